Background: an optimization exercise with open tools, aiming at small area, a short achievable clock period and few clock cycles per item. Do not read the settings as production practice.
In this exercise RTL edits were held to simulation tests only and were not proved equivalent to the original.
Runs are listed by start time; runs that overlapped did not see each other's results, and the first one shown may already differ from the original design.
Not every run is shown, and edits may drop behaviour that the tests do not exercise.

===== design/flow/run.sh =====
#!/bin/bash
# synth_recipe.tcl (not shown) runs the flow's synth.tcl, then flattens the netlist and writes it again
# the make line also repeats each setting of config.mk as NAME=value (left out here)
make -C /OpenROAD-flow-scripts/flow DESIGN_CONFIG=/design/flow/config.mk WORK_HOME=/design/flow/orfs CLKGATE_MAP_FILE= SYNTH_SCRIPT=/design/flow/synth_recipe.tcl finish

===== design/flow/config.mk =====
export PLATFORM = sky130hd
export DESIGN_NAME = pe_injection_port
export DESIGN_NICKNAME = pe_injection_port
export VERILOG_FILES = /design/flow/design.v
export SDC_FILE = /design/flow/constraint.sdc
export NUM_CORES = 4
export LEC_CHECK = 0
export CAP_MARGIN = 20
export CORE_MARGIN = 2
export CORE_UTILIZATION = 40
export SLEW_MARGIN = 20

===== design/flow/constraint.sdc =====
create_clock -name core_clock -period 7.0 [get_ports {clk}]
set_input_delay 1.4000 -clock core_clock [delete_from_list [all_inputs] [get_ports {clk}]]
set_output_delay 1.4000 -clock core_clock [all_outputs]
set_load 0.01 [all_outputs]

===== design/flow/design.v =====
package noc_pkg;
    localparam int PHIT_SIZE          = 16;
    localparam int VC_IDX_W           = 4;
    localparam int LENGTH_PHIT_INDEX  = 1;
    localparam int LENGTH_FIELD_WIDTH = 16;
    localparam int CNT_W              = 17;
    typedef logic [PHIT_SIZE-1:0] phit_t;
    typedef logic [VC_IDX_W-1:0]  vc_idx_t;
    typedef enum logic {
        ARB  = 1'b0,
        SEND = 1'b1
    } out_state_t;
    function automatic logic [CNT_W-1:0] pkt_phits(
        input logic [LENGTH_FIELD_WIDTH-1:0] len,
        input int                            fs
    );
        logic [CNT_W-1:0] p;
        p = CNT_W'(len * fs);
        if (p < CNT_W'(2)) p = CNT_W'(2);
        pkt_phits = p;
    endfunction
endpackage
module inj_vc_fifo #(
    parameter int W     = 17,
    parameter int DEPTH = 4
) (
    input  logic         clk,
    input  logic         rst,
    input  logic         push,
    input  logic [W-1:0] din,
    input  logic         pop,
    output logic [W-1:0] dout,
    output logic         full,
    output logic         empty
);
    localparam int AW = $clog2(DEPTH);
    logic [W-1:0]  mem [DEPTH];
    logic [AW-1:0] wr_ptr;
    logic [AW-1:0] rd_ptr;
    logic [AW:0]   count;
    logic          do_push;
    logic          do_pop;
    assign full    = (count == (AW+1)'(DEPTH));
    assign empty   = (count == '0);
    assign do_push = push & ~full;
    assign do_pop  = pop & ~empty;
    assign dout    = mem[rd_ptr];
    always_ff @(posedge clk) begin
        if (rst) begin
            wr_ptr <= '0;
            rd_ptr <= '0;
            count  <= '0;
        end else begin
            if (do_push) wr_ptr <= wr_ptr + AW'(1);
            if (do_pop)  rd_ptr <= rd_ptr + AW'(1);
            case ({do_push, do_pop})
                2'b10:   count <= count + (AW+1)'(1);
                2'b01:   count <= count - (AW+1)'(1);
                default: count <= count;
            endcase
        end
    end
    always_ff @(posedge clk) begin
        if (do_push) mem[wr_ptr] <= din;
    end
endmodule
module pe_injection_port #(
    parameter int phit_size               = noc_pkg::PHIT_SIZE,
    parameter int flit_size               = 1,
    parameter int addr_length             = 8,
    parameter int addr_place_in_header    = 0,
    parameter int no_vc                   = 8,
    parameter int floorplusone_log2_no_vc = noc_pkg::VC_IDX_W,
    parameter int buf_depth               = 4
) (
    input  logic                               clk,
    input  logic                               full_reset,
    input  logic [phit_size-1:0]               in_data,
    input  logic                               in_sent_req,
    input  logic                               in_new,
    input  logic [floorplusone_log2_no_vc-1:0] in_vc_no,
    output logic                               out_ready,
    output logic [phit_size-1:0]               out_data,
    output logic                               out_sent_req,
    output logic                               out_new,
    output logic                               out_tail,
    output logic [floorplusone_log2_no_vc-1:0] out_vc_no,
    input  logic                               in_ready,
    output logic [addr_length-1:0]             out_dest_addr,
    output logic                               protocol_error,
    output logic [31:0]                        no_packet_inject_report,
    output logic [31:0]                        stall_cycles_report
);
    localparam int CNT_W              = noc_pkg::CNT_W;
    localparam int LENGTH_PHIT_INDEX  = noc_pkg::LENGTH_PHIT_INDEX;
    localparam int LENGTH_FIELD_WIDTH = noc_pkg::LENGTH_FIELD_WIDTH;
    localparam int VW = floorplusone_log2_no_vc;
    localparam int EW = phit_size + 1;
    logic [no_vc-1:0] full, empty, push, pop, bad, req;
    logic [EW-1:0]    head [no_vc];
    logic             sel_full, wr;
    logic [EW-1:0]    g_head;
    logic             g_empty;
    noc_pkg::out_state_t    state, state_nxt;
    logic [VW-1:0]          grant, grant_nxt, winner;
    logic [CNT_W-1:0]       ocnt, ocnt_nxt, oplen, oplen_nxt, plen_cur;
    logic [addr_length-1:0] dest, dest_nxt;
    logic [EW-1:0]          win_head;
    logic                   found, hs, is_len_phit, tail_raw;
    always_comb begin
        sel_full = 1'b1;
        g_head   = '0;
        g_empty  = 1'b1;
        for (int v = 0; v < no_vc; v++) begin
            if (in_vc_no == VW'(v)) sel_full = full[v];
            if (grant == VW'(v)) begin
                g_head  = head[v];
                g_empty = empty[v];
            end
        end
    end
    assign out_ready = ~sel_full;
    assign wr        = in_sent_req & out_ready;
    for (genvar v = 0; v < no_vc; v++) begin : g_vc
        logic             body, hit, ok, last;
        logic [CNT_W-1:0] idx, plen, plen_now;
        assign hit      = wr & (in_vc_no == VW'(v));
        assign ok       = in_new ^ body;
        assign plen_now = (idx == CNT_W'(LENGTH_PHIT_INDEX))
                        ? noc_pkg::pkt_phits(in_data[LENGTH_FIELD_WIDTH-1:0],
                                    flit_size)
                        : plen;
        assign last     = (idx == plen_now - CNT_W'(1));
        assign push[v]  = hit & ok;
        assign bad[v]   = hit & ~ok;
        assign req[v]   = ~empty[v] & head[v][phit_size];
        always_ff @(posedge clk) begin
            if (full_reset) begin
                body <= 1'b0;
                idx  <= '0;
                plen <= '0;
            end else if (push[v]) begin
                if (in_new) begin
                    body <= 1'b1;
                    idx  <= CNT_W'(1);
                end else begin
                    if (idx == CNT_W'(LENGTH_PHIT_INDEX)) plen <= plen_now;
                    if (last) body <= 1'b0;
                    else      idx  <= idx + CNT_W'(1);
                end
            end
        end
        inj_vc_fifo #(
            .W     (EW),
            .DEPTH (buf_depth)
        ) u_fifo (
            .clk   (clk),
            .rst   (full_reset),
            .push  (push[v]),
            .din   ({in_new, in_data}),
            .pop   (pop[v]),
            .dout  (head[v]),
            .full  (full[v]),
            .empty (empty[v])
        );
    end
    always_comb begin
        found    = 1'b0;
        winner   = grant;
        win_head = '0;
        for (int v = 0; v < no_vc; v++) begin
            if (!found && req[v] && (VW'(v) > grant)) begin
                found    = 1'b1;
                winner   = VW'(v);
                win_head = head[v];
            end
        end
        for (int v = 0; v < no_vc; v++) begin
            if (!found && req[v] && (VW'(v) <= grant)) begin
                found    = 1'b1;
                winner   = VW'(v);
                win_head = head[v];
            end
        end
    end
    assign is_len_phit = (ocnt == CNT_W'(LENGTH_PHIT_INDEX));
    assign plen_cur    = is_len_phit
                       ? noc_pkg::pkt_phits(g_head[LENGTH_FIELD_WIDTH-1:0], flit_size)
                       : oplen;
    assign tail_raw    = (ocnt != '0) && (ocnt == plen_cur - CNT_W'(1));
    assign out_sent_req  = (state == noc_pkg::SEND) & ~g_empty;
    assign hs            = out_sent_req & in_ready;
    assign out_data      = out_sent_req ? g_head[phit_size-1:0] : '0;
    assign out_new       = out_sent_req & g_head[phit_size];
    assign out_tail      = out_sent_req & tail_raw;
    assign out_vc_no     = (state == noc_pkg::SEND) ? grant : '0;
    assign out_dest_addr = dest;
    always_comb begin
        state_nxt = state;
        grant_nxt = grant;
        ocnt_nxt  = ocnt;
        oplen_nxt = oplen;
        dest_nxt  = dest;
        pop       = '0;
        unique case (state)
            noc_pkg::ARB: begin
                if (found) begin
                    state_nxt = noc_pkg::SEND;
                    grant_nxt = winner;
                    ocnt_nxt  = '0;
                    dest_nxt  = win_head[addr_place_in_header +: addr_length];
                end
            end
            noc_pkg::SEND: begin
                if (hs) begin
                    for (int v = 0; v < no_vc; v++)
                        pop[v] = (grant == VW'(v));
                    ocnt_nxt = ocnt + CNT_W'(1);
                    if (is_len_phit) oplen_nxt = plen_cur;
                    if (tail_raw)    state_nxt = noc_pkg::ARB;
                end
            end
        endcase
    end
    always_ff @(posedge clk) begin
        if (full_reset) begin
            state          <= noc_pkg::ARB;
            grant          <= VW'(no_vc - 1);
            ocnt           <= '0;
            oplen          <= '0;
            dest           <= '0;
            protocol_error <= 1'b0;
        end else begin
            state          <= state_nxt;
            grant          <= grant_nxt;
            ocnt           <= ocnt_nxt;
            oplen          <= oplen_nxt;
            dest           <= dest_nxt;
            protocol_error <= protocol_error | (|bad);
        end
    end
    logic [31:0] pkt_cnt, stall_cnt;
    always_ff @(posedge clk) begin
        if (full_reset) begin
            pkt_cnt   <= '0;
            stall_cnt <= '0;
        end else begin
            if (hs & tail_raw)             pkt_cnt   <= pkt_cnt + 32'd1;
            if (in_sent_req & ~out_ready) stall_cnt <= stall_cnt + 32'd1;
        end
    end
    assign no_packet_inject_report = pkt_cnt;
    assign stall_cycles_report     = stall_cnt;
endmodule

==> flow_summary.toml, run 1 <==
[outcome]
status = "finished clean"

[final_layout]
areaGrowthSynthToFinish_pct = 14.9
multiInputGateArea_um2 = 24400
nets = 5061
num-fill-cells = 11700
drive_above_1_share = 0.137
layoutNonFillerInstCount = 6717
register_area_um2 = 25600

[hold_path]
min-delay-path-class = "reg2reg"
hold_depth = 2

[worst_setup_path]
path_max_fanout = 13
worst-r2r-setup-slack_ns = 1.21
worst_ep_arrival_time_ns = 5.43
cp.required_ns = 5.60
cp-start-kind = "flip-flop"
critPathCaptureType = "primary output"
path_class = "reg2out"
ff2ff_path_depth = 21

[cts]
cts.sinks = 1007
cts_buffers = 107
root_buffer = "clkbuf_16"
tritoncts = "done"
htreeDepth = 3
cts_buffer_depth = 3
clk_transition_reported_paths_ns = 0.06
clock_latency_ns = 0.76
hold_buffers = 0

[route]
first_pass_iters = 8
drt_wl_total_um = 163000
ant_nets = 0
vias_per_cell = 5.87
vias = 39400
drc = 0
drtIter0Drc = 4100
routedWlPerCell_um = 24.2

[global_routing]
grt_pass1_wl_um = 243000
grtUsageTotal = 0.242
grt-ovfl-total = 0
grt_max_degree = 144
antenna_found_initial = 14
grt_pass1_vias = 37300

[logic_synthesis]
yosys_warnings = 3
syn_area_um2 = 51500
synth-seq-area-share = 0.498
synth_cell_types = 116
synth.avg_cell_area_um2 = 10.7
ys.flop_type = "edfxtp_1"
synth-seq-cells = 1007
syn_inst = 4806
ys_async_sr_fraction = 0
synth_edf_count = 544

[floorplanning]
fp.coreArea_um2 = 128000
initial_core_util = 0.403
fp-row-count = 131
dieArea_um2 = 132000
die_y_um = 363
fp.dieW_um = 363
ios = 122

[sta]
min_period_ns = 6.83
setup_violations = 0
worst_slew_pin_slew_ns = 1.16
fmax_ghz = 0.146
finalCritPeriodShare = 0.975
fin_worst_skew_ns = 0.0420
hold_viol = 0
final_max_slew_viol_count = 0
max_slew_margin = 0.225

[place]
gp_congestion = 1.04
io_buffers = 120
hpwl_um = 113000
placedCellCount = 6476

[job]
drv_cap = 0
-- synth_stat cells (42+ instances only) --
master,n,area [um2]
a21oi_1,268,1340
and3_1,83,519
buf_2,45,225
clkbuf_1,192,721
dfxtp_1,463,9270
edfxtp_1,544,16300
ha_1,70,876
inv_1,108,405
mux2_2,46,518
mux2i_1,258,2580
mux4_2,116,2610
nand2_1,377,1420
nand3_1,110,551
nand4_1,85,532
nor2_1,494,1850
nor2b_1,54,338
nor3_1,112,561
nor4_1,91,569
o21ai_0,142,711
or3_1,97,607
or4_1,42,315
xnor2_1,183,1600
xor2_1,139,1220
-- cells by family (layout without fill, tap and decap cells) --
logic type / Yosys count / after routing / share of synthesized area
and+or+nand+nor: 1775 / 1775 / 0.177
DFF: 1007 / 1007 / 0.498
AOI/OAI and AO/OA: 782 / 782 / 0.101
muxes: 444 / 444 / 0.116
buffers and inverters: 396 / 641 / 0.0331
xor gates and xnor gates: 323 / 323 / 0.0552
adders and majority gates: 78 / 78 / 0.0201
other: 1 / 5 / 0.0000729
-- layout make-up --
cell class | count | area share
Clock buffer | 142 | 0.0499
Timing Repair Buffer | 325 | 0.0489
Clock inverter | 60 | 0.0130
Multi-Input combinational cell | 3403 | 0.412
Tap cell | 1662 | 0.0352
Inverter | 114 | 0.00723
Antenna cell | 4 | 0.000169
Sequential cell | 1007 | 0.433
-- sequential cells by signal, summed over array words and instances (netlist names), named ones only --
name	cells
dest	8
g_vc.u_fifo.wr_ptr	16
g_vc.plen	136
protocol_error	1
g_vc.u_fifo.rd_ptr	16
state	1
g_vc.u_fifo.count	24
oplen	17
ocnt	17
g_vc.idx	136
stall_cnt	32
grant	3
pkt_cnt	32
g_vc.u_fifo.mem	544
g_vc.body	8
-- routing by layer --
metal	share of wire	global-route usage	vias to the layer above
li1	-	-	18200
met1	0.43	0.334	19600
met2	0.46	0.382	1361
met3	0.071	0.0406	287
met4	0.039	0.0907	8
met5	0.00031	0	-
-- final timing paths --
path / to / start
hold reg to reg: g_vc[6].plen[6]$_SDFFE_PP0P_ / g_vc[6].plen[6]$_SDFFE_PP0P_
setup reg to reg: pkt_cnt[0]$_SDFFE_PP0P_ / flip-flop
setup / recovery: out_tail / flip-flop
hold / removal: g_vc[6].plen[6]$_SDFFE_PP0P_ / g_vc[6].plen[6]$_SDFFE_PP0P_
-- cell usage in the layout (no fill, tap or decap), drive strengths merged, types with 18 or more instances in the layout --
master           n
a31oi           27
or3             98
buf            218
mux2i          258
o21ai          148
a21oi          269
mux2            70
o211ai          29
xor2           139
o22ai           25
ha              70
a211oi          43
and3            83
nor3           113
nand2b          25
clkdlybuf4s50  103
and4            23
nand4           85
or4             42
xnor2          183
edfxtp         544
a22oi           18
dfxtp          463
o31ai           24
or2             22
nor3b           28
nor2b           54
inv            115
clkbuf         143
and2            38
nor4           104
nor2           494
nand3b          19
mux4           116
nand3          110
nand2          377
clkinv          38
-- worst max-delay path: stages (launching register included) --
cell       delay [ns]
dfxtp_2          0.34
buf_12           0.15
mux4_2           0.58
o21ai_2          0.18
nand4b_1         0.29
a221oi_4         0.38
buf_4            0.16
buf_4            0.09
buf_4            0.20
nand4_1          0.20
or4_1            0.58
and2_4           0.24
a311oi_2         0.39
o2111ai_1        0.20
nor4_2           0.41
buf_4            0.17
clkbuf_2         0.12
-- metrics by stage --
step / cell area (um2) / hold slack [ns] / utilization / setup WS (ns) / TNS (ns)
floorplan: 51500 / 0.431 / - / 1.21 / 0
global placement: 54800 / 0.439 / 0.429 / -0.107 / -0.107
detailed placement: 54800 / 0.446 / 0.429 / -0.189 / -0.189
CTS: 58900 / 0.454 / 0.461 / 0.0452 / 0
global route: 59100 / 0.483 / 0.463 / -0.0251 / -0.0251
finish: 59100 / 0.453 / 0.463 / 0.172 / 0
-- what timing repair did --
action | 4_1_cts | 5_1_grt
setup endpoints to repair | 1 | 1
setup buffers | 13 | 18
gates cloned | 3 | 0
gates resized for setup | 38 | 26
pin swaps | 6 | 13
Testbench counts, summed over its fixed seeds: cycles 12,987, packets 2,400.
Power of run 1 is not shown: the default activity estimate is doubtful for this run.
==> run 2, diff against run 1 <==
==> design/flow/design.v (replaced) <==
package noc_pkg;
    localparam int PHIT_SIZE          = 16;
    localparam int VC_IDX_W           = 4;
    localparam int LENGTH_PHIT_INDEX  = 1;
    localparam int LENGTH_FIELD_WIDTH = 16;
    localparam int CNT_W              = 17;
    typedef logic [PHIT_SIZE-1:0] phit_t;
    typedef logic [VC_IDX_W-1:0]  vc_idx_t;
    typedef enum logic {
        ARB  = 1'b0,
        SEND = 1'b1
    } out_state_t;
    function automatic logic [CNT_W-1:0] pkt_phits(
        input logic [LENGTH_FIELD_WIDTH-1:0] len,
        input int                            fs
    );
        logic [CNT_W-1:0] p;
        p = CNT_W'(len * fs);
        if (p < CNT_W'(2)) p = CNT_W'(2);
        pkt_phits = p;
    endfunction
endpackage
module inj_vc_fifo #(
    parameter int W     = 17,
    parameter int DEPTH = 4
) (
    input  logic         clk,
    input  logic         rst,
    input  logic         push,
    input  logic [W-1:0] din,
    input  logic         pop,
    output logic [W-1:0] dout,
    output logic         full,
    output logic         empty
);
    localparam int AW = $clog2(DEPTH);
    logic [W-1:0]  mem [DEPTH];
    logic [AW-1:0] wr_ptr;
    logic [AW-1:0] rd_ptr;
    logic [AW:0]   count;
    assign full  = count[AW];
    assign empty = (count == '0);
    assign dout  = mem[rd_ptr];
    always_ff @(posedge clk) begin
        if (rst) begin
            wr_ptr <= '0;
            rd_ptr <= '0;
            count  <= '0;
        end else begin
            if (push) wr_ptr <= wr_ptr + AW'(1);
            if (pop)  rd_ptr <= rd_ptr + AW'(1);
            case ({push, pop})
                2'b10:   count <= count + (AW+1)'(1);
                2'b01:   count <= count - (AW+1)'(1);
                default: count <= count;
            endcase
        end
    end
    always_ff @(posedge clk) begin
        if (push) mem[wr_ptr] <= din;
    end
endmodule
module pe_injection_port #(
    parameter int phit_size               = noc_pkg::PHIT_SIZE,
    parameter int flit_size               = 1,
    parameter int addr_length             = 8,
    parameter int addr_place_in_header    = 0,
    parameter int no_vc                   = 8,
    parameter int floorplusone_log2_no_vc = noc_pkg::VC_IDX_W,
    parameter int buf_depth               = 4
) (
    input  logic                               clk,
    input  logic                               full_reset,
    input  logic [phit_size-1:0]               in_data,
    input  logic                               in_sent_req,
    input  logic                               in_new,
    input  logic [floorplusone_log2_no_vc-1:0] in_vc_no,
    output logic                               out_ready,
    output logic [phit_size-1:0]               out_data,
    output logic                               out_sent_req,
    output logic                               out_new,
    output logic                               out_tail,
    output logic [floorplusone_log2_no_vc-1:0] out_vc_no,
    input  logic                               in_ready,
    output logic [addr_length-1:0]             out_dest_addr,
    output logic                               protocol_error,
    output logic [31:0]                        no_packet_inject_report,
    output logic [31:0]                        stall_cycles_report
);
    localparam int LFW = noc_pkg::LENGTH_FIELD_WIDTH;
    localparam int VW  = floorplusone_log2_no_vc;
    localparam int SW  = $clog2(no_vc);
    localparam int EW  = phit_size + 1;
    logic [no_vc-1:0] full, empty, push, pop;
    logic [EW-1:0]    head [no_vc];
    logic [no_vc-1:0] body, lenx;
    logic [LFW-1:0]   rem [no_vc];
    logic [SW-1:0]  iv;
    logic           in_range, sel_full, sel_body, sel_lenx;
    logic [LFW-1:0] sel_rem, rem_nxt;
    logic           wr, ok, last;
    assign iv       = in_vc_no[SW-1:0];
    assign in_range = (in_vc_no < VW'(no_vc));
    always_comb begin
        sel_full = 1'b1;
        sel_body = 1'b0;
        sel_lenx = 1'b0;
        sel_rem  = '0;
        for (int v = 0; v < no_vc; v++) begin
            if (iv == SW'(v)) begin
                sel_full = full[v];
                sel_body = body[v];
                sel_lenx = lenx[v];
                sel_rem  = rem[v];
            end
        end
    end
    assign out_ready = in_range & ~sel_full;
    assign wr        = in_sent_req & out_ready;
    assign ok        = in_new ^ sel_body;
    assign last      = ~in_new & (sel_lenx ? (in_data[LFW-1:0] < LFW'(3))
                                           : (sel_rem == '0));
    assign rem_nxt   = sel_lenx ? (in_data[LFW-1:0] - LFW'(3))
                                : (sel_rem - LFW'(1));
    for (genvar v = 0; v < no_vc; v++) begin : g_vc
        logic hit;
        assign hit     = wr & (iv == SW'(v));
        assign push[v] = hit & ok;
        always_ff @(posedge clk) begin
            if (full_reset) begin
                body[v] <= 1'b0;
                lenx[v] <= 1'b0;
            end else if (push[v]) begin
                body[v] <= in_new | ~last;
                lenx[v] <= in_new;
            end
        end
        always_ff @(posedge clk) begin
            if (push[v] & ~in_new) rem[v] <= rem_nxt;
        end
        inj_vc_fifo #(
            .W     (EW),
            .DEPTH (buf_depth)
        ) u_fifo (
            .clk   (clk),
            .rst   (full_reset),
            .push  (push[v]),
            .din   ({last, in_data}),
            .pop   (pop[v]),
            .dout  (head[v]),
            .full  (full[v]),
            .empty (empty[v])
        );
    end
    logic                   lock, first, hs;
    logic [SW-1:0]          grant, winner, sel;
    logic                   found;
    logic [EW-1:0]          s_head;
    logic                   s_empty;
    logic [addr_length-1:0] dest;
    always_comb begin
        found  = 1'b0;
        winner = grant;
        for (int v = 0; v < no_vc; v++) begin
            if (!found && !empty[v] && (SW'(v) > grant)) begin
                found  = 1'b1;
                winner = SW'(v);
            end
        end
        for (int v = 0; v < no_vc; v++) begin
            if (!found && !empty[v] && (SW'(v) <= grant)) begin
                found  = 1'b1;
                winner = SW'(v);
            end
        end
    end
    assign sel = lock ? grant : winner;
    always_comb begin
        s_head  = '0;
        s_empty = 1'b1;
        for (int v = 0; v < no_vc; v++) begin
            if (sel == SW'(v)) begin
                s_head  = head[v];
                s_empty = empty[v];
            end
        end
    end
    assign out_sent_req  = ~s_empty;
    assign hs            = out_sent_req & in_ready;
    assign out_data      = s_head[phit_size-1:0];
    assign out_new       = ~lock | first;
    assign out_tail      = s_head[phit_size];
    assign out_vc_no     = VW'(sel);
    assign out_dest_addr = lock ? dest
                                : s_head[addr_place_in_header +: addr_length];
    always_comb begin
        pop = '0;
        for (int v = 0; v < no_vc; v++)
            pop[v] = hs & (sel == SW'(v));
    end
    always_ff @(posedge clk) begin
        if (full_reset) begin
            lock  <= 1'b0;
            first <= 1'b0;
            grant <= SW'(no_vc - 1);
        end else if (!lock) begin
            if (found) begin
                lock  <= 1'b1;
                first <= ~in_ready;
                grant <= winner;
            end
        end else if (hs) begin
            first <= 1'b0;
            if (s_head[phit_size]) lock <= 1'b0;
        end
    end
    always_ff @(posedge clk) begin
        if (!lock) dest <= s_head[addr_place_in_header +: addr_length];
    end
    always_ff @(posedge clk) begin
        if (full_reset) protocol_error <= 1'b0;
        else if (wr & ~ok) protocol_error <= 1'b1;
    end
    logic [31:0] pkt_cnt, stall_cnt;
    always_ff @(posedge clk) begin
        if (full_reset) begin
            pkt_cnt   <= '0;
            stall_cnt <= '0;
        end else begin
            if (hs & out_tail)            pkt_cnt   <= pkt_cnt + 32'd1;
            if (in_sent_req & ~out_ready) stall_cnt <= stall_cnt + 32'd1;
        end
    end
    assign no_packet_inject_report = pkt_cnt;
    assign stall_cycles_report     = stall_cnt;
endmodule
==> run 2 against run 1 <==
Net effect: still clean on timing, DRC and antenna; setup slack better by 0.30 ns; worst hold slack improved by 0.020 ns; utilization is 1.1 points higher; cell area shrank 32%; largest cell class unchanged.
==> flow_summary.toml, run 2 <==
[sta]
setup_tns_ns = 0
finalCritPeriodShare = 0.933
final_max_slew_viol_count = 0
fmax_ghz = 0.153
setup_violations = 0
hold_viol = 0
fin_worst_skew_ns = 0.0289
max_slew_margin = 0.246
worst_slew_pin_slew_ns = 1.13
rsz0062_at_grt = "false"
min_period_ns = 6.53

[logic_synthesis]
ys_async_sr_fraction = 0
synth_common_cells = "672 x edfxtp_1, 212 x nor2_1, 166 x dfxtp_1, 145 x mux4_2, 118 x nand2_1"
synthMuxAreaShare = 0.118
yosys.area.top_type_share = 0.585
synth_cell_types = 78
yosys.area_share.simple = 0.0794
synthAdderAreaFrac = 0.0206
synth_xor_xnor_area_share = 0.0251
synth_comb_area_leader = "multiplexers"
yosys_warnings = 5
synth_top_area_cell = "edfxtp_1"
synth.most_common_cell = "edfxtp_1"
synth.area.top_cells = "edfxtp_1 58%, dfxtp_1 9.6%, mux4_2 9.5%"
syn_inst = 2257
synth_edf_count = 672
synth_compound_area_frac = 0.0549
synth-seq-cells = 838
ys.flop_type = "edfxtp_1"
synth-seq-area-share = 0.681
syn_area_um2 = 34500
synth.avg_cell_area_um2 = 15.3

[route]
first_pass_iters = 6
ant_nets = 0
drt_wl_total_um = 89000
drc = 0
routedWlPerCell_um = 24.3
vias_per_cell = 5.57
vias = 20400
drtIter0Drc = 1920

[worst_setup_path]
path_class = "reg2out"
cp_top_family = "compound AO/OA/AOI/OAI gates"
critPathLaunch = "grant[2]$_SDFFE_PP1P_"
cp.required_ns = 5.60
worst-r2r-setup-slack_ns = 1.65
path_max_fanout = 53
slowest_delay_ns = 0.63
worst_ep_arrival_time_ns = 5.13
path_buf_inv = 4
critPathCaptureType = "primary output"
cp-start-kind = "flip-flop"
path_cells = "o21ai_0, a222oi_1, buf_4, buf_4, nor4b_2, a21o_1, a22o_1, inv_4, or3_1, a21oi_1, nor2_1, clkdlybuf4s50_1"
crit_slowest_cell = "dfxtp_1"
cpMostUsedCell = "buf_4"
timing.rr.start = "grant[2]$_SDFFE_PP1P_"

[global_routing]
grt_pass1_wl_um = 133000
grt_pass1_vias = 20500
antenna_found_initial = 0
grt-ovfl-total = 0
grt_max_degree = 78
grtUsageTotal = 0.200

[final_layout]
drive_above_1_share = 0.166
design_area_um2 = 40400
areaGrowthSynthToFinish_pct = 17.1
most-common-layout-cells = "672 x edfxtp_1, 211 x nor2_1, 164 x dfxtp_1"
largest_register = "g_vc.u_fifo.mem"
reg_top3 = "g_vc.u_fifo.mem: 544 flops, rem: 128 flops"
final_common_cell = "edfxtp_1"
largest_register_ffs = 544
nets = 2527

[hold_path]
min-delay-path-class = "reg2reg"
min_from = "dest[0]$_DFF_P_"

[floorplanning]
fp.coreArea_um2 = 85300
fp-row-count = 107
initial_core_util = 0.404
dieArea_um2 = 88600
fp.dieW_um = 298
ios = 122
die_y_um = 298

[cts]
hold_buffers = 0
clk_transition_reported_paths_ns = 0.06
tritoncts = "done"
cts_buffer_depth = 3
htreeDepth = 3
cts.sinks = 838
root_buffer = "clkbuf_16"
cts.repair.resized = 0
clock_latency_ns = 0.64
cts_buffers = 85

[job]
drv_cap = 0

[place]
hpwl_um = 57800
place_area_um2 = 37400
gp_congestion = 0.875
io_buffers = 120

[outcome]
status = "finished clean"
run 2: cell count changes in the layout (fill, tap and decap cells not counted), sizes merged, moves of 128 or more:
| cell | delta |
|---|---|
| dfxtp | -297 |
| nor2 | -282 |
| nand2 | -259 |
| mux2i | -195 |
| a21oi | -165 |
| xnor2 | -143 |
| edfxtp | +128 |
run 2: routing by layer:
layer / global-route usage / share of wire / wire length (um)
met1: 0.268 / 0.42 / 37600
met2: 0.337 / 0.49 / 43900
met3: 0.0288 / 0.060 / 5310
met4: 0.0600 / 0.024 / 2180
met5: 0 / 0 / 0
run 2: cells by family after synthesis:
logic type               Yosys count
XOR/XNOR                          99
AND/OR/NAND/NOR                  572
AO/OA/AOI/OAI                    291
flip-flops                       838
other                              1
multiplexers                     223
adder cells (fa/ha/maj)           52
buffers and inverters            181
run 2: worst paths after layout:
check / to / depth (start not counted)
max: out_tail / 12
min: dest[0]$_DFF_P_ / 1
max reg2reg: g_vc[4].u_fifo.count[2]$_SDFFE_PP0P_ / 15
min reg2reg: dest[0]$_DFF_P_ / 1
run 2: worst register-to-register path: stages (launching register included):
cell and delay, ns:
dfxtp_1 0.63, o21ai_0 0.32, a222oi_1 0.35, buf_4 0.21, buf_4 0.13, nor4b_2 0.23, a21o_1 0.20, a22o_1 0.45
inv_4 0.36, nor4_1 1.00, ha_1 0.34, inv_1 0.07, fa_1 0.37, xor2_1 0.16, or3_1 0.30, a21oi_1 0.16
run 2: repair_timing:
| action | in CTS | in global routing |
|---|---|---|
| setup buffers | 2 | 8 |
| pin swaps | 1 | 2 |
| setup endpoints to repair | 2 | 16 |
| endpoints found under the hold margin | 0 | 0 |
run 2: final cells by class:
class                      count  area, um2
fill                        7295      44900
timing repair buffer         216       1920
tap                         1144       1430
antenna                        1       2.50
clock buffer                 117       2440
sequential                   838      23500
clock inverter                42        502
inverter                      71        269
multi-input combinational   1238      10300
run 2: stage by stage:
stage	utilization	setup WS [ns]	hold slack [ns]	std cells
floorplan	-	1.65	0.435	2257
global placement	0.438	0.869	0.460	3497
detailed placement	0.438	0.673	0.462	3497
CTS	0.473	0.251	0.476	3658
global route	0.474	0.175	0.484	3666
finish	0.474	0.468	0.473	3667
Testbench counts for the RTL of run 2, summed over its fixed seeds: cycles 10,587, packets 2,400.
Power of run 2 is not shown: the default activity estimate is doubtful for this run.
==> run 3, diff against run 2 <==
--- a/design/flow/design.v
+++ b/design/flow/design.v
@@ -29,35 +29,44 @@
     input  logic         push,
     input  logic [W-1:0] din,
     input  logic         pop,
+    input  logic         rsel,
     output logic [W-1:0] dout,
     output logic         full,
     output logic         empty
 );
-    localparam int AW = $clog2(DEPTH);
-    logic [W-1:0]  mem [DEPTH];
-    logic [AW-1:0] wr_ptr;
-    logic [AW-1:0] rd_ptr;
-    logic [AW:0]   count;
-    assign full  = count[AW];
-    assign empty = (count == '0);
-    assign dout  = mem[rd_ptr];
+    localparam logic [7:0] CODES = 8'b10_11_01_00;
+    logic [W-1:0] mem [4];
+    logic [1:0]   wp, rp, wp_n, rp_n;
+    assign wp_n = {wp[0], ~wp[1]};
+    assign rp_n = {rp[0], ~rp[1]};
+    always_comb begin
+        dout = '0;
+        for (int i = 0; i < 4; i++)
+            dout = dout | (mem[i] & {W{rsel & (rp == CODES[2*i +: 2])}});
+    end
     always_ff @(posedge clk) begin
         if (rst) begin
-            wr_ptr <= '0;
-            rd_ptr <= '0;
-            count  <= '0;
+            wp    <= 2'b00;
+            rp    <= 2'b00;
+            full  <= 1'b0;
+            empty <= 1'b1;
         end else begin
-            if (push) wr_ptr <= wr_ptr + AW'(1);
-            if (pop)  rd_ptr <= rd_ptr + AW'(1);
-            case ({push, pop})
-                2'b10:   count <= count + (AW+1)'(1);
-                2'b01:   count <= count - (AW+1)'(1);
-                default: count <= count;
-            endcase
-        end
-    end
-    always_ff @(posedge clk) begin
-        if (push) mem[wr_ptr] <= din;
+            if (push) wp <= wp_n;
+            if (pop)  rp <= rp_n;
+            if (push & ~pop) begin
+                empty <= 1'b0;
+                full  <= (wp_n == rp);
+            end
+            if (pop & ~push) begin
+                full  <= 1'b0;
+                empty <= (rp_n == wp);
+            end
+        end
+    end
+    for (genvar i = 0; i < 4; i++) begin : g_ent
+        always_ff @(posedge clk) begin
+            if (push && wp == CODES[2*i +: 2]) mem[i] <= din;
+        end
     end
 endmodule
 module pe_injection_port #(
@@ -91,7 +100,7 @@
     localparam int VW  = floorplusone_log2_no_vc;
     localparam int SW  = $clog2(no_vc);
     localparam int EW  = phit_size + 1;
-    logic [no_vc-1:0] full, empty, push, pop;
+    logic [no_vc-1:0] full, empty, push, pop, rsel;
     logic [EW-1:0]    head [no_vc];
     logic [no_vc-1:0] body, lenx;
     logic [LFW-1:0]   rem [no_vc];
@@ -147,76 +156,79 @@
             .push  (push[v]),
             .din   ({last, in_data}),
             .pop   (pop[v]),
+            .rsel  (rsel[v]),
             .dout  (head[v]),
             .full  (full[v]),
             .empty (empty[v])
         );
     end
-    logic                   lock, first, hs;
-    logic [SW-1:0]          grant, winner, sel;
-    logic                   found;
+    logic                   o_valid, o_new, o_tail, lock;
+    logic [phit_size-1:0]   o_data;
+    logic [SW-1:0]          o_vc;
+    logic [addr_length-1:0] o_dest;
+    logic                   adv, found, avail;
+    logic [no_vc-1:0]       win, cur;
+    logic [SW-1:0]          sel;
     logic [EW-1:0]          s_head;
-    logic                   s_empty;
-    logic [addr_length-1:0] dest;
-    always_comb begin
-        found  = 1'b0;
-        winner = grant;
+    always_comb begin
+        found = 1'b0;
+        win   = '0;
         for (int v = 0; v < no_vc; v++) begin
-            if (!found && !empty[v] && (SW'(v) > grant)) begin
+            if (!found && !empty[v] && (SW'(v) > o_vc)) begin
                 found  = 1'b1;
-                winner = SW'(v);
+                win[v] = 1'b1;
             end
         end
         for (int v = 0; v < no_vc; v++) begin
-            if (!found && !empty[v] && (SW'(v) <= grant)) begin
+            if (!found && !empty[v] && (SW'(v) <= o_vc)) begin
                 found  = 1'b1;
-                winner = SW'(v);
-            end
-        end
-    end
-    assign sel = lock ? grant : winner;
-    always_comb begin
-        s_head  = '0;
-        s_empty = 1'b1;
-        for (int v = 0; v < no_vc; v++) begin
-            if (sel == SW'(v)) begin
-                s_head  = head[v];
-                s_empty = empty[v];
-            end
-        end
-    end
-    assign out_sent_req  = ~s_empty;
-    assign hs            = out_sent_req & in_ready;
-    assign out_data      = s_head[phit_size-1:0];
-    assign out_new       = ~lock | first;
-    assign out_tail      = s_head[phit_size];
-    assign out_vc_no     = VW'(sel);
-    assign out_dest_addr = lock ? dest
-                                : s_head[addr_place_in_header +: addr_length];
-    always_comb begin
-        pop = '0;
+                win[v] = 1'b1;
+            end
+        end
+    end
+    always_comb begin
+        sel = o_vc;
         for (int v = 0; v < no_vc; v++)
-            pop[v] = hs & (sel == SW'(v));
+            if (win[v]) sel = SW'(v);
+    end
+    for (genvar v = 0; v < no_vc; v++) begin : g_cur
+        assign cur[v] = (o_vc == SW'(v));
+    end
+    assign rsel  = lock ? cur : win;
+    assign avail = lock ? ~|(cur & empty) : found;
+    assign adv   = ~o_valid | in_ready;
+    assign pop   = rsel & {no_vc{adv & avail}};
+    always_comb begin
+        s_head = '0;
+        for (int v = 0; v < no_vc; v++) s_head = s_head | head[v];
     end
     always_ff @(posedge clk) begin
         if (full_reset) begin
-            lock  <= 1'b0;
-            first <= 1'b0;
-            grant <= SW'(no_vc - 1);
-        end else if (!lock) begin
-            if (found) begin
-                lock  <= 1'b1;
-                first <= ~in_ready;
-                grant <= winner;
-            end
-        end else if (hs) begin
-            first <= 1'b0;
-            if (s_head[phit_size]) lock <= 1'b0;
-        end
-    end
-    always_ff @(posedge clk) begin
-        if (!lock) dest <= s_head[addr_place_in_header +: addr_length];
-    end
+            o_valid <= 1'b0;
+            lock    <= 1'b0;
+            o_vc    <= SW'(no_vc - 1);
+        end else if (adv) begin
+            o_valid <= avail;
+            if (avail) begin
+                o_vc <= lock ? o_vc : sel;
+                lock <= ~lock | ~s_head[phit_size];
+            end
+        end
+    end
+    always_ff @(posedge clk) begin
+        if (adv) begin
+            o_data <= s_head[phit_size-1:0];
+            o_tail <= s_head[phit_size];
+            o_new  <= ~lock;
+            if (!lock) o_dest <= s_head[addr_place_in_header +: addr_length];
+        end
+    end
+    assign out_sent_req  = o_valid;
+    assign out_data      = o_data;
+    assign out_new       = o_new;
+    assign out_tail      = o_tail;
+    assign out_vc_no     = VW'(o_vc);
+    assign out_dest_addr = o_dest;
     always_ff @(posedge clk) begin
         if (full_reset) protocol_error <= 1'b0;
         else if (wr & ~ok) protocol_error <= 1'b1;
@@ -227,8 +239,8 @@
             pkt_cnt   <= '0;
             stall_cnt <= '0;
         end else begin
-            if (hs & out_tail)            pkt_cnt   <= pkt_cnt + 32'd1;
-            if (in_sent_req & ~out_ready) stall_cnt <= stall_cnt + 32'd1;
+            if (o_valid & in_ready & o_tail) pkt_cnt   <= pkt_cnt + 32'd1;
+            if (in_sent_req & ~out_ready)    stall_cnt <= stall_cnt + 32'd1;
         end
     end
     assign no_packet_inject_report = pkt_cnt;
--- a/design/flow/config.mk
+++ b/design/flow/config.mk
@@ -8,4 +8,5 @@
 export CAP_MARGIN = 20
 export CORE_MARGIN = 2
 export CORE_UTILIZATION = 40
+export SETUP_SLACK_MARGIN = 3.0
 export SLEW_MARGIN = 20
==> run 3 against run 2 <==
Net effect: synthesized cell count grew 3.4%; flip-flop and latch count shrank 6; clock skew grew 0.0039 ns; cell count grew 1.7%; first-iteration DRC count grew 13%; critical path depth shrank 7; critical endpoint is now out_ready; maximum frequency grew 63%; sequential share of layout area grew 0.45 points; setup slack gained 2.5 ns; non-clock buffer count shrank 18; routed wire length grew 7.6%.
==> flow_summary.toml, run 3 <==
[outcome]
status = "finished clean"

[logic_synthesis]
synth_comb_area_leader = "simple AND/OR/NAND/NOR gates"
yosys_warnings = 6
yosys.area.top_type_share = 0.611
synth_compound_area_frac = 0.0785
ys_async_sr_fraction = 0
synth.avg_cell_area_um2 = 14.7
synth_cell_types = 105
synthMuxAreaShare = 0.0892
synth_top_area_cell = "edfxtp_1"
yosys.area_share.simple = 0.0905
synth_xor_xnor_area_share = 0.0243
synthAdderAreaFrac = 0.00730
synth-seq-area-share = 0.690
synth.area.top_cells = "edfxtp_1 61%, dfxtp_1 7.8%, mux4_2 4.9%"
synth.most_common_cell = "edfxtp_1"
syn_inst = 2333
synth_common_cells = "698 x edfxtp_1, 207 x nor2_1, 134 x dfxtp_1, 128 x nand2_1, 104 x mux2i_1"
syn_area_um2 = 34300
ys.flop_type = "edfxtp_1"
synth-seq-cells = 832
synth_edf_count = 698

[worst_setup_path]
timing.rr.start = "o_vc[2]$_SDFFE_PP1P_"
cp-start-kind = "input port"
path_class = "in2out"
worst-r2r-setup-slack_ns = 3.10
critPathLaunch = "in_vc_no[0]"
critPathCaptureType = "primary output"
cp.required_ns = 5.60
path_max_fanout = 5
ff2ff_path_depth = 8
reg2reg_to = "o_data[7]$_DFFE_PN_"
worst_ep_arrival_time_ns = 2.60

[final_layout]
most-common-layout-cells = "698 x edfxtp_1, 195 x nor2_1, 133 x dfxtp_1"
final_common_cell = "edfxtp_1"
num-fill-cells = 7252
nets = 2557
largest_register_ffs = 544
reg_top3 = "g_vc.u_fifo.mem: 544 flops, rem: 128 flops"
largest_register = "g_vc.u_fifo.mem"
areaGrowthSynthToFinish_pct = 17.6
multiInputGateArea_um2 = 10300
drive_above_1_share = 0.159
register_area_um2 = 23600

[place]
io_buffers = 120
hpwl_um = 62000
gp_congestion = 0.908

[global_routing]
antenna_found_initial = 1
grt-ovfl-total = 0
grt_pass1_wl_um = 139000
grt_pass1_vias = 20500
grtUsageTotal = 0.213
grt_max_degree = 73

[sta]
setup_tns_ns = 0
hold_viol = 0
setup_violations = 0
fmax_ghz = 0.250
finalCritPeriodShare = 0.572
min_period_ns = 4.00
fin_worst_skew_ns = 0.0328
max_slew_margin = 0.265
holdWs_ns = 0.498
worst_slew_pin_slew_ns = 1.10
final_max_slew_viol_count = 0
rsz0062_at_grt = "true"

[hold_path]
min-delay-path-class = "reg2reg"
hold_end = "lenx[4]$_SDFFE_PP0P_"
min_from = "lenx[4]$_SDFFE_PP0P_"
hold_depth = 2

[cts]
clk_transition_reported_paths_ns = 0.06
cts_buffers = 86
tritoncts = "done"
hold_buffers = 0
cts.sinks = 832
root_buffer = "clkbuf_16"
cts_buffer_depth = 3
clock_latency_ns = 0.65
htreeDepth = 3

[floorplanning]
fp.coreArea_um2 = 85000
fp.dieW_um = 297
die_y_um = 297
fp-row-count = 107
ios = 122
dieArea_um2 = 88100
initial_core_util = 0.403

[route]
routedWlPerCell_um = 25.7
ant_nets = 0
vias = 21200
drt_wl_total_um = 95800
drc = 0
drtIter0Drc = 2175
first_pass_iters = 5
vias_per_cell = 5.70

[job]
drv_cap = 0
[run 3: changes by cell type in the layout (fill, tap and decap cells not counted), sizes merged, moves of 24 or more]
| cell | before | now |
|---|---|---|
| nand3 | 30 | 55 |
| dfxtp | 166 | 134 |
| o21ai | 57 | 88 |
| nor2b | 7 | 34 |
| edfxtp | 672 | 698 |
| or3 | 38 | 11 |
| inv | 72 | 46 |
| ha | 44 | 20 |
| a22oi | 4 | 30 |
| mux4 | 145 | 77 |
| mux2i | 63 | 104 |
[run 3: timing repair]
item | CTS | global route
setup buffers | 9 | 12
pin swaps | 4 | 6
gates cloned | 1 | 2
resized for setup | 43 | 18
endpoints found under the setup margin | 664 | 371
[run 3: worst max-delay path by stage]
stage,end,slack (ns),cells after the start
floorplan,g_vc[4].u_fifo.mem[1][0]$_DFFE_PP_,2.56,9
global placement,g_vc[5].u_fifo.mem[3][16]$_DFFE_PP_,1.62,6
detailed placement,g_vc[5].u_fifo.mem[3][16]$_DFFE_PP_,1.57,9
CTS,out_ready,2.75,5
global route,out_ready,2.97,5
finish,out_ready,3.00,5
[run 3: area by class of cell]
type / instances / share of cell area
flip-flops and latches: 832 / 0.586
multi-input cells: 1346 / 0.255
clock buffers: 114 / 0.0596
repair buffers: 198 / 0.0477
well taps: 1144 / 0.0355
clock inverters: 47 / 0.0114
inverters: 48 / 0.00478
diodes: 1 / 0.0000620
[run 3: worst max-delay path, stage by stage]
cell	delay, ns
buf_16	0.10
mux4_2	0.52
mux2_4	0.31
nor2_4	0.14
buf_6	0.12
[run 3: routing by layer]
layer / GRT usage / up-vias / share of wire
met5: 0 / - / 0.00014
met4: 0.0736 / 2 / 0.031
met3: 0.0372 / 155 / 0.077
met2: 0.338 / 847 / 0.47
met1: 0.295 / 10900 / 0.42
li1: - / 9375 / -
[run 3: through the flow]
| stage | area [um2] | instances | utilization | setup WS (ns) |
|---|---|---|---|---|
| 6_report | 40300 | 3730 | 0.474 | 3.00 |
| 2_1_floorplan | 34400 | 2333 | - | 2.56 |
| 4_1_cts | 40100 | 3715 | 0.471 | 2.75 |
| 5_1_grt | 40300 | 3729 | 0.474 | 2.97 |
| 3_5_place_dp | 36900 | 3544 | 0.434 | 1.57 |
| 3_3_place_gp | 36900 | 3542 | 0.434 | 1.62 |
[run 3: logic make-up after synthesis]
| kind of cell | after synthesis |
|---|---|
| buf+inv | 156 |
| xor+xnor | 95 |
| mux | 205 |
| fa+ha+maj | 20 |
| simple gates | 631 |
| flops | 832 |
| other cells | 1 |
| compound gates | 393 |
Testbench counts for the RTL of run 3, summed over its fixed seeds: cycles 10,595, packets 2,400.
Power of run 3 is not shown: the default activity estimate is doubtful for this run.
==> run 4, diff against run 3 <==
--- a/design/flow/config.mk
+++ b/design/flow/config.mk
@@ -8,5 +8,5 @@
 export CAP_MARGIN = 20
 export CORE_MARGIN = 2
 export CORE_UTILIZATION = 40
-export SETUP_SLACK_MARGIN = 3.0
+export SETUP_SLACK_MARGIN = 3.6
 export SLEW_MARGIN = 20
==> run 4 against run 3 <==
Net effect: sequential share of layout area is 3.6 points lower; count of clock-buffer cells in the layout decreased by 4; setup slack worse by 0.029 ns; cell count increased by 4.0%; register-to-register slack improved by 0.58 ns; first-iteration DRC count grew 10%; global-route usage increased by 0.44 points; cell area grew 6.6%; via count is 4.0% higher.
==> flow_summary.toml, run 4 <==
[floorplanning]
fp.coreArea_um2 = 85000
ios = 122
dieArea_um2 = 88100
die_y_um = 297
initial_core_util = 0.403
fp.dieW_um = 297
fp-row-count = 107

[final_layout]
largest_register_ffs = 544
reg_top3 = "g_vc.u_fifo.mem: 544 flops, rem: 128 flops"
nets = 2708
areaGrowthSynthToFinish_pct = 25.4
register_area_um2 = 23700
drive_above_1_share = 0.238
num-fill-cells = 7000
most-common-layout-cells = "698 x edfxtp_1, 189 x nor2_1, 130 x dfxtp_1"
final_common_cell = "edfxtp_1"
largest_register = "g_vc.u_fifo.mem"
multiInputGateArea_um2 = 11000

[worst_setup_path]
cp.required_ns = 5.60
critPathCaptureType = "primary output"
path_class = "in2out"
worst_ep_arrival_time_ns = 2.63
cp-start-kind = "input port"
path_max_fanout = 3

[cts]
clock_latency_ns = 0.66
tritoncts = "done"
clk_transition_reported_paths_ns = 0.06
cts_buffers = 86
htreeDepth = 3
cts_buffer_depth = 3
root_buffer = "clkbuf_16"
cts.sinks = 832

[route]
drc = 0
drtIter0Drc = 2402
first_pass_iters = 9
drt_wl_total_um = 101000
routedWlPerCell_um = 25.9
ant_nets = 0
vias = 22100
vias_per_cell = 5.70

[sta]
setup_tns_ns = 0
finalCritPeriodShare = 0.576
setup_violations = 0
rsz0062_at_grt = "true"
fmax_ghz = 0.248
worst_slew_pin_slew_ns = 1.07
fin_worst_skew_ns = 0.0360
hold_viol = 0
min_period_ns = 4.03
max_slew_margin = 0.280
final_max_slew_viol_count = 0

[global_routing]
grt_pass1_wl_um = 143000
grt_pass1_vias = 21400
grt_max_degree = 76
grtUsageTotal = 0.217
grt-ovfl-total = 0
antenna_found_initial = 2

[logic_synthesis]
synth_cell_types = 105
synth_edf_count = 698
ys_async_sr_fraction = 0
ys.flop_type = "edfxtp_1"
synth.area.top_cells = "edfxtp_1 61%, dfxtp_1 7.8%, mux4_2 4.9%"
synth_top_area_cell = "edfxtp_1"
yosys_warnings = 6
syn_inst = 2333
yosys.area.top_type_share = 0.611
synth-seq-area-share = 0.690
syn_area_um2 = 34300
synth.avg_cell_area_um2 = 14.7
synth-seq-cells = 832
synth_common_cells = "698 x edfxtp_1, 207 x nor2_1, 134 x dfxtp_1, 128 x nand2_1, 104 x mux2i_1"
synth.most_common_cell = "edfxtp_1"

[place]
io_buffers = 120
hpwl_um = 60600
gp_congestion = 0.867

[hold_path]
min-delay-path-class = "reg2reg"

[job]
drv_cap = 0

[outcome]
status = "finished clean"
[run 4: path summary, 6_finish.rpt]
check | from | end | slack, ns | cells past startpoint
min reg2reg | lenx[6]$_SDFFE_PP0P_ | lenx[6]$_SDFFE_PP0P_ | 0.50 | 2
max reg2reg | o_vc[1]$_SDFFE_PP1P_ | o_data[4]$_DFFE_PN_ | 3.68 | 7
max | in_vc_no[0] | out_ready | 2.97 | 6
min | lenx[6]$_SDFFE_PP0P_ | lenx[6]$_SDFFE_PP0P_ | 0.50 | 2
[run 4: layer usage]
layer / wire length (um) / GRT usage
met1: 41100 / 0.291
met2: 49500 / 0.365
met4: 2440 / 0.0566
met5: 0 / 0
met3: 7610 / 0.0384
[run 4: through the flow]
step	hold slack, ns	setup WS (ns)	util	instances	area, um2
2_1_floorplan	0.434	3.06	-	2333	34900
3_3_place_gp	0.473	1.79	0.438	3527	37200
3_5_place_dp	0.479	1.66	0.438	3527	37200
4_1_cts	0.483	2.94	0.489	3786	41600
5_1_grt	0.526	2.93	0.506	3877	43000
6_report	0.497	2.97	0.506	3878	43000
[run 4: final cells by class]
class,count,area share
diodes,2,0.000116
clock buffers,110,0.0538
clock inverters,47,0.0102
inverters,48,0.00532
multi-input cells,1349,0.255
flip-flops and latches,832,0.550
well taps,1144,0.0333
repair buffers,346,0.0922
[run 4: cells by family (layout without fill, tap and decap cells)]
kind of cell / after synthesis / after routing / share of synthesized area
other: 1 / 3 / 0.000109
flip-flops: 832 / 832 / 0.690
adder cells (fa/ha/maj): 20 / 20 / 0.00730
XOR/XNOR: 95 / 95 / 0.0243
AO/OA/AOI/OAI: 393 / 393 / 0.0785
AND/OR/NAND/NOR: 631 / 635 / 0.0905
buffers and inverters: 156 / 551 / 0.0207
multiplexers: 205 / 205 / 0.0892
[run 4: worst max-delay path: stages]
cell,delay [ns]
buf_12,0.08
buf_12,0.10
mux4_2,0.51
mux2_4,0.31
nor2_4,0.11
buf_6,0.12
[run 4: what timing repair did]
action,CTS,global route
endpoints found under the hold margin,0,0
pin swaps,27,37
gates resized for setup,73,126
cloned,7,14
setup buffers,95,76
hold buffers,0,0
endpoints found under the setup margin,921,597
Power of run 4 is not shown: the default activity estimate is doubtful for this run.
==> run 5, diff against run 4 <==
--- a/design/flow/design.v
+++ b/design/flow/design.v
@@ -102,39 +102,37 @@
     localparam int EW  = phit_size + 1;
     logic [no_vc-1:0] full, empty, push, pop, rsel;
     logic [EW-1:0]    head [no_vc];
-    logic [no_vc-1:0] body, lenx;
+    logic [no_vc-1:0] body, lenx, rz;
     logic [LFW-1:0]   rem [no_vc];
-    logic [SW-1:0]  iv;
-    logic           in_range, sel_full, sel_body, sel_lenx;
-    logic [LFW-1:0] sel_rem, rem_nxt;
-    logic           wr, ok, last;
-    assign iv       = in_vc_no[SW-1:0];
-    assign in_range = (in_vc_no < VW'(no_vc));
-    always_comb begin
-        sel_full = 1'b1;
+    logic [no_vc-1:0] dec, acc;
+    logic             sel_body, sel_lenx, sel_rz;
+    logic [LFW-1:0]   sel_rem, rem_nxt;
+    logic             ok, last, rz_nxt;
+    for (genvar v = 0; v < no_vc; v++) begin : g_dec
+        assign dec[v] = (in_vc_no == VW'(v));
+    end
+    assign acc = dec & ~full;
+    always_comb begin
         sel_body = 1'b0;
         sel_lenx = 1'b0;
+        sel_rz   = 1'b0;
         sel_rem  = '0;
         for (int v = 0; v < no_vc; v++) begin
-            if (iv == SW'(v)) begin
-                sel_full = full[v];
-                sel_body = body[v];
-                sel_lenx = lenx[v];
-                sel_rem  = rem[v];
-            end
-        end
-    end
-    assign out_ready = in_range & ~sel_full;
-    assign wr        = in_sent_req & out_ready;
+            sel_body = sel_body | (dec[v] & body[v]);
+            sel_lenx = sel_lenx | (dec[v] & lenx[v]);
+            sel_rz   = sel_rz   | (dec[v] & rz[v]);
+            sel_rem  = sel_rem  | (rem[v] & {LFW{dec[v]}});
+        end
+    end
+    assign out_ready = |acc;
     assign ok        = in_new ^ sel_body;
     assign last      = ~in_new & (sel_lenx ? (in_data[LFW-1:0] < LFW'(3))
-                                           : (sel_rem == '0));
-    assign rem_nxt   = sel_lenx ? (in_data[LFW-1:0] - LFW'(3))
-                                : (sel_rem - LFW'(1));
+                                           : sel_rz);
+    assign rem_nxt   = sel_lenx ? in_data[LFW-1:0] : (sel_rem - LFW'(1));
+    assign rz_nxt    = sel_lenx ? (in_data[LFW-1:0] == LFW'(3))
+                                : (sel_rem == LFW'(4));
     for (genvar v = 0; v < no_vc; v++) begin : g_vc
-        logic hit;
-        assign hit     = wr & (iv == SW'(v));
-        assign push[v] = hit & ok;
+        assign push[v] = in_sent_req & acc[v] & (in_new ^ body[v]);
         always_ff @(posedge clk) begin
             if (full_reset) begin
                 body[v] <= 1'b0;
@@ -145,7 +143,10 @@
             end
         end
         always_ff @(posedge clk) begin
-            if (push[v] & ~in_new) rem[v] <= rem_nxt;
+            if (push[v] & ~in_new) begin
+                rem[v] <= rem_nxt;
+                rz[v]  <= rz_nxt;
+            end
         end
         inj_vc_fifo #(
             .W     (EW),
@@ -231,7 +232,7 @@
     assign out_dest_addr = o_dest;
     always_ff @(posedge clk) begin
         if (full_reset) protocol_error <= 1'b0;
-        else if (wr & ~ok) protocol_error <= 1'b1;
+        else if (in_sent_req & out_ready & ~ok) protocol_error <= 1'b1;
     end
     logic [31:0] pkt_cnt, stall_cnt;
     always_ff @(posedge clk) begin
--- a/design/flow/config.mk
+++ b/design/flow/config.mk
@@ -8,5 +8,5 @@
 export CAP_MARGIN = 20
 export CORE_MARGIN = 2
 export CORE_UTILIZATION = 40
-export SETUP_SLACK_MARGIN = 3.6
+export SETUP_SLACK_MARGIN = 3.3
 export SLEW_MARGIN = 20
==> run 5 against run 4 <==
Net effect: global-route usage is 0.47 points lower; still clean; synthesized cell count is 0.86% higher; critical endpoint unchanged; register-to-register slack worse by 0.30 ns; critical path type unchanged; highest routed layer is now met5; setup slack better by 0.099 ns; flip-flop and latch count is 8 higher; sequential share of layout area is 3.3 points higher; count of clock-buffer cells in the layout is 1 higher; worst hold slack worse by 0.033 ns; cell area is 4.7% lower.
==> flow_summary.toml, run 5 <==
[logic_synthesis]
synth_comb_area_leader = "simple AND/OR/NAND/NOR gates"
synth-seq-cells = 840
synth.area.top_cells = "edfxtp_1 61%, dfxtp_1 7.7%, mux4_2 5.7%"
synthMuxAreaShare = 0.0908
synth-seq-area-share = 0.689
yosys_warnings = 6
syn_inst = 2353
ys.flop_type = "edfxtp_1"
synth_compound_area_frac = 0.0776
synthAdderAreaFrac = 0.00722
synth.avg_cell_area_um2 = 14.7
synth_xor_xnor_area_share = 0.0202
synth_top_area_cell = "edfxtp_1"
yosys.area_share.simple = 0.0922
synth.most_common_cell = "edfxtp_1"
syn_area_um2 = 34700
yosys.area.top_type_share = 0.611
ys_async_sr_fraction = 0
synth_cell_types = 88
synth_common_cells = "706 x edfxtp_1, 167 x nor2_1, 159 x nand2_1, 134 x dfxtp_1, 99 x a21oi_1"
synth_edf_count = 706

[final_layout]
register_area_um2 = 23900
multiInputGateArea_um2 = 10400
most-common-layout-cells = "706 x edfxtp_1, 159 x nand2_1, 151 x nor2_1"
largest_register = "g_vc.u_fifo.mem"
drive_above_1_share = 0.178
diodes = 0
num-fill-cells = 7199
nets = 2566
areaGrowthSynthToFinish_pct = 18.2
largest_register_ffs = 544
reg_top3 = "g_vc.u_fifo.mem: 544 flops, rem: 128 flops"
final_common_cell = "edfxtp_1"

[worst_setup_path]
crit_slowest_cell = "mux4_2"
path_buf_inv = 2
worst_ep_arrival_time_ns = 2.53
slowest_delay_ns = 0.53
path_class = "in2out"
cp.required_ns = 5.60
path_max_fanout = 5
cp_top_family = "multiplexers"
cp-start-kind = "input port"
path_cells = "buf_16, mux4_2, mux2i_4, and2_4, buf_6"
critPathCaptureType = "primary output"

[floorplanning]
ios = 122
initial_core_util = 0.405
fp.dieW_um = 298
fp-row-count = 107
fp.coreArea_um2 = 85500
dieArea_um2 = 89100
die_y_um = 298

[sta]
setup_ws_ns = 3.07
finalCritPeriodShare = 0.562
hold_viol = 0
setup_violations = 0
fmax_ghz = 0.254
final_max_slew_viol_count = 0
worst_slew_pin_slew_ns = 1.17
max_slew_margin = 0.223
min_period_ns = 3.93
rsz0062_at_grt = "true"
setup_tns_ns = 0
fin_worst_skew_ns = 0.0270

[route]
first_pass_iters = 6
vias_per_cell = 5.74
routedWlPerCell_um = 25.5
drt_wl_total_um = 95500
ant_nets = 0
vias = 21500
drc = 0
drtIter0Drc = 2225

[global_routing]
top_usage_layer = "met2"
use_met3 = 0.0345
grt_pass1_vias = 21000
use_met1 = 0.292
use_met2 = 0.350
grt-ovfl-total = 0
antenna_found_initial = 3
grt_pass1_wl_um = 141000
grt_max_degree = 86
grtUsageTotal = 0.212

[job]
drv_cap = 0

[place]
hpwl_um = 60900
io_buffers = 120
post-place-ws_ns = 1.78
gp_congestion = 0.872

[cts]
cts.sinks = 840
tritoncts = "done"
clock_latency_ns = 0.66
clk_transition_reported_paths_ns = 0.06
cts_buffers = 88
htreeDepth = 3
cts_buffer_depth = 3
root_buffer = "clkbuf_16"
hold_buffers = 0

[outcome]
status = "finished clean"

[hold_path]
min-delay-path-class = "reg2reg"
-- run 5: cell count changes after synthesis, sizes merged, moves of 15 or more --
cell    previous run  this run
and3              40        24
nor2             207       167
nand2            129       159
or3               11        33
inv               44        60
nand3             55        37
a21oi             85       100
a211oi            29        14
xor2              59        36
mux2i            104        76
-- run 5: metrics by stage --
| step | area (um2) | hold WS [ns] | util | std cells |
|---|---|---|---|---|
| 2_1_floorplan | 35000 | 0.432 | - | 2353 |
| 3_3_place_gp | 37400 | 0.458 | 0.437 | 3548 |
| 3_5_place_dp | 37400 | 0.455 | 0.438 | 3549 |
| 4_1_cts | 40700 | 0.468 | 0.476 | 3727 |
| 5_1_grt | 41000 | 0.492 | 0.479 | 3740 |
| 6_report | 41000 | 0.464 | 0.479 | 3740 |
-- run 5: timing repair --
action,4_1_cts,5_1_grt
endpoints found under the setup margin,836,478
endpoints found under the hold margin,0,0
setup buffers,12,13
gates cloned,1,0
pin swaps,7,12
gates resized for setup,40,24
-- run 5: cell families (layout without fill, tap and decap cells) --
logic type	after synthesis	after routing
fa+ha+maj	20	20
simple gates	629	629
xor+xnor	80	80
compound gates	396	396
flops	840	840
mux	199	199
buf+inv	188	431
other cells	1	1
-- run 5: path summary, 6_finish.rpt --
check / start / slack (ns) / to / depth (start not counted)
min: lenx[6]$_SDFFE_PP0P_ / 0.46 / lenx[6]$_SDFFE_PP0P_ / 2
max: in_vc_no[0] / 3.07 / out_ready / 5
max reg2reg: o_vc[2]$_SDFFE_PP1P_ / 3.38 / o_data[12]$_DFFE_PN_ / 8
min reg2reg: lenx[6]$_SDFFE_PP0P_ / 0.46 / lenx[6]$_SDFFE_PP0P_ / 2
-- run 5: area by class of cell --
class,count,area share
sequential,840,0.583
multi-input combinational,1325,0.254
clock buffer,111,0.0584
timing repair buffer,205,0.0500
clock inverter,54,0.0140
inverter,61,0.00562
tap,1144,0.0349
-- run 5: worst reg2reg max path: cells and delay by family (launching register included) --
family,cells,cell delay (ns)
AOI/OAI and AO/OA,2,0.89
buffers and inverters,1,0.22
DFF,1,0.30
and+or+nand+nor,5,1.88
-- run 5: routing by layer --
layer  wire length [um]  vias up
li1                   -     9476
met2              46600      795
met5                 13        -
met3               6270      149
met1              40200    11000
met4               2430        2
Testbench counts for the RTL of run 5, summed over its fixed seeds: cycles 10,595, packets 2,400.
Power of run 5 is not shown: the default activity estimate is doubtful for this run.
==> run 6, diff against run 5 <==
--- a/design/flow/design.v
+++ b/design/flow/design.v
@@ -108,9 +108,13 @@
     logic             sel_body, sel_lenx, sel_rz;
     logic [LFW-1:0]   sel_rem, rem_nxt;
     logic             ok, last, rz_nxt;
-    for (genvar v = 0; v < no_vc; v++) begin : g_dec
-        assign dec[v] = (in_vc_no == VW'(v));
-    end
+    inj_vc_dec #(
+        .VW (VW),
+        .N  (no_vc)
+    ) u_dec (
+        .vc  (in_vc_no),
+        .dec (dec)
+    );
     assign acc = dec & ~full;
     always_comb begin
         sel_body = 1'b0;
@@ -247,3 +251,14 @@
     assign no_packet_inject_report = pkt_cnt;
     assign stall_cycles_report     = stall_cnt;
 endmodule
+module inj_vc_dec #(
+    parameter int VW = 4,
+    parameter int N  = 8
+) (
+    input  logic [VW-1:0] vc,
+    output logic [N-1:0]  dec
+);
+    for (genvar v = 0; v < N; v++) begin : g_dec
+        assign dec[v] = (vc == VW'(v));
+    end
+endmodule
--- a/design/flow/config.mk
+++ b/design/flow/config.mk
@@ -10,3 +10,4 @@
 export CORE_UTILIZATION = 40
 export SETUP_SLACK_MARGIN = 3.3
 export SLEW_MARGIN = 20
+export SYNTH_HIERARCHICAL = 1
==> run 6 against run 5 <==
Net effect: count of clock-buffer cells in the layout increased by 1; maximum frequency decreased by 1.3%; clock skew about the same; routed wire length down 11%; first-iteration DRC count shrank 20%; die area decreased by 1.8%; flip-flop and latch count is the same; utilization shrank 0.27 points; critical path depth up 2; critical endpoint unchanged.
==> flow_summary.toml, run 6 <==
[final_layout]
layoutNonFillerInstCount = 3527
final_util = 0.476
reg_top3 = "g_vc.u_fifo.mem: 544 flops, rem: 128 flops"
drive_above_1_share = 0.185
most-common-layout-cells = "706 x edfxtp_1, 141 x and2_1, 137 x mux4_2"
num-fill-cells = 7064
areaGrowthSynthToFinish_pct = 17.5
nets = 2364
final_common_cell = "edfxtp_1"
multiInputGateArea_um2 = 9780
largest_register = "g_vc.u_fifo.mem"
largest_register_ffs = 544
register_area_um2 = 23900

[logic_synthesis]
synth.most_common_cell = "edfxtp_1"
yosys_warnings = 12
syn_inst = 2111
ys.flop_type = "edfxtp_1"
syn_area_um2 = 34000
synth-seq-cells = 840
synth.area.top_cells = "edfxtp_1 62%, mux4_2 9.1%, dfxtp_1 7.9%"
synth_edf_count = 706
ys_async_sr_fraction = 0
synth_top_area_cell = "edfxtp_1"
yosys.area.top_type_share = 0.623
synth.avg_cell_area_um2 = 16.1
synth_common_cells = "706 x edfxtp_1, 141 x and2_1, 137 x mux4_2, 134 x dfxtp_1, 125 x nor2_1"
synth-seq-area-share = 0.702
synth_cell_types = 69

[cts]
clk_transition_reported_paths_ns = 0.05
root_buffer = "clkbuf_16"
cts_buffers = 87
tritoncts = "done"
htreeDepth = 3
cts_buffer_depth = 3
cts.sinks = 840
clock_latency_ns = 0.66

[place]
gp_congestion = 0.831
hpwl_um = 51800
io_buffers = 120
placedCellCount = 3334

[sta]
fin_worst_skew_ns = 0.0268
worst_slew_pin_slew_ns = 1.19
rsz0062_at_grt = "true"
max_slew_margin = 0.200
finalCritPeriodShare = 0.569
final_max_slew_viol_count = 0
min_period_ns = 3.98
setup_violations = 0
hold_viol = 0
setup_tns_ns = 0
fmax_ghz = 0.251

[worst_setup_path]
path_class = "in2out"
cp.required_ns = 5.60
cp-start-kind = "input port"
critPathCaptureType = "primary output"
path_max_fanout = 7
worst_ep_arrival_time_ns = 2.58

[global_routing]
grt_pass1_vias = 19400
grt-ovfl-total = 0
grt_max_degree = 79
grtUsageTotal = 0.194
grt_pass1_wl_um = 125000
antenna_found_initial = 4

[floorplanning]
fp.dieW_um = 296
die_y_um = 296
fp.coreArea_um2 = 84000
initial_core_util = 0.405
dieArea_um2 = 87500
ios = 122
fp-row-count = 106

[route]
drtIter0Drc = 1776
first_pass_iters = 6
routedWlPerCell_um = 24.0
drt_wl_total_um = 84800
vias = 19400
ant_nets = 0
drc = 0
vias_per_cell = 5.49

[hold_path]
min-delay-path-class = "reg2reg"

[outcome]
status = "finished clean"

[job]
drv_cap = 0
[run 6: changes by cell type after synthesis, moves of 29 or more]
cell / before / now
mux2_2: 35 / 5
nor3_1: 49 / 9
mux2i_1: 75 / 22
and2_1: 13 / 141
o21ai_0: 81 / 43
nand2_1: 159 / 94
nor2_1: 167 / 125
a22oi_1: 43 / 72
nor4_1: 12 / 42
mux4_2: 88 / 137
a21oi_1: 99 / 45
clkbuf_1: 67 / 36
[run 6: metal layers]
layer	routed length, um	global-route usage	up-vias	share of wire
met5	0	0	-	0
met4	1780	0.0548	0	0.021
met3	6000	0.0402	113	0.071
met2	42100	0.327	611	0.50
met1	34900	0.254	10000	0.41
li1	-	-	8618	-
[run 6: per-stage QoR]
step / worst slack, ns / hold slack, ns / cell area [um2]
after floorplan: 3.24 / 0.446 / 34100
after global placement: 1.22 / 0.458 / 36600
after detailed placement: 1.55 / 0.469 / 36700
after CTS: 3.01 / 0.477 / 39900
after global routing: 3.01 / 0.502 / 40000
final: 3.02 / 0.481 / 40000
[run 6: layout make-up]
cell class	count	share of cell area
Inverter	46	0.00441
Timing Repair Buffer	204	0.0474
Timing Repair inverter	1	0.000188
Clock buffer	112	0.0586
Tap cell	1134	0.0355
Clock inverter	50	0.0118
Antenna cell	1	0.0000626
Sequential cell	840	0.598
Multi-Input combinational cell	1139	0.245
[run 6: timing repair]
| item | in CTS | in global routing |
|---|---|---|
| resized for setup | 79 | 30 |
| pin swaps | 9 | 3 |
| hold buffers | 0 | 0 |
| cloned | 6 | 0 |
| setup buffers | 19 | 5 |
| endpoints found under the setup margin | 805 | 399 |
[run 6: final timing paths]
kind              cells past startpoint                   end            startpoint  slack (ns)
setup / recovery                      7             out_ready           in_vc_no[2]        3.02
hold / removal                        2  lenx[3]$_SDFFE_PP0P_  lenx[3]$_SDFFE_PP0P_        0.48
setup reg to reg                      8   o_data[9]$_DFFE_PN_  o_vc[0]$_SDFFE_PP1P_        3.42
hold reg to reg                       2  lenx[3]$_SDFFE_PP0P_  lenx[3]$_SDFFE_PP0P_        0.48
[run 6: worst max-delay path: stages]
cell     delay (ns)
buf_12         0.10
buf_6          0.10
nor4b_4        0.40
nor2b_4        0.27
nor4_4         0.07
nand2_1        0.11
buf_6          0.13
[run 6: cells by family after synthesis]
kind of cell	Yosys count	share of synthesized area
AO/OA/AOI/OAI	226	0.0446
buffers and inverters	135	0.0201
multiplexers	164	0.0988
adder cells (fa/ha/maj)	20	0.00735
flip-flops	840	0.702
AND/OR/NAND/NOR	634	0.104
XOR/XNOR	91	0.0234
other	1	0.000110
Testbench counts for the RTL of run 6, summed over its fixed seeds: cycles 10,595, packets 2,400.
Power of run 6 is not shown: the default activity estimate is doubtful for this run.
==> run 7, diff against run 6 <==
--- a/design/flow/config.mk
+++ b/design/flow/config.mk
@@ -8,6 +8,8 @@
 export CAP_MARGIN = 20
 export CORE_MARGIN = 2
 export CORE_UTILIZATION = 40
+export CTS_CLUSTER_DIAMETER = 100
+export CTS_CLUSTER_SIZE = 25
 export SETUP_SLACK_MARGIN = 3.3
 export SLEW_MARGIN = 20
 export SYNTH_HIERARCHICAL = 1
==> run 7 against run 6 <==
Net effect: still clean; clock skew rose by 0.0013 ns; worst hold slack better by 0.0052 ns; global-route usage shrank 0.34 points; critical path depth is the same; critical endpoint unchanged; largest cell class unchanged.
==> flow_summary.toml, run 7 <==
[place]
io_buffers = 120
gp_congestion = 0.831
hpwl_um = 51800

[sta]
finalCritPeriodShare = 0.570
fmax_ghz = 0.251
max_slew_margin = 0.179
final_max_slew_viol_count = 0
hold_viol = 0
setup_tns_ns = 0
setup_violations = 0
rsz0062_at_grt = "true"
min_period_ns = 3.99
worst_slew_pin_slew_ns = 1.22
fin_worst_skew_ns = 0.0282

[global_routing]
grtUsageTotal = 0.190
grt-ovfl-total = 0
antenna_found_initial = 2
grt_pass1_vias = 18900
grt_max_degree = 79
grt_pass1_wl_um = 123000

[worst_setup_path]
path_max_fanout = 7
cp-start-kind = "input port"
path_buf_inv = 3
worst_ep_arrival_time_ns = 2.59
slowest_delay_ns = 0.39
path_cells = "buf_12, buf_6, nor4b_4, nor2b_4, nor4_4, nand2_1, buf_6"
critPathCaptureType = "primary output"
cp_top_family = "simple AND/OR/NAND/NOR gates"
cpMostUsedCell = "buf_6"
crit_slowest_cell = "nor4b_4"
path_class = "in2out"
cp.required_ns = 5.60

[logic_synthesis]
synth_top_area_cell = "edfxtp_1"
yosys.area.top_type_share = 0.623
ys_async_sr_fraction = 0
yosys_warnings = 12
synth_common_cells = "706 x edfxtp_1, 141 x and2_1, 137 x mux4_2, 134 x dfxtp_1, 125 x nor2_1"
synth-seq-area-share = 0.702
synth_cell_types = 69
synth-seq-cells = 840
ys.flop_type = "edfxtp_1"
synth.avg_cell_area_um2 = 16.1
syn_area_um2 = 34000
synth.most_common_cell = "edfxtp_1"
synth_edf_count = 706
syn_inst = 2111
synth.area.top_cells = "edfxtp_1 62%, mux4_2 9.1%, dfxtp_1 7.9%"

[route]
ant_nets = 0
vias_per_cell = 5.50
vias = 18900
first_pass_iters = 7
routedWlPerCell_um = 24.3
drc = 0
drt_wl_total_um = 83400
drtIter0Drc = 1854

[final_layout]
largest_register_ffs = 544
most-common-layout-cells = "706 x edfxtp_1, 141 x and2_1, 137 x mux4_2"
drive_above_1_share = 0.157
num-fill-cells = 7210
final_common_cell = "edfxtp_1"
diodes = 0
reg_top3 = "g_vc.u_fifo.mem: 544 flops, rem: 128 flops"
nets = 2314
areaGrowthSynthToFinish_pct = 12.6
largest_register = "g_vc.u_fifo.mem"

[cts]
cts_buffer_depth = 3
root_buffer = "clkbuf_16"
clock_latency_ns = 0.62
tritoncts = "done"
clk_transition_reported_paths_ns = 0.09
htreeDepth = 2
cts_buffers = 40
cts.sinks = 840

[floorplanning]
die_y_um = 296
initial_core_util = 0.405
fp.dieW_um = 296
fp.coreArea_um2 = 84000
dieArea_um2 = 87500
ios = 122
fp-row-count = 106

[outcome]
status = "finished clean"

[job]
drv_cap = 0

[hold_path]
min-delay-path-class = "reg2reg"
[run 7: cell counts after synthesis]
No cell type changed its count.
[run 7: metal layers]
| layer | up-vias | routed length (um) | global-route usage |
|---|---|---|---|
| met5 | - | 0 | 0 |
| met4 | 0 | 1500 | 0.0407 |
| met3 | 79 | 5850 | 0.0398 |
| met2 | 529 | 41500 | 0.323 |
| met1 | 9828 | 34600 | 0.252 |
| li1 | 8463 | - | - |
[run 7: cell families (layout without fill, tap and decap cells)]
kind of cell | after synthesis | in the layout | synth area share
buf+inv | 135 | 322 | 0.0201
flops | 840 | 840 | 0.702
compound gates | 226 | 226 | 0.0446
simple gates | 634 | 637 | 0.104
xor+xnor | 91 | 91 | 0.0234
other cells | 1 | 1 | 0.000110
mux | 164 | 164 | 0.0988
fa+ha+maj | 20 | 20 | 0.00735
[run 7: final timing paths]
kind,from,to,cells past startpoint,slack (ns)
setup / recovery,in_vc_no[2],out_ready,7,3.01
setup reg to reg,o_vc[0]$_SDFFE_PP1P_,o_data[9]$_DFFE_PN_,8,3.51
hold reg to reg,lenx[2]$_SDFFE_PP0P_,lenx[2]$_SDFFE_PP0P_,2,0.49
hold / removal,lenx[2]$_SDFFE_PP0P_,lenx[2]$_SDFFE_PP0P_,2,0.49
[run 7: final cells by class]
type	count	area (um2)	share of cell area
clock inverters	6	60.1	0.00157
repair buffers	201	1870	0.0488
inverters	46	176	0.00460
repair inverters	1	7.51	0.000196
flip-flops and latches	840	23900	0.623
multi-input cells	1139	9770	0.255
well taps	1134	1420	0.0370
clock buffers	68	1130	0.0294
[run 7: stage by stage]
step | hold slack (ns) | std cells | area [um2] | setup WS (ns) | util
after CTS | 0.483 | 3433 | 38200 | 3.01 | 0.455
after detailed placement | 0.469 | 3334 | 36700 | 1.55 | 0.437
after global routing | 0.508 | 3435 | 38300 | 3.00 | 0.457
after floorplan | 0.446 | 2111 | 34100 | 3.24 | -
final | 0.486 | 3435 | 38300 | 3.01 | 0.457
after global placement | 0.458 | 3333 | 36600 | 1.22 | 0.436
[run 7: timing repair]
| action | CTS | global route |
|---|---|---|
| setup buffers | 19 | 1 |
| pin swaps | 9 | 4 |
| endpoints found under the hold margin | 0 | 0 |
| cloned | 6 | 0 |
| resized for setup | 80 | 29 |
| endpoints found under the setup margin | 818 | 387 |
| hold buffers | 0 | 0 |
[run 7: worst reg2reg max path, delay by kind of cell (launching register included)]
| kind | cells | cell delay, ns |
|---|---|---|
| AND/OR/NAND/NOR | 3 | 1.41 |
| flip-flops | 1 | 0.43 |
| AO/OA/AOI/OAI | 5 | 1.35 |
Power of run 7 is not shown: the default activity estimate is doubtful for this run.
==> run 8, diff against run 7 <==
--- a/design/flow/design.v
+++ b/design/flow/design.v
@@ -128,7 +128,14 @@
             sel_rem  = sel_rem  | (rem[v] & {LFW{dec[v]}});
         end
     end
-    assign out_ready = |acc;
+    inj_ready #(
+        .VW (VW),
+        .N  (no_vc)
+    ) u_ready (
+        .vc    (in_vc_no),
+        .nfull (~full),
+        .ready (out_ready)
+    );
     assign ok        = in_new ^ sel_body;
     assign last      = ~in_new & (sel_lenx ? (in_data[LFW-1:0] < LFW'(3))
                                            : sel_rz);
@@ -262,3 +269,48 @@
         assign dec[v] = (vc == VW'(v));
     end
 endmodule
+module inj_ready #(
+    parameter int VW = 4,
+    parameter int N  = 8
+) (
+    input  logic [VW-1:0] vc,
+    input  logic [N-1:0]  nfull,
+    output logic          ready
+);
+    localparam int SW = $clog2(N);
+    logic [SW-1:0] vc_n;
+    logic [N-1:0]  t;
+    for (genvar b = 0; b < SW; b++) begin : g_inv
+        inj_inv u_inv (
+            .a (vc[b]),
+            .y (vc_n[b])
+        );
+    end
+    for (genvar v = 0; v < N; v++) begin : g_term
+        logic [SW-1:0] lit;
+        for (genvar b = 0; b < SW; b++) begin : g_lit
+            assign lit[b] = ((v >> b) & 1) ? vc[b] : vc_n[b];
+        end
+        inj_nand #(
+            .N (SW + 1)
+        ) u_term (
+            .a ({lit, nfull[v]}),
+            .y (t[v])
+        );
+    end
+    assign ready = (vc < VW'(N)) & ~&t;
+endmodule
+module inj_inv (
+    input  logic a,
+    output logic y
+);
+    assign y = ~a;
+endmodule
+module inj_nand #(
+    parameter int N = 4
+) (
+    input  logic [N-1:0] a,
+    output logic         y
+);
+    assign y = ~&a;
+endmodule
--- a/design/flow/config.mk
+++ b/design/flow/config.mk
@@ -10,6 +10,6 @@
 export CORE_UTILIZATION = 40
 export CTS_CLUSTER_DIAMETER = 100
 export CTS_CLUSTER_SIZE = 25
-export SETUP_SLACK_MARGIN = 3.3
+export SETUP_SLACK_MARGIN = 3.4
 export SLEW_MARGIN = 20
 export SYNTH_HIERARCHICAL = 1
==> run 8 against run 7 <==
Net effect: synthesized cell count grew 2.1%; count of clock-buffer cells in the layout fell by 2; worst hold slack worse by 0.0013 ns; die area is 0.61% higher; via count is 1.6% higher; sequential share of layout area fell by 0.51 points; setup slack better by 0.41 ns; synthesized area increased by 0.62%; register-to-register slack barely moved; critical endpoint unchanged.
==> flow_summary.toml, run 8 <==
[outcome]
status = "finished clean"

[sta]
final_max_slew_viol_count = 0
finalCritPeriodShare = 0.512
fmax_ghz = 0.279
rsz0062_at_grt = "true"
worst_slew_pin_slew_ns = 1.10
max_slew_margin = 0.263
setup_ws_ns = 3.42
fin_worst_skew_ns = 0.0218
hold_viol = 0
holdWs_ns = 0.485
setup_violations = 0
min_period_ns = 3.58
setup_tns_ns = 0

[final_layout]
layoutNonFillerInstCount = 3473
nets = 2344
areaGrowthSynthToFinish_pct = 12.8
largest_register = "g_vc.u_fifo.mem"
drive_above_1_share = 0.162
most-common-layout-cells = "706 x edfxtp_1, 138 x and2_1, 136 x mux4_2"
reg_top3 = "g_vc.u_fifo.mem: 544 flops, rem: 128 flops"
final_common_cell = "edfxtp_1"
largest_register_ffs = 544

[place]
placedCellCount = 3372
hpwl_um = 52800
post-place-ws_ns = 1.78
gp_congestion = 0.810
io_buffers = 120

[route]
ant_nets = 0
routedWlPerCell_um = 24.3
drc = 0
drt_wl_total_um = 84300
drtIter0Drc = 1870
vias_per_cell = 5.53
first_pass_iters = 5
vias = 19200

[logic_synthesis]
syn_inst = 2155
syn_area_um2 = 34300
synth.most_common_cell = "edfxtp_1"
yosys.area.top_type_share = 0.619
synth-seq-cells = 840
synth-seq-area-share = 0.697
synth.avg_cell_area_um2 = 15.9
synth.area.top_cells = "edfxtp_1 62%, mux4_2 8.9%, dfxtp_1 7.8%"
synth_common_cells = "706 x edfxtp_1, 142 x nor2_1, 138 x and2_1, 136 x mux4_2, 134 x dfxtp_1"
synth_cell_types = 70
synth_edf_count = 706
ys_async_sr_fraction = 0
synth_top_area_cell = "edfxtp_1"
yosys_warnings = 12
ys.flop_type = "edfxtp_1"

[global_routing]
grt_pass1_wl_um = 123000
antenna_found_initial = 3
grt-ovfl-total = 0
grt_pass1_vias = 19100
grtUsageTotal = 0.189
grt_max_degree = 84

[floorplanning]
ios = 122
die_y_um = 297
dieArea_um2 = 88000
initial_core_util = 0.403
fp.dieW_um = 297
fp.coreArea_um2 = 85000
fp-row-count = 107

[worst_setup_path]
critPathCaptureType = "primary output"
worst_ep_arrival_time_ns = 2.18
path_class = "in2out"
slowest_delay_ns = 0.19
cp.required_ns = 5.60
path_max_fanout = 13
crit_slowest_cell = "and4_4"
cp-start-kind = "input port"
path_cells = "buf_12, inv_6, nand4_1, and4_4, a21oi_4, buf_6"

[cts]
tritoncts = "done"
cts_buffers = 40
root_buffer = "clkbuf_16"
htreeDepth = 2
cts.sinks = 840
clock_latency_ns = 0.61
cts_buffer_depth = 3
clk_transition_reported_paths_ns = 0.10

[job]
drv_cap = 0

[hold_path]
min-delay-path-class = "reg2reg"
==> run 8: changes by cell type after synthesis, sizes merged, moves of 6 or more <==
cell	previous run	this run
nand4	25	47
nor2	125	142
nor3	9	26
and3	38	22
inv	46	62
nand2	94	79
xnor2	42	57
xor2	49	35
nor2b	20	9
nor4	44	53
a22oi	72	79
a211oi	2	8
clkbuf	37	43
==> run 8: cell type report <==
cell class | count | area (um2)
Timing Repair Buffer | 197 | 1840
Clock buffer | 66 | 1120
Antenna cell | 1 | 2.50
Multi-Input combinational cell | 1157 | 10000
Clock inverter | 5 | 45.0
Sequential cell | 840 | 23900
Tap cell | 1144 | 1430
Inverter | 63 | 264
Fill cell | 7321 | 46400
==> run 8: worst paths after layout <==
check	slack, ns	cells past startpoint	to	startpoint
setup reg to reg	3.52	7	o_data[7]$_DFFE_PN_	o_vc[0]$_SDFFE_PP1P_
setup / recovery	3.42	6	out_ready	in_vc_no[2]
hold / removal	0.49	2	lenx[0]$_SDFFE_PP0P_	lenx[0]$_SDFFE_PP0P_
hold reg to reg	0.49	2	lenx[0]$_SDFFE_PP0P_	lenx[0]$_SDFFE_PP0P_
==> run 8: Yosys stat by module, one instance, submodules excluded, excerpt <==
module	times used	area [um2]	flip-flops and latches	cells
inj_inv	3	3.75	0	1
pe_injection_port	1	11100	248	1013
==> run 8: timing repair <==
action | 4_1_cts | 5_1_grt
cloned | 0 | 1
setup endpoints to repair | 819 | 178
hold buffers | 0 | 0
pin swaps | 6 | 21
setup buffers | 8 | 19
gates resized for setup | 70 | 41
==> run 8: logic make-up after synthesis <==
kind of cell	after synthesis	synth area share
compound gates	237	0.0476
fa+ha+maj	20	0.00731
other cells	1	0.000109
simple gates	649	0.105
flops	840	0.697
mux	158	0.0959
buf+inv	158	0.0233
xor+xnor	92	0.0235
==> run 8: worst max-delay path, delay by kind of cell <==
kind	cells	cell delay, ns
buffers and inverters	3	0.32
AO/OA/AOI/OAI	1	0.18
AND/OR/NAND/NOR	2	0.28
==> run 8: metal layers <==
layer / track usage / vias to the layer above / share of wire
met5: 0 / - / 0
li1: - / 8633 / -
met1: 0.251 / 10000 / 0.42
met4: 0.0405 / 0 / 0.021
met2: 0.332 / 443 / 0.51
met3: 0.0261 / 88 / 0.046
==> run 8: per-stage QoR <==
| stage | area (um2) | utilization |
|---|---|---|
| 5_1_grt | 38600 | 0.455 |
| 2_1_floorplan | 34400 | - |
| 3_5_place_dp | 36900 | 0.434 |
| 4_1_cts | 38300 | 0.450 |
| 3_3_place_gp | 36900 | 0.434 |
| 6_report | 38600 | 0.455 |
Testbench counts for the RTL of run 8, summed over its fixed seeds: cycles 10,595, packets 2,400.
Power of run 8 is not shown: the default activity estimate is doubtful for this run.
==> run 9, diff against run 8 <==
--- a/design/flow/config.mk
+++ b/design/flow/config.mk
@@ -10,6 +10,6 @@
 export CORE_UTILIZATION = 40
 export CTS_CLUSTER_DIAMETER = 100
 export CTS_CLUSTER_SIZE = 25
-export SETUP_SLACK_MARGIN = 3.4
+export SETUP_SLACK_MARGIN = 3.6
 export SLEW_MARGIN = 20
 export SYNTH_HIERARCHICAL = 1
==> run 9 against run 8 <==
Net effect: first-iteration DRC count fell by 6.5%; still clean on timing, DRC and antenna; register-to-register slack improved by 0.13 ns; critical path depth fell by 1; via count grew 0.76%; global-route usage decreased by 0.050 points; die area stayed put.
==> flow_summary.toml, run 9 <==
[outcome]
status = "finished clean"

[logic_synthesis]
ys_async_sr_fraction = 0
synth-seq-cells = 840
synth_edf_count = 706
syn_inst = 2155
syn_area_um2 = 34300
synth_top_area_cell = "edfxtp_1"
synth.avg_cell_area_um2 = 15.9
synth.area.top_cells = "edfxtp_1 62%, mux4_2 8.9%, dfxtp_1 7.8%"
synth_cell_types = 70
synth.most_common_cell = "edfxtp_1"
ys.flop_type = "edfxtp_1"
yosys_warnings = 12
synth-seq-area-share = 0.697
yosys.area.top_type_share = 0.619
synth_common_cells = "706 x edfxtp_1, 142 x nor2_1, 138 x and2_1, 136 x mux4_2, 134 x dfxtp_1"

[global_routing]
grt_pass1_wl_um = 123000
grtUsageTotal = 0.189
grt_pass1_vias = 19400
grt_max_degree = 88
grt-ovfl-total = 0
antenna_found_initial = 3

[worst_setup_path]
cp.required_ns = 5.60
critPathCaptureType = "primary output"
cp-start-kind = "input port"
path_class = "in2out"
worst_ep_arrival_time_ns = 2.23
path_max_fanout = 14

[final_layout]
largest_register_ffs = 544
final_common_cell = "edfxtp_1"
final_util = 0.459
nets = 2359
most-common-layout-cells = "706 x edfxtp_1, 137 x and2_1, 136 x mux4_2"
num-fill-cells = 7367
drive_above_1_share = 0.185
areaGrowthSynthToFinish_pct = 13.9
largest_register = "g_vc.u_fifo.mem"
layoutNonFillerInstCount = 3483
reg_top3 = "g_vc.u_fifo.mem: 544 flops, rem: 128 flops"

[place]
io_buffers = 120
gp_congestion = 0.829
hpwl_um = 52000
placedCellCount = 3373

[route]
vias = 19300
drt_wl_total_um = 84100
first_pass_iters = 5
drtIter0Drc = 1749
ant_nets = 0
drc = 0
vias_per_cell = 5.55
routedWlPerCell_um = 24.1

[cts]
clk_transition_reported_paths_ns = 0.10
cts_buffers = 40
htreeDepth = 2
hold_buffers = 0
root_buffer = "clkbuf_16"
cts_buffer_depth = 3
cts.sinks = 840
clock_latency_ns = 0.60
tritoncts = "done"

[sta]
fin_worst_skew_ns = 0.0202
worst_slew_pin_slew_ns = 1.17
final_max_slew_viol_count = 0
fmax_ghz = 0.276
hold_viol = 0
rsz0062_at_grt = "true"
min_period_ns = 3.63
setup_violations = 0
setup_tns_ns = 0
max_slew_margin = 0.215
finalCritPeriodShare = 0.518

[floorplanning]
initial_core_util = 0.403
dieArea_um2 = 88000
ios = 122
fp.coreArea_um2 = 85000
fp.dieW_um = 297
die_y_um = 297
fp-row-count = 107

[hold_path]
min-delay-path-class = "reg2reg"

[job]
drv_cap = 0
## run 9: worst paths after layout
check | startpoint | endpoint | slack [ns] | cells past startpoint
worst max-delay path | in_vc_no[0] | out_ready | 3.37 | 5
worst min-delay path | lenx[0]$_SDFFE_PP0P_ | lenx[0]$_SDFFE_PP0P_ | 0.48 | 2
worst max register to register | o_vc[0]$_SDFFE_PP1P_ | o_dest[3]$_DFFE_PP_ | 3.65 | 9
worst min register to register | lenx[0]$_SDFFE_PP0P_ | lenx[0]$_SDFFE_PP0P_ | 0.48 | 2
## run 9: layer usage
metal | routed length (um) | global-route usage | up-vias
li1 | - | - | 8642
met1 | 36800 | 0.264 | 10000
met2 | 41500 | 0.315 | 536
met3 | 3330 | 0.0164 | 123
met4 | 2480 | 0.0575 | 0
met5 | 0 | 0 | -
## run 9: cell type report
| type | count | area, um2 | share of cell area |
|---|---|---|---|
| flip-flops and latches | 840 | 23900 | 0.613 |
| multi-input cells | 1159 | 10200 | 0.263 |
| repair buffers | 210 | 2000 | 0.0513 |
| well taps | 1144 | 1430 | 0.0367 |
| clock buffers | 58 | 1090 | 0.0279 |
| inverters | 63 | 269 | 0.00689 |
| clock inverters | 7 | 70.1 | 0.00180 |
| diodes | 2 | 5.00 | 0.000128 |
## run 9: kinds of logic after synthesis
logic type	after synthesis	share of synthesized area
XOR/XNOR	92	0.0235
adder cells (fa/ha/maj)	20	0.00731
multiplexers	158	0.0959
flip-flops	840	0.697
other	1	0.000109
buffers and inverters	158	0.0233
AO/OA/AOI/OAI	237	0.0476
AND/OR/NAND/NOR	649	0.105
## run 9: critical path: stages
cell and delay (ns):
buf_8 0.15, nand4_1 0.12, and4_1 0.24, a21oi_2 0.16, buf_2 0.15
## run 9: per-stage QoR
step	hold WS, ns	area, um2	setup WS, ns
detailed placement	0.461	37100	1.67
finish	0.476	39000	3.37
global route	0.497	39000	3.31
CTS	0.476	38600	3.34
global placement	0.455	37100	1.79
floorplan	0.446	34600	3.30
## run 9: repair_timing
action / CTS / global route
setup endpoints to repair: 893 / 404
resized for setup: 89 / 45
cloned: 1 / 3
pin swaps: 11 / 11
setup buffers: 20 / 18
## run 9: per-module statistics from Yosys, one instance, submodules excluded, a selection
module / copies in the design / area (um2) / flops+latches / cells
pe_injection_port: 1 / 11100 / 248 / 1013
inj_inv: 3 / 3.75 / 0 / 1
Power of run 9 is not shown: the default activity estimate is doubtful for this run.
==> run 10, diff against run 9 <==
--- a/design/flow/design.v
+++ b/design/flow/design.v
@@ -139,7 +139,14 @@
     assign ok        = in_new ^ sel_body;
     assign last      = ~in_new & (sel_lenx ? (in_data[LFW-1:0] < LFW'(3))
                                            : sel_rz);
-    assign rem_nxt   = sel_lenx ? in_data[LFW-1:0] : (sel_rem - LFW'(1));
+    logic [LFW-1:0] rem_dec;
+    inj_decr #(
+        .W (LFW)
+    ) u_decr (
+        .a (sel_rem),
+        .y (rem_dec)
+    );
+    assign rem_nxt   = sel_lenx ? in_data[LFW-1:0] : rem_dec;
     assign rz_nxt    = sel_lenx ? (in_data[LFW-1:0] == LFW'(3))
                                 : (sel_rem == LFW'(4));
     for (genvar v = 0; v < no_vc; v++) begin : g_vc
@@ -298,7 +305,27 @@
             .y (t[v])
         );
     end
-    assign ready = (vc < VW'(N)) & ~&t;
+    logic [1:0] any;
+    logic       none, high;
+    for (genvar h = 0; h < 2; h++) begin : g_half
+        inj_nand #(
+            .N (N / 2)
+        ) u_any (
+            .a (t[h*N/2 +: N/2]),
+            .y (any[h])
+        );
+    end
+    assign high = (vc >= VW'(N));
+    inj_nor2 u_none (
+        .a (any[0]),
+        .b (any[1]),
+        .y (none)
+    );
+    inj_nor2 u_ready (
+        .a (none),
+        .b (high),
+        .y (ready)
+    );
 endmodule
 module inj_inv (
     input  logic a,
@@ -306,6 +333,21 @@
 );
     assign y = ~a;
 endmodule
+module inj_nor2 (
+    input  logic a,
+    input  logic b,
+    output logic y
+);
+    assign y = ~(a | b);
+endmodule
+module inj_decr #(
+    parameter int W = 16
+) (
+    input  logic [W-1:0] a,
+    output logic [W-1:0] y
+);
+    assign y = a - W'(1);
+endmodule
 module inj_nand #(
     parameter int N = 4
 ) (
--- a/design/flow/config.mk
+++ b/design/flow/config.mk
@@ -10,6 +10,6 @@
 export CORE_UTILIZATION = 40
 export CTS_CLUSTER_DIAMETER = 100
 export CTS_CLUSTER_SIZE = 25
-export SETUP_SLACK_MARGIN = 3.6
+export SETUP_SLACK_MARGIN = 3.55
 export SLEW_MARGIN = 20
 export SYNTH_HIERARCHICAL = 1
==> run 10 against run 9 <==
Net effect: still clean; die area shrank 0.45%; synthesized area down 0.46%; count of clock-buffer cells in the layout is 11 higher; critical endpoint unchanged.
==> flow_summary.toml, run 10 <==
[outcome]
status = "finished clean"

[floorplanning]
initial_core_util = 0.402
die_y_um = 296
dieArea_um2 = 87600
fp-row-count = 107
ios = 122
fp.coreArea_um2 = 84900
fp.dieW_um = 296

[logic_synthesis]
synth.area.top_cells = "edfxtp_1 62%, mux4_2 9.0%, dfxtp_1 7.9%"
syn_area_um2 = 34100
synth-seq-cells = 840
yosys.area.top_type_share = 0.622
synth-seq-area-share = 0.700
synth.most_common_cell = "edfxtp_1"
synth_cell_types = 78
yosys_warnings = 12
ys.flop_type = "edfxtp_1"
synth_common_cells = "706 x edfxtp_1, 148 x nor2_1, 139 x and2_1, 136 x mux4_2, 134 x dfxtp_1"
syn_inst = 2117
synth_top_area_cell = "edfxtp_1"
ys_async_sr_fraction = 0
synth.avg_cell_area_um2 = 16.1
synth_edf_count = 706

[final_layout]
final_common_cell = "edfxtp_1"
register_area_um2 = 23900
most-common-layout-cells = "706 x edfxtp_1, 137 x and2_1, 136 x mux4_2"
nets = 2333
reg_top3 = "g_vc.u_fifo.mem: 544 flops, rem: 128 flops"
multiInputGateArea_um2 = 10100
drive_above_1_share = 0.182
num-fill-cells = 7342
diodes = 0
largest_register = "g_vc.u_fifo.mem"
areaGrowthSynthToFinish_pct = 14.1
largest_register_ffs = 544

[cts]
clk_transition_reported_paths_ns = 0.10
root_buffer = "clkbuf_16"
htreeDepth = 2
tritoncts = "done"
clock_latency_ns = 0.60
cts.sinks = 840
cts_buffer_depth = 3
cts_buffers = 39

[hold_path]
min-delay-path-class = "reg2reg"
hold_end = "lenx[2]$_SDFFE_PP0P_"
hold_depth = 2
min_from = "lenx[2]$_SDFFE_PP0P_"

[sta]
fin_worst_skew_ns = 0.0193
max_slew_margin = 0.270
final_max_slew_viol_count = 0
hold_viol = 0
min_period_ns = 3.54
rsz0062_at_grt = "true"
finalCritPeriodShare = 0.505
worst_slew_pin_slew_ns = 1.09
setup_violations = 0
setup_tns_ns = 0
fmax_ghz = 0.283

[worst_setup_path]
timing.rr.start = "o_vc[1]$_SDFFE_PP1P_"
path_cells = "buf_16, clkinv_8, nand4_1, nand4_1, nor2_2, nor2_2, buf_2"
ff2ff_path_depth = 10
slowest_delay_ns = 0.15
path_class = "in2out"
cp.required_ns = 5.60
worst-r2r-setup-slack_ns = 3.68
reg2reg_to = "o_data[11]$_DFFE_PN_"
crit_slowest_cell = "buf_2"
worst_ep_arrival_time_ns = 2.14
critPathCaptureType = "primary output"
path_max_fanout = 12
cp-start-kind = "input port"

[global_routing]
grt_max_degree = 104
grt_pass1_wl_um = 123000
antenna_found_initial = 2
grtUsageTotal = 0.190
grt-ovfl-total = 0
grt_pass1_vias = 18900

[place]
hpwl_um = 52800
gp_congestion = 0.824
io_buffers = 120

[route]
ant_nets = 0
drt_wl_total_um = 85500
routedWlPerCell_um = 24.7
drc = 0
vias_per_cell = 5.55
vias = 19200
drtIter0Drc = 1573
first_pass_iters = 5

[job]
drv_cap = 0
[run 10: changes by cell type after synthesis, moves of 7 or more]
cell     before  now
xnor2_1      57   30
xor2_1       35   62
mux2_2        2   17
nor3_1       26   11
and4_1       18    8
inv_1        61   51
nor4_1       52   42
o21ai_0      36   26
nand2_1      79   70
and3_1       22   30
nand4_1      46   53
[run 10: modules after synthesis, one instance, submodules excluded, excerpt]
module | cells inside | times used
pe_injection_port | 933 | 1
inj_inv | 1 | 3
inj_nor2 | 1 | 2
[run 10: kinds of logic (layout without fill, tap and decap cells)]
group / Yosys count / after routing / synth area share
multiplexers: 174 / 174 / 0.102
AO/OA/AOI/OAI: 216 / 216 / 0.0437
XOR/XNOR: 92 / 92 / 0.0236
adder cells (fa/ha/maj): 19 / 19 / 0.00697
buffers and inverters: 140 / 339 / 0.0200
other: 1 / 1 / 0.000110
AND/OR/NAND/NOR: 635 / 638 / 0.103
flip-flops: 840 / 840 / 0.700
[run 10: layout make-up]
cell class / count / area share
flip-flops and latches: 840 / 0.615
multi-input cells: 1140 / 0.259
repair buffers: 214 / 0.0531
well taps: 1144 / 0.0368
clock buffers: 69 / 0.0293
inverters: 54 / 0.00653
clock inverters: 2 / 0.000322
[run 10: worst max-delay path by stage]
stage / startpoint / endpoint / cells past startpoint
4_1_cts: in_vc_no[3] / g_vc[0].u_fifo.mem[1][3]$_DFFE_PP_ / 7
6_report: in_vc_no[2] / out_ready / 7
5_1_grt: in_vc_no[0] / out_ready / 7
3_3_place_gp: in_vc_no[0] / g_vc[7].u_fifo.mem[0][16]$_DFFE_PP_ / 9
2_1_floorplan: in_vc_no[1] / rem[0][15]$_DFFE_PP_ / 9
3_5_place_dp: in_vc_no[0] / body[5]$_SDFFE_PP0P_ / 10
[run 10: timing repair]
item / 4_1_cts / 5_1_grt
endpoints found under the setup margin: 811 / 325
hold buffers: 0 / 0
gates resized for setup: 77 / 47
setup buffers: 15 / 22
gates cloned: 0 / 5
pin swaps: 13 / 23
[run 10: metrics by stage]
stage / hold WS, ns / instances / setup WS, ns / area (um2) / util
2_1_floorplan: 0.446 / 2117 / 3.39 / 34400 / -
3_3_place_gp: 0.459 / 3348 / 1.81 / 36900 / 0.435
3_5_place_dp: 0.472 / 3349 / 1.73 / 37000 / 0.435
4_1_cts: 0.486 / 3435 / 3.36 / 38400 / 0.453
5_1_grt: 0.506 / 3463 / 3.44 / 38900 / 0.458
6_report: 0.490 / 3463 / 3.46 / 38900 / 0.458
[run 10: layer usage]
layer | track usage | wire length, um | part of all wire
met5 | 0 | 13 | 0.00015
met4 | 0.0475 | 2030 | 0.024
met3 | 0.0207 | 4290 | 0.050
met1 | 0.257 | 35400 | 0.41
met2 | 0.331 | 43700 | 0.51
[run 10: worst max-delay path, delay by kind of cell]
family / cells / cell delay, ns
AND/OR/NAND/NOR: 4 / 0.40
buffers and inverters: 3 / 0.33
Testbench counts for the RTL of run 10, summed over its fixed seeds: cycles 10,595, packets 2,400.
Power of run 10 is not shown: the default activity estimate is doubtful for this run.
==> run 11, diff against run 10 <==
--- a/design/flow/config.mk
+++ b/design/flow/config.mk
@@ -10,6 +10,6 @@
 export CORE_UTILIZATION = 40
 export CTS_CLUSTER_DIAMETER = 100
 export CTS_CLUSTER_SIZE = 25
-export SETUP_SLACK_MARGIN = 3.55
+export SETUP_SLACK_MARGIN = 3.75
 export SLEW_MARGIN = 20
 export SYNTH_HIERARCHICAL = 1
==> run 11 against run 10 <==
Net effect: still clean on timing, DRC and antenna; maximum frequency down 1.7%; cell area rose by 1.4%; utilization is 0.64 points higher; synthesized cell count is the same; synthesized area unchanged; critical endpoint unchanged.
==> flow_summary.toml, run 11 <==
[floorplanning]
ios = 122
initial_core_util = 0.402
die_y_um = 296
fp-row-count = 107
fp.coreArea_um2 = 84900
dieArea_um2 = 87600
fp.dieW_um = 296

[final_layout]
multiInputGateArea_um2 = 10500
largest_register = "g_vc.u_fifo.mem"
reg_top3 = "g_vc.u_fifo.mem: 544 flops, rem: 128 flops"
nets = 2354
largest_register_ffs = 544
most-common-layout-cells = "706 x edfxtp_1, 137 x and2_1, 136 x mux4_2"
areaGrowthSynthToFinish_pct = 15.6
drive_above_1_share = 0.209
num-fill-cells = 7312
final_common_cell = "edfxtp_1"
register_area_um2 = 23900

[worst_setup_path]
endpoint = "out_ready"
critPathLaunch = "in_vc_no[0]"
critPathCaptureType = "primary output"
path_class = "in2out"
timing.rr.start = "g_vc[2].u_fifo.empty$_SDFFE_PP1P_"
cp.required_ns = 5.60
ff2ff_path_depth = 11
cpMostUsedCell = "nand4_1"
reg2reg_to = "g_vc[1].u_fifo.full$_SDFFE_PP0P_"
worst-r2r-setup-slack_ns = 3.85
path_max_fanout = 7
worst_ep_arrival_time_ns = 2.20
crit_slowest_cell = "nor2_2"
cp-start-kind = "input port"
path_cells = "buf_12, clkinv_8, nand4_1, nand4_1, nor2_1, nor2_2, buf_2"
slowest_delay_ns = 0.20

[global_routing]
antenna_found_initial = 5
grt_max_degree = 77
grt_pass1_vias = 19100
grt-ovfl-total = 0
use_met2 = 0.325
use_met1 = 0.256
grt_pass1_wl_um = 124000
grtUsageTotal = 0.190
use_met3 = 0.0259
top_usage_layer = "met2"

[job]
drv_cap = 0

[sta]
min_period_ns = 3.60
fmax_ghz = 0.278
final_max_slew_viol_count = 0
worst_slew_pin_slew_ns = 1.02
rsz0062_at_grt = "true"
setup_violations = 0
fin_worst_skew_ns = 0.0204
max_slew_margin = 0.322
setup_tns_ns = 0
finalCritPeriodShare = 0.514
hold_viol = 0

[cts]
clk_transition_reported_paths_ns = 0.10
clock_latency_ns = 0.60
tritoncts = "done"
cts_buffer_depth = 3
hold_buffers = 0
root_buffer = "clkbuf_16"
htreeDepth = 2
cts.sinks = 840
cts_buffers = 39

[logic_synthesis]
synthAdderAreaFrac = 0.00697
synth_edf_count = 706
synth.avg_cell_area_um2 = 16.1
yosys_warnings = 12
synth_common_cells = "706 x edfxtp_1, 148 x nor2_1, 139 x and2_1, 136 x mux4_2, 134 x dfxtp_1"
synth_xor_xnor_area_share = 0.0236
synth.area.top_cells = "edfxtp_1 62%, mux4_2 9.0%, dfxtp_1 7.9%"
syn_area_um2 = 34100
ys.flop_type = "edfxtp_1"
synth.most_common_cell = "edfxtp_1"
syn_inst = 2117
synth_compound_area_frac = 0.0437
synth_cell_types = 78
yosys.area_share.simple = 0.103
synth-seq-area-share = 0.700
synth_top_area_cell = "edfxtp_1"
ys_async_sr_fraction = 0
synth-seq-cells = 840
yosys.area.top_type_share = 0.622
synthMuxAreaShare = 0.102
synth_comb_area_leader = "simple AND/OR/NAND/NOR gates"

[route]
vias_per_cell = 5.51
first_pass_iters = 5
ant_nets = 0
drtIter0Drc = 1484
drc = 0
vias = 19200
routedWlPerCell_um = 24.2
drt_wl_total_um = 84400

[place]
io_buffers = 120
hpwl_um = 51900
gp_congestion = 0.833

[hold_path]
min-delay-path-class = "reg2reg"

[outcome]
status = "finished clean"
==> run 11: cell counts after synthesis <==
Identical to the previous run, type by type.
==> run 11: layout make-up <==
type / instances / area share
Sequential cell: 840 / 0.606
Multi-Input combinational cell: 1142 / 0.265
Timing Repair Buffer: 232 / 0.0567
Tap cell: 1144 / 0.0363
Clock buffer: 68 / 0.0288
Inverter: 54 / 0.00603
Clock inverter: 2 / 0.000286
Timing Repair inverter: 1 / 0.000159
Antenna cell: 1 / 0.0000635
==> run 11: worst max-delay path: cells and delay by family <==
family,cells,cell delay (ns)
and+or+nand+nor,4,0.47
buffers and inverters,3,0.33
==> run 11: Yosys stat by module (local to each module, per instance), excerpt <==
module / copies in the design / cells / flops+latches
inj_inv: 3 / 1 / 0
pe_injection_port: 1 / 933 / 248
inj_nor2: 2 / 1 / 0
==> run 11: worst min-delay path by stage <==
stage,depth (start not counted),endpoint,startpoint,slack [ns]
CTS,2,lenx[4]$_SDFFE_PP0P_,lenx[4]$_SDFFE_PP0P_,0.48
floorplan,2,lenx[4]$_SDFFE_PP0P_,lenx[4]$_SDFFE_PP0P_,0.45
detailed placement,2,lenx[4]$_SDFFE_PP0P_,lenx[4]$_SDFFE_PP0P_,0.46
global placement,2,protocol_error$_SDFFE_PP0P_,protocol_error$_SDFFE_PP0P_,0.45
finish,2,lenx[4]$_SDFFE_PP0P_,lenx[4]$_SDFFE_PP0P_,0.48
global route,2,lenx[2]$_SDFFE_PP0P_,lenx[2]$_SDFFE_PP0P_,0.50
==> run 11: layer usage <==
metal  vias to the layer above  routed length [um]
met3                       125                4360
li1                       8585                   -
met5                         -                  13
met1                      9956               35200
met4                         2                2360
met2                       536               42500
==> run 11: cells by family after synthesis <==
group	after synthesis
flip-flops	840
AND/OR/NAND/NOR	635
AO/OA/AOI/OAI	216
multiplexers	174
buffers and inverters	140
XOR/XNOR	92
adder cells (fa/ha/maj)	19
other	1
==> run 11: what timing repair did <==
action                     CTS  global route
pin swaps                   24            34
gates resized for setup    110            70
cloned                       5             3
setup buffers               22            42
setup endpoints to repair  935           330
==> run 11: stage by stage <==
step / area (um2) / hold WS, ns / std cells / util / worst slack, ns
finish: 39400 / 0.483 / 3484 / 0.464 / 3.40
global route: 39400 / 0.504 / 3483 / 0.464 / 3.35
CTS: 38700 / 0.482 / 3438 / 0.456 / 3.41
detailed placement: 37000 / 0.465 / 3341 / 0.436 / 1.70
global placement: 37000 / 0.449 / 3339 / 0.436 / 1.76
floorplan: 34600 / 0.446 / 2117 / - / 3.39
Power of run 11 is not shown: the default activity estimate is doubtful for this run.
==> run 12, diff against run 11 <==
--- a/design/flow/design.v
+++ b/design/flow/design.v
@@ -30,7 +30,8 @@
     input  logic [W-1:0] din,
     input  logic         pop,
     input  logic         rsel,
-    output logic [W-1:0] dout,
+    output logic [4*W-1:0] ents,
+    output logic [3:0]     rs,
     output logic         full,
     output logic         empty
 );
@@ -39,10 +40,9 @@
     logic [1:0]   wp, rp, wp_n, rp_n;
     assign wp_n = {wp[0], ~wp[1]};
     assign rp_n = {rp[0], ~rp[1]};
-    always_comb begin
-        dout = '0;
-        for (int i = 0; i < 4; i++)
-            dout = dout | (mem[i] & {W{rsel & (rp == CODES[2*i +: 2])}});
+    for (genvar i = 0; i < 4; i++) begin : g_rd
+        assign ents[i*W +: W] = mem[i];
+        assign rs[i]          = rsel & (rp == CODES[2*i +: 2]);
     end
     always_ff @(posedge clk) begin
         if (rst) begin
@@ -101,7 +101,8 @@
     localparam int SW  = $clog2(no_vc);
     localparam int EW  = phit_size + 1;
     logic [no_vc-1:0] full, empty, push, pop, rsel;
-    logic [EW-1:0]    head [no_vc];
+    logic [4*EW-1:0]  ents [no_vc];
+    logic [4*no_vc-1:0] rs;
     logic [no_vc-1:0] body, lenx, rz;
     logic [LFW-1:0]   rem [no_vc];
     logic [no_vc-1:0] dec, acc;
@@ -176,7 +177,8 @@
             .din   ({last, in_data}),
             .pop   (pop[v]),
             .rsel  (rsel[v]),
-            .dout  (head[v]),
+            .ents  (ents[v]),
+            .rs    (rs[4*v +: 4]),
             .full  (full[v]),
             .empty (empty[v])
         );
@@ -217,10 +219,18 @@
     assign avail = lock ? ~|(cur & empty) : found;
     assign adv   = ~o_valid | in_ready;
     assign pop   = rsel & {no_vc{adv & avail}};
-    always_comb begin
-        s_head = '0;
-        for (int v = 0; v < no_vc; v++) s_head = s_head | head[v];
-    end
+    logic [4*no_vc*EW-1:0] all_ents;
+    for (genvar v = 0; v < no_vc; v++) begin : g_ents
+        assign all_ents[4*EW*v +: 4*EW] = ents[v];
+    end
+    inj_sel #(
+        .W (EW),
+        .N (4 * no_vc)
+    ) u_sel (
+        .d (all_ents),
+        .s (rs),
+        .y (s_head)
+    );
     always_ff @(posedge clk) begin
         if (full_reset) begin
             o_valid <= 1'b0;
@@ -333,6 +343,19 @@
 );
     assign y = ~a;
 endmodule
+module inj_sel #(
+    parameter int W = 17,
+    parameter int N = 32
+) (
+    input  logic [N*W-1:0] d,
+    input  logic [N-1:0]   s,
+    output logic [W-1:0]   y
+);
+    always_comb begin
+        y = '0;
+        for (int i = 0; i < N; i++) y = y | (d[i*W +: W] & {W{s[i]}});
+    end
+endmodule
 module inj_nor2 (
     input  logic a,
     input  logic b,
--- a/design/flow/config.mk
+++ b/design/flow/config.mk
@@ -10,6 +10,6 @@
 export CORE_UTILIZATION = 40
 export CTS_CLUSTER_DIAMETER = 100
 export CTS_CLUSTER_SIZE = 25
-export SETUP_SLACK_MARGIN = 3.75
+export SETUP_SLACK_MARGIN = 3.55
 export SLEW_MARGIN = 20
 export SYNTH_HIERARCHICAL = 1
==> run 12 against run 11 <==
Net effect: sequential share of layout area increased by 1.8 points; die area shrank 3.3%; count of clock-buffer cells in the layout down 12; maximum frequency is 0.31% lower.
==> flow_summary.toml, run 12 <==
[sta]
fin_worst_skew_ns = 0.0509
rsz0062_at_grt = "true"
setup_violations = 0
finalCritPeriodShare = 0.516
final_max_slew_viol_count = 0
fmax_ghz = 0.277
holdWs_ns = 0.487
setup_ws_ns = 3.39
max_slew_margin = 0.257
worst_slew_pin_slew_ns = 1.11
setup_tns_ns = 0
hold_viol = 0
min_period_ns = 3.61

[cts]
hold_buffers = 0
root_buffer = "clkbuf_16"
cts_buffers = 40
htreeDepth = 2
clk_transition_reported_paths_ns = 0.10
cts.sinks = 840
cts_buffer_depth = 3
tritoncts = "done"
clock_latency_ns = 0.62

[logic_synthesis]
synth.area.top_cells = "edfxtp_1 64%, dfxtp_1 8.1%, a22oi_1 7.9%"
ys.flop_type = "edfxtp_1"
syn_inst = 2208
synth.avg_cell_area_um2 = 14.9
synth-seq-area-share = 0.724
yosys.area.top_type_share = 0.643
syn_area_um2 = 33000
yosys_warnings = 13
synth_edf_count = 706
synth-seq-cells = 840
ys_async_sr_fraction = 0
synth.most_common_cell = "edfxtp_1"
synth_top_area_cell = "edfxtp_1"
synth_cell_types = 73
synth_common_cells = "706 x edfxtp_1, 348 x a22oi_1, 158 x nor2_1, 134 x dfxtp_1, 115 x nand4_1"

[worst_setup_path]
ff2ff_path_depth = 14
path_buf_inv = 3
crit_slowest_cell = "buf_2"
path_cells = "buf_16, clkinv_8, nand4_1, nand4_1, nor2_1, nor2_2, buf_2"
worst_ep_arrival_time_ns = 2.21
crit_cells = 7
cp.required_ns = 5.60
reg2reg_to = "lock$_SDFFE_PP0P_"
path_max_fanout = 5
slowest_delay_ns = 0.17
critPathLaunch = "in_vc_no[0]"
endpoint = "out_ready"
critPathCaptureType = "primary output"
timing.rr.start = "o_vc[1]$_SDFFE_PP1P_"
cp_top_family = "simple AND/OR/NAND/NOR gates"
cpMostUsedCell = "nand4_1"
cp-start-kind = "input port"
worst-r2r-setup-slack_ns = 3.42
path_class = "in2out"

[floorplanning]
ios = 122
initial_core_util = 0.403
fp.coreArea_um2 = 81800
die_y_um = 291
fp-row-count = 105
dieArea_um2 = 84700
fp.dieW_um = 291

[global_routing]
grtUsageTotal = 0.199
grt_max_degree = 79
antenna_found_initial = 5
grt_pass1_wl_um = 127000
grt-ovfl-total = 0
grt_pass1_vias = 19800

[route]
route.met2.wl_um = 43700
drtIter0Drc = 2181
top_layer_used = "met5"
first_pass_iters = 5
ant_nets = 0
wl_met3_um = 6130
drt-met1-wl_um = 37000
vias_per_cell = 5.82
drc = 0
routedWlPerCell_um = 25.5
drt_wl_total_um = 88700
vias = 20300

[place]
io_buffers = 120
hpwl_um = 53300
gp_congestion = 0.815
post-place-ws_ns = 1.61

[final_layout]
diodes = 0
largest_register_ffs = 544
register_area_um2 = 23900
largest_register = "g_vc.u_fifo.mem"
most-common-layout-cells = "706 x edfxtp_1, 334 x a22oi_1, 129 x nor2_1"
final_util = 0.468
multiInputGateArea_um2 = 9020
areaGrowthSynthToFinish_pct = 16.2
reg_top3 = "g_vc.u_fifo.mem: 544 flops, rem: 128 flops"
num-fill-cells = 6994
drive_above_1_share = 0.159
nets = 2438
final_common_cell = "edfxtp_1"

[hold_path]
min-delay-path-class = "reg2reg"
min_from = "protocol_error$_SDFFE_PP0P_"

[job]
drv_cap = 0

[outcome]
status = "finished clean"
==> run 12: cell count changes after synthesis, sizes merged, moves of 7 or more <==
cell | before | now
or3 | 12 | 5
nor3b | 1 | 11
nor2b | 7 | 15
nor4 | 45 | 12
mux4 | 136 | 0
nand4 | 53 | 116
buf | 42 | 67
nand2 | 71 | 64
and2 | 140 | 3
nor2 | 148 | 158
a22oi | 75 | 348
or4 | 2 | 22
and3 | 30 | 40
==> run 12: cell type report <==
class / instances / area share
clock buffers: 56 / 0.0277
clock inverters: 8 / 0.00225
inverters: 56 / 0.00650
multi-input cells: 1208 / 0.236
flip-flops and latches: 840 / 0.624
well taps: 1070 / 0.0349
repair buffers: 245 / 0.0688
repair inverters: 3 / 0.000555
==> run 12: cells by family (layout without fill, tap and decap cells) <==
logic type / Yosys count / after routing / synth area share
AO/OA/AOI/OAI: 479 / 479 / 0.107
AND/OR/NAND/NOR: 569 / 577 / 0.0964
multiplexers: 37 / 37 / 0.0118
flip-flops: 840 / 840 / 0.724
buffers and inverters: 168 / 368 / 0.0277
other: 1 / 1 / 0.000114
XOR/XNOR: 95 / 95 / 0.0252
adder cells (fa/ha/maj): 19 / 19 / 0.00721
==> run 12: worst min-delay path by stage <==
stage / end / slack (ns) / cells after the start
after global routing: lenx[2]$_SDFFE_PP0P_ / 0.50 / 2
after global placement: protocol_error$_SDFFE_PP0P_ / 0.46 / 2
after floorplan: lenx[2]$_SDFFE_PP0P_ / 0.45 / 2
after CTS: lenx[5]$_SDFFE_PP0P_ / 0.49 / 2
after detailed placement: protocol_error$_SDFFE_PP0P_ / 0.47 / 2
final: protocol_error$_SDFFE_PP0P_ / 0.49 / 2
==> run 12: per-module statistics from Yosys (local to each module, per instance), a selection <==
module	area, um2	cells
inj_nor2	3.75	1
inj_inv	3.75	1
pe_injection_port	10400	875
==> run 12: repair_timing <==
action | in CTS | in global routing
resized for setup | 135 | 74
cloned | 6 | 16
setup buffers | 34 | 34
endpoints found under the setup margin | 796 | 399
pin swaps | 28 | 31
==> run 12: layer usage <==
layer | global-route usage | vias up
met1 | 0.268 | 10300
met3 | 0.0308 | 124
li1 | - | 9081
met2 | 0.336 | 736
met5 | 0 | -
met4 | 0.0494 | 2
==> run 12: worst min-delay path, delay by kind of cell, from the launching register on <==
kind,cells,cell delay [ns]
flip-flops,1,0.34
AO/OA/AOI/OAI,1,0.04
AND/OR/NAND/NOR,1,0.07
==> run 12: metrics by stage <==
| stage | instances | instance area, um2 |
|---|---|---|
| final | 3486 | 38300 |
| after global routing | 3486 | 38300 |
| after global placement | 3328 | 35400 |
| after CTS | 3435 | 37400 |
| after detailed placement | 3331 | 35500 |
| after floorplan | 2208 | 33300 |
Testbench counts for the RTL of run 12, summed over its fixed seeds: cycles 10,595, packets 2,400.
Power of run 12 is not shown: the default activity estimate is doubtful for this run.
==> run 13, diff against run 12 <==
==> design/flow/flow/run.sh (new file) <==
#!/bin/bash
# The standard layout (standard.sh, unchanged synthesis and steps), with one
# change: the port buffers that global placement inserts are plain
# sky130_fd_sc_hd__buf_1 cells instead of the delay buffers buffer_ports
# picks by default; timing repair still resizes them where needed.
# All of ORFS's output goes to standard.log here, and its per-step logs stay
# under orfs/logs/.
set -euo pipefail
export BUFFER_PORTS_ARGS="-buffer_cell sky130_fd_sc_hd__buf_1"
bash standard.sh > standard.log 2>&1
==> design/flow/standard.sh (new file) <==
#!/bin/bash
# synth_recipe.tcl (not shown) runs the flow's synth.tcl, then flattens the netlist and writes it again
# the make line also repeats each setting of config.mk as NAME=value (left out here)
make -C /OpenROAD-flow-scripts/flow DESIGN_CONFIG=/design/flow/config.mk WORK_HOME=/design/flow/orfs CLKGATE_MAP_FILE= SYNTH_SCRIPT=/design/flow/synth_recipe.tcl "${@:-finish}"
removed: design/flow/run.sh
==> run 13 against run 12 <==
Net effect: clock skew is 0.010 ns lower; worst hold slack worse by 0.0034 ns; highest routed layer is now met4; register-to-register slack gained 0.15 ns; die area unchanged; largest cell class unchanged; cell area is 3.6% lower; critical path type unchanged; still clean on timing, DRC and antenna; critical endpoint unchanged.
==> flow_summary.toml, run 13 <==
[route]
routedWlPerCell_um = 24.6
drc = 0
vias_per_cell = 5.80
drtIter0Drc = 2121
first_pass_iters = 5
drt_wl_total_um = 85000
ant_nets = 0
vias = 20000

[place]
place_area_um2 = 34800
hpwl_um = 53700
io_buffers = 120
placedCellCount = 3332
gp_congestion = 0.819

[floorplanning]
fp-row-count = 105
initial_core_util = 0.403
fp.dieW_um = 291
dieArea_um2 = 84700
die_y_um = 291
ios = 122
fp.coreArea_um2 = 81800

[logic_synthesis]
synthMuxAreaShare = 0.0118
ys_async_sr_fraction = 0
synth_edf_count = 706
synth.most_common_cell = "edfxtp_1"
synth_common_cells = "706 x edfxtp_1, 348 x a22oi_1, 158 x nor2_1, 134 x dfxtp_1, 115 x nand4_1"
synth.avg_cell_area_um2 = 14.9
ys.flop_type = "edfxtp_1"
synth_top_area_cell = "edfxtp_1"
syn_inst = 2208
synth_compound_area_frac = 0.107
synthAdderAreaFrac = 0.00721
synth.area.top_cells = "edfxtp_1 64%, dfxtp_1 8.1%, a22oi_1 7.9%"
yosys.area.top_type_share = 0.643
synth-seq-cells = 840
yosys.area_share.simple = 0.0964
synth_comb_area_leader = "compound AO/OA/AOI/OAI gates"
synth-seq-area-share = 0.724
syn_area_um2 = 33000
yosys_warnings = 13
synth_cell_types = 73
synth_xor_xnor_area_share = 0.0252

[final_layout]
final_util = 0.451
drive_above_1_share = 0.141
largest_register_ffs = 544
areaGrowthSynthToFinish_pct = 12.1
final_common_cell = "edfxtp_1"
reg_top3 = "g_vc.u_fifo.mem: 544 flops, rem: 128 flops"
largest_register = "g_vc.u_fifo.mem"
num-fill-cells = 7232
layoutNonFillerInstCount = 3449
most-common-layout-cells = "706 x edfxtp_1, 336 x a22oi_1, 129 x nor2_1"
multiInputGateArea_um2 = 8910
design_area_um2 = 37000
nets = 2391
register_area_um2 = 23900

[worst_setup_path]
critPathCaptureType = "primary output"
cp-start-kind = "input port"
path_max_fanout = 15
worst_ep_arrival_time_ns = 2.13
cp.required_ns = 5.60
path_class = "in2out"

[global_routing]
antenna_found_initial = 5
grt-ovfl-total = 0
grt_max_degree = 80
grtUsageTotal = 0.195
grt_pass1_vias = 19500
grt_pass1_wl_um = 126000

[outcome]
status = "finished clean"

[sta]
finalCritPeriodShare = 0.504
final_max_slew_viol_count = 0
rsz0062_at_grt = "true"
setup_violations = 0
hold_viol = 0
worst_slew_pin_slew_ns = 0.958
min_period_ns = 3.53
fin_worst_skew_ns = 0.0409
setup_tns_ns = 0
fmax_ghz = 0.283
max_slew_margin = 0.361

[cts]
root_buffer = "clkbuf_16"
cts_buffers = 39
hold_buffers = 0
cts.sinks = 840
cts_buffer_depth = 3
clock_latency_ns = 0.62
clk_transition_reported_paths_ns = 0.10
htreeDepth = 2
tritoncts = "done"

[job]
drv_cap = 0

[hold_path]
min-delay-path-class = "reg2reg"
-- run 13: cell counts after synthesis --
Identical to the previous run, type by type.
-- run 13: worst paths after layout --
check                        from                    to  slack [ns]  depth (start not counted)
max                   in_vc_no[2]             out_ready        3.47                          7
max reg2reg  o_vc[2]$_SDFFE_PP1P_     lock$_SDFFE_PP0P_        3.57                         14
min reg2reg  lenx[0]$_SDFFE_PP0P_  lenx[0]$_SDFFE_PP0P_        0.48                          2
min          lenx[0]$_SDFFE_PP0P_  lenx[0]$_SDFFE_PP0P_        0.48                          2
-- run 13: repair_timing --
action,in CTS,in global routing
endpoints found under the setup margin,741,329
gates resized for setup,105,45
pin swaps,20,30
cloned,2,3
setup buffers,17,21
-- run 13: routing by layer --
metal	vias to the layer above	track usage	wire length, um
li1	8963	-	-
met1	10200	0.270	36400
met2	722	0.329	41400
met3	98	0.0234	5180
met4	0	0.0481	2050
met5	-	0	0
-- run 13: area by class of cell --
class,instances,share of cell area
sequential,840,0.647
multi-input combinational,1203,0.241
timing repair buffer,207,0.0381
tap,1070,0.0362
clock buffer,68,0.0294
inverter,56,0.00643
clock inverter,4,0.00179
antenna,1,0.0000677
-- run 13: logic make-up (layout without fill, tap and decap cells) --
| family | Yosys count | after routing |
|---|---|---|
| DFF | 840 | 840 |
| and+or+nand+nor | 569 | 572 |
| AOI/OAI and AO/OA | 479 | 479 |
| buffers and inverters | 168 | 335 |
| xor gates and xnor gates | 95 | 95 |
| muxes | 37 | 37 |
| adders and majority gates | 19 | 19 |
| other | 1 | 2 |
-- run 13: through the flow --
| step | hold WS [ns] | worst slack (ns) |
|---|---|---|
| after detailed placement | 0.465 | 1.77 |
| after global routing | 0.500 | 3.43 |
| after global placement | 0.461 | 1.93 |
| after floorplan | 0.446 | 3.42 |
| final | 0.484 | 3.47 |
| after CTS | 0.481 | 3.42 |
-- run 13: Yosys stat by module, one instance, submodules excluded, a selection --
module | flops+latches | cells | area [um2]
inj_nor2 | 0 | 1 | 3.75
pe_injection_port | 248 | 875 | 10400
inj_inv | 0 | 1 | 3.75
-- run 13: critical path, cell delays in order --
cell,delay [ns]
buf_12,0.13
inv_6,0.06
nand4_1,0.10
nand4_1,0.15
nor2_2,0.06
nor2_4,0.11
buf_6,0.12
Power of run 13 is not shown: the default activity estimate is doubtful for this run.
==> run 14, diff against run 13 <==
--- a/design/flow/design.v
+++ b/design/flow/design.v
@@ -185,35 +185,28 @@
     end
     logic                   o_valid, o_new, o_tail, lock;
     logic [phit_size-1:0]   o_data;
-    logic [SW-1:0]          o_vc;
     logic [addr_length-1:0] o_dest;
+    logic [no_vc-1:0]       cur, pm;
     logic                   adv, found, avail;
-    logic [no_vc-1:0]       win, cur;
-    logic [SW-1:0]          sel;
+    logic [no_vc-1:0]       win, pm_win;
+    logic [SW-1:0]          o_vc;
     logic [EW-1:0]          s_head;
+    inj_rr #(
+        .N (no_vc)
+    ) u_rr (
+        .req   (~empty),
+        .pm    (pm),
+        .gnt   (win),
+        .found (found)
+    );
     always_comb begin
-        found = 1'b0;
-        win   = '0;
-        for (int v = 0; v < no_vc; v++) begin
-            if (!found && !empty[v] && (SW'(v) > o_vc)) begin
-                found  = 1'b1;
-                win[v] = 1'b1;
-            end
-        end
-        for (int v = 0; v < no_vc; v++) begin
-            if (!found && !empty[v] && (SW'(v) <= o_vc)) begin
-                found  = 1'b1;
-                win[v] = 1'b1;
-            end
-        end
+        pm_win[0] = 1'b0;
+        for (int v = 1; v < no_vc; v++) pm_win[v] = pm_win[v-1] | win[v-1];
     end
     always_comb begin
-        sel = o_vc;
+        o_vc = '0;
         for (int v = 0; v < no_vc; v++)
-            if (win[v]) sel = SW'(v);
-    end
-    for (genvar v = 0; v < no_vc; v++) begin : g_cur
-        assign cur[v] = (o_vc == SW'(v));
+            if (cur[v]) o_vc = o_vc | SW'(v);
     end
     assign rsel  = lock ? cur : win;
     assign avail = lock ? ~|(cur & empty) : found;
@@ -235,11 +228,15 @@
         if (full_reset) begin
             o_valid <= 1'b0;
             lock    <= 1'b0;
-            o_vc    <= SW'(no_vc - 1);
+            cur     <= no_vc'(1) << (no_vc - 1);
+            pm      <= '0;
         end else if (adv) begin
             o_valid <= avail;
             if (avail) begin
-                o_vc <= lock ? o_vc : sel;
+                if (!lock) begin
+                    cur <= win;
+                    pm  <= pm_win;
+                end
                 lock <= ~lock | ~s_head[phit_size];
             end
         end
@@ -343,6 +340,30 @@
 );
     assign y = ~a;
 endmodule
+module inj_rr #(
+    parameter int N = 8
+) (
+    input  logic [N-1:0] req,
+    input  logic [N-1:0] pm,
+    output logic [N-1:0] gnt,
+    output logic         found
+);
+    logic [N-1:0] hi, g_hi, g_lo;
+    logic [N-1:0] seen_hi, seen_lo;
+    assign hi = req & pm;
+    always_comb begin
+        seen_hi[0] = 1'b0;
+        seen_lo[0] = 1'b0;
+        for (int v = 1; v < N; v++) begin
+            seen_hi[v] = seen_hi[v-1] | hi[v-1];
+            seen_lo[v] = seen_lo[v-1] | req[v-1];
+        end
+    end
+    assign g_hi  = hi & ~seen_hi;
+    assign g_lo  = req & ~seen_lo;
+    assign gnt   = (|hi) ? g_hi : g_lo;
+    assign found = |req;
+endmodule
 module inj_sel #(
     parameter int W = 17,
     parameter int N = 32
==> design/flow/run.sh (new file) <==
#!/bin/bash
# synth_recipe.tcl (not shown) runs the flow's synth.tcl, then flattens the netlist and writes it again
# the make line also repeats each setting of config.mk as NAME=value (left out here)
make -C /OpenROAD-flow-scripts/flow DESIGN_CONFIG=/design/flow/config.mk WORK_HOME=/design/flow/orfs CLKGATE_MAP_FILE= SYNTH_SCRIPT=/design/flow/synth_recipe.tcl finish
removed: design/flow/flow/run.sh
removed: design/flow/standard.sh
==> run 14 against run 13 <==
Net effect: clock skew shrank 0.0058 ns; first-iteration DRC count grew 4.9%; sequential share of layout area shrank 1.2 points.
==> flow_summary.toml, run 14 <==
[outcome]
status = "finished clean"

[global_routing]
grtUsageTotal = 0.197
grt_max_degree = 90
grt_pass1_wl_um = 128000
antenna_found_initial = 5
grt-ovfl-total = 0
grt_pass1_vias = 19800

[worst_setup_path]
critPathLaunch = "in_vc_no[2]"
critPathCaptureType = "primary output"
path_cells = "buf_12, inv_8, nand4_1, nand4_1, nor2_1, nor2_2, buf_2"
path_buf_inv = 3
timing.rr.start = "g_vc[5].u_fifo.empty$_SDFFE_PP1P_"
path_class = "in2out"
worst-r2r-setup-slack_ns = 3.64
crit_cells = 7
cp-start-kind = "input port"
endpoint = "out_ready"
cp.required_ns = 5.60
crit_slowest_cell = "nor2_2"
cpMostUsedCell = "nand4_1"
worst_ep_arrival_time_ns = 2.26
path_max_fanout = 12
reg2reg_to = "o_data[13]$_DFFE_PN_"
slowest_delay_ns = 0.19
cp_top_family = "simple AND/OR/NAND/NOR gates"
ff2ff_path_depth = 12

[route]
vias_per_cell = 5.80
ant_nets = 0
first_pass_iters = 5
vias = 20300
routedWlPerCell_um = 24.8
drc = 0
drtIter0Drc = 2224
drt_wl_total_um = 86600

[cts]
hold_buffers = 0
cts.sinks = 852
tritoncts = "done"
cts_buffer_depth = 3
clk_transition_reported_paths_ns = 0.11
cts_buffers = 40
clock_latency_ns = 0.62
root_buffer = "clkbuf_16"
htreeDepth = 2

[final_layout]
final_common_cell = "edfxtp_1"
nets = 2441
areaGrowthSynthToFinish_pct = 14.0
num-fill-cells = 7059
drive_above_1_share = 0.132
largest_register = "g_vc.u_fifo.mem"
largest_register_ffs = 544
most-common-layout-cells = "706 x edfxtp_1, 337 x a22oi_1, 142 x dfxtp_1"
design_area_um2 = 38000
reg_top3 = "g_vc.u_fifo.mem: 544 flops, rem: 128 flops"

[place]
gp_congestion = 0.844
place_area_um2 = 35900
hpwl_um = 53900
io_buffers = 120

[floorplanning]
ios = 122
fp.dieW_um = 293
fp.coreArea_um2 = 82400
dieArea_um2 = 85700
initial_core_util = 0.405
die_y_um = 293
fp-row-count = 105

[sta]
fmax_ghz = 0.274
rsz0062_at_grt = "true"
max_slew_margin = 0.326
setup_tns_ns = 0
fin_worst_skew_ns = 0.0351
worst_slew_pin_slew_ns = 1.01
min_period_ns = 3.66
final_max_slew_viol_count = 0
holdWs_ns = 0.489
hold_viol = 0
finalCritPeriodShare = 0.522
setup_violations = 0

[logic_synthesis]
ys_async_sr_fraction = 0
syn_area_um2 = 33400
syn_inst = 2251
synth_common_cells = "706 x edfxtp_1, 350 x a22oi_1, 165 x nor2_1, 146 x dfxtp_1, 125 x nand4_1"
yosys.area.top_type_share = 0.636
synth.most_common_cell = "edfxtp_1"
synth-seq-cells = 852
synth_edf_count = 706
synth.area.top_cells = "edfxtp_1 64%, dfxtp_1 8.8%, a22oi_1 7.9%"
yosys_warnings = 14
synth.avg_cell_area_um2 = 14.8
synth-seq-area-share = 0.723
ys.flop_type = "edfxtp_1"
synth_cell_types = 64
synth_top_area_cell = "edfxtp_1"

[job]
drv_cap = 0

[hold_path]
hold_depth = 2
min-delay-path-class = "reg2reg"
run 14: changes by cell type after synthesis, moves of 12 or more:
cell	before	now
nor4_1	10	23
xnor2_1	35	51
xor2_1	60	34
nand3_1	36	24
dfxtp_1	134	146
inv_1	54	79
run 14: how the worst min path moves through the flow:
| stage | startpoint | endpoint | slack, ns |
|---|---|---|---|
| 3_3_place_gp | protocol_error$_SDFFE_PP0P_ | protocol_error$_SDFFE_PP0P_ | 0.46 |
| 6_report | lenx[2]$_SDFFE_PP0P_ | lenx[2]$_SDFFE_PP0P_ | 0.49 |
| 4_1_cts | lenx[2]$_SDFFE_PP0P_ | lenx[2]$_SDFFE_PP0P_ | 0.49 |
| 3_5_place_dp | lenx[2]$_SDFFE_PP0P_ | lenx[2]$_SDFFE_PP0P_ | 0.48 |
| 5_1_grt | lenx[2]$_SDFFE_PP0P_ | lenx[2]$_SDFFE_PP0P_ | 0.51 |
| 2_1_floorplan | lenx[4]$_SDFFE_PP0P_ | lenx[4]$_SDFFE_PP0P_ | 0.45 |
run 14: logic make-up (layout without fill, tap and decap cells):
group	after synthesis	count (layout)	synth area share
DFF	852	852	0.723
and+or+nand+nor	581	581	0.0981
AOI/OAI and AO/OA	479	482	0.106
buffers and inverters	191	353	0.0297
xor gates and xnor gates	85	85	0.0223
muxes	43	43	0.0135
adders and majority gates	19	19	0.00713
other	1	6	0.000112
run 14: tightest hold or removal path, cell delays in order, from the launching register on:
cell and delay, ns:
dfxtp_1 0.34, nand2_1 0.06, a21oi_1 0.05
run 14: area by class of cell:
cell class                 count  area (um2)  area share
antenna                        1        2.50   0.0000658
clock buffer                  62        1150      0.0302
clock inverter                 3        41.3     0.00109
inverter                      79         314     0.00826
multi-input combinational   1215        8950       0.235
sequential                   852       24100       0.634
tap                         1070        1340      0.0352
timing repair buffer         209        2120      0.0556
run 14: timing repair:
action                                  CTS  global route
setup buffers                            32            13
pin swaps                                28            19
gates cloned                              3             0
endpoints found under the setup margin  794           403
resized for setup                       119            42
run 14: metrics by stage:
step | cells | utilization | setup slack [ns]
6_report | 3491 | 0.462 | 3.34
3_3_place_gp | 3377 | 0.435 | 2.02
2_1_floorplan | 2255 | - | 3.38
3_5_place_dp | 3377 | 0.435 | 1.90
4_1_cts | 3477 | 0.458 | 3.31
5_1_grt | 3490 | 0.462 | 3.30
run 14: Yosys stat by module (local to each module, per instance), excerpt:
module | copies in the design | cell area (um2) | cells
inj_inv | 3 | 3.75 | 1
inj_nor2 | 2 | 3.75 | 1
pe_injection_port | 1 | 10500 | 883
run 14: layer usage:
layer,global-route usage,up-vias,part of all wire
li1,-,9129,-
met1,0.279,10300,0.44
met2,0.322,671,0.48
met3,0.0211,113,0.059
met4,0.0603,2,0.028
met5,0,-,0.00015
Testbench counts for the RTL of run 14, summed over its fixed seeds: cycles 10,595, packets 2,400.
Power of run 14 is not shown: the default activity estimate is doubtful for this run.
==> run 15, diff against run 14 <==
==> design/flow/flow/run.sh (new file) <==
#!/bin/bash
# The standard layout (standard.sh, unchanged synthesis and steps), with one
# change: the port buffers that global placement inserts are plain
# sky130_fd_sc_hd__buf_1 cells instead of the delay buffers buffer_ports
# picks by default; timing repair still resizes them where needed.
# All of ORFS's output goes to standard.log here, and its per-step logs stay
# under orfs/logs/.
set -euo pipefail
export BUFFER_PORTS_ARGS="-buffer_cell sky130_fd_sc_hd__buf_1"
bash standard.sh > standard.log 2>&1
==> design/flow/standard.sh (new file) <==
#!/bin/bash
# synth_recipe.tcl (not shown) runs the flow's synth.tcl, then flattens the netlist and writes it again
# the make line also repeats each setting of config.mk as NAME=value (left out here)
make -C /OpenROAD-flow-scripts/flow DESIGN_CONFIG=/design/flow/config.mk WORK_HOME=/design/flow/orfs CLKGATE_MAP_FILE= SYNTH_SCRIPT=/design/flow/synth_recipe.tcl "${@:-finish}"
removed: design/flow/run.sh
==> run 15 against run 14 <==
Net effect: still clean on timing, DRC and antenna; clock skew up 0.0018 ns; maximum frequency up 0.34%; synthesized area did not move; via count is 1.3% higher; worst hold slack improved by 0.0039 ns; utilization down 0.69 points; flip-flop and latch count unchanged; critical endpoint unchanged; largest cell class unchanged.
==> flow_summary.toml, run 15 <==
[outcome]
status = "finished clean"

[final_layout]
areaGrowthSynthToFinish_pct = 12.3
reg_top3 = "g_vc.u_fifo.mem: 544 flops, rem: 128 flops"
most-common-layout-cells = "706 x edfxtp_1, 336 x a22oi_1, 142 x dfxtp_1"
layoutNonFillerInstCount = 3506
nets = 2447
largest_register_ffs = 544
drive_above_1_share = 0.139
largest_register = "g_vc.u_fifo.mem"
final_common_cell = "edfxtp_1"
final_util = 0.455

[worst_setup_path]
critPathCaptureType = "primary output"
worst_ep_arrival_time_ns = 2.24
cp-start-kind = "input port"
cpMostUsedCell = "nand4_1"
path_class = "in2out"
cp.required_ns = 5.60
slowest_delay_ns = 0.19
path_max_fanout = 13
worst-r2r-setup-slack_ns = 3.65
crit_slowest_cell = "nor2_2"
path_cells = "buf_12, inv_4, nand4_1, nand4_1, nor2_1, nor2_2, buf_6"

[cts]
clock_latency_ns = 0.63
clk_transition_reported_paths_ns = 0.11
hold_buffers = 0
cts_buffer_depth = 3
htreeDepth = 2
cts_buffers = 40
tritoncts = "done"
root_buffer = "clkbuf_16"
cts.sinks = 852

[logic_synthesis]
synth.area.top_cells = "edfxtp_1 64%, dfxtp_1 8.8%, a22oi_1 7.9%"
yosys.area.top_type_share = 0.636
synth_common_cells = "706 x edfxtp_1, 350 x a22oi_1, 165 x nor2_1, 146 x dfxtp_1, 125 x nand4_1"
ys_async_sr_fraction = 0
synth_cell_types = 64
ys.flop_type = "edfxtp_1"
synth_top_area_cell = "edfxtp_1"
yosys_warnings = 14
synth.most_common_cell = "edfxtp_1"
synth_edf_count = 706
synth-seq-cells = 852
synth.avg_cell_area_um2 = 14.8
syn_inst = 2251
syn_area_um2 = 33400
synth-seq-area-share = 0.723

[route]
ant_nets = 0
vias_per_cell = 5.85
routedWlPerCell_um = 24.6
drc = 0
drtIter0Drc = 1987
vias = 20500
drt_wl_total_um = 86300
first_pass_iters = 6

[sta]
setup_violations = 0
final_max_slew_viol_count = 0
fmax_ghz = 0.275
fin_worst_skew_ns = 0.0369
rsz0062_at_grt = "true"
worst_slew_pin_slew_ns = 1.05
hold_viol = 0
min_period_ns = 3.64
finalCritPeriodShare = 0.520
max_slew_margin = 0.300
setup_tns_ns = 0

[global_routing]
grt_pass1_vias = 19600
grt_pass1_wl_um = 126000
grt_max_degree = 90
grt-ovfl-total = 0
antenna_found_initial = 3
grtUsageTotal = 0.194

[place]
placedCellCount = 3375
hpwl_um = 53000
io_buffers = 120
gp_congestion = 0.820

[floorplanning]
dieArea_um2 = 85700
fp-row-count = 105
fp.coreArea_um2 = 82400
initial_core_util = 0.405
die_y_um = 293
ios = 122
fp.dieW_um = 293

[hold_path]
min-delay-path-class = "reg2reg"

[job]
drv_cap = 0
## run 15: cell counts after synthesis
No cell type changed its count.
## run 15: path summary, 6_finish.rpt
check,start,end,depth (start not counted)
setup / recovery,in_vc_no[2],out_ready,7
hold / removal,lenx[0]$_SDFFE_PP0P_,lenx[0]$_SDFFE_PP0P_,2
setup reg to reg,g_vc[6].u_fifo.empty$_SDFFE_PP1P_,o_data[4]$_DFFE_PN_,11
hold reg to reg,lenx[0]$_SDFFE_PP0P_,lenx[0]$_SDFFE_PP0P_,2
## run 15: final cells by class
cell class,instances,area (um2)
antenna,1,2.50
clock buffer,68,1170
clock inverter,6,114
fill,7153,44900
inverter,79,322
multi-input combinational,1215,8910
sequential,852,24100
tap,1070,1340
timing repair buffer,215,1490
## run 15: kinds of logic (layout without fill, tap and decap cells)
kind of cell | after synthesis | count (layout) | share of synthesized area
buffers and inverters | 191 | 368 | 0.0297
AND/OR/NAND/NOR | 581 | 581 | 0.0981
XOR/XNOR | 85 | 85 | 0.0223
AO/OA/AOI/OAI | 479 | 482 | 0.106
adder cells (fa/ha/maj) | 19 | 19 | 0.00713
other | 1 | 6 | 0.000112
flip-flops | 852 | 852 | 0.723
multiplexers | 43 | 43 | 0.0135
## run 15: per-stage QoR
stage	hold WS (ns)	setup slack, ns	area (um2)
6_report	0.493	3.36	37500
5_1_grt	0.511	3.31	37500
4_1_cts	0.491	3.38	37000
3_5_place_dp	0.473	2.08	35100
3_3_place_gp	0.465	2.19	35100
2_1_floorplan	0.446	3.38	33700
## run 15: layer usage
layer | wire, um | GRT usage
met3 | 4830 | 0.0234
met4 | 1840 | 0.0524
met1 | 37300 | 0.270
met2 | 42300 | 0.324
met5 | 13 | 0
## run 15: timing repair
item / CTS / global route
setup buffers: 24 / 28
endpoints found under the setup margin: 743 / 356
gates cloned: 2 / 2
resized for setup: 80 / 49
pin swaps: 18 / 32
## run 15: worst max-delay path, delay by kind of cell
family        cells  cell delay (ns)
simple gates      4             0.51
buf+inv           3             0.33
## run 15: modules after synthesis (local to each module, per instance), a selection
module / times used / cell area [um2]
inj_inv: 3 / 3.75
inj_nor2: 2 / 3.75
pe_injection_port: 1 / 10500
Power of run 15 is not shown: the default activity estimate is doubtful for this run.
==> run 16, diff against run 15 <==
--- a/design/flow/design.v
+++ b/design/flow/design.v
@@ -137,6 +137,15 @@
         .nfull (~full),
         .ready (out_ready)
     );
+    logic ready_int;
+    inj_ready #(
+        .VW (VW),
+        .N  (no_vc)
+    ) u_ready_int (
+        .vc    (in_vc_no),
+        .nfull (~full),
+        .ready (ready_int)
+    );
     assign ok        = in_new ^ sel_body;
     assign last      = ~in_new & (sel_lenx ? (in_data[LFW-1:0] < LFW'(3))
                                            : sel_rz);
@@ -257,7 +266,7 @@
     assign out_dest_addr = o_dest;
     always_ff @(posedge clk) begin
         if (full_reset) protocol_error <= 1'b0;
-        else if (in_sent_req & out_ready & ~ok) protocol_error <= 1'b1;
+        else if (in_sent_req & ready_int & ~ok) protocol_error <= 1'b1;
     end
     logic [31:0] pkt_cnt, stall_cnt;
     always_ff @(posedge clk) begin
@@ -266,7 +275,7 @@
             stall_cnt <= '0;
         end else begin
             if (o_valid & in_ready & o_tail) pkt_cnt   <= pkt_cnt + 32'd1;
-            if (in_sent_req & ~out_ready)    stall_cnt <= stall_cnt + 32'd1;
+            if (in_sent_req & ~ready_int)    stall_cnt <= stall_cnt + 32'd1;
         end
     end
     assign no_packet_inject_report = pkt_cnt;
==> run 16 against run 15 <==
Net effect: global-route usage up 0.099 points; clock skew up 0.011 ns; synthesized area up 0.22%; cell count up 1.1%; critical path depth unchanged.
==> flow_summary.toml, run 16 <==
[global_routing]
grt_pass1_wl_um = 128000
grt-ovfl-total = 0
grt_max_degree = 73
grt_pass1_vias = 20000
grtUsageTotal = 0.195
antenna_found_initial = 5

[sta]
setup_violations = 0
hold_viol = 0
fmax_ghz = 0.281
finalCritPeriodShare = 0.509
setup_tns_ns = 0
final_max_slew_viol_count = 0
worst_slew_pin_slew_ns = 0.985
fin_worst_skew_ns = 0.0483
min_period_ns = 3.56
rsz0062_at_grt = "true"
max_slew_margin = 0.343

[logic_synthesis]
synth_cell_types = 62
synth-seq-area-share = 0.722
ys.flop_type = "edfxtp_1"
yosys.area.top_type_share = 0.634
synth_common_cells = "706 x edfxtp_1, 350 x a22oi_1, 176 x nor2_1, 146 x dfxtp_1, 129 x nand4_1"
synth.avg_cell_area_um2 = 14.8
synth_top_area_cell = "edfxtp_1"
yosys_warnings = 14
syn_inst = 2266
synth_edf_count = 706
synth.area.top_cells = "edfxtp_1 63%, dfxtp_1 8.7%, a22oi_1 7.9%"
synth-seq-cells = 852
ys_async_sr_fraction = 0
syn_area_um2 = 33400
synth.most_common_cell = "edfxtp_1"

[final_layout]
drive_above_1_share = 0.139
largest_register = "g_vc.u_fifo.mem"
largest_register_ffs = 544
most-common-layout-cells = "706 x edfxtp_1, 343 x a22oi_1, 148 x nor2_1"
num-fill-cells = 7222
areaGrowthSynthToFinish_pct = 12.7
reg_top3 = "g_vc.u_fifo.mem: 544 flops, rem: 128 flops"
final_common_cell = "edfxtp_1"
nets = 2476
diodes = 0

[worst_setup_path]
path_max_fanout = 9
crit_slowest_cell = "buf_2"
path_cells = "buf_12, inv_4, nand4_1, nand4_1, nor2_1, nor2_1, buf_2"
path_class = "in2out"
cp_top_family = "simple AND/OR/NAND/NOR gates"
worst-r2r-setup-slack_ns = 3.64
slowest_delay_ns = 0.15
path_buf_inv = 3
cp-start-kind = "input port"
critPathCaptureType = "primary output"
cp.required_ns = 5.60
worst_ep_arrival_time_ns = 2.16

[cts]
root_buffer = "clkbuf_16"
tritoncts = "done"
hold_buffers = 0
htreeDepth = 2
cts_buffer_depth = 3
clk_transition_reported_paths_ns = 0.09
cts.sinks = 852
cts_buffers = 40
clock_latency_ns = 0.62

[outcome]
status = "finished clean"

[place]
hpwl_um = 53200
gp_congestion = 0.827
io_buffers = 120

[hold_path]
min-delay-path-class = "reg2reg"

[job]
drv_cap = 0

[route]
first_pass_iters = 5
drc = 0
ant_nets = 0
drt_wl_total_um = 86700
vias = 20600
drtIter0Drc = 2221
routedWlPerCell_um = 24.5
vias_per_cell = 5.83

[floorplanning]
fp.coreArea_um2 = 83200
fp-row-count = 106
fp.dieW_um = 293
ios = 122
initial_core_util = 0.402
dieArea_um2 = 85900
die_y_um = 293
## run 16: cell count changes in the layout (fill, tap and decap cells not counted), sizes merged, moves of 6 or more
cell	previous run	this run
nor2	165	176
xnor2	51	65
buf	202	209
xor2	34	25
inv	78	84
nor3	16	22
## run 16: per-layer routing
layer	vias to the layer above	GRT usage	share of wire
met5	-	0	0.00014
met3	113	0.0217	0.054
met2	674	0.335	0.50
met4	2	0.0465	0.021
li1	9236	-	-
met1	10600	0.267	0.43
## run 16: metrics by stage
stage | hold WS, ns | utilization | instance area (um2) | std cells | setup slack (ns)
finish | 0.483 | 0.453 | 37700 | 3543 | 3.44
global route | 0.512 | 0.453 | 37700 | 3543 | 3.41
CTS | 0.483 | 0.446 | 37100 | 3511 | 3.51
detailed placement | 0.469 | 0.423 | 35200 | 3399 | 1.98
global placement | 0.456 | 0.423 | 35200 | 3399 | 2.10
floorplan | 0.446 | - | 33800 | 2270 | 3.37
## run 16: repair_timing
item	4_1_cts	5_1_grt
endpoints found under the setup margin	789	385
setup buffers	35	27
pin swaps	22	32
gates cloned	4	5
resized for setup	86	56
## run 16: cells by family (layout without fill, tap and decap cells)
group	after synthesis	after routing	share of synthesized area
AOI/OAI and AO/OA	468	472	0.104
xor gates and xnor gates	90	90	0.0236
adders and majority gates	19	19	0.00711
buffers and inverters	195	381	0.0302
DFF	852	852	0.722
muxes	44	44	0.0138
other	1	5	0.000112
and+or+nand+nor	597	600	0.0999
## run 16: tightest hold or removal path: stages (launching register included)
cell,delay [ns]
dfxtp_1,0.33
nand2_1,0.06
a21oi_1,0.05
## run 16: worst paths after layout
check        cells after the start              endpoint                               from
max                              7             out_ready                        in_vc_no[2]
min                              2  lenx[3]$_SDFFE_PP0P_               lenx[3]$_SDFFE_PP0P_
max reg2reg                     10  o_data[12]$_DFFE_PN_  g_vc[4].u_fifo.empty$_SDFFE_PP1P_
min reg2reg                      2  lenx[3]$_SDFFE_PP0P_               lenx[3]$_SDFFE_PP0P_
## run 16: Yosys stat by module, one instance, submodules excluded, a selection
module / cells / area, um2
inj_inv: 1 / 3.75
pe_injection_port: 882 / 10500
inj_nor2: 1 / 3.75
## run 16: area by class of cell
class | instances | area [um2] | share of cell area
Clock buffer | 68 | 1150 | 0.0305
Clock inverter | 5 | 46.3 | 0.00123
Inverter | 82 | 335 | 0.00890
Multi-Input combinational cell | 1230 | 8980 | 0.239
Sequential cell | 852 | 24100 | 0.641
Tap cell | 1080 | 1350 | 0.0359
Timing Repair Buffer | 226 | 1670 | 0.0443
Testbench counts for the RTL of run 16, summed over its fixed seeds: cycles 10,595, packets 2,400.
Power of run 16 is not shown: the default activity estimate is doubtful for this run.
==> run 17, diff against run 16 <==
--- a/design/flow/config.mk
+++ b/design/flow/config.mk
@@ -7,7 +7,7 @@
 export LEC_CHECK = 0
 export CAP_MARGIN = 20
 export CORE_MARGIN = 2
-export CORE_UTILIZATION = 40
+export CORE_UTILIZATION = 60
 export CTS_CLUSTER_DIAMETER = 100
 export CTS_CLUSTER_SIZE = 25
 export SETUP_SLACK_MARGIN = 3.55
==> run 17 against run 16 <==
Net effect: count of clock-buffer cells in the layout down 6; utilization up 22 points; critical path depth down 1.
==> flow_summary.toml, run 17 <==
[floorplanning]
fp.dieW_um = 240
dieArea_um2 = 57600
ios = 122
initial_core_util = 0.607
fp.coreArea_um2 = 55100
die_y_um = 240
fp-row-count = 86

[logic_synthesis]
ys_async_sr_fraction = 0
synth_top_area_cell = "edfxtp_1"
synth-seq-area-share = 0.722
synth_common_cells = "706 x edfxtp_1, 350 x a22oi_1, 176 x nor2_1, 146 x dfxtp_1, 129 x nand4_1"
syn_area_um2 = 33400
ys.flop_type = "edfxtp_1"
synth.avg_cell_area_um2 = 14.8
yosys_warnings = 14
synth.most_common_cell = "edfxtp_1"
synth-seq-cells = 852
synth.area.top_cells = "edfxtp_1 63%, dfxtp_1 8.7%, a22oi_1 7.9%"
yosys.area.top_type_share = 0.634
syn_inst = 2266
synth_edf_count = 706
synth_cell_types = 62

[worst_setup_path]
path_max_fanout = 8
worst_ep_arrival_time_ns = 2.13
cp-start-kind = "input port"
cp.required_ns = 5.60
path_class = "in2out"
critPathCaptureType = "primary output"

[route]
vias_per_cell = 6.43
routedWlPerCell_um = 26.7
vias = 20600
ant_nets = 0
first_pass_iters = 5
drc = 0
drtIter0Drc = 2161
drt_wl_total_um = 85600

[final_layout]
num-fill-cells = 3926
largest_register_ffs = 544
areaGrowthSynthToFinish_pct = 11.0
largest_register = "g_vc.u_fifo.mem"
final_common_cell = "edfxtp_1"
final_util = 0.673
drive_above_1_share = 0.134
most-common-layout-cells = "706 x edfxtp_1, 341 x a22oi_1, 151 x nor2_1"
nets = 2471
reg_top3 = "g_vc.u_fifo.mem: 544 flops, rem: 128 flops"

[sta]
fmax_ghz = 0.283
finalCritPeriodShare = 0.505
setup_tns_ns = 0
setup_violations = 0
rsz0062_at_grt = "true"
final_max_slew_viol_count = 0
fin_worst_skew_ns = 0.0309
holdWs_ns = 0.484
setup_ws_ns = 3.47
min_period_ns = 3.53
worst_slew_pin_slew_ns = 1.12
max_slew_margin = 0.255
hold_viol = 0

[cts]
clk_transition_reported_paths_ns = 0.10
root_buffer = "clkbuf_16"
cts_buffers = 40
htreeDepth = 2
clock_latency_ns = 0.62
hold_buffers = 0
tritoncts = "done"
cts_buffer_depth = 3
cts.sinks = 852

[place]
post-place-ws_ns = 1.87
hpwl_um = 52700
gp_congestion = 0.833
io_buffers = 120

[global_routing]
grt_max_degree = 94
top_usage_layer = "met2"
grt_pass1_vias = 19300
use_met1 = 0.408
grt-ovfl-total = 0
antenna_found_initial = 6
grt_pass1_wl_um = 125000
use_met3 = 0.0445
use_met2 = 0.492
grtUsageTotal = 0.295

[job]
drv_cap = 0

[hold_path]
min-delay-path-class = "reg2reg"

[outcome]
status = "finished clean"
-- run 17: cell counts after synthesis --
Identical to the previous run, type by type.
-- run 17: final timing paths --
| check | cells after the start | slack (ns) | to | start |
|---|---|---|---|---|
| max | 6 | 3.47 | out_ready | in_vc_no[2] |
| min | 2 | 0.48 | lenx[6]$_SDFFE_PP0P_ | lenx[6]$_SDFFE_PP0P_ |
| max reg2reg | 10 | 3.61 | o_data[14]$_DFFE_PN_ | g_vc[5].u_fifo.empty$_SDFFE_PP1P_ |
| min reg2reg | 2 | 0.48 | lenx[6]$_SDFFE_PP0P_ | lenx[6]$_SDFFE_PP0P_ |
-- run 17: timing repair --
item	in CTS	in global routing
endpoints found under the setup margin	805	377
resized for setup	78	61
pin swaps	21	36
gates cloned	5	5
setup buffers	24	27
hold endpoints to repair	0	0
-- run 17: modules after synthesis, one instance, submodules excluded, a selection --
| module | flip-flops and latches | cells |
|---|---|---|
| pe_injection_port | 260 | 882 |
| inj_inv | 0 | 1 |
| inj_nor2 | 0 | 1 |
-- run 17: stage by stage --
stage                     area, um2  instances
after floorplan               33800       2270
after global placement        34800       3071
after detailed placement      34800       3072
after CTS                     36600       3167
after global routing          37100       3199
final                         37100       3200
-- run 17: critical path, cell delays in order --
cell,delay (ns)
buf_12,0.11
nand4_1,0.14
nand4_1,0.14
nor2_1,0.06
nor2_1,0.12
buf_2,0.16
-- run 17: logic make-up (layout without fill, tap and decap cells) --
family | Yosys count | in the layout | share of synthesized area
flops | 852 | 852 | 0.722
simple gates | 597 | 599 | 0.0999
compound gates | 468 | 471 | 0.104
buf+inv | 195 | 371 | 0.0302
xor+xnor | 90 | 90 | 0.0236
mux | 44 | 44 | 0.0138
fa+ha+maj | 19 | 19 | 0.00711
other cells | 1 | 6 | 0.000112
-- run 17: layout make-up --
class / instances / area [um2] / share of cell area
diodes: 1 / 2.50 / 0.0000675
clock buffers: 62 / 1130 / 0.0304
clock inverters: 4 / 47.5 / 0.00128
inverters: 82 / 342 / 0.00921
multi-input cells: 1228 / 8920 / 0.240
flip-flops and latches: 852 / 24100 / 0.651
well taps: 748 / 936 / 0.0252
repair buffers: 222 / 1590 / 0.0428
repair inverters: 1 / 5.00 / 0.000135
-- run 17: routing by layer --
metal,share of wire,vias up
met5,0.00013,-
met4,0.029,2
met3,0.070,122
met2,0.49,767
met1,0.41,10500
li1,-,9217
Power of run 17 is not shown: the default activity estimate is doubtful for this run.
==> run 18, diff against run 17 <==
--- a/design/flow/design.v
+++ b/design/flow/design.v
@@ -33,7 +33,8 @@
     output logic [4*W-1:0] ents,
     output logic [3:0]     rs,
     output logic         full,
-    output logic         empty
+    output logic         empty,
+    output logic         one
 );
     localparam logic [7:0] CODES = 8'b10_11_01_00;
     logic [W-1:0] mem [4];
@@ -63,6 +64,7 @@
             end
         end
     end
+    assign one = ~empty & (rp_n == wp);
     for (genvar i = 0; i < 4; i++) begin : g_ent
         always_ff @(posedge clk) begin
             if (push && wp == CODES[2*i +: 2]) mem[i] <= din;
@@ -100,7 +102,7 @@
     localparam int VW  = floorplusone_log2_no_vc;
     localparam int SW  = $clog2(no_vc);
     localparam int EW  = phit_size + 1;
-    logic [no_vc-1:0] full, empty, push, pop, rsel;
+    logic [no_vc-1:0] full, empty, one, push, pop, rsel;
     logic [4*EW-1:0]  ents [no_vc];
     logic [4*no_vc-1:0] rs;
     logic [no_vc-1:0] body, lenx, rz;
@@ -189,38 +191,35 @@
             .ents  (ents[v]),
             .rs    (rs[4*v +: 4]),
             .full  (full[v]),
-            .empty (empty[v])
+            .empty (empty[v]),
+            .one   (one[v])
         );
     end
-    logic                   o_valid, o_new, o_tail, lock;
-    logic [phit_size-1:0]   o_data;
-    logic [addr_length-1:0] o_dest;
-    logic [no_vc-1:0]       cur, pm;
-    logic                   adv, found, avail;
-    logic [no_vc-1:0]       win, pm_win;
-    logic [SW-1:0]          o_vc;
+    logic [no_vc-1:0]       cur, prev, pm, req, gnt, win;
+    logic                   hdr, found_rr, found, hs, choose;
+    logic [addr_length-1:0] dest;
     logic [EW-1:0]          s_head;
+    logic [SW-1:0]          o_vc;
+    always_comb begin
+        pm[0] = 1'b0;
+        for (int v = 1; v < no_vc; v++) pm[v] = pm[v-1] | prev[v-1];
+    end
+    assign req = ~empty & ~(cur & one);
     inj_rr #(
         .N (no_vc)
     ) u_rr (
-        .req   (~empty),
+        .req   (req),
         .pm    (pm),
-        .gnt   (win),
-        .found (found)
+        .gnt   (gnt),
+        .found (found_rr)
     );
-    always_comb begin
-        pm_win[0] = 1'b0;
-        for (int v = 1; v < no_vc; v++) pm_win[v] = pm_win[v-1] | win[v-1];
-    end
+    assign win   = found_rr ? gnt : push;
+    assign found = found_rr | (|push);
     always_comb begin
         o_vc = '0;
         for (int v = 0; v < no_vc; v++)
             if (cur[v]) o_vc = o_vc | SW'(v);
     end
-    assign rsel  = lock ? cur : win;
-    assign avail = lock ? ~|(cur & empty) : found;
-    assign adv   = ~o_valid | in_ready;
-    assign pop   = rsel & {no_vc{adv & avail}};
     logic [4*no_vc*EW-1:0] all_ents;
     for (genvar v = 0; v < no_vc; v++) begin : g_ents
         assign all_ents[4*EW*v +: 4*EW] = ents[v];
@@ -233,37 +232,33 @@
         .s (rs),
         .y (s_head)
     );
+    assign rsel         = cur;
+    assign out_sent_req = |(cur & ~empty);
+    assign hs           = out_sent_req & in_ready;
+    assign pop          = cur & {no_vc{hs}};
+    assign choose       = ~|cur | (hs & s_head[phit_size]);
     always_ff @(posedge clk) begin
         if (full_reset) begin
-            o_valid <= 1'b0;
-            lock    <= 1'b0;
-            cur     <= no_vc'(1) << (no_vc - 1);
-            pm      <= '0;
-        end else if (adv) begin
-            o_valid <= avail;
-            if (avail) begin
-                if (!lock) begin
-                    cur <= win;
-                    pm  <= pm_win;
-                end
-                lock <= ~lock | ~s_head[phit_size];
-            end
+            cur  <= '0;
+            prev <= no_vc'(1) << (no_vc - 1);
+            hdr  <= 1'b0;
+        end else if (choose) begin
+            cur <= win;
+            hdr <= 1'b1;
+            if (found) prev <= win;
+        end else if (hs) begin
+            hdr <= 1'b0;
         end
     end
     always_ff @(posedge clk) begin
-        if (adv) begin
-            o_data <= s_head[phit_size-1:0];
-            o_tail <= s_head[phit_size];
-            o_new  <= ~lock;
-            if (!lock) o_dest <= s_head[addr_place_in_header +: addr_length];
-        end
+        if (hdr) dest <= s_head[addr_place_in_header +: addr_length];
     end
-    assign out_sent_req  = o_valid;
-    assign out_data      = o_data;
-    assign out_new       = o_new;
-    assign out_tail      = o_tail;
+    assign out_data      = s_head[phit_size-1:0];
+    assign out_new       = hdr;
+    assign out_tail      = s_head[phit_size];
     assign out_vc_no     = VW'(o_vc);
-    assign out_dest_addr = o_dest;
+    assign out_dest_addr = hdr ? s_head[addr_place_in_header +: addr_length]
+                               : dest;
     always_ff @(posedge clk) begin
         if (full_reset) protocol_error <= 1'b0;
         else if (in_sent_req & ready_int & ~ok) protocol_error <= 1'b1;
@@ -274,7 +269,7 @@
             pkt_cnt   <= '0;
             stall_cnt <= '0;
         end else begin
-            if (o_valid & in_ready & o_tail) pkt_cnt   <= pkt_cnt + 32'd1;
+            if (hs & out_tail)               pkt_cnt   <= pkt_cnt + 32'd1;
             if (in_sent_req & ~ready_int)    stall_cnt <= stall_cnt + 32'd1;
         end
     end
--- a/design/flow/config.mk
+++ b/design/flow/config.mk
@@ -7,7 +7,7 @@
 export LEC_CHECK = 0
 export CAP_MARGIN = 20
 export CORE_MARGIN = 2
-export CORE_UTILIZATION = 60
+export CORE_UTILIZATION = 40
 export CTS_CLUSTER_DIAMETER = 100
 export CTS_CLUSTER_SIZE = 25
 export SETUP_SLACK_MARGIN = 3.55
==> run 18 against run 17 <==
Net effect: still clean; clock skew is 0.0022 ns higher; cell count is 11% higher; synthesized area is 1.8% lower; critical endpoint is now out_dest_addr[1].
==> flow_summary.toml, run 18 <==
[final_layout]
num-fill-cells = 7100
reg_top3 = "g_vc.u_fifo.mem: 544 flops, rem: 128 flops"
most-common-layout-cells = "680 x edfxtp_1, 307 x a22oi_1, 136 x nor2_1"
areaGrowthSynthToFinish_pct = 15.1
largest_register_ffs = 544
layoutNonFillerInstCount = 3545
nets = 2491
diodes = 0
final_common_cell = "edfxtp_1"
drive_above_1_share = 0.186
largest_register = "g_vc.u_fifo.mem"

[logic_synthesis]
syn_inst = 2237
synth.avg_cell_area_um2 = 14.7
synth.most_common_cell = "edfxtp_1"
ys_async_sr_fraction = 0
syn_area_um2 = 32800
synth_top_area_cell = "edfxtp_1"
yosys.area.top_type_share = 0.622
synth-seq-area-share = 0.715
yosys_warnings = 14
synth_common_cells = "680 x edfxtp_1, 346 x a22oi_1, 156 x nor2_1, 153 x dfxtp_1, 133 x nand4_1"
ys.flop_type = "edfxtp_1"
synth_edf_count = 680
synth.area.top_cells = "edfxtp_1 62%, dfxtp_1 9.3%, a22oi_1 7.9%"
synth_cell_types = 60
synth-seq-cells = 833

[worst_setup_path]
ff2ff_path_depth = 11
path_max_fanout = 10
cp-start-kind = "flip-flop"
path_buf_inv = 2
timing.rr.start = "prev[0]$_SDFFE_PP0P_"
slowest_delay_ns = 0.64
critPathCaptureType = "primary output"
worst_ep_arrival_time_ns = 2.93
crit_slowest_cell = "or4_4"
path_class = "reg2out"
crit_cells = 7
critPathLaunch = "cur[0]$_SDFFE_PP0P_"
worst-r2r-setup-slack_ns = 3.64
cp_top_family = "simple AND/OR/NAND/NOR gates"
endpoint = "out_dest_addr[1]"
reg2reg_to = "cur[2]$_SDFFE_PP0P_"
path_cells = "and3b_2, buf_12, a22oi_2, nand4_1, or4_4, mux2_4, buf_6"
cp.required_ns = 5.60

[route]
ant_nets = 0
first_pass_iters = 5
drtIter0Drc = 2049
vias_per_cell = 5.85
vias = 20700
drt_wl_total_um = 88200
drc = 0
routedWlPerCell_um = 24.9

[place]
gp_congestion = 0.828
placedCellCount = 3377
io_buffers = 120
hpwl_um = 53200

[sta]
setup_violations = 0
finalCritPeriodShare = 0.619
max_slew_margin = 0.239
hold_viol = 0
rsz0062_at_grt = "true"
fmax_ghz = 0.231
worst_slew_pin_slew_ns = 1.14
min_period_ns = 4.33
setup_tns_ns = 0
final_max_slew_viol_count = 0
fin_worst_skew_ns = 0.0331
holdWs_ns = 0.477

[floorplanning]
ios = 122
die_y_um = 290
fp.dieW_um = 290
initial_core_util = 0.402
dieArea_um2 = 84400
fp.coreArea_um2 = 81700
fp-row-count = 105

[global_routing]
grt-ovfl-total = 0
grtUsageTotal = 0.199
antenna_found_initial = 3
grt_pass1_wl_um = 127000
grt_pass1_vias = 19800
grt_max_degree = 85

[job]
drv_cap = 0

[cts]
clk_transition_reported_paths_ns = 0.10
root_buffer = "clkbuf_16"
cts.sinks = 833
cts_buffers = 39
hold_buffers = 0
tritoncts = "done"
htreeDepth = 2
cts_buffer_depth = 3
clock_latency_ns = 0.61

[outcome]
status = "finished clean"

[hold_path]
min-delay-path-class = "reg2reg"
-- run 18: worst min path at each step --
stage | from | to | slack (ns) | cells after the start
floorplan | lenx[0]$_SDFFE_PP0P_ | lenx[0]$_SDFFE_PP0P_ | 0.45 | 2
CTS | dest[0]$_DFF_P_ | dest[0]$_DFF_P_ | 0.48 | 1
global route | dest[2]$_DFF_P_ | dest[2]$_DFF_P_ | 0.50 | 1
finish | dest[0]$_DFF_P_ | dest[0]$_DFF_P_ | 0.48 | 1
global placement | dest[2]$_DFF_P_ | dest[2]$_DFF_P_ | 0.46 | 1
detailed placement | dest[3]$_DFF_P_ | dest[3]$_DFF_P_ | 0.46 | 1
-- run 18: cell type report --
type                       instances  area [um2]  share of cell area
sequential                       833       23600               0.623
multi-input combinational       1247        9350               0.247
timing repair buffer             269        2180              0.0577
tap                             1070        1340              0.0354
clock buffer                      63        1070              0.0282
inverter                          57         251             0.00666
clock inverter                     6        51.3             0.00136
-- run 18: kinds of logic after synthesis --
kind of cell / synth area share
AO/OA/AOI/OAI: 0.106
XOR/XNOR: 0.0267
adder cells (fa/ha/maj): 0.00724
buffers and inverters: 0.0275
flip-flops: 0.715
multiplexers: 0.0140
other: 0.000114
AND/OR/NAND/NOR: 0.103
-- run 18: metrics by stage --
step | util | area (um2) | worst slack, ns
finish | 0.462 | 37800 | 2.67
global route | 0.462 | 37800 | 2.63
CTS | 0.451 | 36900 | 2.64
detailed placement | 0.424 | 34700 | 1.61
global placement | 0.424 | 34700 | 1.75
floorplan | - | 33100 | 3.26
-- run 18: Yosys stat by module (local to each module, per instance), excerpt --
module,flops+latches,copies in the design,cell area [um2],cells
pe_injection_port,241,1,9910,845
inj_nor2,0,4,3.75,1
inj_inv,0,6,3.75,1
-- run 18: repair_timing --
action                                  in CTS  in global routing
resized for setup                          193                 99
endpoints found under the hold margin        0                  0
gates cloned                                 4                 12
pin swaps                                   42                 53
setup buffers                               46                 36
endpoints found under the setup margin     835                290
-- run 18: per-layer routing --
layer,vias up,GRT usage,wire [um],share of wire
met5,-,0,13,0.00015
met1,10600,0.277,37700,0.43
met4,2,0.0552,2350,0.027
met3,119,0.0278,6140,0.070
li1,9234,-,-,-
met2,794,0.328,42000,0.48
Testbench counts for the RTL of run 18, summed over its fixed seeds: cycles 10,587, packets 2,400.
Power of run 18 is not shown: the default activity estimate is doubtful for this run.
==> run 19, diff against run 18 <==
==> design/flow/design.v: back to that of run 12 <==
--- a/design/flow/config.mk
+++ b/design/flow/config.mk
@@ -7,7 +7,7 @@
 export LEC_CHECK = 0
 export CAP_MARGIN = 20
 export CORE_MARGIN = 2
-export CORE_UTILIZATION = 40
+export CORE_UTILIZATION = 60
 export CTS_CLUSTER_DIAMETER = 100
 export CTS_CLUSTER_SIZE = 25
 export SETUP_SLACK_MARGIN = 3.55
==> run 19 against run 18 <==
Net effect: utilization rose by 21 points; maximum frequency rose by 23%; critical path depth did not move; critical path type is now in2out.
==> flow_summary.toml, run 19 <==
[final_layout]
largest_register = "g_vc.u_fifo.mem"
final_util = 0.675
num-fill-cells = 3886
largest_register_ffs = 544
areaGrowthSynthToFinish_pct = 10.6
drive_above_1_share = 0.136
design_area_um2 = 36500
nets = 2392
reg_top3 = "g_vc.u_fifo.mem: 544 flops, rem: 128 flops"
diodes = 0
multiInputGateArea_um2 = 8830
final_common_cell = "edfxtp_1"
register_area_um2 = 23900
most-common-layout-cells = "706 x edfxtp_1, 332 x a22oi_1, 130 x nor2_1"

[cts]
tritoncts = "done"
hold_buffers = 0
cts.sinks = 840
clock_latency_ns = 0.61
clk_transition_reported_paths_ns = 0.10
root_buffer = "clkbuf_16"
cts_buffer_depth = 3
cts_buffers = 40
htreeDepth = 2

[logic_synthesis]
synth_top_area_cell = "edfxtp_1"
synth_cell_types = 73
synth.avg_cell_area_um2 = 14.9
synth-seq-area-share = 0.724
syn_area_um2 = 33000
ys.flop_type = "edfxtp_1"
syn_inst = 2208
yosys_warnings = 13
synth.most_common_cell = "edfxtp_1"
synth_common_cells = "706 x edfxtp_1, 348 x a22oi_1, 158 x nor2_1, 134 x dfxtp_1, 115 x nand4_1"
synth_edf_count = 706
yosys.area.top_type_share = 0.643
synth-seq-cells = 840
synth.area.top_cells = "edfxtp_1 64%, dfxtp_1 8.1%, a22oi_1 7.9%"
ys_async_sr_fraction = 0

[floorplanning]
initial_core_util = 0.610
fp.coreArea_um2 = 54000
ios = 122
dieArea_um2 = 56800
fp.dieW_um = 238
fp-row-count = 85
die_y_um = 238

[worst_setup_path]
critPathCaptureType = "primary output"
timing.rr.start = "o_vc[1]$_SDFFE_PP1P_"
endpoint = "out_ready"
cp.required_ns = 5.60
path_max_fanout = 13
path_class = "in2out"
worst_ep_arrival_time_ns = 2.13
worst-r2r-setup-slack_ns = 3.57
reg2reg_to = "lock$_SDFFE_PP0P_"
cp-start-kind = "input port"
ff2ff_path_depth = 13
critPathLaunch = "in_vc_no[0]"

[route]
drt_wl_total_um = 83300
ant_nets = 0
vias = 20000
routedWlPerCell_um = 27.1
drc = 0
vias_per_cell = 6.53
first_pass_iters = 6
drtIter0Drc = 2031

[sta]
worst_slew_pin_slew_ns = 1.09
setup_tns_ns = 0
rsz0062_at_grt = "true"
max_slew_margin = 0.266
fmax_ghz = 0.284
finalCritPeriodShare = 0.504
min_period_ns = 3.53
hold_viol = 0
final_max_slew_viol_count = 0
setup_violations = 0
fin_worst_skew_ns = 0.0346

[place]
hpwl_um = 52000
place_area_um2 = 34200
io_buffers = 120
gp_congestion = 0.900

[global_routing]
grtUsageTotal = 0.289
grt_pass1_wl_um = 121000
grt_pass1_vias = 19000
grt-ovfl-total = 0
antenna_found_initial = 5
grt_max_degree = 104

[hold_path]
min-delay-path-class = "reg2reg"

[job]
drv_cap = 0

[outcome]
status = "finished clean"
## run 19: modules after synthesis (local to each module, per instance), excerpt
module             area (um2)  copies in the design  cells inside  flops+latches
inj_inv                  3.75                     3             1              0
inj_nor2                 3.75                     2             1              0
pe_injection_port       10400                     1           875            248
## run 19: cell type report
class,instances,share of cell area
Multi-Input combinational cell,1200,0.242
Clock buffer,61,0.0316
Timing Repair Buffer,210,0.0384
Sequential cell,840,0.656
Clock inverter,5,0.00151
Tap cell,696,0.0239
Inverter,56,0.00669
## run 19: per-layer routing
metal | share of wire | vias up | global-route usage | wire length [um]
li1 | - | 8948 | - | -
met1 | 0.40 | 10200 | 0.394 | 33700
met2 | 0.51 | 778 | 0.497 | 42300
met3 | 0.063 | 106 | 0.0344 | 5240
met4 | 0.025 | 0 | 0.0801 | 2080
met5 | 0 | - | 0 | 0
## run 19: worst min path at each step
| stage | startpoint | endpoint | cells after the start |
|---|---|---|---|
| 2_1_floorplan | lenx[2]$_SDFFE_PP0P_ | lenx[2]$_SDFFE_PP0P_ | 2 |
| 3_3_place_gp | lenx[2]$_SDFFE_PP0P_ | lenx[2]$_SDFFE_PP0P_ | 2 |
| 3_5_place_dp | lenx[2]$_SDFFE_PP0P_ | lenx[2]$_SDFFE_PP0P_ | 2 |
| 4_1_cts | lenx[2]$_SDFFE_PP0P_ | lenx[2]$_SDFFE_PP0P_ | 2 |
| 5_1_grt | lenx[2]$_SDFFE_PP0P_ | lenx[2]$_SDFFE_PP0P_ | 2 |
| 6_report | lenx[2]$_SDFFE_PP0P_ | lenx[2]$_SDFFE_PP0P_ | 2 |
## run 19: metrics by stage
stage                     hold slack (ns)  instances  worst slack [ns]
after floorplan                     0.446       2208              3.42
after global placement              0.456       2955              1.98
after detailed placement            0.469       2955              1.82
after CTS                           0.481       3044              3.37
after global routing                0.501       3068              3.45
final                               0.481       3068              3.47
## run 19: kinds of logic after synthesis
group                      after synthesis  share of synthesized area
DFF                                    840                      0.724
and+or+nand+nor                        569                     0.0964
AOI/OAI and AO/OA                      479                      0.107
buffers and inverters                  168                     0.0277
xor gates and xnor gates                95                     0.0252
muxes                                   37                     0.0118
adders and majority gates               19                    0.00721
other                                    1                   0.000114
## run 19: critical path: stages
cell and delay, ns:
buf_12 0.13, clkinv_8 0.05, nand4_1 0.10, nand4_1 0.11
nor2_1 0.05, nor2_2 0.13, buf_6 0.14
## run 19: timing repair
action / 4_1_cts / 5_1_grt
endpoints found under the setup margin: 774 / 325
endpoints found under the hold margin: 0 / 0
cloned: 1 / 0
resized for setup: 93 / 50
pin swaps: 21 / 27
setup buffers: 22 / 24
Testbench counts for the RTL of run 19, summed over its fixed seeds: cycles 10,595, packets 2,400.
Power of run 19 is not shown: the default activity estimate is doubtful for this run.
==> run 20, diff against run 19 <==
--- a/design/flow/design.v
+++ b/design/flow/design.v
@@ -137,6 +137,15 @@
         .nfull (~full),
         .ready (out_ready)
     );
+    logic ready_int;
+    inj_ready #(
+        .VW (VW),
+        .N  (no_vc)
+    ) u_ready_int (
+        .vc    (in_vc_no),
+        .nfull (~full),
+        .ready (ready_int)
+    );
     assign ok        = in_new ^ sel_body;
     assign last      = ~in_new & (sel_lenx ? (in_data[LFW-1:0] < LFW'(3))
                                            : sel_rz);
@@ -260,7 +269,7 @@
     assign out_dest_addr = o_dest;
     always_ff @(posedge clk) begin
         if (full_reset) protocol_error <= 1'b0;
-        else if (in_sent_req & out_ready & ~ok) protocol_error <= 1'b1;
+        else if (in_sent_req & ready_int & ~ok) protocol_error <= 1'b1;
     end
     logic [31:0] pkt_cnt, stall_cnt;
     always_ff @(posedge clk) begin
@@ -269,7 +278,7 @@
             stall_cnt <= '0;
         end else begin
             if (o_valid & in_ready & o_tail) pkt_cnt   <= pkt_cnt + 32'd1;
-            if (in_sent_req & ~out_ready)    stall_cnt <= stall_cnt + 32'd1;
+            if (in_sent_req & ~ready_int)    stall_cnt <= stall_cnt + 32'd1;
         end
     end
     assign no_packet_inject_report = pkt_cnt;
@@ -349,6 +358,46 @@
 ) (
     input  logic [N*W-1:0] d,
     input  logic [N-1:0]   s,
+    output logic [W-1:0]   y
+);
+    localparam int G = N / 4;
+    logic [W-1:0] yg [4];
+    logic [W-1:0] n01, n23;
+    for (genvar g = 0; g < 4; g++) begin : g_grp
+        inj_sel_grp #(
+            .W (W),
+            .N (G)
+        ) u_grp (
+            .d (d[g*G*W +: G*W]),
+            .s (s[g*G +: G]),
+            .y (yg[g])
+        );
+    end
+    for (genvar b = 0; b < W; b++) begin : g_bit
+        inj_nor2 u_n01 (
+            .a (yg[0][b]),
+            .b (yg[1][b]),
+            .y (n01[b])
+        );
+        inj_nor2 u_n23 (
+            .a (yg[2][b]),
+            .b (yg[3][b]),
+            .y (n23[b])
+        );
+        inj_nand #(
+            .N (2)
+        ) u_y (
+            .a ({n01[b], n23[b]}),
+            .y (y[b])
+        );
+    end
+endmodule
+module inj_sel_grp #(
+    parameter int W = 17,
+    parameter int N = 8
+) (
+    input  logic [N*W-1:0] d,
+    input  logic [N-1:0]   s,
     output logic [W-1:0]   y
 );
     always_comb begin
==> run 20 against run 19 <==
Net effect: cell count rose by 3.1%; critical endpoint unchanged; largest cell class unchanged; setup slack better by 0.039 ns; first-iteration DRC count shrank 11%; synthesized area increased by 1.5%; die area increased by 1.5%; maximum frequency increased by 1.1%; via count grew 1.1%; utilization fell by 1.4 points; sequential share of layout area is 0.11 points higher; critical path depth shrank 1.
==> flow_summary.toml, run 20 <==
[logic_synthesis]
yosys_warnings = 15
syn_inst = 2262
synth.avg_cell_area_um2 = 14.8
synth-seq-area-share = 0.713
synth_common_cells = "706 x edfxtp_1, 348 x a22oi_1, 193 x nor2_1, 134 x dfxtp_1, 133 x nand4_1"
synth-seq-cells = 840
yosys.area.top_type_share = 0.633
synth_cell_types = 81
synth.area.top_cells = "edfxtp_1 63%, dfxtp_1 8.0%, a22oi_1 7.8%"
syn_area_um2 = 33500
ys.flop_type = "edfxtp_1"
synth_top_area_cell = "edfxtp_1"
synth.most_common_cell = "edfxtp_1"
ys_async_sr_fraction = 0
synth_edf_count = 706

[worst_setup_path]
worst_ep_arrival_time_ns = 2.09
cp.required_ns = 5.60
reg2reg_to = "lock$_SDFFE_PP0P_"
ff2ff_path_depth = 14
path_max_fanout = 12
critPathCaptureType = "primary output"
worst-r2r-setup-slack_ns = 3.52
path_class = "in2out"
timing.rr.start = "g_vc[5].u_fifo.empty$_SDFFE_PP1P_"
cp-start-kind = "input port"

[global_routing]
antenna_found_initial = 1
grtUsageTotal = 0.282
grt-ovfl-total = 0
grt_max_degree = 80
grt_pass1_wl_um = 120000
grt_pass1_vias = 19300

[cts]
root_buffer = "clkbuf_16"
tritoncts = "done"
clk_transition_reported_paths_ns = 0.09
cts_buffers = 39
cts_buffer_depth = 3
htreeDepth = 2
clock_latency_ns = 0.60
cts.sinks = 840
hold_buffers = 0

[place]
io_buffers = 120
placedCellCount = 3060
gp_congestion = 0.836
post-place-ws_ns = 2.20
hpwl_um = 50500

[floorplanning]
initial_core_util = 0.608
die_y_um = 240
fp.coreArea_um2 = 55100
fp-row-count = 86
fp.dieW_um = 240
dieArea_um2 = 57700
ios = 122

[route]
ant_nets = 0
drtIter0Drc = 1812
first_pass_iters = 5
routedWlPerCell_um = 26.0
drt_wl_total_um = 82400
drc = 0
vias = 20300
vias_per_cell = 6.40

[sta]
rsz0062_at_grt = "true"
worst_slew_pin_slew_ns = 1.06
setup_violations = 0
fin_worst_skew_ns = 0.0226
holdWs_ns = 0.483
fmax_ghz = 0.287
max_slew_margin = 0.291
setup_tns_ns = 0
min_period_ns = 3.49
hold_viol = 0
final_max_slew_viol_count = 0
finalCritPeriodShare = 0.498
setup_ws_ns = 3.51

[hold_path]
min_from = "lenx[6]$_SDFFE_PP0P_"
hold_depth = 2
min-delay-path-class = "reg2reg"
hold_end = "lenx[6]$_SDFFE_PP0P_"

[final_layout]
drive_above_1_share = 0.117
most-common-layout-cells = "706 x edfxtp_1, 339 x a22oi_1, 166 x nor2_1"
largest_register = "g_vc.u_fifo.mem"
layoutNonFillerInstCount = 3164
reg_top3 = "g_vc.u_fifo.mem: 544 flops, rem: 128 flops"
largest_register_ffs = 544
areaGrowthSynthToFinish_pct = 8.69
final_common_cell = "edfxtp_1"
nets = 2430

[job]
drv_cap = 0

[outcome]
status = "finished clean"
[run 20: cells by family after synthesis]
| logic type | after synthesis | synth area share |
|---|---|---|
| DFF | 840 | 0.713 |
| and+or+nand+nor | 621 | 0.101 |
| AOI/OAI and AO/OA | 482 | 0.108 |
| buffers and inverters | 169 | 0.0338 |
| xor gates and xnor gates | 93 | 0.0243 |
| muxes | 37 | 0.0127 |
| adders and majority gates | 19 | 0.00710 |
| other | 1 | 0.000112 |
[run 20: cell type report]
cell class | instances | area, um2
fillers | 4004 | 18700
inverters | 55 | 236
flip-flops and latches | 840 | 23900
multi-input cells | 1258 | 8980
clock inverters | 2 | 17.5
clock buffers | 67 | 1090
well taps | 748 | 936
diodes | 2 | 5.00
repair buffers | 192 | 1220
[run 20: modules after synthesis, one instance, submodules excluded, a selection]
| module | copies in the design | flops+latches | cells |
|---|---|---|---|
| pe_injection_port | 1 | 248 | 879 |
| inj_inv | 6 | 0 | 1 |
| inj_nor2 | 38 | 0 | 1 |
[run 20: worst max path at each step]
stage | slack, ns | end | cells after the start | start
4_1_cts | 3.38 | out_ready | 7 | in_vc_no[0]
6_report | 3.51 | out_ready | 6 | in_vc_no[2]
3_5_place_dp | 2.20 | g_vc[3].u_fifo.mem[3][15]$_DFFE_PP_ | 5 | in_vc_no[1]
2_1_floorplan | 3.38 | rem[0][15]$_DFFE_PP_ | 9 | in_vc_no[3]
5_1_grt | 3.26 | lock$_SDFFE_PP0P_ | 13 | g_vc[5].u_fifo.empty$_SDFFE_PP1P_
3_3_place_gp | 2.32 | g_vc[3].u_fifo.mem[3][15]$_DFFE_PP_ | 5 | in_vc_no[1]
[run 20: what timing repair did]
| item | 4_1_cts | 5_1_grt |
|---|---|---|
| cloned | 0 | 9 |
| pin swaps | 1 | 23 |
| setup endpoints to repair | 782 | 478 |
| resized for setup | 52 | 63 |
| setup buffers | 4 | 20 |
[run 20: stage by stage]
| step | area (um2) | utilization |
|---|---|---|
| CTS | 35800 | 0.650 |
| global route | 36400 | 0.660 |
| floorplan | 33700 | - |
| detailed placement | 34500 | 0.627 |
| global placement | 34500 | 0.627 |
| finish | 36400 | 0.660 |
[run 20: metal layers]
| metal | track usage | routed length [um] | vias to the layer above |
|---|---|---|---|
| met2 | 0.458 | 39800 | 784 |
| li1 | - | - | 9122 |
| met3 | 0.0450 | 6290 | 106 |
| met5 | 0 | 13 | - |
| met4 | 0.0685 | 2030 | 2 |
| met1 | 0.404 | 34300 | 10200 |
[run 20: worst max-delay path, cell delays in order]
cell and delay [ns]:
buf_16 0.14, nand4_1 0.11, nand4_1 0.11, nor2_1 0.12, nor2_1 0.06, buf_2 0.14
Testbench counts for the RTL of run 20, summed over its fixed seeds: cycles 10,595, packets 2,400.
Power of run 20 is not shown: the default activity estimate is doubtful for this run.
==> run 21, diff against run 20 <==
--- a/design/flow/design.v
+++ b/design/flow/design.v
@@ -137,15 +137,6 @@
         .nfull (~full),
         .ready (out_ready)
     );
-    logic ready_int;
-    inj_ready #(
-        .VW (VW),
-        .N  (no_vc)
-    ) u_ready_int (
-        .vc    (in_vc_no),
-        .nfull (~full),
-        .ready (ready_int)
-    );
     assign ok        = in_new ^ sel_body;
     assign last      = ~in_new & (sel_lenx ? (in_data[LFW-1:0] < LFW'(3))
                                            : sel_rz);
@@ -269,7 +260,7 @@
     assign out_dest_addr = o_dest;
     always_ff @(posedge clk) begin
         if (full_reset) protocol_error <= 1'b0;
-        else if (in_sent_req & ready_int & ~ok) protocol_error <= 1'b1;
+        else if (in_sent_req & out_ready & ~ok) protocol_error <= 1'b1;
     end
     logic [31:0] pkt_cnt, stall_cnt;
     always_ff @(posedge clk) begin
@@ -278,7 +269,7 @@
             stall_cnt <= '0;
         end else begin
             if (o_valid & in_ready & o_tail) pkt_cnt   <= pkt_cnt + 32'd1;
-            if (in_sent_req & ~ready_int)    stall_cnt <= stall_cnt + 32'd1;
+            if (in_sent_req & ~out_ready)    stall_cnt <= stall_cnt + 32'd1;
         end
     end
     assign no_packet_inject_report = pkt_cnt;
@@ -358,46 +349,6 @@
 ) (
     input  logic [N*W-1:0] d,
     input  logic [N-1:0]   s,
-    output logic [W-1:0]   y
-);
-    localparam int G = N / 4;
-    logic [W-1:0] yg [4];
-    logic [W-1:0] n01, n23;
-    for (genvar g = 0; g < 4; g++) begin : g_grp
-        inj_sel_grp #(
-            .W (W),
-            .N (G)
-        ) u_grp (
-            .d (d[g*G*W +: G*W]),
-            .s (s[g*G +: G]),
-            .y (yg[g])
-        );
-    end
-    for (genvar b = 0; b < W; b++) begin : g_bit
-        inj_nor2 u_n01 (
-            .a (yg[0][b]),
-            .b (yg[1][b]),
-            .y (n01[b])
-        );
-        inj_nor2 u_n23 (
-            .a (yg[2][b]),
-            .b (yg[3][b]),
-            .y (n23[b])
-        );
-        inj_nand #(
-            .N (2)
-        ) u_y (
-            .a ({n01[b], n23[b]}),
-            .y (y[b])
-        );
-    end
-endmodule
-module inj_sel_grp #(
-    parameter int W = 17,
-    parameter int N = 8
-) (
-    input  logic [N*W-1:0] d,
-    input  logic [N-1:0]   s,
     output logic [W-1:0]   y
 );
     always_comb begin
--- a/design/flow/config.mk
+++ b/design/flow/config.mk
@@ -8,8 +8,8 @@
 export CAP_MARGIN = 20
 export CORE_MARGIN = 2
 export CORE_UTILIZATION = 60
-export CTS_CLUSTER_DIAMETER = 100
-export CTS_CLUSTER_SIZE = 25
+export CTS_CLUSTER_DIAMETER = 120
+export CTS_CLUSTER_SIZE = 32
 export SETUP_SLACK_MARGIN = 3.55
 export SLEW_MARGIN = 20
 export SYNTH_HIERARCHICAL = 1
==> run 21 against run 20 <==
Net effect: still clean; die area down 1.5%; flip-flop and latch count unchanged; non-clock buffer count rose by 29; register-to-register slack better by 0.09 ns; synthesized area decreased by 1.5%; sequential share of layout area rose by 0.32 points; cell area fell by 0.46%; worst hold slack better by 0.0032 ns; maximum frequency decreased by 1.8%.
==> flow_summary.toml, run 21 <==
[global_routing]
grt_pass1_wl_um = 120000
grtUsageTotal = 0.285
grt-ovfl-total = 0
antenna_found_initial = 7
grt_max_degree = 104
grt_pass1_vias = 18800

[logic_synthesis]
yosys.area.top_type_share = 0.643
synth_xor_xnor_area_share = 0.0252
yosys.area_share.simple = 0.0964
yosys_warnings = 13
synth.avg_cell_area_um2 = 14.9
synth.area.top_cells = "edfxtp_1 64%, dfxtp_1 8.1%, a22oi_1 7.9%"
synthAdderAreaFrac = 0.00721
synth-seq-area-share = 0.724
ys_async_sr_fraction = 0
synth_compound_area_frac = 0.107
synth_comb_area_leader = "compound AO/OA/AOI/OAI gates"
synth_top_area_cell = "edfxtp_1"
synth.most_common_cell = "edfxtp_1"
synth_cell_types = 73
synth_common_cells = "706 x edfxtp_1, 348 x a22oi_1, 158 x nor2_1, 134 x dfxtp_1, 115 x nand4_1"
ys.flop_type = "edfxtp_1"
synth-seq-cells = 840
syn_inst = 2208
synth_edf_count = 706
synthMuxAreaShare = 0.0118
syn_area_um2 = 33000

[outcome]
status = "finished clean"

[final_layout]
reg_top3 = "g_vc.u_fifo.mem: 544 flops, rem: 128 flops"
most-common-layout-cells = "706 x edfxtp_1, 328 x a22oi_1, 132 x nor2_1"
nets = 2393
num-fill-cells = 3924
multiInputGateArea_um2 = 8860
largest_register_ffs = 544
areaGrowthSynthToFinish_pct = 9.85
diodes = 0
register_area_um2 = 23900
drive_above_1_share = 0.134
final_common_cell = "edfxtp_1"
largest_register = "g_vc.u_fifo.mem"

[sta]
min_period_ns = 3.55
max_slew_margin = 0.276
worst_slew_pin_slew_ns = 1.08
setup_tns_ns = 0
finalCritPeriodShare = 0.507
setup_violations = 0
hold_viol = 0
fmax_ghz = 0.282
rsz0062_at_grt = "true"
final_max_slew_viol_count = 0
fin_worst_skew_ns = 0.0478

[worst_setup_path]
cp.required_ns = 5.60
timing.rr.start = "o_vc[1]$_SDFFE_PP1P_"
ff2ff_path_depth = 14
worst_ep_arrival_time_ns = 2.15
cp-start-kind = "input port"
reg2reg_to = "lock$_SDFFE_PP0P_"
path_max_fanout = 7
path_class = "in2out"
critPathCaptureType = "primary output"
worst-r2r-setup-slack_ns = 3.61

[cts]
root_buffer = "clkbuf_16"
tritoncts = "done"
clock_latency_ns = 0.66
cts_buffer_depth = 3
clk_transition_reported_paths_ns = 0.12
htreeDepth = 1
hold_buffers = 0
cts.sinks = 840
cts_buffers = 30

[route]
routedWlPerCell_um = 26.9
vias = 19800
first_pass_iters = 6
drc = 0
drt_wl_total_um = 82500
vias_per_cell = 6.45
drtIter0Drc = 2133
ant_nets = 0

[place]
hpwl_um = 52000
io_buffers = 120
gp_congestion = 0.900

[floorplanning]
die_y_um = 238
fp-row-count = 85
initial_core_util = 0.610
ios = 122
fp.coreArea_um2 = 54000
fp.dieW_um = 238
dieArea_um2 = 56800

[hold_path]
hold_depth = 2
hold_end = "lenx[2]$_SDFFE_PP0P_"
min-delay-path-class = "reg2reg"
min_from = "lenx[2]$_SDFFE_PP0P_"

[job]
drv_cap = 0
==> run 21: changes by cell type after synthesis, sizes merged, moves of 9 or more <==
cell,before,now
nand2,81,64
clkbuf,36,45
nor2,194,158
nand4,135,116
buf,78,67
or4,1,22
==> run 21: Yosys stat by module (local to each module, per instance), excerpt <==
module             times used  flops+latches  cell area [um2]  cells
pe_injection_port           1            248            10400    875
inj_inv                     3              0             3.75      1
inj_nor2                    2              0             3.75      1
==> run 21: worst max-delay path by stage <==
stage                startpoint                                  end  slack (ns)  cells past startpoint
global route        in_vc_no[2]                            out_ready        3.38                      7
CTS                 in_vc_no[1]                            out_ready        3.29                      7
global placement    in_vc_no[2]  g_vc[7].u_fifo.mem[1][16]$_DFFE_PP_        1.98                      8
detailed placement  in_vc_no[2]                 body[4]$_SDFFE_PP0P_        1.82                      9
finish              in_vc_no[0]                            out_ready        3.45                      7
floorplan           in_vc_no[3]                 rem[0][12]$_DFFE_PP_        3.42                     10
==> run 21: stage by stage <==
step / setup slack [ns] / instance area [um2] / hold slack (ns) / std cells / util
2_1_floorplan: 3.42 / 33300 / 0.446 / 2208 / -
3_3_place_gp: 1.98 / 34200 / 0.456 / 2955 / 0.633
3_5_place_dp: 1.82 / 34200 / 0.469 / 2955 / 0.634
4_1_cts: 3.29 / 35600 / 0.485 / 3031 / 0.658
5_1_grt: 3.38 / 36200 / 0.504 / 3069 / 0.670
6_report: 3.45 / 36200 / 0.486 / 3069 / 0.670
==> run 21: routing by layer <==
metal  vias to the layer above  track usage  part of all wire
met3                       109       0.0286             0.058
met4                         2       0.0847             0.033
met2                       666        0.492              0.51
met1                     10100        0.388              0.40
li1                       8944            -                 -
met5                         -            0           0.00016
==> run 21: cell type report <==
class | count | area share
Tap cell | 696 | 0.0240
Multi-Input combinational cell | 1200 | 0.245
Clock inverter | 2 | 0.00128
Clock buffer | 54 | 0.0232
Sequential cell | 840 | 0.660
Inverter | 56 | 0.00656
Timing Repair Buffer | 221 | 0.0404
==> run 21: cell families after synthesis <==
logic type,Yosys count
XOR/XNOR,95
AO/OA/AOI/OAI,479
adder cells (fa/ha/maj),19
multiplexers,37
AND/OR/NAND/NOR,569
buffers and inverters,168
other,1
flip-flops,840
==> run 21: critical path: stages <==
cell and delay, ns:
buf_16 0.12, clkinv_8 0.04, nand4_1 0.09, nand4_1 0.11, nor2_1 0.06, nor2_2 0.18
buf_6 0.14
==> run 21: timing repair <==
item	in CTS	in global routing
resized for setup	74	76
gates cloned	0	2
setup endpoints to repair	756	322
setup buffers	20	36
pin swaps	16	24
Testbench counts for the RTL of run 21, summed over its fixed seeds: cycles 10,595, packets 2,400.
Power of run 21 is not shown: the default activity estimate is doubtful for this run.
==> run 22, diff against run 21 <==
--- a/design/flow/config.mk
+++ b/design/flow/config.mk
@@ -8,8 +8,8 @@
 export CAP_MARGIN = 20
 export CORE_MARGIN = 2
 export CORE_UTILIZATION = 60
-export CTS_CLUSTER_DIAMETER = 120
-export CTS_CLUSTER_SIZE = 32
-export SETUP_SLACK_MARGIN = 3.55
+export CTS_CLUSTER_DIAMETER = 100
+export CTS_CLUSTER_SIZE = 25
+export SETUP_SLACK_MARGIN = 3.45
 export SLEW_MARGIN = 20
 export SYNTH_HIERARCHICAL = 1
==> run 22 against run 21 <==
Net effect: still clean on timing, DRC and antenna; cell count is 0.16% lower; synthesized cell count stayed put; clock skew is 0.0064 ns lower; setup slack worse by 0.055 ns; sequential share of layout area is 0.19 points higher; worst hold slack worse by 0.0064 ns; count of clock-buffer cells in the layout is 15 higher; maximum frequency is 1.5% lower; largest cell class unchanged.
==> flow_summary.toml, run 22 <==
[logic_synthesis]
ys.flop_type = "edfxtp_1"
syn_area_um2 = 33000
synth.area.top_cells = "edfxtp_1 64%, dfxtp_1 8.1%, a22oi_1 7.9%"
synth-seq-area-share = 0.724
synth-seq-cells = 840
synth_common_cells = "706 x edfxtp_1, 348 x a22oi_1, 158 x nor2_1, 134 x dfxtp_1, 115 x nand4_1"
ys_async_sr_fraction = 0
synth_edf_count = 706
synth.avg_cell_area_um2 = 14.9
synth.most_common_cell = "edfxtp_1"
yosys.area.top_type_share = 0.643
yosys_warnings = 13
synth_cell_types = 73
synth_top_area_cell = "edfxtp_1"
syn_inst = 2208

[floorplanning]
fp.coreArea_um2 = 54000
initial_core_util = 0.610
fp-row-count = 85
ios = 122
die_y_um = 238
fp.dieW_um = 238
dieArea_um2 = 56800

[final_layout]
largest_register_ffs = 544
design_area_um2 = 36100
reg_top3 = "g_vc.u_fifo.mem: 544 flops, rem: 128 flops"
areaGrowthSynthToFinish_pct = 9.53
most-common-layout-cells = "706 x edfxtp_1, 340 x a22oi_1, 134 x nor2_1"
final_common_cell = "edfxtp_1"
nets = 2379
largest_register = "g_vc.u_fifo.mem"
drive_above_1_share = 0.119

[worst_setup_path]
endpoint = "lock$_SDFFE_PP0P_"
critPathLaunch = "o_vc[1]$_SDFFE_PP1P_"
path_max_fanout = 17
worst-r2r-setup-slack_ns = 3.40
path_buf_inv = 2
worst_ep_arrival_time_ns = 4.05
cp_top_family = "simple AND/OR/NAND/NOR gates"
timing.rr.start = "o_vc[1]$_SDFFE_PP1P_"
critPathCaptureType = "flip-flop"
cp.required_ns = 7.44
ff2ff_path_depth = 16
path_cells = "nand3_1, a21oi_2, o211a_1, a21oi_1, or4_1, o32ai_1, buf_4, nand2_1, nor2_1, buf_4, a22oi_1, nand4_1, or4_1, nand3_1, nand2_1, a21oi_1"
cp-start-kind = "flip-flop"
crit_cells = 16
path_class = "reg2reg"
slowest_delay_ns = 0.46
reg2reg_to = "lock$_SDFFE_PP0P_"
crit_slowest_cell = "dfxtp_4"

[sta]
setup_ws_ns = 3.40
setup_violations = 0
min_period_ns = 3.60
finalCritPeriodShare = 0.515
worst_slew_pin_slew_ns = 1.08
hold_viol = 0
fmax_ghz = 0.278
rsz0062_at_grt = "true"
max_slew_margin = 0.281
final_max_slew_viol_count = 0
fin_worst_skew_ns = 0.0415
setup_tns_ns = 0

[cts]
cts_buffer_depth = 3
hold_buffers = 0
htreeDepth = 2
root_buffer = "clkbuf_16"
cts_buffers = 39
cts.sinks = 840
tritoncts = "done"
clk_transition_reported_paths_ns = 0.10
clock_latency_ns = 0.62

[outcome]
status = "finished clean"

[route]
routedWlPerCell_um = 27.3
drc = 0
first_pass_iters = 5
vias = 19900
drtIter0Drc = 1918
ant_nets = 0
drt_wl_total_um = 83800
vias_per_cell = 6.51

[global_routing]
antenna_found_initial = 2
grtUsageTotal = 0.294
grt_max_degree = 90
grt-ovfl-total = 0
grt_pass1_vias = 19000
grt_pass1_wl_um = 123000

[place]
gp_congestion = 0.861
hpwl_um = 52300
post-place-ws_ns = 1.97
place_area_um2 = 34200
io_buffers = 120

[job]
drv_cap = 0

[hold_path]
min-delay-path-class = "reg2reg"
## run 22: cell counts after synthesis
Identical to the previous run, type by type.
## run 22: through the flow
step	hold WS (ns)	utilization	cells
floorplan	0.446	-	2208
global placement	0.458	0.633	2960
detailed placement	0.467	0.633	2961
CTS	0.481	0.662	3046
global route	0.504	0.668	3062
finish	0.480	0.668	3064
## run 22: layout make-up
class / instances / area (um2)
Fill cell: 3805 / 17900
Multi-Input combinational cell: 1200 / 8710
Timing Repair Buffer: 198 / 1230
Sequential cell: 840 / 23900
Inverter: 56 / 246
Tap cell: 696 / 871
Clock inverter: 3 / 36.3
Clock buffer: 69 / 1110
Antenna cell: 2 / 5.00
## run 22: worst register-to-register path, stage by stage (launching register included)
cell,delay [ns]
dfxtp_4,0.46
nand3_1,0.16
a21oi_2,0.26
o211a_1,0.30
a21oi_1,0.12
or4_1,0.46
o32ai_1,0.17
buf_4,0.23
nand2_1,0.07
nor2_1,0.10
buf_4,0.28
a22oi_1,0.12
nand4_1,0.24
or4_1,0.26
nand3_1,0.09
nand2_1,0.08
a21oi_1,0.07
## run 22: per-module statistics from Yosys (local to each module, per instance), excerpt
| module | copies in the design | flops+latches |
|---|---|---|
| inj_nor2 | 2 | 0 |
| pe_injection_port | 1 | 248 |
| inj_inv | 3 | 0 |
## run 22: cell families (layout without fill, tap and decap cells)
family,after synthesis,after routing,synth area share
XOR/XNOR,95,95,0.0252
adder cells (fa/ha/maj),19,19,0.00721
AO/OA/AOI/OAI,479,479,0.107
buffers and inverters,168,326,0.0277
other,1,3,0.000114
flip-flops,840,840,0.724
AND/OR/NAND/NOR,569,569,0.0964
multiplexers,37,37,0.0118
## run 22: routing by layer
metal  share of wire  GRT usage  vias to the layer above
li1                -          -                     8943
met1            0.43      0.421                    10200
met5               0          0                        -
met4           0.026     0.0818                        0
met3           0.060     0.0363                      109
met2            0.49      0.481                      720
## run 22: repair_timing
action                                 CTS  global route
setup buffers                           13            13
resized for setup                       86            40
pin swaps                               16            17
setup endpoints to repair              655           203
endpoints found under the hold margin    0             0
gates cloned                             0             3
## run 22: how the worst min path moves through the flow
stage / start / to / cells past startpoint
6_report: lenx[5]$_SDFFE_PP0P_ / lenx[5]$_SDFFE_PP0P_ / 2
5_1_grt: lenx[3]$_SDFFE_PP0P_ / lenx[3]$_SDFFE_PP0P_ / 2
4_1_cts: lenx[5]$_SDFFE_PP0P_ / lenx[5]$_SDFFE_PP0P_ / 2
3_5_place_dp: lenx[5]$_SDFFE_PP0P_ / lenx[5]$_SDFFE_PP0P_ / 2
3_3_place_gp: protocol_error$_SDFFE_PP0P_ / protocol_error$_SDFFE_PP0P_ / 2
2_1_floorplan: lenx[2]$_SDFFE_PP0P_ / lenx[2]$_SDFFE_PP0P_ / 2
Power of run 22 is not shown: the default activity estimate is doubtful for this run.
==> run 23, diff against run 22 <==
--- a/design/flow/config.mk
+++ b/design/flow/config.mk
@@ -5,11 +5,12 @@
 export SDC_FILE = /design/flow/constraint.sdc
 export NUM_CORES = 4
 export LEC_CHECK = 0
+export ABC_AREA = 1
 export CAP_MARGIN = 20
 export CORE_MARGIN = 2
 export CORE_UTILIZATION = 60
 export CTS_CLUSTER_DIAMETER = 100
 export CTS_CLUSTER_SIZE = 25
-export SETUP_SLACK_MARGIN = 3.45
+export SETUP_SLACK_MARGIN = 3.55
 export SLEW_MARGIN = 20
 export SYNTH_HIERARCHICAL = 1
==> run 23 against run 22 <==
Net effect: still clean; flip-flop and latch count is the same; non-clock buffer count rose by 50; critical path depth is 5 lower; cell area up 8.9%; synthesized area up 6.6%; register-to-register slack improved by 0.24 ns; via count is 20% higher; worst hold slack better by 0.0056 ns; synthesized cell count up 51%; count of clock-buffer cells in the layout fell by 1; routed wire length grew 5.0%; largest cell class unchanged.
==> flow_summary.toml, run 23 <==
[outcome]
status = "finished clean"

[sta]
rsz0062_at_grt = "true"
worst_slew_pin_slew_ns = 0.919
fmax_ghz = 0.278
setup_violations = 0
max_slew_margin = 0.387
final_max_slew_viol_count = 0
finalCritPeriodShare = 0.514
hold_viol = 0
min_period_ns = 3.60
fin_worst_skew_ns = 0.0274
setup_tns_ns = 0
holdWs_ns = 0.486

[worst_setup_path]
slowest_delay_ns = 0.14
timing.rr.start = "g_vc[2].u_fifo.empty$_SDFFE_PP1P_"
critPathCaptureType = "primary output"
critPathLaunch = "in_vc_no[0]"
ff2ff_path_depth = 26
cpMostUsedCell = "nand2_1"
crit_cells = 11
cp.required_ns = 5.60
endpoint = "out_ready"
worst_ep_arrival_time_ns = 2.20
cp-start-kind = "input port"
crit_slowest_cell = "buf_2"
reg2reg_to = "lock$_SDFFE_PP0P_"
path_cells = "buf_12, clkinv_8, nand2_2, inv_1, nand2_1, nand2_1, inv_1, nand2_1, nor2_2, nor2_2, buf_2"
cp_top_family = "buffers and inverters"
worst-r2r-setup-slack_ns = 3.64
path_buf_inv = 5
path_max_fanout = 8
path_class = "in2out"

[global_routing]
antenna_found_initial = 2
grt_pass1_vias = 22400
grt-ovfl-total = 0
grt_max_degree = 69
grtUsageTotal = 0.291
grt_pass1_wl_um = 132000

[cts]
cts_buffers = 40
root_buffer = "clkbuf_16"
htreeDepth = 2
cts.sinks = 840
cts_buffer_depth = 3
hold_buffers = 0
tritoncts = "done"
clock_latency_ns = 0.60
clk_transition_reported_paths_ns = 0.10

[final_layout]
num-fill-cells = 4400
largest_register_ffs = 544
reg_top3 = "g_vc.u_fifo.mem: 544 flops, rem: 128 flops"
drive_above_1_share = 0.141
layoutNonFillerInstCount = 4313
nets = 3562
largest_register = "g_vc.u_fifo.mem"
most-common-layout-cells = "1226 x nand2_1, 706 x edfxtp_1, 296 x nor2_1"
final_common_cell = "nand2_1"
design_area_um2 = 39300
diodes = 0
areaGrowthSynthToFinish_pct = 11.9

[logic_synthesis]
syn_area_um2 = 35100
ys_async_sr_fraction = 0
yosys.area.top_type_share = 0.603
synth-seq-area-share = 0.680
synth_common_cells = "1257 x nand2_1, 706 x edfxtp_1, 343 x nor2_1, 225 x inv_1, 134 x dfxtp_1"
synth_edf_count = 706
synth.most_common_cell = "nand2_1"
syn_inst = 3325
ys.flop_type = "edfxtp_1"
synth_top_area_cell = "edfxtp_1"
synth_cell_types = 49
synth-seq-cells = 840
synth.area.top_cells = "edfxtp_1 60%, nand2_1 13%, dfxtp_1 7.6%"
yosys_warnings = 13
synth.avg_cell_area_um2 = 10.6

[floorplanning]
initial_core_util = 0.608
fp-row-count = 88
fp.dieW_um = 246
die_y_um = 246
fp.coreArea_um2 = 57800
dieArea_um2 = 60500
ios = 122

[place]
place_area_um2 = 36800
gp_congestion = 0.909
hpwl_um = 56500
placedCellCount = 4157
io_buffers = 120

[route]
vias_per_cell = 5.54
wl_met3_um = 6290
ant_nets = 0
drt-met1-wl_um = 37100
route.met2.wl_um = 41400
vias = 23900
drc = 0
drtIter0Drc = 2089
top_layer_used = "met5"
routedWlPerCell_um = 20.4
drt_wl_total_um = 88000
first_pass_iters = 5

[hold_path]
min_from = "protocol_error$_SDFFE_PP0P_"
min-delay-path-class = "reg2reg"

[job]
drv_cap = 0
## run 23: cell count changes in the layout (fill, tap and decap cells not counted), moves of 27 or more
cell | previous run | this run
a22oi_1 | 340 | 0
nor3_1 | 5 | 42
xor2_1 | 60 | 25
nor3_4 | 1 | 28
nor2_1 | 134 | 296
nand2_1 | 64 | 1226
xnor2_1 | 35 | 4
inv_1 | 51 | 190
nand2b_1 | 33 | 1
nand4_1 | 115 | 34
inv_2 | 0 | 49
buf_4 | 67 | 94
nand2_2 | 0 | 54
o21ai_0 | 19 | 46
## run 23: how the worst min path moves through the flow
| stage | endpoint | depth (start not counted) | slack [ns] |
|---|---|---|---|
| floorplan | lenx[6]$_SDFFE_PP0P_ | 2 | 0.44 |
| global placement | protocol_error$_SDFFE_PP0P_ | 1 | 0.46 |
| detailed placement | protocol_error$_SDFFE_PP0P_ | 1 | 0.46 |
| CTS | protocol_error$_SDFFE_PP0P_ | 1 | 0.49 |
| global route | protocol_error$_SDFFE_PP0P_ | 1 | 0.52 |
| finish | protocol_error$_SDFFE_PP0P_ | 1 | 0.49 |
## run 23: layout make-up
type	instances	area [um2]	share of cell area
tap	765	957	0.0243
timing repair buffer	248	1790	0.0455
timing repair inverter	2	12.5	0.000318
multi-input combinational	2135	10500	0.266
inverter	251	1010	0.0256
clock inverter	4	42.5	0.00108
sequential	840	23900	0.608
clock buffer	68	1130	0.0287
## run 23: logic make-up (layout without fill, tap and decap cells)
kind of cell               after synthesis  after routing  synth area share
DFF                                    840            840             0.680
and+or+nand+nor                       1898           1899             0.222
adders and majority gates               19             19           0.00677
xor gates and xnor gates                30             30           0.00769
other                                    1              1          0.000107
buffers and inverters                  351            573            0.0502
AOI/OAI and AO/OA                      186            186            0.0335
## run 23: repair_timing
item                       CTS  global route
cloned                       3             2
setup endpoints to repair  770           363
resized for setup           56            81
setup buffers               43            35
pin swaps                   32            44
## run 23: per-stage QoR
| stage | util | setup WS [ns] |
|---|---|---|
| floorplan | - | 3.30 |
| global placement | 0.636 | 1.67 |
| detailed placement | 0.637 | 1.48 |
| CTS | 0.669 | 3.42 |
| global route | 0.680 | 3.38 |
| finish | 0.680 | 3.40 |
## run 23: metal layers
metal,vias to the layer above,global-route usage
met1,11500,0.409
li1,11400,-
met3,143,0.0373
met4,2,0.105
met5,-,0
met2,854,0.470
## run 23: per-module statistics from Yosys (local to each module, per instance), excerpt
module / cells inside / cell area (um2) / copies in the design
pe_injection_port: 1107 / 10700 / 1
inj_inv: 1 / 3.75 / 3
inj_nor2: 1 / 3.75 / 2
Power of run 23 is not shown: the default activity estimate is doubtful for this run.
==> run 24, diff against run 23 <==
--- a/design/flow/config.mk
+++ b/design/flow/config.mk
@@ -5,12 +5,11 @@
 export SDC_FILE = /design/flow/constraint.sdc
 export NUM_CORES = 4
 export LEC_CHECK = 0
-export ABC_AREA = 1
 export CAP_MARGIN = 20
 export CORE_MARGIN = 2
 export CORE_UTILIZATION = 60
 export CTS_CLUSTER_DIAMETER = 100
 export CTS_CLUSTER_SIZE = 25
-export SETUP_SLACK_MARGIN = 3.55
+export SETUP_SLACK_MARGIN = 3.62
 export SLEW_MARGIN = 20
 export SYNTH_HIERARCHICAL = 1
==> run 24 against run 23 <==
Net effect: still clean on timing, DRC and antenna; cell count decreased by 28%; maximum frequency increased by 0.36%; non-clock buffer count decreased by 22; critical path type unchanged; count of clock-buffer cells in the layout increased by 1; cell area decreased by 6.8%; global-route usage decreased by 0.83 points.
==> flow_summary.toml, run 24 <==
[outcome]
status = "finished clean"

[cts]
clock_latency_ns = 0.61
clk_transition_reported_paths_ns = 0.10
tritoncts = "done"
root_buffer = "clkbuf_16"
cts.sinks = 840
cts_buffer_depth = 3
cts_buffers = 40
htreeDepth = 2

[worst_setup_path]
ff2ff_path_depth = 13
critPathCaptureType = "primary output"
cp_top_family = "simple AND/OR/NAND/NOR gates"
slowest_delay_ns = 0.17
crit_slowest_cell = "nor2_2"
path_buf_inv = 3
cp-start-kind = "input port"
worst_ep_arrival_time_ns = 2.18
cpMostUsedCell = "nand4_1"
crit_cells = 7
cp.required_ns = 5.60
path_max_fanout = 13
path_class = "in2out"
path_cells = "buf_12, inv_4, nand4_1, nand4_1, nor2_1, nor2_2, buf_6"

[sta]
fin_worst_skew_ns = 0.0312
min_period_ns = 3.58
fmax_ghz = 0.279
finalCritPeriodShare = 0.512
setup_tns_ns = 0
hold_viol = 0
max_slew_margin = 0.293
setup_ws_ns = 3.42
final_max_slew_viol_count = 0
worst_slew_pin_slew_ns = 1.06
setup_violations = 0
rsz0062_at_grt = "true"

[route]
first_pass_iters = 6
drt_wl_total_um = 81400
ant_nets = 0
top_layer_used = "met4"
drtIter0Drc = 2299
route.met2.wl_um = 41800
routedWlPerCell_um = 26.3
vias = 19900
wl_met3_um = 4400
vias_per_cell = 6.44
drc = 0
drt-met1-wl_um = 33000

[global_routing]
grt_pass1_wl_um = 119000
grt-ovfl-total = 0
grtUsageTotal = 0.283
grt_max_degree = 74
grt_pass1_vias = 19000
antenna_found_initial = 2

[final_layout]
areaGrowthSynthToFinish_pct = 11.2
design_area_um2 = 36700
final_common_cell = "edfxtp_1"
diodes = 0
nets = 2410
final_util = 0.678
most-common-layout-cells = "706 x edfxtp_1, 338 x a22oi_1, 130 x nor2_1"
largest_register = "g_vc.u_fifo.mem"
reg_top3 = "g_vc.u_fifo.mem: 544 flops, rem: 128 flops"
largest_register_ffs = 544
drive_above_1_share = 0.143

[job]
drv_cap = 0

[logic_synthesis]
yosys.area.top_type_share = 0.643
synth.area.top_cells = "edfxtp_1 64%, dfxtp_1 8.1%, a22oi_1 7.9%"
ys_async_sr_fraction = 0
yosys_warnings = 13
synth.most_common_cell = "edfxtp_1"
synth-seq-area-share = 0.724
synth_top_area_cell = "edfxtp_1"
synth_common_cells = "706 x edfxtp_1, 348 x a22oi_1, 158 x nor2_1, 134 x dfxtp_1, 115 x nand4_1"
synth_cell_types = 73
syn_inst = 2208
syn_area_um2 = 33000
synth-seq-cells = 840
ys.flop_type = "edfxtp_1"
synth_edf_count = 706
synth.avg_cell_area_um2 = 14.9

[hold_path]
hold_depth = 2
min-delay-path-class = "reg2reg"

[floorplanning]
fp-row-count = 85
die_y_um = 238
ios = 122
fp.coreArea_um2 = 54000
dieArea_um2 = 56800
fp.dieW_um = 238
initial_core_util = 0.610

[place]
io_buffers = 120
post-place-ws_ns = 2.05
hpwl_um = 51200
gp_congestion = 0.874
place_area_um2 = 34300
run 24: cell count changes in the layout (fill, tap and decap cells not counted), moves of 28 or more:
cell / previous run / this run
nand2_2: 54 / 0
o21ai_0: 46 / 18
nor2_1: 296 / 130
inv_2: 49 / 0
xor2_1: 25 / 60
inv_1: 190 / 51
nor3_1: 42 / 5
nand2_1: 1226 / 64
nand2b_1: 1 / 33
nand4_1: 34 / 115
xnor2_1: 4 / 35
a22oi_1: 0 / 338
run 24: per-module statistics from Yosys, one instance, submodules excluded, excerpt:
| module | copies in the design | flip-flops and latches | cell area (um2) | cells |
|---|---|---|---|---|
| pe_injection_port | 1 | 248 | 10400 | 875 |
| inj_nor2 | 2 | 0 | 3.75 | 1 |
| inj_inv | 3 | 0 | 3.75 | 1 |
run 24: cell families after synthesis:
family | Yosys count | share of synthesized area
flops | 840 | 0.724
simple gates | 569 | 0.0964
compound gates | 479 | 0.107
buf+inv | 168 | 0.0277
xor+xnor | 95 | 0.0252
mux | 37 | 0.0118
fa+ha+maj | 19 | 0.00721
other cells | 1 | 0.000114
run 24: layout make-up:
type,instances,area (um2)
multi-input combinational,1202,8860
fill,3776,17400
inverter,56,251
clock buffer,69,1150
tap,696,871
timing repair buffer,226,1530
sequential,840,23900
clock inverter,5,85.1
run 24: per-layer routing:
layer,up-vias,track usage
li1,9008,-
met1,10100,0.378
met2,721,0.493
met3,107,0.0326
met4,0,0.0820
met5,-,0
run 24: worst reg2reg max path, delay by kind of cell, from the launching register on:
kind	cells	cell delay, ns
buf+inv	1	0.21
simple gates	7	1.48
compound gates	5	1.13
flops	1	0.47
run 24: path summary, 6_finish.rpt:
path	start	slack, ns	to
max	in_vc_no[0]	3.42	out_ready
min	lenx[5]$_SDFFE_PP0P_	0.49	lenx[5]$_SDFFE_PP0P_
max reg2reg	o_vc[1]$_SDFFE_PP1P_	3.63	lock$_SDFFE_PP0P_
min reg2reg	lenx[5]$_SDFFE_PP0P_	0.49	lenx[5]$_SDFFE_PP0P_
run 24: repair_timing:
action                                  CTS  global route
gates resized for setup                  79            67
cloned                                    0             4
setup buffers                            25            33
hold buffers                              0             0
endpoints found under the setup margin  785           305
pin swaps                                18            24
run 24: stage by stage:
step                instances  hold slack [ns]
floorplan                2208            0.446
global placement         2957            0.458
detailed placement       2958            0.459
CTS                      3057            0.481
global route             3094            0.507
finish                   3094            0.486
Power of run 24 is not shown: the default activity estimate is doubtful for this run.
==> run 25, diff against run 24 <==
--- a/design/flow/design.v
+++ b/design/flow/design.v
@@ -137,6 +137,15 @@
         .nfull (~full),
         .ready (out_ready)
     );
+    logic ready_int;
+    inj_ready #(
+        .VW (VW),
+        .N  (no_vc)
+    ) u_ready_int (
+        .vc    (in_vc_no),
+        .nfull (~full),
+        .ready (ready_int)
+    );
     assign ok        = in_new ^ sel_body;
     assign last      = ~in_new & (sel_lenx ? (in_data[LFW-1:0] < LFW'(3))
                                            : sel_rz);
@@ -260,7 +269,7 @@
     assign out_dest_addr = o_dest;
     always_ff @(posedge clk) begin
         if (full_reset) protocol_error <= 1'b0;
-        else if (in_sent_req & out_ready & ~ok) protocol_error <= 1'b1;
+        else if (in_sent_req & ready_int & ~ok) protocol_error <= 1'b1;
     end
     logic [31:0] pkt_cnt, stall_cnt;
     always_ff @(posedge clk) begin
@@ -269,7 +278,7 @@
             stall_cnt <= '0;
         end else begin
             if (o_valid & in_ready & o_tail) pkt_cnt   <= pkt_cnt + 32'd1;
-            if (in_sent_req & ~out_ready)    stall_cnt <= stall_cnt + 32'd1;
+            if (in_sent_req & ~ready_int)    stall_cnt <= stall_cnt + 32'd1;
         end
     end
     assign no_packet_inject_report = pkt_cnt;
--- a/design/flow/config.mk
+++ b/design/flow/config.mk
@@ -10,6 +10,6 @@
 export CORE_UTILIZATION = 60
 export CTS_CLUSTER_DIAMETER = 100
 export CTS_CLUSTER_SIZE = 25
-export SETUP_SLACK_MARGIN = 3.62
+export SETUP_SLACK_MARGIN = 3.55
 export SLEW_MARGIN = 20
 export SYNTH_HIERARCHICAL = 1
==> run 25 against run 24 <==
Net effect: count of clock-buffer cells in the layout is 3 lower; routed wire length grew 5.5%; synthesized area rose by 0.71%; flip-flop and latch count unchanged; worst hold slack got worse by 0.0056 ns; still clean; first-iteration DRC count down 6.1%; critical path type is now reg2reg; highest routed layer is now met5; critical endpoint is now lock$_SDFFE_PP0P_; setup slack better by 0.061 ns; synthesized cell count grew 0.91%.
==> flow_summary.toml, run 25 <==
[logic_synthesis]
syn_inst = 2228
synth.avg_cell_area_um2 = 14.9
synthAdderAreaFrac = 0.00716
synth-seq-cells = 840
synth.area.top_cells = "edfxtp_1 64%, dfxtp_1 8.1%, a22oi_1 7.9%"
synth_cell_types = 81
synth_common_cells = "706 x edfxtp_1, 348 x a22oi_1, 159 x nor2_1, 134 x dfxtp_1, 133 x nand4_1"
yosys.area_share.simple = 0.0998
yosys.area.top_type_share = 0.639
synth_compound_area_frac = 0.108
synth-seq-area-share = 0.719
synthMuxAreaShare = 0.0128
synth_top_area_cell = "edfxtp_1"
synth_comb_area_leader = "compound AO/OA/AOI/OAI gates"
syn_area_um2 = 33200
synth_edf_count = 706
yosys_warnings = 13
ys.flop_type = "edfxtp_1"
ys_async_sr_fraction = 0
synth.most_common_cell = "edfxtp_1"
synth_xor_xnor_area_share = 0.0245

[cts]
htreeDepth = 2
cts_buffer_depth = 3
clock_latency_ns = 0.60
clk_transition_reported_paths_ns = 0.10
cts.sinks = 840
tritoncts = "done"
root_buffer = "clkbuf_16"
cts_buffers = 39

[place]
gp_congestion = 0.816
hpwl_um = 52700
io_buffers = 120

[worst_setup_path]
cp.required_ns = 7.44
path_max_fanout = 17
crit_slowest_cell = "dfxtp_2"
path_class = "reg2reg"
path_cells = "inv_1, a221oi_4, nand4_4, a211o_1, o32ai_4, and3b_1, buf_4, a22oi_1, nand4_1, or4_4, nand2_1, o21ai_0, a21oi_1"
slowest_delay_ns = 0.47
worst_ep_arrival_time_ns = 3.96
ff2ff_path_depth = 13
critPathCaptureType = "flip-flop"
cp-start-kind = "flip-flop"

[route]
drtIter0Drc = 2158
first_pass_iters = 6
vias_per_cell = 6.56
ant_nets = 0
vias = 20400
routedWlPerCell_um = 27.6
drt_wl_total_um = 85800
drc = 0

[final_layout]
num-fill-cells = 3925
multiInputGateArea_um2 = 9050
largest_register = "g_vc.u_fifo.mem"
register_area_um2 = 23900
nets = 2422
drive_above_1_share = 0.136
largest_register_ffs = 544
areaGrowthSynthToFinish_pct = 10.2
final_common_cell = "edfxtp_1"
reg_top3 = "g_vc.u_fifo.mem: 544 flops, rem: 128 flops"
most-common-layout-cells = "706 x edfxtp_1, 333 x a22oi_1, 134 x nor2_1"

[outcome]
status = "finished clean"

[floorplanning]
ios = 122
initial_core_util = 0.605
dieArea_um2 = 57200
fp.coreArea_um2 = 54900
die_y_um = 239
fp-row-count = 86
fp.dieW_um = 239

[global_routing]
antenna_found_initial = 2
grt-ovfl-total = 0
grt_pass1_vias = 19200
grt_max_degree = 79
grt_pass1_wl_um = 123000
grtUsageTotal = 0.293

[sta]
finalCritPeriodShare = 0.503
rsz0062_at_grt = "true"
fin_worst_skew_ns = 0.0285
min_period_ns = 3.52
setup_tns_ns = 0
final_max_slew_viol_count = 0
worst_slew_pin_slew_ns = 1.14
fmax_ghz = 0.284
hold_viol = 0
setup_violations = 0
max_slew_margin = 0.239

[hold_path]
min-delay-path-class = "reg2reg"
hold_depth = 2

[job]
drv_cap = 0
==> run 25: cell count changes in the layout (fill, tap and decap cells not counted), sizes merged, moves of 4 or more <==
cell	previous run	this run
nand4	116	135
buf	220	202
and3	42	33
nand2b	33	40
nor2b	15	9
and4bb	3	8
o21ai	21	26
xnor2	35	30
clkbuf	75	79
or4	22	18
==> run 25: cells by family after synthesis <==
kind of cell,count (synthesis)
fa+ha+maj,19
compound gates,482
buf+inv,169
simple gates,587
xor+xnor,93
other cells,1
flops,840
mux,37
==> run 25: per-stage QoR <==
stage | setup slack, ns | area [um2] | hold slack, ns | util | cells
2_1_floorplan | 3.38 | 33500 | 0.446 | - | 2228
3_3_place_gp | 2.21 | 34400 | 0.456 | 0.627 | 2981
3_5_place_dp | 2.01 | 34400 | 0.465 | 0.627 | 2981
4_1_cts | 3.50 | 36000 | 0.479 | 0.656 | 3076
5_1_grt | 3.37 | 36600 | 0.511 | 0.667 | 3111
6_report | 3.48 | 36600 | 0.480 | 0.667 | 3112
==> run 25: final timing paths <==
check,from,endpoint,slack [ns]
max,g_vc[5].u_fifo.empty$_SDFFE_PP1P_,lock$_SDFFE_PP0P_,3.48
min,lenx[5]$_SDFFE_PP0P_,lenx[5]$_SDFFE_PP0P_,0.48
max reg2reg,g_vc[5].u_fifo.empty$_SDFFE_PP1P_,lock$_SDFFE_PP0P_,3.48
min reg2reg,lenx[5]$_SDFFE_PP0P_,lenx[5]$_SDFFE_PP0P_,0.48
==> run 25: final cells by class <==
type,count,share of cell area
Sequential cell,840,0.653
Clock buffer,66,0.0300
Multi-Input combinational cell,1226,0.247
Clock inverter,4,0.00106
Tap cell,704,0.0241
Antenna cell,1,0.0000684
Inverter,55,0.00677
Timing Repair Buffer,216,0.0376
==> run 25: timing repair <==
action / 4_1_cts / 5_1_grt
pin swaps: 13 / 31
hold buffers: 0 / 0
setup endpoints to repair: 798 / 264
setup buffers: 25 / 25
gates resized for setup: 82 / 60
gates cloned: 0 / 10
endpoints found under the hold margin: 0 / 0
==> run 25: layer usage <==
| layer | routed length, um | track usage |
|---|---|---|
| met1 | 35000 | 0.404 |
| met2 | 42100 | 0.484 |
| met3 | 5910 | 0.0436 |
| met4 | 2820 | 0.0964 |
| met5 | 13 | 0 |
==> run 25: modules after synthesis, one instance, submodules excluded, a selection <==
module	flops+latches	cells inside	copies in the design
inj_nor2	0	1	4
pe_injection_port	248	879	1
inj_inv	0	1	6
==> run 25: worst max-delay path: cells and delay by family, from the launching register on <==
kind | cells | cell delay, ns
compound gates | 6 | 1.51
buf+inv | 2 | 0.43
flops | 1 | 0.47
simple gates | 5 | 0.94
Testbench counts for the RTL of run 25, summed over its fixed seeds: cycles 10,595, packets 2,400.
Power of run 25 is not shown: the default activity estimate is doubtful for this run.
==> run 26, diff against run 25 <==
--- a/design/flow/config.mk
+++ b/design/flow/config.mk
@@ -7,7 +7,7 @@
 export LEC_CHECK = 0
 export CAP_MARGIN = 20
 export CORE_MARGIN = 2
-export CORE_UTILIZATION = 60
+export CORE_UTILIZATION = 75
 export CTS_CLUSTER_DIAMETER = 100
 export CTS_CLUSTER_SIZE = 25
 export SETUP_SLACK_MARGIN = 3.55
==> run 26 against run 25 <==
Net effect: synthesized cell count did not move; cell area fell by 1.1%; setup slack got worse by 0.027 ns; clock skew barely moved; cell count fell by 4.5%; maximum frequency fell by 0.77%; flip-flop and latch count did not move; critical path depth fell by 6; worst hold slack got worse by 0.0017 ns; first-iteration DRC count rose by 41%; sequential share of layout area rose by 0.73 points.
==> flow_summary.toml, run 26 <==
[worst_setup_path]
cp.required_ns = 5.60
path_max_fanout = 11
critPathCaptureType = "primary output"
path_class = "in2out"
worst_ep_arrival_time_ns = 2.15
cp-start-kind = "input port"

[sta]
holdWs_ns = 0.478
fin_worst_skew_ns = 0.0280
fmax_ghz = 0.282
final_max_slew_viol_count = 0
rsz0062_at_grt = "true"
worst_slew_pin_slew_ns = 0.996
hold_viol = 0
finalCritPeriodShare = 0.507
max_slew_margin = 0.334
setup_violations = 0
setup_tns_ns = 0
min_period_ns = 3.55

[cts]
tritoncts = "done"
root_buffer = "clkbuf_16"
htreeDepth = 2
cts_buffer_depth = 3
hold_buffers = 0
clk_transition_reported_paths_ns = 0.11
cts_buffers = 39
cts.sinks = 840
clock_latency_ns = 0.61

[route]
routedWlPerCell_um = 27.8
drt_wl_total_um = 82600
first_pass_iters = 6
drc = 0
vias = 21100
drtIter0Drc = 3044
ant_nets = 0
vias_per_cell = 7.09

[logic_synthesis]
synth_common_cells = "706 x edfxtp_1, 348 x a22oi_1, 159 x nor2_1, 134 x dfxtp_1, 133 x nand4_1"
ys.flop_type = "edfxtp_1"
synth-seq-cells = 840
synth-seq-area-share = 0.719
synthMuxAreaShare = 0.0128
syn_inst = 2228
synth.avg_cell_area_um2 = 14.9
yosys.area_share.simple = 0.0998
synth.most_common_cell = "edfxtp_1"
synthAdderAreaFrac = 0.00716
synth_edf_count = 706
yosys.area.top_type_share = 0.639
synth_comb_area_leader = "compound AO/OA/AOI/OAI gates"
synth_cell_types = 81
synth_compound_area_frac = 0.108
synth_xor_xnor_area_share = 0.0245
syn_area_um2 = 33200
synth.area.top_cells = "edfxtp_1 64%, dfxtp_1 8.1%, a22oi_1 7.9%"
yosys_warnings = 13
synth_top_area_cell = "edfxtp_1"
ys_async_sr_fraction = 0

[final_layout]
num-fill-cells = 2276
final_util = 0.824
nets = 2395
final_common_cell = "edfxtp_1"
most-common-layout-cells = "706 x edfxtp_1, 343 x a22oi_1, 135 x nor2_1"
reg_top3 = "g_vc.u_fifo.mem: 544 flops, rem: 128 flops"
largest_register_ffs = 544
layoutNonFillerInstCount = 2973
drive_above_1_share = 0.118
largest_register = "g_vc.u_fifo.mem"
areaGrowthSynthToFinish_pct = 9.00

[global_routing]
antenna_found_initial = 1
grt_max_degree = 74
grt_pass1_vias = 19900
grtUsageTotal = 0.353
grt_pass1_wl_um = 121000
grt-ovfl-total = 0

[hold_path]
min-delay-path-class = "reg2reg"

[outcome]
status = "finished clean"

[place]
hpwl_um = 50100
placedCellCount = 2872
io_buffers = 120
gp_congestion = 0.897

[floorplanning]
ios = 122
fp.dieW_um = 214
die_y_um = 214
fp-row-count = 77
dieArea_um2 = 46000
fp.coreArea_um2 = 43900
initial_core_util = 0.756

[job]
drv_cap = 0
## run 26: logic make-up (layout without fill, tap and decap cells)
group | Yosys count | in the layout
flops | 840 | 840
simple gates | 587 | 591
compound gates | 482 | 482
buf+inv | 169 | 316
xor+xnor | 93 | 93
mux | 37 | 37
fa+ha+maj | 19 | 19
other cells | 1 | 3
## run 26: layout make-up
type	count	area [um2]	share of cell area
tap	592	741	0.0205
antenna	2	5.00	0.000138
multi-input combinational	1223	8940	0.247
timing repair buffer	192	1220	0.0338
inverter	55	243	0.00671
clock buffer	68	1130	0.0311
sequential	840	23900	0.660
clock inverter	1	11.3	0.000311
## run 26: routing by layer
metal | share of wire | up-vias | GRT usage
met2 | 0.48 | 1435 | 0.559
met5 | 0 | - | 0
li1 | - | 9038 | -
met4 | 0.038 | 0 | 0.136
met1 | 0.37 | 10400 | 0.497
met3 | 0.12 | 195 | 0.0662
## run 26: path summary, 6_finish.rpt
| kind | start | to | slack [ns] | cells after the start |
|---|---|---|---|---|
| setup / recovery | in_vc_no[1] | out_ready | 3.45 | 7 |
| hold / removal | lenx[5]$_SDFFE_PP0P_ | lenx[5]$_SDFFE_PP0P_ | 0.48 | 2 |
| setup reg to reg | o_vc[1]$_SDFFE_PP1P_ | lock$_SDFFE_PP0P_ | 3.47 | 13 |
| hold reg to reg | lenx[5]$_SDFFE_PP0P_ | lenx[5]$_SDFFE_PP0P_ | 0.48 | 2 |
## run 26: per-module statistics from Yosys (local to each module, per instance), excerpt
module             times used  cells inside  flip-flops and latches  area, um2
pe_injection_port           1           879                     248      10500
inj_nor2                    4             1                       0       3.75
inj_inv                     6             1                       0       3.75
## run 26: what timing repair did
item,in CTS,in global routing
pin swaps,10,27
hold endpoints to repair,0,0
resized for setup,72,56
cloned,2,7
setup endpoints to repair,805,393
setup buffers,12,9
## run 26: critical path, stage by stage
cell	delay, ns
buf_16	0.13
inv_8	0.06
nand4_1	0.11
nand4_1	0.13
nor2_1	0.06
nor2_1	0.11
buf_2	0.14
## run 26: per-stage QoR
stage / instance area (um2) / setup slack, ns
after global placement: 34300 / 2.20
after CTS: 35800 / 3.39
after detailed placement: 34300 / 2.08
after global routing: 36200 / 3.38
after floorplan: 33500 / 3.38
final: 36200 / 3.45
Power of run 26 is not shown: the default activity estimate is doubtful for this run.
==> run 27, diff against run 26 <==
--- a/design/flow/design.v
+++ b/design/flow/design.v
@@ -137,15 +137,6 @@
         .nfull (~full),
         .ready (out_ready)
     );
-    logic ready_int;
-    inj_ready #(
-        .VW (VW),
-        .N  (no_vc)
-    ) u_ready_int (
-        .vc    (in_vc_no),
-        .nfull (~full),
-        .ready (ready_int)
-    );
     assign ok        = in_new ^ sel_body;
     assign last      = ~in_new & (sel_lenx ? (in_data[LFW-1:0] < LFW'(3))
                                            : sel_rz);
@@ -269,7 +260,7 @@
     assign out_dest_addr = o_dest;
     always_ff @(posedge clk) begin
         if (full_reset) protocol_error <= 1'b0;
-        else if (in_sent_req & ready_int & ~ok) protocol_error <= 1'b1;
+        else if (in_sent_req & out_ready & ~ok) protocol_error <= 1'b1;
     end
     logic [31:0] pkt_cnt, stall_cnt;
     always_ff @(posedge clk) begin
@@ -278,7 +269,7 @@
             stall_cnt <= '0;
         end else begin
             if (o_valid & in_ready & o_tail) pkt_cnt   <= pkt_cnt + 32'd1;
-            if (in_sent_req & ~ready_int)    stall_cnt <= stall_cnt + 32'd1;
+            if (in_sent_req & ~out_ready)    stall_cnt <= stall_cnt + 32'd1;
         end
     end
     assign no_packet_inject_report = pkt_cnt;
--- a/design/flow/config.mk
+++ b/design/flow/config.mk
@@ -7,9 +7,10 @@
 export LEC_CHECK = 0
 export CAP_MARGIN = 20
 export CORE_MARGIN = 2
-export CORE_UTILIZATION = 75
+export CORE_UTILIZATION = 60
 export CTS_CLUSTER_DIAMETER = 100
 export CTS_CLUSTER_SIZE = 25
+export PLACE_DENSITY = 0.75
 export SETUP_SLACK_MARGIN = 3.55
 export SLEW_MARGIN = 20
 export SYNTH_HIERARCHICAL = 1
==> run 27 against run 26 <==
Net effect: count of clock-buffer cells in the layout shrank 1; critical path depth shrank 1; cell area grew 0.14%; cell count grew 3.2%; maximum frequency shrank 2.9%; non-clock buffer count grew 10; routed wire length shrank 1.5%; via count shrank 3.7%; critical path type unchanged; highest routed layer is now met5.
==> flow_summary.toml, run 27 <==
[global_routing]
grt_max_degree = 79
grt_pass1_vias = 19500
antenna_found_initial = 6
grtUsageTotal = 0.283
grt-ovfl-total = 0
grt_pass1_wl_um = 120000

[final_layout]
final_common_cell = "edfxtp_1"
final_util = 0.671
largest_register_ffs = 544
multiInputGateArea_um2 = 8800
reg_top3 = "g_vc.u_fifo.mem: 544 flops, rem: 128 flops"
num-fill-cells = 3652
drive_above_1_share = 0.130
areaGrowthSynthToFinish_pct = 9.92
nets = 2383
register_area_um2 = 23900
largest_register = "g_vc.u_fifo.mem"
most-common-layout-cells = "706 x edfxtp_1, 334 x a22oi_1, 130 x nor2_1"

[logic_synthesis]
synth.avg_cell_area_um2 = 14.9
yosys.area_share.simple = 0.0964
syn_area_um2 = 33000
synth_compound_area_frac = 0.107
synth_common_cells = "706 x edfxtp_1, 348 x a22oi_1, 158 x nor2_1, 134 x dfxtp_1, 115 x nand4_1"
synth-seq-area-share = 0.724
synthMuxAreaShare = 0.0118
synthAdderAreaFrac = 0.00721
synth_xor_xnor_area_share = 0.0252
ys.flop_type = "edfxtp_1"
synth_top_area_cell = "edfxtp_1"
synth.area.top_cells = "edfxtp_1 64%, dfxtp_1 8.1%, a22oi_1 7.9%"
ys_async_sr_fraction = 0
syn_inst = 2208
yosys_warnings = 13
yosys.area.top_type_share = 0.643
synth-seq-cells = 840
synth_comb_area_leader = "compound AO/OA/AOI/OAI gates"
synth_cell_types = 73
synth_edf_count = 706
synth.most_common_cell = "edfxtp_1"

[floorplanning]
ios = 122
dieArea_um2 = 56800
initial_core_util = 0.610
die_y_um = 238
fp.coreArea_um2 = 54000
fp.dieW_um = 238
fp-row-count = 85

[route]
vias_per_cell = 6.62
drtIter0Drc = 2459
drc = 0
routedWlPerCell_um = 26.5
first_pass_iters = 5
ant_nets = 0
vias = 20300
drt_wl_total_um = 81300

[sta]
fin_worst_skew_ns = 0.0235
max_slew_margin = 0.261
worst_slew_pin_slew_ns = 1.10
final_max_slew_viol_count = 0
setup_violations = 0
finalCritPeriodShare = 0.522
holdWs_ns = 0.477
hold_viol = 0
fmax_ghz = 0.273
setup_tns_ns = 0
setup_ws_ns = 3.34
min_period_ns = 3.66
rsz0062_at_grt = "true"

[worst_setup_path]
path_class = "in2out"
path_max_fanout = 7
cp-start-kind = "input port"
cp.required_ns = 5.60
critPathCaptureType = "primary output"
worst_ep_arrival_time_ns = 2.26

[cts]
root_buffer = "clkbuf_16"
cts_buffer_depth = 3
tritoncts = "done"
htreeDepth = 2
clock_latency_ns = 0.61
cts_buffers = 39
cts.sinks = 840
clk_transition_reported_paths_ns = 0.10

[place]
gp_congestion = 0.862
post-place-ws_ns = 2.00
io_buffers = 120
hpwl_um = 50000

[hold_path]
min-delay-path-class = "reg2reg"

[outcome]
status = "finished clean"

[job]
drv_cap = 0
## run 27: changes by cell type after synthesis, sizes merged, moves of 4 or more
cell    previous run  this run
xnor2             30        35
or4               18        22
nor2b              9        15
nand2b            40        33
o21ai             26        21
and3              33        40
nand4            135       116
## run 27: final cells by class
cell class	instances	share of cell area
Timing Repair Buffer	202	0.0357
Sequential cell	840	0.659
Inverter	56	0.00694
Antenna cell	2	0.000138
Clock inverter	5	0.00110
Multi-Input combinational cell	1200	0.243
Tap cell	696	0.0240
Clock buffer	67	0.0299
## run 27: path summary, 6_finish.rpt
kind,startpoint,to,slack (ns),cells after the start
setup / recovery,in_vc_no[0],out_ready,3.34,6
hold reg to reg,lenx[5]$_SDFFE_PP0P_,lenx[5]$_SDFFE_PP0P_,0.48,2
setup reg to reg,o_vc[2]$_SDFFE_PP1P_,o_data[10]$_DFFE_PN_,3.55,12
hold / removal,lenx[5]$_SDFFE_PP0P_,lenx[5]$_SDFFE_PP0P_,0.48,2
## run 27: routing by layer
layer,global-route usage,share of wire,up-vias
li1,-,-,8927
met1,0.389,0.39,10200
met2,0.451,0.48,984
met3,0.0580,0.093,165
met4,0.103,0.036,4
met5,0,0.00031,-
## run 27: logic make-up after synthesis
| logic type | count (synthesis) |
|---|---|
| xor+xnor | 95 |
| simple gates | 569 |
| mux | 37 |
| flops | 840 |
| other cells | 1 |
| buf+inv | 168 |
| compound gates | 479 |
| fa+ha+maj | 19 |
## run 27: stage by stage
stage | std cells | cell area (um2)
2_1_floorplan | 2208 | 33300
5_1_grt | 3066 | 36200
6_report | 3068 | 36200
3_5_place_dp | 2955 | 34200
3_3_place_gp | 2955 | 34200
4_1_cts | 3047 | 35800
## run 27: worst max-delay path: stages
cell,delay (ns)
buf_12,0.12
nand4_1,0.14
nand4_1,0.15
nor2_1,0.21
nor2_2,0.07
buf_2,0.15
## run 27: per-module statistics from Yosys, one instance, submodules excluded, a selection
module / times used / cells
pe_injection_port: 1 / 875
inj_inv: 3 / 1
inj_nor2: 2 / 1
## run 27: repair_timing
| action | 4_1_cts | 5_1_grt |
|---|---|---|
| resized for setup | 79 | 61 |
| endpoints found under the setup margin | 670 | 411 |
| setup buffers | 20 | 16 |
| gates cloned | 0 | 3 |
| pin swaps | 16 | 25 |
| hold buffers | 0 | 0 |
Testbench counts for the RTL of run 27, summed over its fixed seeds: cycles 10,595, packets 2,400.
Power of run 27 is not shown: the default activity estimate is doubtful for this run.
==> run 28, diff against run 27 <==
--- a/design/flow/design.v
+++ b/design/flow/design.v
@@ -31,7 +31,8 @@
     input  logic         pop,
     input  logic         rsel,
     output logic [4*W-1:0] ents,
-    output logic [3:0]     rs,
+    output logic [3:0]     rs_lo,
+    output logic [3:0]     rs_hi,
     output logic         full,
     output logic         empty
 );
@@ -42,8 +43,17 @@
     assign rp_n = {rp[0], ~rp[1]};
     for (genvar i = 0; i < 4; i++) begin : g_rd
         assign ents[i*W +: W] = mem[i];
-        assign rs[i]          = rsel & (rp == CODES[2*i +: 2]);
     end
+    inj_rdsel u_rs_lo (
+        .rsel (rsel),
+        .rp   (rp),
+        .rs   (rs_lo)
+    );
+    inj_rdsel u_rs_hi (
+        .rsel (rsel),
+        .rp   (rp),
+        .rs   (rs_hi)
+    );
     always_ff @(posedge clk) begin
         if (rst) begin
             wp    <= 2'b00;
@@ -69,6 +79,16 @@
         end
     end
 endmodule
+module inj_rdsel (
+    input  logic       rsel,
+    input  logic [1:0] rp,
+    output logic [3:0] rs
+);
+    localparam logic [7:0] CODES = 8'b10_11_01_00;
+    for (genvar i = 0; i < 4; i++) begin : g_rs
+        assign rs[i] = rsel & (rp == CODES[2*i +: 2]);
+    end
+endmodule
 module pe_injection_port #(
     parameter int phit_size               = noc_pkg::PHIT_SIZE,
     parameter int flit_size               = 1,
@@ -102,7 +122,7 @@
     localparam int EW  = phit_size + 1;
     logic [no_vc-1:0] full, empty, push, pop, rsel;
     logic [4*EW-1:0]  ents [no_vc];
-    logic [4*no_vc-1:0] rs;
+    logic [4*no_vc-1:0] rs_lo, rs_hi;
     logic [no_vc-1:0] body, lenx, rz;
     logic [LFW-1:0]   rem [no_vc];
     logic [no_vc-1:0] dec, acc;
@@ -137,6 +157,15 @@
         .nfull (~full),
         .ready (out_ready)
     );
+    logic ready_int;
+    inj_ready #(
+        .VW (VW),
+        .N  (no_vc)
+    ) u_ready_int (
+        .vc    (in_vc_no),
+        .nfull (~full),
+        .ready (ready_int)
+    );
     assign ok        = in_new ^ sel_body;
     assign last      = ~in_new & (sel_lenx ? (in_data[LFW-1:0] < LFW'(3))
                                            : sel_rz);
@@ -178,7 +207,8 @@
             .pop   (pop[v]),
             .rsel  (rsel[v]),
             .ents  (ents[v]),
-            .rs    (rs[4*v +: 4]),
+            .rs_lo (rs_lo[4*v +: 4]),
+            .rs_hi (rs_hi[4*v +: 4]),
             .full  (full[v]),
             .empty (empty[v])
         );
@@ -219,17 +249,31 @@
     assign avail = lock ? ~|(cur & empty) : found;
     assign adv   = ~o_valid | in_ready;
     assign pop   = rsel & {no_vc{adv & avail}};
-    logic [4*no_vc*EW-1:0] all_ents;
+    localparam int LW = EW / 2;
+    localparam int HW = EW - LW;
+    logic [4*no_vc*LW-1:0] ents_lo;
+    logic [4*no_vc*HW-1:0] ents_hi;
     for (genvar v = 0; v < no_vc; v++) begin : g_ents
-        assign all_ents[4*EW*v +: 4*EW] = ents[v];
+        for (genvar i = 0; i < 4; i++) begin : g_ent
+            assign ents_lo[(4*v+i)*LW +: LW] = ents[v][i*EW +: LW];
+            assign ents_hi[(4*v+i)*HW +: HW] = ents[v][i*EW+LW +: HW];
+        end
     end
     inj_sel #(
-        .W (EW),
+        .W (LW),
+        .N (4 * no_vc)
+    ) u_sel_lo (
+        .d (ents_lo),
+        .s (rs_lo),
+        .y (s_head[LW-1:0])
+    );
+    inj_sel #(
+        .W (HW),
         .N (4 * no_vc)
-    ) u_sel (
-        .d (all_ents),
-        .s (rs),
-        .y (s_head)
+    ) u_sel_hi (
+        .d (ents_hi),
+        .s (rs_hi),
+        .y (s_head[EW-1:LW])
     );
     always_ff @(posedge clk) begin
         if (full_reset) begin
@@ -260,7 +304,7 @@
     assign out_dest_addr = o_dest;
     always_ff @(posedge clk) begin
         if (full_reset) protocol_error <= 1'b0;
-        else if (in_sent_req & out_ready & ~ok) protocol_error <= 1'b1;
+        else if (in_sent_req & ready_int & ~ok) protocol_error <= 1'b1;
     end
     logic [31:0] pkt_cnt, stall_cnt;
     always_ff @(posedge clk) begin
@@ -269,7 +313,7 @@
             stall_cnt <= '0;
         end else begin
             if (o_valid & in_ready & o_tail) pkt_cnt   <= pkt_cnt + 32'd1;
-            if (in_sent_req & ~out_ready)    stall_cnt <= stall_cnt + 32'd1;
+            if (in_sent_req & ~ready_int)    stall_cnt <= stall_cnt + 32'd1;
         end
     end
     assign no_packet_inject_report = pkt_cnt;
--- a/design/flow/config.mk
+++ b/design/flow/config.mk
@@ -10,7 +10,6 @@
 export CORE_UTILIZATION = 60
 export CTS_CLUSTER_DIAMETER = 100
 export CTS_CLUSTER_SIZE = 25
-export PLACE_DENSITY = 0.75
 export SETUP_SLACK_MARGIN = 3.55
 export SLEW_MARGIN = 20
 export SYNTH_HIERARCHICAL = 1
==> run 28 against run 27 <==
Net effect: cell area rose by 2.6%; synthesized area grew 1.5%; register-to-register slack hardly changed; cell count increased by 4.1%; sequential share of layout area decreased by 1.7 points; critical endpoint unchanged; synthesized cell count increased by 2.0%.
==> flow_summary.toml, run 28 <==
[outcome]
status = "finished clean"

[sta]
rsz0062_at_grt = "true"
setup_violations = 0
hold_viol = 0
worst_slew_pin_slew_ns = 0.856
fmax_ghz = 0.287
finalCritPeriodShare = 0.497
fin_worst_skew_ns = 0.0178
setup_tns_ns = 0
max_slew_margin = 0.429
final_max_slew_viol_count = 0
min_period_ns = 3.48

[global_routing]
grt_pass1_wl_um = 126000
use_met2 = 0.484
top_usage_layer = "met2"
use_met3 = 0.0393
use_met1 = 0.433
grt_pass1_vias = 19700
grt-ovfl-total = 0
grtUsageTotal = 0.299
grt_max_degree = 77
antenna_found_initial = 6

[hold_path]
min-delay-path-class = "reg2reg"
hold_depth = 2

[cts]
root_buffer = "clkbuf_16"
clock_latency_ns = 0.60
cts_buffer_depth = 3
clk_transition_reported_paths_ns = 0.10
tritoncts = "done"
htreeDepth = 2
cts_buffers = 39
cts.sinks = 840
hold_buffers = 0

[final_layout]
largest_register = "g_vc.u_fifo.mem"
final_util = 0.675
layoutNonFillerInstCount = 3195
most-common-layout-cells = "706 x edfxtp_1, 330 x a22oi_1, 133 x nand4_1"
nets = 2458
final_common_cell = "edfxtp_1"
reg_top3 = "g_vc.u_fifo.mem: 544 flops, rem: 128 flops"
largest_register_ffs = 544
drive_above_1_share = 0.151
areaGrowthSynthToFinish_pct = 11.1

[worst_setup_path]
cp_top_family = "simple AND/OR/NAND/NOR gates"
endpoint = "out_ready"
critPathLaunch = "in_vc_no[2]"
crit_slowest_cell = "buf_2"
crit_cells = 7
path_cells = "buf_12, inv_6, nand4_1, nand4_1, nor2_1, nor2_1, buf_2"
ff2ff_path_depth = 11
critPathCaptureType = "primary output"
slowest_delay_ns = 0.15
path_buf_inv = 3
worst_ep_arrival_time_ns = 2.08
path_max_fanout = 5
worst-r2r-setup-slack_ns = 3.55
cp.required_ns = 5.60
path_class = "in2out"
timing.rr.start = "lock$_SDFFE_PP0P_"
reg2reg_to = "lock$_SDFFE_PP0P_"
cp-start-kind = "input port"

[floorplanning]
fp.dieW_um = 240
fp-row-count = 86
initial_core_util = 0.607
fp.coreArea_um2 = 55100
die_y_um = 240
dieArea_um2 = 57700
ios = 122

[logic_synthesis]
synth_edf_count = 706
synth-seq-area-share = 0.714
synth.avg_cell_area_um2 = 14.9
syn_area_um2 = 33500
yosys.area.top_type_share = 0.633
synth_top_area_cell = "edfxtp_1"
synth_common_cells = "706 x edfxtp_1, 347 x a22oi_1, 151 x nor2_1, 134 x dfxtp_1, 133 x nand4_1"
ys_async_sr_fraction = 0
ys.flop_type = "edfxtp_1"
synth_cell_types = 83
synth-seq-cells = 840
syn_inst = 2252
synth.area.top_cells = "edfxtp_1 63%, dfxtp_1 8.0%, a22oi_1 7.8%"
synth.most_common_cell = "edfxtp_1"
yosys_warnings = 14

[place]
placedCellCount = 3041
io_buffers = 120
gp_congestion = 0.871
hpwl_um = 55200

[route]
drt_wl_total_um = 87900
drtIter0Drc = 2409
vias = 20900
routedWlPerCell_um = 27.5
ant_nets = 0
vias_per_cell = 6.54
first_pass_iters = 5
drc = 0

[job]
drv_cap = 0
## run 28: worst min path at each step
| stage | endpoint | start |
|---|---|---|
| 2_1_floorplan | lenx[2]$_SDFFE_PP0P_ | lenx[2]$_SDFFE_PP0P_ |
| 3_3_place_gp | protocol_error$_SDFFE_PP0P_ | protocol_error$_SDFFE_PP0P_ |
| 3_5_place_dp | lenx[0]$_SDFFE_PP0P_ | lenx[0]$_SDFFE_PP0P_ |
| 4_1_cts | lenx[0]$_SDFFE_PP0P_ | lenx[0]$_SDFFE_PP0P_ |
| 5_1_grt | lenx[0]$_SDFFE_PP0P_ | lenx[0]$_SDFFE_PP0P_ |
| 6_report | lenx[0]$_SDFFE_PP0P_ | lenx[0]$_SDFFE_PP0P_ |
## run 28: metal layers
metal  routed length (um)  vias to the layer above
li1                     -                     9239
met1                36200                    10600
met2                42500                      884
met3                 6930                      141
met4                 2230                        2
met5                   12                        -
## run 28: cells by family after synthesis
| logic type | share of synthesized area |
|---|---|
| adders and majority gates | 0.00710 |
| AOI/OAI and AO/OA | 0.108 |
| and+or+nand+nor | 0.110 |
| buffers and inverters | 0.0246 |
| muxes | 0.0127 |
| xor gates and xnor gates | 0.0243 |
| DFF | 0.714 |
| other | 0.000112 |
## run 28: per-module statistics from Yosys (local to each module, per instance), a selection
module	copies in the design	flops+latches	area, um2
inj_inv	6	0	3.75
inj_nor2	4	0	3.75
inj_rdsel	16	0	37.5
pe_injection_port	1	248	10500
## run 28: cell type report
| cell class | count | area (um2) |
|---|---|---|
| antenna | 3 | 7.51 |
| clock buffer | 69 | 1130 |
| clock inverter | 2 | 37.5 |
| multi-input combinational | 1250 | 9430 |
| tap | 748 | 936 |
| inverter | 55 | 223 |
| fill | 3909 | 17900 |
| timing repair buffer | 228 | 1530 |
| sequential | 840 | 23900 |
## run 28: timing repair
item	in CTS	in global routing
setup buffers	37	31
resized for setup	88	65
cloned	4	8
endpoints found under the hold margin	0	0
setup endpoints to repair	792	519
pin swaps	34	34
## run 28: worst min-delay path: cells and delay by family (launching register included)
kind	cells	cell delay [ns]
flops	1	0.33
simple gates	1	0.05
compound gates	1	0.05
## run 28: metrics by stage
stage | area (um2) | setup WS, ns | hold WS (ns)
3_5_place_dp | 34700 | 1.98 | 0.464
6_report | 37200 | 3.52 | 0.475
4_1_cts | 36600 | 3.37 | 0.478
3_3_place_gp | 34700 | 2.11 | 0.460
2_1_floorplan | 33700 | 3.38 | 0.446
5_1_grt | 37200 | 3.34 | 0.515
Testbench counts for the RTL of run 28, summed over its fixed seeds: cycles 10,595, packets 2,400.
Power of run 28 is not shown: the default activity estimate is doubtful for this run.
==> run 29, diff against run 28 <==
--- a/design/flow/design.v
+++ b/design/flow/design.v
@@ -31,8 +31,7 @@
     input  logic         pop,
     input  logic         rsel,
     output logic [4*W-1:0] ents,
-    output logic [3:0]     rs_lo,
-    output logic [3:0]     rs_hi,
+    output logic [3:0]     rs,
     output logic         full,
     output logic         empty
 );
@@ -43,17 +42,8 @@
     assign rp_n = {rp[0], ~rp[1]};
     for (genvar i = 0; i < 4; i++) begin : g_rd
         assign ents[i*W +: W] = mem[i];
+        assign rs[i]          = rsel & (rp == CODES[2*i +: 2]);
     end
-    inj_rdsel u_rs_lo (
-        .rsel (rsel),
-        .rp   (rp),
-        .rs   (rs_lo)
-    );
-    inj_rdsel u_rs_hi (
-        .rsel (rsel),
-        .rp   (rp),
-        .rs   (rs_hi)
-    );
     always_ff @(posedge clk) begin
         if (rst) begin
             wp    <= 2'b00;
@@ -79,16 +69,6 @@
         end
     end
 endmodule
-module inj_rdsel (
-    input  logic       rsel,
-    input  logic [1:0] rp,
-    output logic [3:0] rs
-);
-    localparam logic [7:0] CODES = 8'b10_11_01_00;
-    for (genvar i = 0; i < 4; i++) begin : g_rs
-        assign rs[i] = rsel & (rp == CODES[2*i +: 2]);
-    end
-endmodule
 module pe_injection_port #(
     parameter int phit_size               = noc_pkg::PHIT_SIZE,
     parameter int flit_size               = 1,
@@ -122,13 +102,13 @@
     localparam int EW  = phit_size + 1;
     logic [no_vc-1:0] full, empty, push, pop, rsel;
     logic [4*EW-1:0]  ents [no_vc];
-    logic [4*no_vc-1:0] rs_lo, rs_hi;
-    logic [no_vc-1:0] body, lenx, rz;
+    logic [4*no_vc-1:0] rs;
+    logic [no_vc-1:0] body, lenx;
     logic [LFW-1:0]   rem [no_vc];
     logic [no_vc-1:0] dec, acc;
-    logic             sel_body, sel_lenx, sel_rz;
+    logic             sel_body, sel_lenx;
     logic [LFW-1:0]   sel_rem, rem_nxt;
-    logic             ok, last, rz_nxt;
+    logic             ok, last;
     inj_vc_dec #(
         .VW (VW),
         .N  (no_vc)
@@ -140,12 +120,10 @@
     always_comb begin
         sel_body = 1'b0;
         sel_lenx = 1'b0;
-        sel_rz   = 1'b0;
         sel_rem  = '0;
         for (int v = 0; v < no_vc; v++) begin
             sel_body = sel_body | (dec[v] & body[v]);
             sel_lenx = sel_lenx | (dec[v] & lenx[v]);
-            sel_rz   = sel_rz   | (dec[v] & rz[v]);
             sel_rem  = sel_rem  | (rem[v] & {LFW{dec[v]}});
         end
     end
@@ -157,18 +135,9 @@
         .nfull (~full),
         .ready (out_ready)
     );
-    logic ready_int;
-    inj_ready #(
-        .VW (VW),
-        .N  (no_vc)
-    ) u_ready_int (
-        .vc    (in_vc_no),
-        .nfull (~full),
-        .ready (ready_int)
-    );
     assign ok        = in_new ^ sel_body;
     assign last      = ~in_new & (sel_lenx ? (in_data[LFW-1:0] < LFW'(3))
-                                           : sel_rz);
+                                           : (sel_rem == LFW'(3)));
     logic [LFW-1:0] rem_dec;
     inj_decr #(
         .W (LFW)
@@ -177,8 +146,6 @@
         .y (rem_dec)
     );
     assign rem_nxt   = sel_lenx ? in_data[LFW-1:0] : rem_dec;
-    assign rz_nxt    = sel_lenx ? (in_data[LFW-1:0] == LFW'(3))
-                                : (sel_rem == LFW'(4));
     for (genvar v = 0; v < no_vc; v++) begin : g_vc
         assign push[v] = in_sent_req & acc[v] & (in_new ^ body[v]);
         always_ff @(posedge clk) begin
@@ -191,10 +158,7 @@
             end
         end
         always_ff @(posedge clk) begin
-            if (push[v] & ~in_new) begin
-                rem[v] <= rem_nxt;
-                rz[v]  <= rz_nxt;
-            end
+            if (push[v] & ~in_new) rem[v] <= rem_nxt;
         end
         inj_vc_fifo #(
             .W     (EW),
@@ -207,13 +171,12 @@
             .pop   (pop[v]),
             .rsel  (rsel[v]),
             .ents  (ents[v]),
-            .rs_lo (rs_lo[4*v +: 4]),
-            .rs_hi (rs_hi[4*v +: 4]),
+            .rs    (rs[4*v +: 4]),
             .full  (full[v]),
             .empty (empty[v])
         );
     end
-    logic                   o_valid, o_new, o_tail, lock;
+    logic                   o_valid, o_new, lock;
     logic [phit_size-1:0]   o_data;
     logic [SW-1:0]          o_vc;
     logic [addr_length-1:0] o_dest;
@@ -249,31 +212,17 @@
     assign avail = lock ? ~|(cur & empty) : found;
     assign adv   = ~o_valid | in_ready;
     assign pop   = rsel & {no_vc{adv & avail}};
-    localparam int LW = EW / 2;
-    localparam int HW = EW - LW;
-    logic [4*no_vc*LW-1:0] ents_lo;
-    logic [4*no_vc*HW-1:0] ents_hi;
+    logic [4*no_vc*EW-1:0] all_ents;
     for (genvar v = 0; v < no_vc; v++) begin : g_ents
-        for (genvar i = 0; i < 4; i++) begin : g_ent
-            assign ents_lo[(4*v+i)*LW +: LW] = ents[v][i*EW +: LW];
-            assign ents_hi[(4*v+i)*HW +: HW] = ents[v][i*EW+LW +: HW];
-        end
+        assign all_ents[4*EW*v +: 4*EW] = ents[v];
     end
     inj_sel #(
-        .W (LW),
-        .N (4 * no_vc)
-    ) u_sel_lo (
-        .d (ents_lo),
-        .s (rs_lo),
-        .y (s_head[LW-1:0])
-    );
-    inj_sel #(
-        .W (HW),
+        .W (EW),
         .N (4 * no_vc)
-    ) u_sel_hi (
-        .d (ents_hi),
-        .s (rs_hi),
-        .y (s_head[EW-1:LW])
+    ) u_sel (
+        .d (all_ents),
+        .s (rs),
+        .y (s_head)
     );
     always_ff @(posedge clk) begin
         if (full_reset) begin
@@ -291,7 +240,6 @@
     always_ff @(posedge clk) begin
         if (adv) begin
             o_data <= s_head[phit_size-1:0];
-            o_tail <= s_head[phit_size];
             o_new  <= ~lock;
             if (!lock) o_dest <= s_head[addr_place_in_header +: addr_length];
         end
@@ -299,12 +247,12 @@
     assign out_sent_req  = o_valid;
     assign out_data      = o_data;
     assign out_new       = o_new;
-    assign out_tail      = o_tail;
+    assign out_tail      = ~lock;
     assign out_vc_no     = VW'(o_vc);
     assign out_dest_addr = o_dest;
     always_ff @(posedge clk) begin
         if (full_reset) protocol_error <= 1'b0;
-        else if (in_sent_req & ready_int & ~ok) protocol_error <= 1'b1;
+        else if (in_sent_req & out_ready & ~ok) protocol_error <= 1'b1;
     end
     logic [31:0] pkt_cnt, stall_cnt;
     always_ff @(posedge clk) begin
@@ -312,8 +260,8 @@
             pkt_cnt   <= '0;
             stall_cnt <= '0;
         end else begin
-            if (o_valid & in_ready & o_tail) pkt_cnt   <= pkt_cnt + 32'd1;
-            if (in_sent_req & ~ready_int)    stall_cnt <= stall_cnt + 32'd1;
+            if (o_valid & in_ready & ~lock)  pkt_cnt   <= pkt_cnt + 32'd1;
+            if (in_sent_req & ~out_ready)    stall_cnt <= stall_cnt + 32'd1;
         end
     end
     assign no_packet_inject_report = pkt_cnt;
==> run 29 against run 28 <==
Net effect: still clean; clock skew is 0.016 ns higher; setup slack got worse by 0.055 ns; synthesized cell count fell by 2.7%; routed wire length down 4.3%; critical path depth unchanged; maximum frequency fell by 1.6%; register-to-register slack lost 0.04 ns; non-clock buffer count rose by 4; cell count down 3.3%; count of clock-buffer cells in the layout down 2; cell area decreased by 2.0%; critical endpoint unchanged.
==> flow_summary.toml, run 29 <==
[floorplanning]
die_y_um = 238
fp-row-count = 85
fp.coreArea_um2 = 53900
dieArea_um2 = 56600
ios = 122
fp.dieW_um = 238
initial_core_util = 0.609

[worst_setup_path]
critPathCaptureType = "primary output"
crit_slowest_cell = "nor2_2"
slowest_delay_ns = 0.19
worst_ep_arrival_time_ns = 2.14
timing.rr.start = "g_vc[3].u_fifo.empty$_SDFFE_PP1P_"
cp.required_ns = 5.60
cp-start-kind = "input port"
path_class = "in2out"
worst-r2r-setup-slack_ns = 3.51
path_max_fanout = 12
cp_top_family = "simple AND/OR/NAND/NOR gates"
reg2reg_to = "o_data[0]$_DFFE_PN_"
path_cells = "buf_12, inv_6, nand4_1, nand4_1, nor2_2, nor2_4, buf_6"
ff2ff_path_depth = 10
cpMostUsedCell = "nand4_1"
path_buf_inv = 3

[logic_synthesis]
syn_inst = 2192
synth_edf_count = 697
synth-seq-cells = 831
syn_area_um2 = 32800
synth.area.top_cells = "edfxtp_1 64%, dfxtp_1 8.2%, a22oi_1 7.9%"
synth_common_cells = "697 x edfxtp_1, 344 x a22oi_1, 147 x nor2_1, 134 x dfxtp_1, 129 x nand4_1"
yosys_warnings = 13
synth-seq-area-share = 0.720
yosys.area.top_type_share = 0.638
ys.flop_type = "edfxtp_1"
synth.avg_cell_area_um2 = 15.0
synth.most_common_cell = "edfxtp_1"
synth_cell_types = 79
ys_async_sr_fraction = 0
synth_top_area_cell = "edfxtp_1"

[global_routing]
grt_pass1_vias = 19300
grtUsageTotal = 0.293
grt_pass1_wl_um = 122000
grt-ovfl-total = 0
antenna_found_initial = 2
grt_max_degree = 76

[final_layout]
reg_top3 = "g_vc.u_fifo.mem: 544 flops, rem: 128 flops"
register_area_um2 = 23600
multiInputGateArea_um2 = 8970
areaGrowthSynthToFinish_pct = 11.1
nets = 2405
drive_above_1_share = 0.156
final_common_cell = "edfxtp_1"
num-fill-cells = 3811
largest_register_ffs = 544
largest_register = "g_vc.u_fifo.mem"
most-common-layout-cells = "697 x edfxtp_1, 317 x a22oi_1, 129 x nand4_1"

[route]
vias_per_cell = 6.51
drtIter0Drc = 2149
routedWlPerCell_um = 27.2
first_pass_iters = 8
drt_wl_total_um = 84100
drc = 0
ant_nets = 0
vias = 20100

[hold_path]
min_from = "lenx[1]$_SDFFE_PP0P_"
hold_end = "lenx[1]$_SDFFE_PP0P_"
hold_depth = 2
min-delay-path-class = "reg2reg"

[sta]
fin_worst_skew_ns = 0.0334
fmax_ghz = 0.283
rsz0062_at_grt = "true"
setup_tns_ns = 0
setup_violations = 0
worst_slew_pin_slew_ns = 1.16
hold_viol = 0
final_max_slew_viol_count = 0
max_slew_margin = 0.226
min_period_ns = 3.54
finalCritPeriodShare = 0.505

[cts]
tritoncts = "done"
htreeDepth = 2
cts.sinks = 831
clk_transition_reported_paths_ns = 0.10
cts_buffers = 39
hold_buffers = 0
clock_latency_ns = 0.62
cts_buffer_depth = 3
root_buffer = "clkbuf_16"

[job]
drv_cap = 0

[place]
gp_congestion = 0.848
io_buffers = 120
hpwl_um = 51500

[outcome]
status = "finished clean"
-- run 29: cell count changes after synthesis, moves of 9 or more --
cell      before  now
and3_2        16    0
and3b_1       33   10
buf_2         26   41
buf_6         17   29
clkbuf_1      52   30
edfxtp_1     706  697
inv_1         52   65
nor3b_2       16    0
-- run 29: stage by stage --
stage / worst slack, ns / hold WS, ns / util / std cells / cell area (um2)
after floorplan: 3.26 / 0.446 / - / 2192 / 33000
after global placement: 2.02 / 0.461 / 0.630 / 2946 / 34000
after detailed placement: 1.92 / 0.472 / 0.630 / 2946 / 34000
after CTS: 3.39 / 0.486 / 0.666 / 3059 / 35900
after global routing: 3.43 / 0.508 / 0.676 / 3088 / 36400
final: 3.46 / 0.492 / 0.676 / 3088 / 36400
-- run 29: cells by family (layout without fill, tap and decap cells) --
group	count (synthesis)	in the layout	synth area share
flip-flops	831	831	0.720
AND/OR/NAND/NOR	559	564	0.0980
AO/OA/AOI/OAI	476	477	0.108
buffers and inverters	176	369	0.0294
XOR/XNOR	93	93	0.0248
multiplexers	37	37	0.0124
adder cells (fa/ha/maj)	19	19	0.00725
other	1	2	0.000114
-- run 29: per-layer routing --
metal | track usage | share of wire | vias up | routed length [um]
met5 | 0 | 0 | - | 0
met4 | 0.120 | 0.041 | 0 | 3420
met3 | 0.0577 | 0.082 | 144 | 6870
met2 | 0.469 | 0.47 | 881 | 39700
met1 | 0.399 | 0.41 | 10100 | 34100
li1 | - | - | 8998 | -
-- run 29: worst max-delay path by stage --
| stage | from | end | slack [ns] | cells after the start |
|---|---|---|---|---|
| after global routing | g_vc[2].u_fifo.empty$_SDFFE_PP1P_ | o_data[10]$_DFFE_PN_ | 3.43 | 11 |
| after floorplan | in_vc_no[3] | g_vc[0].u_fifo.mem[0][16]$_DFFE_PP_ | 3.26 | 8 |
| after global placement | in_vc_no[1] | g_vc[7].u_fifo.mem[1][16]$_DFFE_PP_ | 2.02 | 8 |
| final | in_vc_no[2] | out_ready | 3.46 | 7 |
| after detailed placement | in_vc_no[1] | g_vc[1].u_fifo.mem[3][16]$_DFFE_PP_ | 1.92 | 8 |
| after CTS | in_vc_no[1] | out_ready | 3.39 | 7 |
-- run 29: worst min-delay path: stages, from the launching register on --
cell	delay [ns]
dfxtp_1	0.34
nand2_1	0.06
a21oi_1	0.06
-- run 29: cell type report --
cell class,count,share of cell area
Sequential cell,831,0.649
Multi-Input combinational cell,1191,0.246
Timing Repair Buffer,232,0.0423
Clock buffer,67,0.0302
Tap cell,696,0.0239
Inverter,66,0.00731
Clock inverter,4,0.00134
Antenna cell,1,0.0000687
-- run 29: Yosys stat by module (local to each module, per instance), a selection --
module	times used	flip-flops and latches	cell area (um2)	cells inside
inj_nor2	2	0	3.75	1
pe_injection_port	1	239	10200	859
inj_inv	3	0	3.75	1
-- run 29: what timing repair did --
item / CTS / global route
setup buffers: 38 / 23
pin swaps: 43 / 49
cloned: 4 / 5
setup endpoints to repair: 799 / 302
resized for setup: 112 / 70
Testbench counts for the RTL of run 29, summed over its fixed seeds: cycles 10,595, packets 2,400.
Power of run 29 is not shown: the default activity estimate is doubtful for this run.
==> run 30, diff against run 29 <==
==> design/flow/design.v: back to that of run 12 <==
--- a/design/flow/config.mk
+++ b/design/flow/config.mk
@@ -8,8 +8,8 @@
 export CAP_MARGIN = 20
 export CORE_MARGIN = 2
 export CORE_UTILIZATION = 60
-export CTS_CLUSTER_DIAMETER = 100
-export CTS_CLUSTER_SIZE = 25
+export CTS_CLUSTER_DIAMETER = 110
+export CTS_CLUSTER_SIZE = 28
 export SETUP_SLACK_MARGIN = 3.55
 export SLEW_MARGIN = 20
 export SYNTH_HIERARCHICAL = 1
==> run 30 against run 29 <==
Net effect: count of clock-buffer cells in the layout fell by 11; worst hold slack got worse by 0.0086 ns; synthesized area rose by 0.48%; sequential share of layout area rose by 0.71 points; die area rose by 0.47%; critical path type unchanged; critical endpoint unchanged.
==> flow_summary.toml, run 30 <==
[floorplanning]
dieArea_um2 = 56800
initial_core_util = 0.610
fp.dieW_um = 238
die_y_um = 238
fp.coreArea_um2 = 54000
fp-row-count = 85
ios = 122

[worst_setup_path]
critPathLaunch = "in_vc_no[1]"
path_cells = "buf_12, inv_6, nand4_1, nand4_1, nor2_1, nor2_2, buf_6"
cp_top_family = "simple AND/OR/NAND/NOR gates"
path_class = "in2out"
cpMostUsedCell = "nand4_1"
cp.required_ns = 5.60
timing.rr.start = "o_vc[2]$_SDFFE_PP1P_"
cp-start-kind = "input port"
ff2ff_path_depth = 11
worst-r2r-setup-slack_ns = 3.51
worst_ep_arrival_time_ns = 2.14
endpoint = "out_ready"
slowest_delay_ns = 0.14
reg2reg_to = "o_data[10]$_DFFE_PN_"
path_max_fanout = 7
critPathCaptureType = "primary output"
crit_slowest_cell = "buf_6"
crit_cells = 7
path_buf_inv = 3

[route]
drt_wl_total_um = 83400
vias_per_cell = 6.53
vias = 20000
first_pass_iters = 6
drtIter0Drc = 1929
routedWlPerCell_um = 27.2
drc = 0
ant_nets = 0

[logic_synthesis]
synth_edf_count = 706
synth-seq-cells = 840
syn_inst = 2208
synth.avg_cell_area_um2 = 14.9
syn_area_um2 = 33000
yosys.area.top_type_share = 0.643
synth_top_area_cell = "edfxtp_1"
synth_cell_types = 73
synth_common_cells = "706 x edfxtp_1, 348 x a22oi_1, 158 x nor2_1, 134 x dfxtp_1, 115 x nand4_1"
ys.flop_type = "edfxtp_1"
synth.area.top_cells = "edfxtp_1 64%, dfxtp_1 8.1%, a22oi_1 7.9%"
synth.most_common_cell = "edfxtp_1"
yosys_warnings = 13
synth-seq-area-share = 0.724
ys_async_sr_fraction = 0

[final_layout]
nets = 2397
final_common_cell = "edfxtp_1"
layoutNonFillerInstCount = 3069
largest_register_ffs = 544
multiInputGateArea_um2 = 8900
diodes = 0
areaGrowthSynthToFinish_pct = 10.6
register_area_um2 = 23900
largest_register = "g_vc.u_fifo.mem"
most-common-layout-cells = "706 x edfxtp_1, 328 x a22oi_1, 130 x nor2_1"
num-fill-cells = 3892
reg_top3 = "g_vc.u_fifo.mem: 544 flops, rem: 128 flops"
drive_above_1_share = 0.138

[global_routing]
grt_max_degree = 104
grtUsageTotal = 0.288
grt_pass1_wl_um = 121000
antenna_found_initial = 4
grt-ovfl-total = 0
grt_pass1_vias = 19100

[cts]
clock_latency_ns = 0.61
hold_buffers = 0
cts_buffer_depth = 3
cts_buffers = 35
clk_transition_reported_paths_ns = 0.10
root_buffer = "clkbuf_16"
cts.sinks = 840
tritoncts = "done"
htreeDepth = 2

[sta]
worst_slew_pin_slew_ns = 1.10
final_max_slew_viol_count = 0
finalCritPeriodShare = 0.505
max_slew_margin = 0.262
setup_violations = 0
hold_viol = 0
setup_tns_ns = 0
fin_worst_skew_ns = 0.0231
fmax_ghz = 0.283
min_period_ns = 3.54
rsz0062_at_grt = "true"

[job]
drv_cap = 0

[hold_path]
min-delay-path-class = "reg2reg"

[place]
io_buffers = 120
placedCellCount = 2955
hpwl_um = 52000
gp_congestion = 0.900

[outcome]
status = "finished clean"
[run 30: repair_timing]
item / CTS / global route
gates resized for setup: 96 / 60
setup buffers: 29 / 26
endpoints found under the setup margin: 777 / 374
pin swaps: 26 / 28
cloned: 1 / 1
endpoints found under the hold margin: 0 / 0
[run 30: final cells by class]
cell class                      count  share of cell area
Clock buffer                       56              0.0274
Clock inverter                      1            0.000549
Inverter                           56             0.00618
Multi-Input combinational cell   1200               0.244
Sequential cell                   840               0.656
Tap cell                          696              0.0239
Timing Repair Buffer              220              0.0424
[run 30: worst register-to-register path, stage by stage, from the launching register on]
cell	delay [ns]
dfxtp_4	0.43
o21a_1	0.21
o22ai_2	0.15
a22oi_2	0.16
and3_4	0.25
o21ai_4	0.18
o32ai_4	0.15
nor3b_4	0.20
buf_4	0.20
a22oi_1	0.23
nand4_1	0.43
or4_1	0.65
[run 30: metal layers]
metal  vias to the layer above  routed length, um  share of wire  GRT usage
li1                       8952                  -              -          -
met1                     10200              33400           0.40      0.388
met2                       773              42200           0.51      0.498
met3                       108               5140          0.062     0.0312
met4                         2               2630          0.032     0.0888
met5                         -                 13        0.00016          0
[run 30: worst min path at each step]
stage / start / endpoint / slack, ns / depth (start not counted)
after floorplan: lenx[2]$_SDFFE_PP0P_ / lenx[2]$_SDFFE_PP0P_ / 0.45 / 2
after global placement: lenx[2]$_SDFFE_PP0P_ / lenx[2]$_SDFFE_PP0P_ / 0.46 / 2
after detailed placement: lenx[2]$_SDFFE_PP0P_ / lenx[2]$_SDFFE_PP0P_ / 0.47 / 2
after CTS: lenx[2]$_SDFFE_PP0P_ / lenx[2]$_SDFFE_PP0P_ / 0.48 / 2
after global routing: lenx[2]$_SDFFE_PP0P_ / lenx[2]$_SDFFE_PP0P_ / 0.50 / 2
final: lenx[2]$_SDFFE_PP0P_ / lenx[2]$_SDFFE_PP0P_ / 0.48 / 2
[run 30: cells by family (layout without fill, tap and decap cells)]
logic type                 Yosys count  in the layout  share of synthesized area
adders and majority gates           19             19                    0.00721
other                                1              1                   0.000114
buffers and inverters              168            333                     0.0277
DFF                                840            840                      0.724
and+or+nand+nor                    569            569                     0.0964
muxes                               37             37                     0.0118
xor gates and xnor gates            95             95                     0.0252
AOI/OAI and AO/OA                  479            479                      0.107
[run 30: stage by stage]
step	setup WS, ns	utilization	area, um2	hold WS [ns]
6_report	3.46	0.675	36500	0.484
5_1_grt	3.43	0.675	36500	0.503
4_1_cts	3.40	0.664	35900	0.483
3_5_place_dp	1.82	0.634	34200	0.469
3_3_place_gp	1.98	0.633	34200	0.456
2_1_floorplan	3.42	-	33300	0.446
[run 30: modules after synthesis, one instance, submodules excluded, a selection]
module / flops+latches / cells
pe_injection_port: 248 / 875
inj_inv: 0 / 1
inj_nor2: 0 / 1
Testbench counts for the RTL of run 30, summed over its fixed seeds: cycles 10,595, packets 2,400.
Power of run 30 is not shown: the default activity estimate is doubtful for this run.
==> run 31, diff against run 30 <==
--- a/design/flow/config.mk
+++ b/design/flow/config.mk
@@ -8,8 +8,9 @@
 export CAP_MARGIN = 20
 export CORE_MARGIN = 2
 export CORE_UTILIZATION = 60
-export CTS_CLUSTER_DIAMETER = 110
-export CTS_CLUSTER_SIZE = 28
+export CTS_BUF_LIST = sky130_fd_sc_hd__clkbuf_8
+export CTS_CLUSTER_DIAMETER = 60
+export CTS_CLUSTER_SIZE = 16
 export SETUP_SLACK_MARGIN = 3.55
 export SLEW_MARGIN = 20
 export SYNTH_HIERARCHICAL = 1
==> run 31 against run 30 <==
Net effect: still clean on timing, DRC and antenna; worst hold slack got worse by 0.0018 ns; setup slack got worse by 0.059 ns; clock skew up 0.020 ns; global-route usage grew 0.21 points; flip-flop and latch count unchanged; register-to-register slack better by 0.04 ns; synthesized area stayed put; synthesized cell count unchanged; critical path type unchanged.
==> flow_summary.toml, run 31 <==
[outcome]
status = "finished clean"

[route]
ant_nets = 0
drt_wl_total_um = 83700
routedWlPerCell_um = 26.9
first_pass_iters = 7
vias = 20100
vias_per_cell = 6.46
drc = 0
drtIter0Drc = 1922

[sta]
setup_tns_ns = 0
fin_worst_skew_ns = 0.0435
finalCritPeriodShare = 0.514
hold_viol = 0
setup_violations = 0
fmax_ghz = 0.278
worst_slew_pin_slew_ns = 1.12
min_period_ns = 3.60
rsz0062_at_grt = "true"
max_slew_margin = 0.246
final_max_slew_viol_count = 0

[place]
hpwl_um = 52000
gp_congestion = 0.900
io_buffers = 120

[worst_setup_path]
cp-start-kind = "input port"
path_max_fanout = 7
reg2reg_to = "o_data[13]$_DFFE_PN_"
worst_ep_arrival_time_ns = 2.20
timing.rr.start = "g_vc[1].u_fifo.empty$_SDFFE_PP1P_"
cp.required_ns = 5.60
critPathCaptureType = "primary output"
worst-r2r-setup-slack_ns = 3.55
ff2ff_path_depth = 8
path_class = "in2out"

[final_layout]
drive_above_1_share = 0.139
areaGrowthSynthToFinish_pct = 10.2
most-common-layout-cells = "706 x edfxtp_1, 331 x a22oi_1, 132 x nor2_1"
reg_top3 = "g_vc.u_fifo.mem: 544 flops, rem: 128 flops"
num-fill-cells = 3955
largest_register_ffs = 544
nets = 2413
largest_register = "g_vc.u_fifo.mem"
final_common_cell = "edfxtp_1"

[floorplanning]
fp.coreArea_um2 = 54000
initial_core_util = 0.610
dieArea_um2 = 56800
die_y_um = 238
fp-row-count = 85
ios = 122
fp.dieW_um = 238

[hold_path]
hold_depth = 2
min_from = "lenx[2]$_SDFFE_PP0P_"
hold_end = "lenx[2]$_SDFFE_PP0P_"
min-delay-path-class = "reg2reg"

[logic_synthesis]
ys_async_sr_fraction = 0
synth_compound_area_frac = 0.107
synth-seq-area-share = 0.724
synth_edf_count = 706
ys.flop_type = "edfxtp_1"
yosys.area_share.simple = 0.0964
synthAdderAreaFrac = 0.00721
syn_area_um2 = 33000
yosys.area.top_type_share = 0.643
synth_top_area_cell = "edfxtp_1"
synth.most_common_cell = "edfxtp_1"
synth_xor_xnor_area_share = 0.0252
synthMuxAreaShare = 0.0118
synth_cell_types = 73
yosys_warnings = 13
synth_common_cells = "706 x edfxtp_1, 348 x a22oi_1, 158 x nor2_1, 134 x dfxtp_1, 115 x nand4_1"
synth.avg_cell_area_um2 = 14.9
synth-seq-cells = 840
synth.area.top_cells = "edfxtp_1 64%, dfxtp_1 8.1%, a22oi_1 7.9%"
synth_comb_area_leader = "compound AO/OA/AOI/OAI gates"
syn_inst = 2208

[cts]
cts.sinks = 840
tritoncts = "done"
root_buffer = "clkbuf_8"
hold_buffers = 0
cts_buffers = 60
cts_buffer_depth = 3
htreeDepth = 2
clock_latency_ns = 0.73
clk_transition_reported_paths_ns = 0.10

[job]
drv_cap = 0

[global_routing]
grt_pass1_wl_um = 122000
grt_pass1_vias = 19200
antenna_found_initial = 6
grt_max_degree = 104
grtUsageTotal = 0.290
grt-ovfl-total = 0
run 31: cell counts after synthesis:
No cell type changed its count.
run 31: cells by family (layout without fill, tap and decap cells):
kind of cell,count (synthesis),count (layout)
muxes,37,37
other,1,2
DFF,840,840
xor gates and xnor gates,95,95
adders and majority gates,19,19
and+or+nand+nor,569,569
buffers and inverters,168,380
AOI/OAI and AO/OA,479,479
run 31: per-stage QoR:
step	utilization	setup WS, ns	std cells	cell area, um2	hold slack (ns)
finish	0.672	3.40	3117	36300	0.482
global route	0.672	3.36	3117	36300	0.500
CTS	0.663	3.29	3088	35800	0.481
detailed placement	0.634	1.82	2955	34200	0.469
global placement	0.633	1.98	2955	34200	0.456
floorplan	-	3.42	2208	33300	0.446
run 31: cell type report:
cell class                      instances  area (um2)  area share
Tap cell                              696         871      0.0240
Antenna cell                            1        2.50   0.0000689
Multi-Input combinational cell       1200        8820       0.243
Clock buffer                           62         853      0.0235
Clock inverter                         51         318     0.00875
Sequential cell                       840       23900       0.658
Inverter                               56         245     0.00675
Timing Repair Buffer                  211        1310      0.0362
run 31: per-layer routing:
layer,vias to the layer above,wire length (um),share of wire,track usage
li1,8997,-,-,-
met1,10200,33700,0.40,0.392
met2,764,42200,0.50,0.497
met3,117,5330,0.064,0.0335
met4,2,2460,0.029,0.0932
met5,-,13,0.00016,0
run 31: worst max path at each step:
| stage | startpoint | end | cells after the start |
|---|---|---|---|
| 6_report | in_vc_no[0] | out_ready | 7 |
| 4_1_cts | in_vc_no[1] | out_ready | 7 |
| 2_1_floorplan | in_vc_no[3] | rem[0][12]$_DFFE_PP_ | 10 |
| 5_1_grt | in_vc_no[0] | out_ready | 7 |
| 3_3_place_gp | in_vc_no[2] | g_vc[7].u_fifo.mem[1][16]$_DFFE_PP_ | 8 |
| 3_5_place_dp | in_vc_no[2] | body[4]$_SDFFE_PP0P_ | 9 |
run 31: critical path, stage by stage:
cell,delay (ns)
buf_16,0.12
clkinv_8,0.05
nand4_1,0.11
nand4_1,0.12
nor2_1,0.06
nor2_2,0.18
buf_6,0.15
run 31: timing repair:
item                       4_1_cts  5_1_grt
setup endpoints to repair      747      304
pin swaps                       14       24
setup buffers                   20       26
resized for setup               70       63
gates cloned                     0        2
run 31: modules after synthesis (local to each module, per instance), a selection:
| module | cells | flip-flops and latches | copies in the design | area (um2) |
|---|---|---|---|---|
| inj_inv | 1 | 0 | 3 | 3.75 |
| inj_nor2 | 1 | 0 | 2 | 3.75 |
| pe_injection_port | 875 | 248 | 1 | 10400 |
Power of run 31 is not shown: the default activity estimate is doubtful for this run.

==> afterwards: timing with drivers on the ports <==
The results above use ideal ports. As a check the final layouts listed here were re-extracted and re-timed, cells and wires unchanged. Step 1, drivers: a clkbuf_16 drives clk and a buf_2 each remaining input, both assumed. Step 2 also shifts input and output timing later by t, the mid clock arrival at the registers, as if the neighbouring blocks saw the same clock. Slacks: ideal ports / drivers / drivers and shift; pairs: ideal ports / drivers.
run	t, ns	setup WS [ns]	latest minus earliest clock arrival (ns)
run 1	0.802	0.172 / 0.099 / 0.356	0.053 / 0.054
run 2	0.692	0.468 / 0.402 / 1.084	0.030 / 0.029
run 3	0.704	2.999 / 2.774 / 2.366	0.033 / 0.033
run 4	0.706	2.970 / 2.899 / 2.585	0.037 / 0.037
run 5	0.711	3.069 / 2.938 / 2.520	0.030 / 0.030
run 6	0.708	3.016 / 2.900 / 2.660	0.030 / 0.030
run 7	0.671	3.013 / 2.878 / 2.683	0.037 / 0.037
run 8	0.665	3.418 / 3.315 / 2.760	0.025 / 0.025
run 9	0.660	3.373 / 3.256 / 2.734	0.024 / 0.024
run 10	0.660	3.463 / 3.332 / 2.915	0.022 / 0.022
run 11	0.657	3.400 / 3.266 / 2.784	0.021 / 0.021
run 12	0.665	3.389 / 3.215 / 2.825	0.053 / 0.054
run 13	0.672	3.472 / 3.358 / 2.837	0.041 / 0.042
run 14	0.663	3.345 / 3.277 / 2.823	0.038 / 0.037
run 15	0.669	3.357 / 3.273 / 2.875	0.037 / 0.038
run 16	0.655	3.440 / 3.319 / 2.824	0.049 / 0.049
run 17	0.665	3.467 / 3.298 / 2.824	0.032 / 0.031
run 18	0.666	2.669 / 2.599 / 2.866	0.037 / 0.038
run 19	0.656	3.474 / 3.383 / 2.879	0.035 / 0.034
run 20	0.645	3.514 / 3.333 / 2.920	0.024 / 0.025
run 21	0.703	3.451 / 3.336 / 2.866	0.050 / 0.050
run 22	0.661	3.397 / 3.377 / 2.943	0.042 / 0.042
run 23	0.653	3.404 / 3.344 / 2.986	0.027 / 0.027
run 24	0.660	3.417 / 3.342 / 2.915	0.033 / 0.032
run 25	0.651	3.478 / 3.335 / 2.832	0.030 / 0.030
run 26	0.656	3.450 / 3.296 / 2.931	0.028 / 0.028
run 27	0.656	3.343 / 3.217 / 2.876	0.025 / 0.024
run 28	0.658	3.519 / 3.375 / 2.827	0.021 / 0.020
run 29	0.661	3.464 / 3.322 / 2.881	0.034 / 0.033
run 30	0.659	3.462 / 3.397 / 2.929	0.025 / 0.024
run 31	0.770	3.403 / 3.270 / 2.791	0.044 / 0.045
After both steps every run listed still meets setup and hold. For run 28, which loses most, drivers alone change the setup slack by -0.144 ns; drivers and shift together by -0.692 ns.
